Background: an optimization exercise with open tools, aiming at small area, a short achievable clock period and few clock cycles per item. Do not read the settings as production practice.
At most, simulation tests tie the RTL to the original design; equivalence was not proved.
The runs stand in the order in which they began. Some may have run side by side, so a run need not build on the results above it, and the first need not be the original design.
Some runs may be left out. An edit can pass the tests and still lose a function that they never use.
Function not checked in runs 2, 5, 7, 9 and 21: the RTL went through the layout flow alone.

===== flow/config.mk =====
export PLATFORM = sky130hd
export DESIGN_NAME = row_mean_std_dev
export DESIGN_NICKNAME = row_mean_std_dev
export VERILOG_FILES = /design/flow/design.v
export SDC_FILE = /design/flow/constraint.sdc
export NUM_CORES = 4
export LEC_CHECK = 0
export CAP_MARGIN = 20
export CORE_MARGIN = 2
export CORE_UTILIZATION = 40
export PLACE_DENSITY = 0.6
export SLEW_MARGIN = 20

===== flow/constraint.sdc =====
create_clock -name core_clock -period 11.0 [get_ports {clk}]
set_input_delay 2.2000 -clock core_clock [delete_from_list [all_inputs] [get_ports {clk}]]
set_output_delay 2.2000 -clock core_clock [all_outputs]
set_load 0.01 [all_outputs]

===== flow/design.v =====
`default_nettype none
package rmsd_pkg;
  localparam int SAMPLE_W = 16;
  localparam int MAX_ROW  = 4096;
  localparam int CFG_W    = 13;
  localparam int FRAC_W   = 16;
  localparam int MEAN_W   = 32;
  localparam int SD_W     = 31;
  localparam int CNT_W    = $clog2(MAX_ROW + 1);
  localparam int LOG_ROW  = $clog2(MAX_ROW);
  localparam int SUM_W    = SAMPLE_W + LOG_ROW;
  localparam int SSQ_W    = 2 * SAMPLE_W + LOG_ROW;
  localparam int CFG_RESET = 1024;
  localparam int QLO_W  = SSQ_W / 2;
  localparam int QHI_W  = SSQ_W - QLO_W;
  localparam int MUL_W  = SUM_W;
  localparam int ACC_W  = CNT_W + SSQ_W;
  localparam int SCALE_W = 32;
  localparam int ROOT_W = (ACC_W + SCALE_W + 1) / 2;
  localparam int V_W    = 2 * ROOT_W;
  localparam int DIV_W  = (ROOT_W > SUM_W + FRAC_W) ? ROOT_W : SUM_W + FRAC_W;
  localparam int FIFO_DEPTH = 4;
  localparam int FPTR_W     = $clog2(FIFO_DEPTH);
  typedef struct packed {
    logic [CNT_W-1:0] n;
    logic [SUM_W-1:0] sum;
    logic [SSQ_W-1:0] ssq;
  } row_tot_t;
  typedef enum logic [2:0] {
    BK_IDLE,
    BK_MUL_LO,
    BK_MUL_HI,
    BK_MUL_SQ,
    BK_SUB,
    BK_ROOT,
    BK_DIV_SD,
    BK_OUT
  } back_state_t;
endpackage
`default_nettype wire
`default_nettype none
module rmsd_front (
  input  wire logic                          clk,
  input  wire logic                          rst_n,
  input  wire logic                          cfg_valid,
  output logic                               cfg_ready,
  input  wire logic [rmsd_pkg::CFG_W-1:0]    cfg_row_length,
  input  wire logic                          in_valid,
  output logic                               in_stall,
  input  wire logic [rmsd_pkg::SAMPLE_W-1:0] in_sample,
  input  wire logic                          fifo_full,
  output logic                               push,
  output rmsd_pkg::row_tot_t                 push_data
);
  localparam int EFF_W = (rmsd_pkg::CNT_W > rmsd_pkg::CFG_W) ?
                         rmsd_pkg::CNT_W : rmsd_pkg::CFG_W;
  logic [rmsd_pkg::CFG_W-1:0]      row_len_r, row_len_nxt;
  logic [rmsd_pkg::CNT_W-1:0]      cnt_r, cnt_nxt;
  logic [rmsd_pkg::SUM_W-1:0]      sum_r, sum_nxt;
  logic [rmsd_pkg::SSQ_W-1:0]      ssq_r, ssq_nxt;
  logic [rmsd_pkg::CNT_W-1:0]      cnt_inc;
  logic [rmsd_pkg::SUM_W-1:0]      sum_inc;
  logic [rmsd_pkg::SSQ_W-1:0]      ssq_inc;
  logic [2*rmsd_pkg::SAMPLE_W-1:0] sq;
  logic [EFF_W-1:0]                len_ext;
  logic [EFF_W-1:0]                eff_len;
  logic                            accept;
  logic                            row_end;
  assign cfg_ready = 1'b1;
  always_comb begin
    len_ext = EFF_W'(row_len_r);
    if (len_ext == '0) begin
      eff_len = EFF_W'(1);
    end else if (len_ext > EFF_W'(rmsd_pkg::MAX_ROW)) begin
      eff_len = EFF_W'(rmsd_pkg::MAX_ROW);
    end else begin
      eff_len = len_ext;
    end
  end
  assign in_stall = fifo_full;
  assign accept   = in_valid && !fifo_full;
  assign sq       = in_sample * in_sample;
  assign cnt_inc  = cnt_r + 1'b1;
  assign sum_inc  = sum_r + rmsd_pkg::SUM_W'(in_sample);
  assign ssq_inc  = ssq_r + rmsd_pkg::SSQ_W'(sq);
  assign row_end  = accept && (EFF_W'(cnt_inc) >= eff_len);
  assign push          = row_end;
  assign push_data.n   = cnt_inc;
  assign push_data.sum = sum_inc;
  assign push_data.ssq = ssq_inc;
  always_comb begin
    row_len_nxt = row_len_r;
    cnt_nxt     = cnt_r;
    sum_nxt     = sum_r;
    ssq_nxt     = ssq_r;
    if (cfg_valid) begin
      row_len_nxt = cfg_row_length;
    end
    if (row_end) begin
      cnt_nxt = '0;
      sum_nxt = '0;
      ssq_nxt = '0;
    end else if (accept) begin
      cnt_nxt = cnt_inc;
      sum_nxt = sum_inc;
      ssq_nxt = ssq_inc;
    end
  end
  always_ff @(posedge clk) begin
    if (!rst_n) begin
      row_len_r <= rmsd_pkg::CFG_W'(rmsd_pkg::CFG_RESET);
      cnt_r     <= '0;
      sum_r     <= '0;
      ssq_r     <= '0;
    end else begin
      row_len_r <= row_len_nxt;
      cnt_r     <= cnt_nxt;
      sum_r     <= sum_nxt;
      ssq_r     <= ssq_nxt;
    end
  end
endmodule
`default_nettype wire
`default_nettype none
module rmsd_fifo (
  input  wire logic               clk,
  input  wire logic               rst_n,
  input  wire logic               push,
  input  wire rmsd_pkg::row_tot_t push_data,
  output logic                    full,
  input  wire logic               pop,
  output rmsd_pkg::row_tot_t      pop_data,
  output logic                    empty
);
  localparam int DEPTH = rmsd_pkg::FIFO_DEPTH;
  localparam int TOT_W = rmsd_pkg::CNT_W + rmsd_pkg::SUM_W + rmsd_pkg::SSQ_W;
  logic [TOT_W-1:0]              mem_r [0:DEPTH-1];
  logic [rmsd_pkg::FPTR_W-1:0]   wr_ptr_r, wr_ptr_nxt;
  logic [rmsd_pkg::FPTR_W-1:0]   rd_ptr_r, rd_ptr_nxt;
  logic [rmsd_pkg::FPTR_W:0]     fill_r, fill_nxt;
  logic                          do_push;
  logic                          do_pop;
  assign full     = (fill_r == (rmsd_pkg::FPTR_W+1)'(rmsd_pkg::FIFO_DEPTH));
  assign empty    = (fill_r == '0);
  assign do_push  = push && !full;
  assign do_pop   = pop && !empty;
  assign pop_data = mem_r[rd_ptr_r];
  always_comb begin
    wr_ptr_nxt = do_push ? wr_ptr_r + 1'b1 : wr_ptr_r;
    rd_ptr_nxt = do_pop ? rd_ptr_r + 1'b1 : rd_ptr_r;
    fill_nxt   = fill_r;
    if (do_push && !do_pop) begin
      fill_nxt = fill_r + 1'b1;
    end else if (do_pop && !do_push) begin
      fill_nxt = fill_r - 1'b1;
    end
  end
  always_ff @(posedge clk) begin
    if (!rst_n) begin
      wr_ptr_r <= '0;
      rd_ptr_r <= '0;
      fill_r   <= '0;
    end else begin
      wr_ptr_r <= wr_ptr_nxt;
      rd_ptr_r <= rd_ptr_nxt;
      fill_r   <= fill_nxt;
    end
  end
  always_ff @(posedge clk) begin
    if (do_push) begin
      mem_r[wr_ptr_r] <= push_data;
    end
  end
endmodule
`default_nettype wire
`default_nettype none
module rmsd_div (
  input  wire logic                       clk,
  input  wire logic                       rst_n,
  input  wire logic                       start,
  input  wire logic [rmsd_pkg::DIV_W-1:0] dividend,
  input  wire logic [rmsd_pkg::CNT_W-1:0] divisor,
  output logic                            done,
  output logic [rmsd_pkg::DIV_W-1:0]      quotient
);
  localparam int DCNT_W = $clog2(rmsd_pkg::DIV_W);
  logic                          busy_r, busy_nxt;
  logic                          done_r, done_nxt;
  logic [DCNT_W-1:0]             step_r, step_nxt;
  logic [rmsd_pkg::DIV_W-1:0]    dvd_r, dvd_nxt;
  logic [rmsd_pkg::CNT_W-1:0]    rem_r, rem_nxt;
  logic [rmsd_pkg::CNT_W-1:0]    dsr_r, dsr_nxt;
  logic [rmsd_pkg::CNT_W:0]      rem_sh;
  logic [rmsd_pkg::CNT_W:0]      rem_diff;
  logic                          ge;
  assign rem_sh   = {rem_r, dvd_r[rmsd_pkg::DIV_W-1]};
  assign rem_diff = rem_sh - {1'b0, dsr_r};
  assign ge       = (rem_sh >= {1'b0, dsr_r});
  assign done     = done_r;
  assign quotient = dvd_r;
  always_comb begin
    busy_nxt = busy_r;
    done_nxt = 1'b0;
    step_nxt = step_r;
    dvd_nxt  = dvd_r;
    rem_nxt  = rem_r;
    dsr_nxt  = dsr_r;
    if (start) begin
      busy_nxt = 1'b1;
      step_nxt = '0;
      dvd_nxt  = dividend;
      rem_nxt  = '0;
      dsr_nxt  = divisor;
    end else if (busy_r) begin
      dvd_nxt  = {dvd_r[rmsd_pkg::DIV_W-2:0], ge};
      rem_nxt  = ge ? rem_diff[rmsd_pkg::CNT_W-1:0] : rem_sh[rmsd_pkg::CNT_W-1:0];
      step_nxt = step_r + 1'b1;
      if (step_r == DCNT_W'(rmsd_pkg::DIV_W - 1)) begin
        busy_nxt = 1'b0;
        done_nxt = 1'b1;
      end
    end
  end
  always_ff @(posedge clk) begin
    if (!rst_n) begin
      busy_r <= 1'b0;
      done_r <= 1'b0;
      step_r <= '0;
    end else begin
      busy_r <= busy_nxt;
      done_r <= done_nxt;
      step_r <= step_nxt;
    end
  end
  always_ff @(posedge clk) begin
    dvd_r <= dvd_nxt;
    rem_r <= rem_nxt;
    dsr_r <= dsr_nxt;
  end
endmodule
`default_nettype wire
`default_nettype none
module rmsd_back (
  input  wire logic                         clk,
  input  wire logic                         rst_n,
  input  wire logic                         fifo_empty,
  input  wire rmsd_pkg::row_tot_t           pop_data,
  output logic                              pop,
  output logic                              div_start,
  output logic [rmsd_pkg::DIV_W-1:0]        div_dividend,
  output logic [rmsd_pkg::CNT_W-1:0]        div_divisor,
  input  wire logic                         div_done,
  input  wire logic [rmsd_pkg::DIV_W-1:0]   div_quotient,
  output logic                              out_valid,
  input  wire logic                         out_stall,
  output logic [rmsd_pkg::MEAN_W-1:0]       out_row_mean,
  output logic [rmsd_pkg::SD_W-1:0]         out_row_std_dev
);
  localparam int SCNT_W = $clog2(rmsd_pkg::ROOT_W);
  rmsd_pkg::back_state_t             state_r, state_nxt;
  logic [rmsd_pkg::CNT_W-1:0]        n_r, n_nxt;
  logic [rmsd_pkg::SUM_W-1:0]        s_r, s_nxt;
  logic [rmsd_pkg::SSQ_W-1:0]        q_r, q_nxt;
  logic [2*rmsd_pkg::MUL_W-1:0]      prod_r, prod_nxt;
  logic [rmsd_pkg::ACC_W-1:0]        acc_r, acc_nxt;
  logic [rmsd_pkg::V_W-1:0]          v_r, v_nxt;
  logic [rmsd_pkg::ROOT_W-1:0]       root_r, root_nxt;
  logic [rmsd_pkg::ROOT_W:0]         rem_r, rem_nxt;
  logic [SCNT_W-1:0]                 scnt_r, scnt_nxt;
  logic                              root_done_r, root_done_nxt;
  logic                              mean_got_r, mean_got_nxt;
  logic [rmsd_pkg::MEAN_W-1:0]       mean_r, mean_nxt;
  logic [rmsd_pkg::SD_W-1:0]         sd_r, sd_nxt;
  logic                              out_valid_r, out_valid_nxt;
  logic [rmsd_pkg::MEAN_W-1:0]       out_mean_r, out_mean_nxt;
  logic [rmsd_pkg::SD_W-1:0]         out_sd_r, out_sd_nxt;
  logic [rmsd_pkg::MUL_W-1:0]        mul_a;
  logic [rmsd_pkg::MUL_W-1:0]        mul_b;
  logic [2*rmsd_pkg::MUL_W-1:0]      prod;
  logic [rmsd_pkg::ACC_W-1:0]        numer;
  logic [rmsd_pkg::ROOT_W+2:0]       rem_sh;
  logic [rmsd_pkg::ROOT_W+2:0]       trial;
  logic [rmsd_pkg::ROOT_W+2:0]       rem_diff;
  logic                              root_ge;
  logic                              out_free;
  logic                              both_ready;
  assign out_free   = !out_valid_r || !out_stall;
  assign both_ready = root_done_r && mean_got_r;
  always_comb begin
    state_nxt = state_r;
    case (state_r)
      rmsd_pkg::BK_IDLE:   if (!fifo_empty) state_nxt = rmsd_pkg::BK_MUL_LO;
      rmsd_pkg::BK_MUL_LO: state_nxt = rmsd_pkg::BK_MUL_HI;
      rmsd_pkg::BK_MUL_HI: state_nxt = rmsd_pkg::BK_MUL_SQ;
      rmsd_pkg::BK_MUL_SQ: state_nxt = rmsd_pkg::BK_SUB;
      rmsd_pkg::BK_SUB:    state_nxt = rmsd_pkg::BK_ROOT;
      rmsd_pkg::BK_ROOT:   if (both_ready) state_nxt = rmsd_pkg::BK_DIV_SD;
      rmsd_pkg::BK_DIV_SD: if (div_done) state_nxt = rmsd_pkg::BK_OUT;
      rmsd_pkg::BK_OUT:    if (out_free) state_nxt = rmsd_pkg::BK_IDLE;
      default:             state_nxt = rmsd_pkg::BK_IDLE;
    endcase
  end
  always_comb begin
    pop          = 1'b0;
    div_start    = 1'b0;
    div_dividend = rmsd_pkg::DIV_W'(root_r);
    mul_a        = '0;
    mul_b        = '0;
    case (state_r)
      rmsd_pkg::BK_IDLE: begin
        pop = !fifo_empty;
      end
      rmsd_pkg::BK_MUL_LO: begin
        mul_a = rmsd_pkg::MUL_W'(n_r);
        mul_b = rmsd_pkg::MUL_W'(q_r[rmsd_pkg::QLO_W-1:0]);
      end
      rmsd_pkg::BK_MUL_HI: begin
        mul_a = rmsd_pkg::MUL_W'(n_r);
        mul_b = rmsd_pkg::MUL_W'(q_r[rmsd_pkg::SSQ_W-1:rmsd_pkg::QLO_W]);
      end
      rmsd_pkg::BK_MUL_SQ: begin
        mul_a = s_r;
        mul_b = s_r;
      end
      rmsd_pkg::BK_SUB: begin
        div_start    = 1'b1;
        div_dividend = rmsd_pkg::DIV_W'({s_r, {rmsd_pkg::FRAC_W{1'b0}}});
      end
      rmsd_pkg::BK_ROOT: begin
        div_start = both_ready;
      end
      default: begin
      end
    endcase
  end
  assign div_divisor = n_r;
  assign prod        = mul_a * mul_b;
  assign numer       = acc_r - rmsd_pkg::ACC_W'(prod_r);
  assign rem_sh   = {rem_r, v_r[rmsd_pkg::V_W-1 -: 2]};
  assign trial    = (rmsd_pkg::ROOT_W+3)'({root_r, 2'b01});
  assign rem_diff = rem_sh - trial;
  assign root_ge  = (rem_sh >= trial);
  always_comb begin
    n_nxt         = n_r;
    s_nxt         = s_r;
    q_nxt         = q_r;
    prod_nxt      = prod_r;
    acc_nxt       = acc_r;
    v_nxt         = v_r;
    root_nxt      = root_r;
    rem_nxt       = rem_r;
    scnt_nxt      = scnt_r;
    root_done_nxt = root_done_r;
    mean_got_nxt  = mean_got_r;
    mean_nxt      = mean_r;
    sd_nxt        = sd_r;
    out_valid_nxt = out_valid_r && out_stall;
    out_mean_nxt  = out_mean_r;
    out_sd_nxt    = out_sd_r;
    case (state_r)
      rmsd_pkg::BK_IDLE: begin
        n_nxt = pop_data.n;
        s_nxt = pop_data.sum;
        q_nxt = pop_data.ssq;
      end
      rmsd_pkg::BK_MUL_LO: begin
        prod_nxt = prod;
      end
      rmsd_pkg::BK_MUL_HI: begin
        acc_nxt  = rmsd_pkg::ACC_W'(prod_r);
        prod_nxt = prod;
      end
      rmsd_pkg::BK_MUL_SQ: begin
        acc_nxt  = acc_r + (rmsd_pkg::ACC_W'(prod_r) << rmsd_pkg::QLO_W);
        prod_nxt = prod;
      end
      rmsd_pkg::BK_SUB: begin
        v_nxt         = rmsd_pkg::V_W'(numer) << rmsd_pkg::SCALE_W;
        root_nxt      = '0;
        rem_nxt       = '0;
        scnt_nxt      = '0;
        root_done_nxt = 1'b0;
        mean_got_nxt  = 1'b0;
      end
      rmsd_pkg::BK_ROOT: begin
        if (!root_done_r) begin
          v_nxt    = v_r << 2;
          root_nxt = {root_r[rmsd_pkg::ROOT_W-2:0], root_ge};
          rem_nxt  = root_ge ? rem_diff[rmsd_pkg::ROOT_W:0] : rem_sh[rmsd_pkg::ROOT_W:0];
          scnt_nxt = scnt_r + 1'b1;
          if (scnt_r == SCNT_W'(rmsd_pkg::ROOT_W - 1)) begin
            root_done_nxt = 1'b1;
          end
        end
        if (div_done) begin
          mean_nxt     = div_quotient[rmsd_pkg::MEAN_W-1:0];
          mean_got_nxt = 1'b1;
        end
      end
      rmsd_pkg::BK_DIV_SD: begin
        if (div_done) begin
          sd_nxt = div_quotient[rmsd_pkg::SD_W-1:0];
        end
      end
      rmsd_pkg::BK_OUT: begin
        if (out_free) begin
          out_valid_nxt = 1'b1;
          out_mean_nxt  = mean_r;
          out_sd_nxt    = sd_r;
        end
      end
      default: begin
      end
    endcase
  end
  always_ff @(posedge clk) begin
    if (!rst_n) begin
      state_r     <= rmsd_pkg::BK_IDLE;
      root_done_r <= 1'b0;
      mean_got_r  <= 1'b0;
      out_valid_r <= 1'b0;
    end else begin
      state_r     <= state_nxt;
      root_done_r <= root_done_nxt;
      mean_got_r  <= mean_got_nxt;
      out_valid_r <= out_valid_nxt;
    end
  end
  always_ff @(posedge clk) begin
    n_r        <= n_nxt;
    s_r        <= s_nxt;
    q_r        <= q_nxt;
    prod_r     <= prod_nxt;
    acc_r      <= acc_nxt;
    v_r        <= v_nxt;
    root_r     <= root_nxt;
    rem_r      <= rem_nxt;
    scnt_r     <= scnt_nxt;
    mean_r     <= mean_nxt;
    sd_r       <= sd_nxt;
    out_mean_r <= out_mean_nxt;
    out_sd_r   <= out_sd_nxt;
  end
  assign out_valid       = out_valid_r;
  assign out_row_mean    = out_mean_r;
  assign out_row_std_dev = out_sd_r;
endmodule
`default_nettype wire
`default_nettype none
module row_mean_std_dev (
  input  wire logic                          clk,
  input  wire logic                          rst_n,
  input  wire logic                          cfg_valid,
  output logic                               cfg_ready,
  input  wire logic [rmsd_pkg::CFG_W-1:0]    cfg_row_length,
  input  wire logic                          in_valid,
  output logic                               in_stall,
  input  wire logic [rmsd_pkg::SAMPLE_W-1:0] in_sample,
  output logic                               out_valid,
  input  wire logic                          out_stall,
  output logic [rmsd_pkg::MEAN_W-1:0]        out_row_mean,
  output logic [rmsd_pkg::SD_W-1:0]          out_row_std_dev
);
  rmsd_pkg::row_tot_t            push_data;
  rmsd_pkg::row_tot_t            pop_data;
  logic                          push;
  logic                          pop;
  logic                          fifo_full;
  logic                          fifo_empty;
  logic                          div_start;
  logic                          div_done;
  logic [rmsd_pkg::DIV_W-1:0]    div_dividend;
  logic [rmsd_pkg::CNT_W-1:0]    div_divisor;
  logic [rmsd_pkg::DIV_W-1:0]    div_quotient;
  rmsd_front u_front (
    .clk            (clk),
    .rst_n          (rst_n),
    .cfg_valid      (cfg_valid),
    .cfg_ready      (cfg_ready),
    .cfg_row_length (cfg_row_length),
    .in_valid       (in_valid),
    .in_stall       (in_stall),
    .in_sample      (in_sample),
    .fifo_full      (fifo_full),
    .push           (push),
    .push_data      (push_data)
  );
  rmsd_fifo u_fifo (
    .clk       (clk),
    .rst_n     (rst_n),
    .push      (push),
    .push_data (push_data),
    .full      (fifo_full),
    .pop       (pop),
    .pop_data  (pop_data),
    .empty     (fifo_empty)
  );
  rmsd_div u_div (
    .clk      (clk),
    .rst_n    (rst_n),
    .start    (div_start),
    .dividend (div_dividend),
    .divisor  (div_divisor),
    .done     (div_done),
    .quotient (div_quotient)
  );
  rmsd_back u_back (
    .clk             (clk),
    .rst_n           (rst_n),
    .fifo_empty      (fifo_empty),
    .pop_data        (pop_data),
    .pop             (pop),
    .div_start       (div_start),
    .div_dividend    (div_dividend),
    .div_divisor     (div_divisor),
    .div_done        (div_done),
    .div_quotient    (div_quotient),
    .out_valid       (out_valid),
    .out_stall       (out_stall),
    .out_row_mean    (out_row_mean),
    .out_row_std_dev (out_row_std_dev)
  );
endmodule
`default_nettype wire

===== flow/run.sh =====
#!/bin/bash
# synth_recipe.tcl (not shown) runs the flow's synth.tcl, then flattens the netlist and writes it again
# the make line also repeats each setting of config.mk as NAME=value (left out here)
make -C /OpenROAD-flow-scripts/flow DESIGN_CONFIG=/design/flow/config.mk WORK_HOME=/design/flow/orfs CLKGATE_MAP_FILE= SYNTH_SCRIPT=/design/flow/synth_recipe.tcl finish

==> reports/metrics.yaml, run 1 <==
run_status:
  status: "timing/DRC/antenna clean"
sta:
  finalMaxSlewViolations: 0
  fin_crit_sh: 0.9363
  hold_violations: 0
  slew_headroom: 0.2085
  rsz0062_at_grt: "no"
  skew_ns: 0.07750
  tightestPinTransition_ns: 1.187
  setup_violations: 0
  tns_ns: 0
  setup_ws_ns: 0.7007
  whs_ns: 0.4117
  max_freq_mhz: 97.09
  min_period_ns: 10.30
detailed_routing:
  dr_total_vias: 56371
  vias_per_cell: 5.344
  antenna_left: 0
  totalWireLength_um: 220700
  drc_errors: 0
  wire_per_inst_um: 20.92
  first_pass_iters: 6
  first_iter_violations: 4746
worst_setup_path:
  path_buf_inv: 5
  r2r_start: "u_back.state_r[1]$_SDFFE_PN0P_"
  cp_data_arrival_time_ns: 10.73
  crit_path_max_incr_delay_ns: 0.83
  r2r-end: "u_back.prod_r[47]$_DFFE_PN_"
  crit_path_top_delay_cell: "nor2b_4"
  critPathKind: "flop to flop"
  regToRegSetupSlack_ns: 0.70
  crit_family: "adder cells"
  cp-start-kind: "flop"
  end_kind: "flop"
  cp_common_cell: "fa_1"
  worstPathMaxFanout: 41
  worstRegToRegCells: 25
  required_ns: 11.43
logic_synthesis:
  synth-xor-area-share: 0.02907
  syn_area_per_cell_um2: 10.34
  synth_area_leaders: "edfxtp_1, fa_1, ha_1"
  ys_top_cells_by_count: "inv_1, edfxtp_1, fa_1"
  synth-simple-area-share: 0.1184
  synthMuxAreaShare: 0.03148
  yosysTopAreaCell: "edfxtp_1"
  synth_cell_types: 86
  synth_edf_count: 877
  synth_cells: 7834
  synthDominantCellAreaShare: 0.3250
  yosys_warnings: 4
  synth-seq-cells: 1009
  synth_fa_ha_area_frac: 0.2946
  yosysMostFrequentCell: "inv_1"
  synthArstFlopShare: 0
  synth_ff_type: "edfxtp_1"
  seq_area_frac_synth: 0.3576
  synth_area_um2: 81040
  synth-compound-area-share: 0.09068
  synth_comb_area_leader: "adder cells"
placement:
  gp_congestion: 0.9679
  pre_cts_slack_ns: 1.032
  dp_hpwl_um: 167900
  placed_area_um2: 85050
  numPortBuffers: 98
clocking:
  cts_hold_buf: 0
  clock_sinks: 1009
  max-clock-path-buffers: 3
  post-cts-setup-buffers: 0
  cts_tree: "done"
  ctsResizeCount: 0
  root_buffer: "clkbuf_16"
  htreeDepth: 3
  cts_made_buffers: 106
  clkLatencyLatePin_ns: 0.75
  cts.clk_slew.worst_paths_ns: 0.06
floorplanning:
  initial_core_util: 0.4018
  die_h_um: 454.1
  die_x_um: 454.1
  core-area_um2: 201700
  ios: 100
  die_area_um2: 206200
  num_rows: 165
hold_path:
  hold_path_class: "flop to flop"
  min_to: "u_back.out_mean_r[1]$_DFFE_PP_"
  hold_depth: 0
  hp-start: "u_back.mean_r[1]$_DFFE_PP_"
final_layout:
  layout-drive-gt1-share: 0.05613
  finalInstanceArea_um2: 88610
  areaGrowthSynthToFinish_pct: 9.347
  nets: 9205
global_route:
  gr-usage-all-layers: 0.2149
  gr-total-overflow: 0
  grt_max_degree: 150
  grt_pass1_wl_um: 342700
  grt_pass1_vias: 57860
  antenna_found_initial: 5
flow_run:
  maxCapViolCount: 0
## logic make-up after synthesis
| logic type | count (synthesis) |
|---|---|
| other | 1 |
| AND/OR/NAND/NOR | 2194 |
| AO/OA/AOI/OAI | 1144 |
| XOR/XNOR | 269 |
| flip-flops | 1009 |
| multiplexers | 148 |
| adder cells (fa/ha/maj) | 1385 |
| buffers and inverters | 1684 |
## final cells by class
type | instances | area [um^2]
sequential | 1009 | 28990
fill | 18872 | 113100
multi-input combinational | 5141 | 45970
clock buffer | 121 | 2719
clock inverter | 76 | 795.8
antenna | 1 | 2.502
timing repair buffer | 207 | 1837
tap | 2672 | 3343
inverter | 1321 | 4959
## worst reg2reg max path: stages (launching register included)
cell and delay, ns:
dfxtp_1 0.41, ha_1 0.47, nor2b_4 0.83, nand2_1 0.68, inv_1 0.46, buf_4 0.46, nand2_1 0.27, fa_1 0.55
fa_1 0.53, fa_1 0.51, fa_1 0.57, inv_1 0.06, fa_1 0.50, fa_1 0.49, inv_1 0.05, fa_1 0.47
inv_1 0.04, ha_1 0.41, nand4_1 0.22, nor3_1 0.28, o31ai_1 0.18, a311oi_1 0.63, o21ai_0 0.39, nand2b_1 0.26
a21oi_1 0.11, xnor2_1 0.15
## per-layer routing
layer / wire (um) / vias up / global-route usage / part of all wire
li1: - / 25774 / - / -
met1: 97250 / 28223 / 0.2993 / 0.44
met2: 99430 / 1995 / 0.3389 / 0.45
met3: 15880 / 375 / 0.03635 / 0.072
met4: 8074 / 4 / 0.07506 / 0.037
met5: 39 / - / 0 / 0.00018
## worst max path at each step
stage	from	to	slack, ns	cells after the start
finish	u_back.state_r[1]$_SDFFE_PN0P_	u_back.prod_r[47]$_DFFE_PN_	0.70	25
global route	u_back.state_r[1]$_SDFFE_PN0P_	u_back.prod_r[47]$_DFFE_PN_	0.29	25
CTS	u_back.state_r[1]$_SDFFE_PN0P_	u_back.prod_r[47]$_DFFE_PN_	0.98	25
floorplan	out_stall	u_back.out_mean_r[0]$_DFFE_PP_	1.09	3
global placement	u_back.state_r[1]$_SDFFE_PN0P_	u_back.prod_r[47]$_DFFE_PN_	1.23	25
detailed placement	u_back.state_r[1]$_SDFFE_PN0P_	u_back.prod_r[47]$_DFFE_PN_	1.03	25
## stage by stage
step / utilization / std cells
2_1_floorplan: - / 7834
3_3_place_gp: 0.4216 / 10348
3_5_place_dp: 0.4217 / 10348
4_1_cts: 0.4391 / 10545
5_1_grt: 0.4393 / 10547
6_report: 0.4393 / 10548
## sequential cells by signal, summed over array words and instances (netlist names), 13 cells and up
name and cells:
u_back.acc_r 57, u_back.q_r 44, u_front.ssq_r 44, u_front.row_len_r 13
u_back.sd_r 31, u_back.s_r 28, u_back.n_r 13, u_back.root_r 45
u_front.sum_r 28, u_back.out_mean_r 32, u_front.cnt_r 13, u_back.rem_r 46
u_back.mean_r 32, u_back.prod_r 56, u_fifo.mem_r 340, u_back.v_r 58
u_div.rem_r 13, u_div.dvd_r 45, u_div.dsr_r 13, u_back.out_sd_r 31
## cells in the final DEF, fill, tap and decap left out, types with 24 or more instances in the layout
cell and count:
fa_1 872, nor2_1 754, nand4_1 69, ha_1 513, o21ai_0 204, o21a_1 53, dfxtp_1 130, a31oi_1 53
nand3_1 66, nand2b_1 32, clkdlybuf4s50_1 98, o21bai_1 40, edfxtp_1 877, inv_1 1316, nand2_1 865, or3_1 24
buf_4 106, clkinv_2 24, o211ai_1 34, mux2i_1 58, a211oi_1 45, a21oi_1 367, and2_1 87, clkbuf_16 106
and3_1 75, xor2_1 112, nor3_1 75, nor2b_1 36, mux4_2 85, a21o_1 134, xnor2_1 157
Testbench counts, summed over its fixed seeds: cycles 97,274, rows 640.
Power of run 1 is not shown: the default activity estimate is doubtful for this run.
==> run 2: changes to the inputs <==
==> flow/design.v (replaced) <==
`default_nettype none
module row_mean_std_dev (
  input  wire logic        clk,
  input  wire logic        rst_n,
  input  wire logic        cfg_valid,
  output logic             cfg_ready,
  input  wire logic [12:0] cfg_row_length,
  input  wire logic        in_valid,
  output logic             in_stall,
  input  wire logic [15:0] in_sample,
  output logic             out_valid,
  input  wire logic        out_stall,
  output logic [31:0]      out_row_mean,
  output logic [30:0]      out_row_std_dev
);
  localparam logic [1:0] A_IDLE = 2'd0, A_WAIT = 2'd1, A_RUN = 2'd2, A_DONE = 2'd3;
  localparam logic [1:0] B_IDLE = 2'd0, B_RUN = 2'd1, B_OUT = 2'd2;
  logic rst;
  assign rst = !rst_n;
  assign cfg_ready = 1'b1;
  logic [12:0] len_r;     
  logic [12:0] np_r;      
  logic        ends;
  logic        a_free;
  logic        accept;
  logic        row_end;
  logic [15:0] x_r;       
  logic [31:0] sq_r;      
  logic [27:0] s_acc_r;
  logic [43:0] q_acc_r;
  logic        e1_r;      
  logic        cs_r;      
  logic        cq_r;      
  assign ends     = (np_r >= len_r) || (len_r[12] && np_r[12]);
  assign in_stall = ends && !a_free;
  assign accept   = in_valid && !in_stall && rst_n;
  assign row_end  = accept && ends;
  always_ff @(posedge clk) begin
    if (rst) begin
      len_r <= 13'd1024;
      np_r  <= 13'd1;
    end else begin
      if (cfg_valid) len_r <= cfg_row_length;
      if (accept) np_r <= ends ? 13'd1 : np_r + 13'd1;
    end
  end
  always_ff @(posedge clk) begin
    x_r     <= accept ? in_sample : 16'd0;
    sq_r    <= x_r * x_r;
    s_acc_r <= (cs_r ? 28'd0 : s_acc_r) + 28'(x_r);
    q_acc_r <= (cq_r ? 44'd0 : q_acc_r) + 44'(sq_r);
    e1_r    <= row_end;
    cs_r    <= rst || e1_r;
    cq_r    <= cs_r;
  end
  logic [1:0]  a_st_r;
  logic [5:0]  a_k_r;
  logic [12:0] a_n_r;
  logic [27:0] a_s_r;
  logic [53:0] a_q_r;
  logic [53:0] a_acc_r;
  logic        a_ph1;
  logic        a_bit;
  logic [53:0] a_base;
  logic [53:0] a_add;
  logic [53:0] a_sum;
  logic        b_take;
  logic [1:0]  b_st_r;
  assign a_free = (a_st_r == A_IDLE) || (a_st_r == A_DONE && b_st_r == B_IDLE);
  assign b_take = (a_st_r == A_DONE) && (b_st_r == B_IDLE);
  assign a_ph1  = (a_k_r < 6'd28);
  assign a_bit  = a_ph1 ? a_s_r[5'd27 - a_k_r[4:0]] : a_n_r[4'(a_k_r - 6'd28)];
  assign a_base = a_ph1 ? {a_acc_r[52:0], 1'b0} : a_acc_r;
  assign a_add  = !a_bit ? 54'd0 : (a_ph1 ? ~{26'd0, a_s_r} : a_q_r);
  assign a_sum  = a_base + a_add + {53'd0, a_ph1 && a_bit};
  always_ff @(posedge clk) begin
    if (rst) begin
      a_st_r <= A_IDLE;
    end else begin
      case (a_st_r)
        A_IDLE: if (row_end) a_st_r <= A_WAIT;
        A_WAIT: if (cs_r) a_st_r <= A_RUN;
        A_RUN:  if (a_k_r == 6'd40) a_st_r <= A_DONE;
        A_DONE: if (b_take) a_st_r <= row_end ? A_WAIT : A_IDLE;
        default: a_st_r <= A_IDLE;
      endcase
    end
  end
  always_ff @(posedge clk) begin
    if (row_end) a_n_r <= np_r;
    if (a_st_r == A_WAIT) begin
      a_s_r   <= s_acc_r;
      a_acc_r <= 54'd0;
      a_k_r   <= 6'd0;
    end else if (a_st_r == A_RUN) begin
      a_acc_r <= a_sum;
      a_k_r   <= a_k_r + 6'd1;
    end
    if (cq_r) a_q_r <= 54'(q_acc_r);
    else if (a_st_r == A_RUN && !a_ph1) a_q_r <= {a_q_r[52:0], 1'b0};
  end
  logic [5:0]  b_k_r;
  logic [12:0] b_n_r;
  logic [11:0] b_rm_r;    
  logic [31:0] b_mq_r;    
  logic [53:0] b_rad_r;   
  logic [43:0] b_rem_r;   
  logic [42:0] b_root_r;
  logic [11:0] b_rs_r;    
  logic [30:0] b_sq_r;    
  logic [45:0] r_sh;
  logic [44:0] r_trial;
  logic [45:0] r_diff;
  logic        r_ge;
  logic [12:0] m_sh;
  logic [13:0] m_diff;
  logic        m_ge;
  logic [12:0] d_sh;
  logic [13:0] d_diff;
  logic        d_ge;
  assign r_sh    = {b_rem_r, b_rad_r[53:52]};
  assign r_trial = {b_root_r[42:0], 2'b01};
  assign r_diff  = r_sh - 46'(r_trial);
  assign r_ge    = !r_diff[45];
  assign m_sh    = {b_rm_r, b_mq_r[31]};
  assign m_diff  = {1'b0, m_sh} - {1'b0, b_n_r};
  assign m_ge    = !m_diff[13];
  assign d_sh    = {b_rs_r, b_root_r[0]};
  assign d_diff  = {1'b0, d_sh} - {1'b0, b_n_r};
  assign d_ge    = !d_diff[13];
  always_ff @(posedge clk) begin
    if (rst) begin
      b_st_r <= B_IDLE;
    end else begin
      case (b_st_r)
        B_IDLE: if (b_take) b_st_r <= B_RUN;
        B_RUN:  if (b_k_r == 6'd43) b_st_r <= B_OUT;
        B_OUT:  if (!out_stall) b_st_r <= B_IDLE;
        default: b_st_r <= B_IDLE;
      endcase
    end
  end
  always_ff @(posedge clk) begin
    if (b_take) begin
      b_k_r    <= 6'd0;
      b_n_r    <= a_n_r;
      b_rm_r   <= a_s_r[27:16];
      b_mq_r   <= {a_s_r[15:0], 16'd0};
      b_rad_r  <= a_acc_r;
      b_rem_r  <= 44'd0;
      b_root_r <= 43'd0;
      b_rs_r   <= 12'd0;
    end else if (b_st_r == B_RUN) begin
      b_k_r    <= b_k_r + 6'd1;
      b_rad_r  <= {b_rad_r[51:0], 2'b00};
      b_rem_r  <= r_ge ? r_diff[43:0] : r_sh[43:0];
      b_root_r <= {b_root_r[41:0], r_ge};
      b_rs_r   <= d_ge ? d_diff[11:0] : d_sh[11:0];
      b_sq_r   <= {b_sq_r[29:0], d_ge};
      if (b_k_r < 6'd32) begin
        b_rm_r <= m_ge ? m_diff[11:0] : m_sh[11:0];
        b_mq_r <= {b_mq_r[30:0], m_ge};
      end
    end
  end
  assign out_valid       = (b_st_r == B_OUT);
  assign out_row_mean    = b_mq_r;
  assign out_row_std_dev = b_sq_r;
endmodule
`default_nettype wire
==> reports/metrics.yaml, run 2 <==
run_status:
  status: "timing/DRC/antenna clean"
sta:
  fin_crit_sh: 0.6659
  tns_ns: 0
  hold_violations: 0
  slew_headroom: 0.2636
  whs_ns: 0.4073
  setup_violations: 0
  max_freq_mhz: 136.5
  tightestPinTransition_ns: 1.102
  skew_ns: 0.03395
  min_period_ns: 7.325
  finalMaxSlewViolations: 0
  rsz0062_at_grt: "no"
final_layout:
  layout-drive-gt1-share: 0.05955
  fin_util: 0.4514
  most-common-layout-cells: "nand2_1, inv_1, dfxtp_1, nor2_1, ha_1"
  final_common_cell: "nand2_1"
  n_fill_cell: 9045
  diodes: 0
  areaGrowthSynthToFinish_pct: 11.85
  nets: 4676
  largestRegisters: "a_acc_r: 54 flops, a_q_r: 54 flops, b_rad_r: 54 flops"
placement:
  numPortBuffers: 98
  dp_hpwl_um: 67860
  gp_congestion: 0.8958
detailed_routing:
  wl_met1_um: 44590
  antenna_left: 0
  drc_errors: 0
  route.met2.wl_um: 40430
  first_iter_violations: 1949
  dr_total_vias: 28671
  vias_per_cell: 5.226
  wire_per_inst_um: 16.71
  top_layer_used: "met4"
  totalWireLength_um: 91660
  route.met3.wl_um: 4442
  first_pass_iters: 7
logic_synthesis:
  synth_ff_type: "dfxtp_1"
  yosys_warnings: 1
  synth_edf_count: 211
  ys_top_cells_by_count: "nand2_1, inv_1, dfxtp_1"
  synth_area_um2: 37610
  synthDominantCellAreaShare: 0.1826
  seq_area_frac_synth: 0.3511
  synth_area_leaders: "dfxtp_1, edfxtp_1, ha_1"
  syn_area_per_cell_um2: 9.053
  synth_cell_types: 95
  synthArstFlopShare: 0
  synth_cells: 4154
  yosysMostFrequentCell: "nand2_1"
  yosysTopAreaCell: "dfxtp_1"
  synth-seq-cells: 554
clocking:
  cts_made_buffers: 68
  max-clock-path-buffers: 3
  clock_sinks: 554
  cts.clk_slew.worst_paths_ns: 0.06
  post-cts-setup-buffers: 0
  clkLatencyLatePin_ns: 0.63
  root_buffer: "clkbuf_16"
  cts_hold_buf: 0
  ctsResizeCount: 0
  htreeDepth: 3
  cts_tree: "done"
global_route:
  gr-usage-all-layers: 0.1893
  gr-total-overflow: 0
  grt_max_degree: 85
  grt_pass1_vias: 27854
  antenna_found_initial: 0
  grt_pass1_wl_um: 150100
floorplanning:
  ios: 100
  initial_core_util: 0.4035
  num_rows: 112
  die_x_um: 310.6
  die_area_um2: 96480
  core-area_um2: 93190
  die_h_um: 310.6
flow_run:
  maxCapViolCount: 0
worst_setup_path:
  critPathKind: "flop to flop"
  crit_family: "adder cells"
  regToRegSetupSlack_ns: 3.67
  worstPathMaxFanout: 15
  crit_path_top_delay_cell: "dfxtp_1"
  end_kind: "flop"
  cp_data_arrival_time_ns: 7.83
  cp-start-kind: "flop"
  crit_path_max_incr_delay_ns: 0.70
  path_buf_inv: 7
  required_ns: 11.51
hold_path:
  hold_path_class: "flop to flop"
[run 2: changes by cell type after synthesis, moves of 43 or more]
cell | previous run | this run
xor2_1 | 112 | 61
mux2_2 | 5 | 50
ha_1 | 513 | 295
a21oi_1 | 374 | 218
inv_1 | 1316 | 403
mux4_2 | 85 | 11
fa_1 | 872 | 169
clkbuf_1 | 319 | 141
nor2_1 | 756 | 313
edfxtp_1 | 877 | 211
dfxtp_1 | 132 | 343
nand2_1 | 867 | 575
and3_1 | 76 | 33
[run 2: cell families (layout without fill, tap and decap cells)]
logic type | after synthesis | after routing | share of synthesized area
and+or+nand+nor | 1379 | 1379 | 0.1680
AOI/OAI and AO/OA | 832 | 832 | 0.1425
buffers and inverters | 576 | 654 | 0.05866
DFF | 554 | 554 | 0.3511
adders and majority gates | 464 | 464 | 0.1881
xor gates and xnor gates | 192 | 192 | 0.04472
muxes | 156 | 156 | 0.04685
other | 1 | 1 | 0.00009972
[run 2: worst paths after layout]
| check | startpoint | to | depth (start not counted) |
|---|---|---|---|
| max | x_r[1]$_SDFF_PN0_ | sq_r[31]$_DFF_P_ | 25 |
| min | e1_r$_DFF_P_ | cs_r$_DFF_P_ | 1 |
| max reg2reg | x_r[1]$_SDFF_PN0_ | sq_r[31]$_DFF_P_ | 25 |
| min reg2reg | e1_r$_DFF_P_ | cs_r$_DFF_P_ | 1 |
[run 2: stage by stage]
step	setup WS (ns)	instance area (um^2)	std cells
finish	3.675	42060	5486
CTS	3.632	42060	5486
detailed placement	3.656	39760	5362
floorplan	4.384	37610	4154
global route	3.255	42060	5486
global placement	3.672	39760	5362
[run 2: area by class of cell]
class	instances	area (um^2)	share of cell area
inverters	407	1529	0.03635
repair buffers	123	1169	0.02778
well taps	1254	1569	0.03730
multi-input cells	3024	22290	0.5300
flip-flops and latches	554	13210	0.3140
clock buffers	91	1911	0.04542
clock inverters	33	386.6	0.009192
[run 2: worst reg2reg max path, stage by stage, from the launching register on]
cell	delay, ns
dfxtp_1	0.70
clkinv_1	0.48
nor2_1	0.30
fa_1	0.20
inv_1	0.05
fa_1	0.47
inv_1	0.05
fa_1	0.50
inv_1	0.05
fa_1	0.47
inv_1	0.05
fa_1	0.52
inv_1	0.05
fa_1	0.52
inv_1	0.04
ha_1	0.33
and3_4	0.20
a221oi_2	0.32
a31oi_1	0.21
a2111oi_2	0.43
o31ai_1	0.16
o21a_1	0.20
o41a_1	0.38
a211oi_2	0.28
a21oi_1	0.12
xnor2_1	0.13
[run 2: routing by layer]
layer / up-vias / GRT usage
li1: 14292 / -
met1: 13638 / 0.2725
met2: 611 / 0.2965
met3: 130 / 0.02586
met4: 0 / 0.05329
met5: - / 0
Power of run 2 is not shown: the default activity estimate is doubtful for this run.
==> run 3: changes to the inputs <==
--- a/flow/design.v
+++ b/flow/design.v
@@ -25,7 +25,8 @@
   logic        accept;
   logic        row_end;
   logic [15:0] x_r;       
-  logic [31:0] sq_r;      
+  logic [31:0] pp_r;      
+  logic [15:0] pm_r;      
   logic [27:0] s_acc_r;
   logic [43:0] q_acc_r;
   logic        e1_r;      
@@ -46,9 +47,10 @@
   end
   always_ff @(posedge clk) begin
     x_r     <= accept ? in_sample : 16'd0;
-    sq_r    <= x_r * x_r;
-    s_acc_r <= (cs_r ? 28'd0 : s_acc_r) + 28'(x_r);
-    q_acc_r <= (cq_r ? 44'd0 : q_acc_r) + 44'(sq_r);
+    pp_r    <= {16'(x_r[15:8] * x_r[15:8]), 16'(x_r[7:0] * x_r[7:0])};
+    pm_r    <= x_r[15:8] * x_r[7:0];
+    s_acc_r <= (cs_r ? 28'd0 : s_acc_r) + {12'd0, x_r};
+    q_acc_r <= (cq_r ? 44'd0 : q_acc_r) + {12'd0, pp_r} + {19'd0, pm_r, 9'd0};
     e1_r    <= row_end;
     cs_r    <= rst || e1_r;
     cq_r    <= cs_r;
@@ -68,8 +70,9 @@
   logic [1:0]  b_st_r;
   assign a_free = (a_st_r == A_IDLE) || (a_st_r == A_DONE && b_st_r == B_IDLE);
   assign b_take = (a_st_r == A_DONE) && (b_st_r == B_IDLE);
-  assign a_ph1  = (a_k_r < 6'd28);
-  assign a_bit  = a_ph1 ? a_s_r[5'd27 - a_k_r[4:0]] : a_n_r[4'(a_k_r - 6'd28)];
+  logic a_ph1_r, a_bit_r;
+  assign a_ph1  = a_ph1_r;
+  assign a_bit  = a_bit_r;
   assign a_base = a_ph1 ? {a_acc_r[52:0], 1'b0} : a_acc_r;
   assign a_add  = !a_bit ? 54'd0 : (a_ph1 ? ~{26'd0, a_s_r} : a_q_r);
   assign a_sum  = a_base + a_add + {53'd0, a_ph1 && a_bit};
@@ -92,9 +95,13 @@
       a_s_r   <= s_acc_r;
       a_acc_r <= 54'd0;
       a_k_r   <= 6'd0;
+      a_ph1_r <= 1'b1;
+      a_bit_r <= s_acc_r[27];
     end else if (a_st_r == A_RUN) begin
       a_acc_r <= a_sum;
       a_k_r   <= a_k_r + 6'd1;
+      a_ph1_r <= (a_k_r < 6'd27);
+      a_bit_r <= (a_k_r < 6'd27) ? a_s_r[5'd26 - a_k_r[4:0]] : a_n_r[4'(a_k_r - 6'd27)];
     end
     if (cq_r) a_q_r <= 54'(q_acc_r);
     else if (a_st_r == A_RUN && !a_ph1) a_q_r <= {a_q_r[52:0], 1'b0};
==> reports/metrics.yaml, run 3 <==
floorplanning:
  die_h_um: 305.2
  ios: 100
  core-area_um2: 90010
  num_rows: 110
  initial_core_util: 0.4031
  die_area_um2: 93130
  die_x_um: 305.2
hold_path:
  hold_depth: 1
  hold_path_class: "flop to flop"
clocking:
  post-cts-setup-buffers: 0
  cts_tree: "done"
  clock_sinks: 571
  htreeDepth: 3
  cts_hold_buf: 0
  cts_made_buffers: 70
  clkLatencyLatePin_ns: 0.63
  root_buffer: "clkbuf_16"
  max-clock-path-buffers: 3
  cts.clk_slew.worst_paths_ns: 0.06
  ctsResizeCount: 0
final_layout:
  final-seq-area_um2: 13560
  diodes: 0
  nets: 4264
  multi_input_area_um2: 21090
  layout-drive-gt1-share: 0.07401
  areaGrowthSynthToFinish_pct: 12.14
  fin_util: 0.4520
  n_fill_cell: 8662
  largestRegisters: "a_acc_r: 54 flops, a_q_r: 54 flops, b_rad_r: 54 flops"
  layoutNonFillerInstCount: 5054
  final_common_cell: "nand2_1"
  most-common-layout-cells: "nand2_1, dfxtp_1, ha_1, inv_1, nor2_1"
logic_synthesis:
  synth_cells: 3797
  yosysTopAreaCell: "dfxtp_1"
  synth_cell_types: 89
  yosysMostFrequentCell: "nand2_1"
  syn_area_per_cell_um2: 9.555
  yosys_warnings: 1
  synthDominantCellAreaShare: 0.1981
  synthArstFlopShare: 0
  synth_area_leaders: "dfxtp_1, edfxtp_1, ha_1"
  synth-seq-cells: 571
  synth_area_um2: 36280
  ys_top_cells_by_count: "nand2_1, dfxtp_1, ha_1"
  seq_area_frac_synth: 0.3736
  synth_ff_type: "dfxtp_1"
  synth_edf_count: 212
worst_setup_path:
  path_buf_inv: 3
  critPathKind: "flop to primary output"
  crit_path_top_delay_cell: "clkdlybuf4s50_1"
  r2r_start: "a_ph1_r$_SDFFE_PP1N_"
  required_ns: 8.80
  worstPathMaxFanout: 17
  cp_common_cell: "a21o_1"
  worstRegToRegCells: 13
  cp_num_cells: 12
  crit_family: "compound AO/OA/AOI/OAI gates"
  end_kind: "primary output"
  regToRegSetupSlack_ns: 5.80
  critical_path.cell_chain: "inv_1, ha_1, nand2b_1, a21o_1, a21o_1, a21oi_1, o31ai_1, a31o_2, a211oi_1, buf_4, nor2_1, clkdlybuf4s50_1"
  cp_data_arrival_time_ns: 3.52
  crit_path_max_incr_delay_ns: 0.52
  r2r-end: "a_acc_r[51]$_SDFFE_PP0N_"
  cp-start-kind: "flop"
  startpoint: "np_r[0]$_SDFFE_PN1N_"
  endpoint: "in_stall"
placement:
  gp_congestion: 0.8633
  dp_hpwl_um: 59020
  numPortBuffers: 98
  placed_cells: 4924
global_route:
  antenna_found_initial: 0
  gr-usage-all-layers: 0.1755
  gr-total-overflow: 0
  grt_pass1_vias: 25919
  grt_pass1_wl_um: 135300
  grt_max_degree: 92
detailed_routing:
  vias_per_cell: 5.152
  first_pass_iters: 6
  antenna_left: 0
  totalWireLength_um: 80300
  wire_per_inst_um: 15.89
  first_iter_violations: 1435
  dr_total_vias: 26037
  drc_errors: 0
sta:
  max_freq_mhz: 174.9
  slew_headroom: 0.3625
  min_period_ns: 5.717
  fin_crit_sh: 0.5197
  tns_ns: 0
  setup_violations: 0
  tightestPinTransition_ns: 0.9562
  hold_violations: 0
  skew_ns: 0.01596
  rsz0062_at_grt: "no"
  finalMaxSlewViolations: 0
flow_run:
  maxCapViolCount: 0
run_status:
  status: "timing/DRC/antenna clean"
## run 3: cell count changes after synthesis, sizes merged, moves of 33 or more
cell   change
nand2    -158
inv      -110
nor2      -88
fa        -62
mux2      +57
a21oi     -38
and2      +33
## run 3: worst register-to-register path, cell delays in order, from the launching register on
cell and delay (ns):
dfxtp_4 0.70, buf_4 0.87, o211ai_1 0.29, fa_1 0.48, nor2b_1 0.17, o31ai_1 0.13
a22oi_2 0.35, a2111oi_4 0.15, o211a_1 0.33, o41a_4 0.51, o21a_4 0.23, o31ai_4 0.21
a2111oi_1 0.11, or4_1 0.54
## run 3: layer usage
metal,share of wire,vias to the layer above,GRT usage,routed length (um)
met5,0,-,0,0
met4,0.020,0,0.04582,1640
met3,0.032,95,0.02295,2531
met2,0.45,331,0.2849,36100
met1,0.50,12340,0.2465,40020
li1,-,13271,-,-
## run 3: worst min-delay path by stage
stage	from	slack [ns]	end
6_report	e1_r$_DFF_P_	0.41	cs_r$_DFF_P_
2_1_floorplan	e1_r$_DFF_P_	0.39	cs_r$_DFF_P_
3_5_place_dp	s_acc_r[3]$_DFF_P_	0.41	a_s_r[3]$_DFFE_PP_
4_1_cts	e1_r$_DFF_P_	0.42	cs_r$_DFF_P_
3_3_place_gp	e1_r$_DFF_P_	0.39	cs_r$_DFF_P_
5_1_grt	s_acc_r[10]$_DFF_P_	0.43	a_s_r[10]$_DFFE_PP_
## run 3: logic make-up (layout without fill, tap and decap cells)
family	count (synthesis)	after routing	share of synthesized area
AND/OR/NAND/NOR	1111	1111	0.1454
buffers and inverters	460	540	0.04794
multiplexers	225	225	0.06991
flip-flops	571	571	0.3736
other	2	3	0.0002070
XOR/XNOR	217	217	0.05239
AO/OA/AOI/OAI	802	802	0.1474
adder cells (fa/ha/maj)	409	409	0.1632
## run 3: per-stage QoR
| stage | area, um^2 | setup slack, ns | hold slack, ns |
|---|---|---|---|
| after detailed placement | 38330 | 5.806 | 0.4111 |
| after global routing | 40680 | 5.122 | 0.4350 |
| after global placement | 38320 | 5.888 | 0.3899 |
| final | 40680 | 5.283 | 0.4134 |
| after floorplan | 36280 | 6.258 | 0.3863 |
| after CTS | 40660 | 5.291 | 0.4174 |
## run 3: area by class of cell
type,instances,share of cell area
clock inverters,32,0.008949
repair buffers,117,0.02771
multi-input cells,2767,0.5184
clock buffers,97,0.04835
well taps,1176,0.03617
inverters,294,0.02716
flip-flops and latches,571,0.3333
Testbench counts for the RTL of run 3, summed over its fixed seeds: cycles 76,293, rows 640.
Power of run 3 is not shown: the default activity estimate is doubtful for this run.
==> run 4: changes to the inputs <==
==> flow/flow/run.sh (new file) <==
#!/bin/bash
set -euo pipefail
bash standard.sh SETUP_SLACK_MARGIN=7.5 finish > flow_make.log 2>&1
==> flow/standard.sh (new file) <==
#!/bin/bash
# synth_recipe.tcl (not shown) runs the flow's synth.tcl, then flattens the netlist and writes it again
# the make line also repeats each setting of config.mk as NAME=value (left out here)
make -C /OpenROAD-flow-scripts/flow DESIGN_CONFIG=/design/flow/config.mk WORK_HOME=/design/flow/orfs CLKGATE_MAP_FILE= SYNTH_SCRIPT=/design/flow/synth_recipe.tcl "${@:-finish}"
removed: flow/run.sh
==> reports/metrics.yaml, run 4 <==
run_status:
  status: "timing/DRC/antenna clean"
logic_synthesis:
  ys_top_cells_by_count: "nand2_1, dfxtp_1, ha_1"
  synth-seq-cells: 571
  yosysMostFrequentCell: "nand2_1"
  synthArstFlopShare: 0
  synth_area_um2: 36280
  synth_cells: 3797
  yosysTopAreaCell: "dfxtp_1"
  seq_area_frac_synth: 0.3736
  synth_ff_type: "dfxtp_1"
  synth_area_leaders: "dfxtp_1, edfxtp_1, ha_1"
  syn_area_per_cell_um2: 9.555
  synth_cell_types: 89
  synthDominantCellAreaShare: 0.1981
  synth_edf_count: 212
  yosys_warnings: 1
detailed_routing:
  vias_per_cell: 5.240
  drc_errors: 0
  first_pass_iters: 5
  antenna_left: 0
  wire_per_inst_um: 17.03
  totalWireLength_um: 89960
  dr_total_vias: 27680
  first_iter_violations: 1660
sta:
  whs_ns: 0.4143
  hold_violations: 0
  fin_crit_sh: 0.4396
  finalMaxSlewViolations: 0
  min_period_ns: 4.835
  max_freq_mhz: 206.8
  skew_ns: 0.04209
  rsz0062_at_grt: "yes"
  setup_violations: 0
  slew_headroom: 0.4451
  tightestPinTransition_ns: 0.8297
  tns_ns: 0
final_layout:
  nets: 4489
  final_common_cell: "nand2_1"
  most-common-layout-cells: "nand2_1, dfxtp_1, inv_1, ha_1, edfxtp_1"
  largestRegisters: "a_acc_r: 54 flops, a_q_r: 54 flops, b_rad_r: 54 flops"
  layout-drive-gt1-share: 0.2222
  areaGrowthSynthToFinish_pct: 24.79
floorplanning:
  ios: 100
  core-area_um2: 90010
  die_x_um: 305.2
  initial_core_util: 0.4031
  die_area_um2: 93130
  die_h_um: 305.2
  num_rows: 110
worst_setup_path:
  cp_data_arrival_time_ns: 2.64
  worstPathMaxFanout: 2
  end_kind: "primary output"
  regToRegSetupSlack_ns: 6.64
  critPathKind: "flop to primary output"
  cp-start-kind: "flop"
  required_ns: 8.80
global_route:
  grt_max_degree: 77
  gr-usage-all-layers: 0.1864
  antenna_found_initial: 1
  grt_pass1_wl_um: 143000
  gr-total-overflow: 0
  grt_pass1_vias: 27303
clocking:
  max-clock-path-buffers: 3
  cts_tree: "done"
  cts_hold_buf: 0
  root_buffer: "clkbuf_16"
  clkLatencyLatePin_ns: 0.64
  htreeDepth: 3
  cts_made_buffers: 71
  clock_sinks: 571
  cts.clk_slew.worst_paths_ns: 0.06
placement:
  numPortBuffers: 98
  gp_congestion: 0.8478
  dp_hpwl_um: 59380
hold_path:
  hold_path_class: "flop to flop"
flow_run:
  maxCapViolCount: 0
## run 4: layout make-up
| class | count | area (um^2) |
|---|---|---|
| tap | 1176 | 1471 |
| clock inverter | 44 | 430.4 |
| timing repair buffer | 341 | 3358 |
| antenna | 1 | 2.502 |
| multi-input combinational | 2767 | 23270 |
| inverter | 294 | 1126 |
| sequential | 571 | 13630 |
| fill | 8178 | 44740 |
| clock buffer | 88 | 1986 |
## run 4: final timing paths
check                       start               end  depth (start not counted)
min                  e1_r$_DFF_P_      cs_r$_DFF_P_                          1
max reg2reg     x_r[3]$_SDFF_PP0_  pp_r[15]$_DFF_P_                         17
max          np_r[0]$_SDFFE_PN1N_          in_stall                         11
min reg2reg          e1_r$_DFF_P_      cs_r$_DFF_P_                          1
## run 4: critical path, cell delays in order (launching register included)
cell,delay (ns)
dfxtp_4,0.34
inv_1,0.04
ha_1,0.25
nand2b_1,0.14
a21o_1,0.15
a21o_1,0.16
a21oi_2,0.14
o31ai_1,0.08
a31o_2,0.23
a211oi_4,0.28
nor2_4,0.07
buf_6,0.14
## run 4: through the flow
step           std cells    util  cell area, um^2  setup WS, ns
3_5_place_dp        4926  0.4315            38840         6.028
5_1_grt             5281  0.5029            45270         6.040
4_1_cts             5210  0.4853            43680         6.110
2_1_floorplan       3798       -            37060         6.780
6_report            5282  0.5030            45270         6.165
3_3_place_gp        4926  0.4315            38840         6.015
## run 4: what timing repair did
item,4_1_cts,5_1_grt
pin swaps,108,138
setup buffers,145,65
gates cloned,7,6
setup endpoints to repair,223,148
resized for setup,394,254
## run 4: kinds of logic (layout without fill, tap and decap cells)
group | after synthesis | in the layout | share of synthesized area
XOR/XNOR | 217 | 217 | 0.05239
buffers and inverters | 460 | 767 | 0.04794
other | 2 | 4 | 0.0002070
flip-flops | 571 | 571 | 0.3736
AO/OA/AOI/OAI | 802 | 802 | 0.1474
adder cells (fa/ha/maj) | 409 | 409 | 0.1632
AND/OR/NAND/NOR | 1111 | 1111 | 0.1454
multiplexers | 225 | 225 | 0.06991
## run 4: metal layers
metal / track usage / up-vias / share of wire / wire length, um
li1: - / 13751 / - / -
met1: 0.2531 / 13332 / 0.47 / 42170
met2: 0.3116 / 471 / 0.47 / 42290
met3: 0.02385 / 126 / 0.035 / 3138
met4: 0.05281 / 0 / 0.026 / 2361
met5: 0 / - / 0 / 0
Power of run 4 is not shown: the default activity estimate is doubtful for this run.
==> run 5: changes to the inputs <==
==> flow/design.v (replaced) <==
`default_nettype none
module rmsd_sq16 (
  input  wire logic [15:0] x,
  output logic [30:0] s,
  output logic [30:0] c
);
  logic hs1, hc2, hs3, hc4, fs5, fc6, hs7, hc8, fs9, fc10, hs11, hc12;
  logic fs13, fc14, fs15, fc16, hs17, hc18, fs19, fc20, fs21, fc22, fs23, fc24;
  logic fs25, fc26, fs27, fc28, fs29, fc30, hs31, hc32, hs33, hc34, fs35, fc36;
  logic hs37, hc38, fs39, fc40, hs41, hc42, fs43, fc44, fs45, fc46, fs47, fc48;
  logic fs49, fc50, fs51, fc52, fs53, fc54, fs55, fc56, fs57, fc58, fs59, fc60;
  logic fs61, fc62, fs63, fc64, fs65, fc66, fs67, fc68, fs69, fc70, fs71, fc72;
  logic fs73, fc74, fs75, fc76, fs77, fc78, fs79, fc80, fs81, fc82, fs83, fc84;
  logic fs85, fc86, fs87, fc88, fs89, fc90, hs91, hc92, hs93, hc94, fs95, fc96;
  logic fs97, fc98, fs99, fc100, fs101, fc102, fs103, fc104, fs105, fc106, fs107, fc108;
  logic fs109, fc110, fs111, fc112, fs113, fc114, fs115, fc116, fs117, fc118, fs119, fc120;
  logic fs121, fc122, fs123, fc124, fs125, fc126, fs127, fc128, fs129, fc130, fs131, fc132;
  logic hs133, hc134, hs135, hc136, fs137, fc138, fs139, fc140, fs141, fc142, fs143, fc144;
  logic fs145, fc146, fs147, fc148, fs149, fc150, fs151, fc152, fs153, fc154, fs155, fc156;
  logic fs157, fc158, fs159, fc160, fs161, fc162, fs163, fc164, fs165, fc166, fs167, fc168;
  logic fs169, fc170, fs171, fc172, fs173, fc174, fs175, fc176, fs177, fc178, fs179, fc180;
  logic fs181, fc182;
  assign hs1 = (x[0] & x[11]) ^ (x[1] & x[10]);
  assign hc2 = (x[0] & x[11]) & (x[1] & x[10]);
  assign hs3 = (x[0] & x[12]) ^ (x[1] & x[11]);
  assign hc4 = (x[0] & x[12]) & (x[1] & x[11]);
  assign fs5 = (x[0] & x[13]) ^ (x[1] & x[12]) ^ (x[2] & x[11]);
  assign fc6 = ((x[0] & x[13]) & (x[1] & x[12])) | ((x[0] & x[13]) & (x[2] & x[11])) | ((x[1] & x[12]) & (x[2] & x[11]));
  assign hs7 = (x[3] & x[10]) ^ (x[4] & x[9]);
  assign hc8 = (x[3] & x[10]) & (x[4] & x[9]);
  assign fs9 = (x[0] & x[14]) ^ (x[1] & x[13]) ^ (x[2] & x[12]);
  assign fc10 = ((x[0] & x[14]) & (x[1] & x[13])) | ((x[0] & x[14]) & (x[2] & x[12])) | ((x[1] & x[13]) & (x[2] & x[12]));
  assign hs11 = (x[3] & x[11]) ^ (x[4] & x[10]);
  assign hc12 = (x[3] & x[11]) & (x[4] & x[10]);
  assign fs13 = (x[0] & x[15]) ^ (x[1] & x[14]) ^ (x[2] & x[13]);
  assign fc14 = ((x[0] & x[15]) & (x[1] & x[14])) | ((x[0] & x[15]) & (x[2] & x[13])) | ((x[1] & x[14]) & (x[2] & x[13]));
  assign fs15 = (x[3] & x[12]) ^ (x[4] & x[11]) ^ (x[5] & x[10]);
  assign fc16 = ((x[3] & x[12]) & (x[4] & x[11])) | ((x[3] & x[12]) & (x[5] & x[10])) | ((x[4] & x[11]) & (x[5] & x[10]));
  assign hs17 = (x[6] & x[9]) ^ (x[7] & x[8]);
  assign hc18 = (x[6] & x[9]) & (x[7] & x[8]);
  assign fs19 = (x[1] & x[15]) ^ (x[2] & x[14]) ^ (x[3] & x[13]);
  assign fc20 = ((x[1] & x[15]) & (x[2] & x[14])) | ((x[1] & x[15]) & (x[3] & x[13])) | ((x[2] & x[14]) & (x[3] & x[13]));
  assign fs21 = (x[4] & x[12]) ^ (x[5] & x[11]) ^ (x[6] & x[10]);
  assign fc22 = ((x[4] & x[12]) & (x[5] & x[11])) | ((x[4] & x[12]) & (x[6] & x[10])) | ((x[5] & x[11]) & (x[6] & x[10]));
  assign fs23 = (x[2] & x[15]) ^ (x[3] & x[14]) ^ (x[4] & x[13]);
  assign fc24 = ((x[2] & x[15]) & (x[3] & x[14])) | ((x[2] & x[15]) & (x[4] & x[13])) | ((x[3] & x[14]) & (x[4] & x[13]));
  assign fs25 = (x[5] & x[12]) ^ (x[6] & x[11]) ^ (x[7] & x[10]);
  assign fc26 = ((x[5] & x[12]) & (x[6] & x[11])) | ((x[5] & x[12]) & (x[7] & x[10])) | ((x[6] & x[11]) & (x[7] & x[10]));
  assign fs27 = (x[3] & x[15]) ^ (x[4] & x[14]) ^ (x[5] & x[13]);
  assign fc28 = ((x[3] & x[15]) & (x[4] & x[14])) | ((x[3] & x[15]) & (x[5] & x[13])) | ((x[4] & x[14]) & (x[5] & x[13]));
  assign fs29 = (x[4] & x[15]) ^ (x[5] & x[14]) ^ (x[6] & x[13]);
  assign fc30 = ((x[4] & x[15]) & (x[5] & x[14])) | ((x[4] & x[15]) & (x[6] & x[13])) | ((x[5] & x[14]) & (x[6] & x[13]));
  assign hs31 = (x[0] & x[7]) ^ (x[1] & x[6]);
  assign hc32 = (x[0] & x[7]) & (x[1] & x[6]);
  assign hs33 = (x[0] & x[8]) ^ (x[1] & x[7]);
  assign hc34 = (x[0] & x[8]) & (x[1] & x[7]);
  assign fs35 = (x[0] & x[9]) ^ (x[1] & x[8]) ^ (x[2] & x[7]);
  assign fc36 = ((x[0] & x[9]) & (x[1] & x[8])) | ((x[0] & x[9]) & (x[2] & x[7])) | ((x[1] & x[8]) & (x[2] & x[7]));
  assign hs37 = (x[3] & x[6]) ^ (x[4] & x[5]);
  assign hc38 = (x[3] & x[6]) & (x[4] & x[5]);
  assign fs39 = (x[0] & x[10]) ^ (x[1] & x[9]) ^ (x[2] & x[8]);
  assign fc40 = ((x[0] & x[10]) & (x[1] & x[9])) | ((x[0] & x[10]) & (x[2] & x[8])) | ((x[1] & x[9]) & (x[2] & x[8]));
  assign hs41 = (x[3] & x[7]) ^ (x[4] & x[6]);
  assign hc42 = (x[3] & x[7]) & (x[4] & x[6]);
  assign fs43 = hs1 ^ (x[2] & x[9]) ^ (x[3] & x[8]);
  assign fc44 = (hs1 & (x[2] & x[9])) | (hs1 & (x[3] & x[8])) | ((x[2] & x[9]) & (x[3] & x[8]));
  assign fs45 = (x[4] & x[7]) ^ (x[5] & x[6]) ^ x[6];
  assign fc46 = ((x[4] & x[7]) & (x[5] & x[6])) | ((x[4] & x[7]) & x[6]) | ((x[5] & x[6]) & x[6]);
  assign fs47 = hc2 ^ hs3 ^ (x[2] & x[10]);
  assign fc48 = (hc2 & hs3) | (hc2 & (x[2] & x[10])) | (hs3 & (x[2] & x[10]));
  assign fs49 = (x[3] & x[9]) ^ (x[4] & x[8]) ^ (x[5] & x[7]);
  assign fc50 = ((x[3] & x[9]) & (x[4] & x[8])) | ((x[3] & x[9]) & (x[5] & x[7])) | ((x[4] & x[8]) & (x[5] & x[7]));
  assign fs51 = hc4 ^ fs5 ^ hs7;
  assign fc52 = (hc4 & fs5) | (hc4 & hs7) | (fs5 & hs7);
  assign fs53 = (x[5] & x[8]) ^ (x[6] & x[7]) ^ x[7];
  assign fc54 = ((x[5] & x[8]) & (x[6] & x[7])) | ((x[5] & x[8]) & x[7]) | ((x[6] & x[7]) & x[7]);
  assign fs55 = fc6 ^ hc8 ^ fs9;
  assign fc56 = (fc6 & hc8) | (fc6 & fs9) | (hc8 & fs9);
  assign fs57 = hs11 ^ (x[5] & x[9]) ^ (x[6] & x[8]);
  assign fc58 = (hs11 & (x[5] & x[9])) | (hs11 & (x[6] & x[8])) | ((x[5] & x[9]) & (x[6] & x[8]));
  assign fs59 = fc10 ^ hc12 ^ fs13;
  assign fc60 = (fc10 & hc12) | (fc10 & fs13) | (hc12 & fs13);
  assign fs61 = fs15 ^ hs17 ^ x[8];
  assign fc62 = (fs15 & hs17) | (fs15 & x[8]) | (hs17 & x[8]);
  assign fs63 = fc14 ^ fc16 ^ hc18;
  assign fc64 = (fc14 & fc16) | (fc14 & hc18) | (fc16 & hc18);
  assign fs65 = fs19 ^ fs21 ^ (x[7] & x[9]);
  assign fc66 = (fs19 & fs21) | (fs19 & (x[7] & x[9])) | (fs21 & (x[7] & x[9]));
  assign fs67 = fc20 ^ fc22 ^ fs23;
  assign fc68 = (fc20 & fc22) | (fc20 & fs23) | (fc22 & fs23);
  assign fs69 = fs25 ^ (x[8] & x[9]) ^ x[9];
  assign fc70 = (fs25 & (x[8] & x[9])) | (fs25 & x[9]) | ((x[8] & x[9]) & x[9]);
  assign fs71 = fc24 ^ fc26 ^ fs27;
  assign fc72 = (fc24 & fc26) | (fc24 & fs27) | (fc26 & fs27);
  assign fs73 = (x[6] & x[12]) ^ (x[7] & x[11]) ^ (x[8] & x[10]);
  assign fc74 = ((x[6] & x[12]) & (x[7] & x[11])) | ((x[6] & x[12]) & (x[8] & x[10])) | ((x[7] & x[11]) & (x[8] & x[10]));
  assign fs75 = fc28 ^ fs29 ^ (x[7] & x[12]);
  assign fc76 = (fc28 & fs29) | (fc28 & (x[7] & x[12])) | (fs29 & (x[7] & x[12]));
  assign fs77 = (x[8] & x[11]) ^ (x[9] & x[10]) ^ x[10];
  assign fc78 = ((x[8] & x[11]) & (x[9] & x[10])) | ((x[8] & x[11]) & x[10]) | ((x[9] & x[10]) & x[10]);
  assign fs79 = fc30 ^ (x[5] & x[15]) ^ (x[6] & x[14]);
  assign fc80 = (fc30 & (x[5] & x[15])) | (fc30 & (x[6] & x[14])) | ((x[5] & x[15]) & (x[6] & x[14]));
  assign fs81 = (x[7] & x[13]) ^ (x[8] & x[12]) ^ (x[9] & x[11]);
  assign fc82 = ((x[7] & x[13]) & (x[8] & x[12])) | ((x[7] & x[13]) & (x[9] & x[11])) | ((x[8] & x[12]) & (x[9] & x[11]));
  assign fs83 = (x[6] & x[15]) ^ (x[7] & x[14]) ^ (x[8] & x[13]);
  assign fc84 = ((x[6] & x[15]) & (x[7] & x[14])) | ((x[6] & x[15]) & (x[8] & x[13])) | ((x[7] & x[14]) & (x[8] & x[13]));
  assign fs85 = (x[9] & x[12]) ^ (x[10] & x[11]) ^ x[11];
  assign fc86 = ((x[9] & x[12]) & (x[10] & x[11])) | ((x[9] & x[12]) & x[11]) | ((x[10] & x[11]) & x[11]);
  assign fs87 = (x[7] & x[15]) ^ (x[8] & x[14]) ^ (x[9] & x[13]);
  assign fc88 = ((x[7] & x[15]) & (x[8] & x[14])) | ((x[7] & x[15]) & (x[9] & x[13])) | ((x[8] & x[14]) & (x[9] & x[13]));
  assign fs89 = (x[8] & x[15]) ^ (x[9] & x[14]) ^ (x[10] & x[13]);
  assign fc90 = ((x[8] & x[15]) & (x[9] & x[14])) | ((x[8] & x[15]) & (x[10] & x[13])) | ((x[9] & x[14]) & (x[10] & x[13]));
  assign hs91 = (x[0] & x[5]) ^ (x[1] & x[4]);
  assign hc92 = (x[0] & x[5]) & (x[1] & x[4]);
  assign hs93 = (x[0] & x[6]) ^ (x[1] & x[5]);
  assign hc94 = (x[0] & x[6]) & (x[1] & x[5]);
  assign fs95 = hs31 ^ (x[2] & x[5]) ^ (x[3] & x[4]);
  assign fc96 = (hs31 & (x[2] & x[5])) | (hs31 & (x[3] & x[4])) | ((x[2] & x[5]) & (x[3] & x[4]));
  assign fs97 = hc32 ^ hs33 ^ (x[2] & x[6]);
  assign fc98 = (hc32 & hs33) | (hc32 & (x[2] & x[6])) | (hs33 & (x[2] & x[6]));
  assign fs99 = hc34 ^ fs35 ^ hs37;
  assign fc100 = (hc34 & fs35) | (hc34 & hs37) | (fs35 & hs37);
  assign fs101 = fc36 ^ hc38 ^ fs39;
  assign fc102 = (fc36 & hc38) | (fc36 & fs39) | (hc38 & fs39);
  assign fs103 = fc40 ^ hc42 ^ fs43;
  assign fc104 = (fc40 & hc42) | (fc40 & fs43) | (hc42 & fs43);
  assign fs105 = fc44 ^ fc46 ^ fs47;
  assign fc106 = (fc44 & fc46) | (fc44 & fs47) | (fc46 & fs47);
  assign fs107 = fc48 ^ fc50 ^ fs51;
  assign fc108 = (fc48 & fc50) | (fc48 & fs51) | (fc50 & fs51);
  assign fs109 = fc52 ^ fc54 ^ fs55;
  assign fc110 = (fc52 & fc54) | (fc52 & fs55) | (fc54 & fs55);
  assign fs111 = fc56 ^ fc58 ^ fs59;
  assign fc112 = (fc56 & fc58) | (fc56 & fs59) | (fc58 & fs59);
  assign fs113 = fc60 ^ fc62 ^ fs63;
  assign fc114 = (fc60 & fc62) | (fc60 & fs63) | (fc62 & fs63);
  assign fs115 = fc64 ^ fc66 ^ fs67;
  assign fc116 = (fc64 & fc66) | (fc64 & fs67) | (fc66 & fs67);
  assign fs117 = fc68 ^ fc70 ^ fs71;
  assign fc118 = (fc68 & fc70) | (fc68 & fs71) | (fc70 & fs71);
  assign fs119 = fc72 ^ fc74 ^ fs75;
  assign fc120 = (fc72 & fc74) | (fc72 & fs75) | (fc74 & fs75);
  assign fs121 = fc76 ^ fc78 ^ fs79;
  assign fc122 = (fc76 & fc78) | (fc76 & fs79) | (fc78 & fs79);
  assign fs123 = fc80 ^ fc82 ^ fs83;
  assign fc124 = (fc80 & fc82) | (fc80 & fs83) | (fc82 & fs83);
  assign fs125 = fc84 ^ fc86 ^ fs87;
  assign fc126 = (fc84 & fc86) | (fc84 & fs87) | (fc86 & fs87);
  assign fs127 = fc88 ^ fs89 ^ (x[11] & x[12]);
  assign fc128 = (fc88 & fs89) | (fc88 & (x[11] & x[12])) | (fs89 & (x[11] & x[12]));
  assign fs129 = fc90 ^ (x[9] & x[15]) ^ (x[10] & x[14]);
  assign fc130 = (fc90 & (x[9] & x[15])) | (fc90 & (x[10] & x[14])) | ((x[9] & x[15]) & (x[10] & x[14]));
  assign fs131 = (x[10] & x[15]) ^ (x[11] & x[14]) ^ (x[12] & x[13]);
  assign fc132 = ((x[10] & x[15]) & (x[11] & x[14])) | ((x[10] & x[15]) & (x[12] & x[13])) | ((x[11] & x[14]) & (x[12] & x[13]));
  assign hs133 = (x[0] & x[3]) ^ (x[1] & x[2]);
  assign hc134 = (x[0] & x[3]) & (x[1] & x[2]);
  assign hs135 = (x[0] & x[4]) ^ (x[1] & x[3]);
  assign hc136 = (x[0] & x[4]) & (x[1] & x[3]);
  assign fs137 = hs91 ^ (x[2] & x[3]) ^ x[3];
  assign fc138 = (hs91 & (x[2] & x[3])) | (hs91 & x[3]) | ((x[2] & x[3]) & x[3]);
  assign fs139 = hc92 ^ hs93 ^ (x[2] & x[4]);
  assign fc140 = (hc92 & hs93) | (hc92 & (x[2] & x[4])) | (hs93 & (x[2] & x[4]));
  assign fs141 = hc94 ^ fs95 ^ x[4];
  assign fc142 = (hc94 & fs95) | (hc94 & x[4]) | (fs95 & x[4]);
  assign fs143 = fc96 ^ fs97 ^ (x[3] & x[5]);
  assign fc144 = (fc96 & fs97) | (fc96 & (x[3] & x[5])) | (fs97 & (x[3] & x[5]));
  assign fs145 = fc98 ^ fs99 ^ x[5];
  assign fc146 = (fc98 & fs99) | (fc98 & x[5]) | (fs99 & x[5]);
  assign fs147 = fc100 ^ fs101 ^ hs41;
  assign fc148 = (fc100 & fs101) | (fc100 & hs41) | (fs101 & hs41);
  assign fs149 = fc102 ^ fs103 ^ fs45;
  assign fc150 = (fc102 & fs103) | (fc102 & fs45) | (fs103 & fs45);
  assign fs151 = fc104 ^ fs105 ^ fs49;
  assign fc152 = (fc104 & fs105) | (fc104 & fs49) | (fs105 & fs49);
  assign fs153 = fc106 ^ fs107 ^ fs53;
  assign fc154 = (fc106 & fs107) | (fc106 & fs53) | (fs107 & fs53);
  assign fs155 = fc108 ^ fs109 ^ fs57;
  assign fc156 = (fc108 & fs109) | (fc108 & fs57) | (fs109 & fs57);
  assign fs157 = fc110 ^ fs111 ^ fs61;
  assign fc158 = (fc110 & fs111) | (fc110 & fs61) | (fs111 & fs61);
  assign fs159 = fc112 ^ fs113 ^ fs65;
  assign fc160 = (fc112 & fs113) | (fc112 & fs65) | (fs113 & fs65);
  assign fs161 = fc114 ^ fs115 ^ fs69;
  assign fc162 = (fc114 & fs115) | (fc114 & fs69) | (fs115 & fs69);
  assign fs163 = fc116 ^ fs117 ^ fs73;
  assign fc164 = (fc116 & fs117) | (fc116 & fs73) | (fs117 & fs73);
  assign fs165 = fc118 ^ fs119 ^ fs77;
  assign fc166 = (fc118 & fs119) | (fc118 & fs77) | (fs119 & fs77);
  assign fs167 = fc120 ^ fs121 ^ fs81;
  assign fc168 = (fc120 & fs121) | (fc120 & fs81) | (fs121 & fs81);
  assign fs169 = fc122 ^ fs123 ^ fs85;
  assign fc170 = (fc122 & fs123) | (fc122 & fs85) | (fs123 & fs85);
  assign fs171 = fc124 ^ fs125 ^ (x[10] & x[12]);
  assign fc172 = (fc124 & fs125) | (fc124 & (x[10] & x[12])) | (fs125 & (x[10] & x[12]));
  assign fs173 = fc126 ^ fs127 ^ x[12];
  assign fc174 = (fc126 & fs127) | (fc126 & x[12]) | (fs127 & x[12]);
  assign fs175 = fc128 ^ fs129 ^ (x[11] & x[13]);
  assign fc176 = (fc128 & fs129) | (fc128 & (x[11] & x[13])) | (fs129 & (x[11] & x[13]));
  assign fs177 = fc130 ^ fs131 ^ x[13];
  assign fc178 = (fc130 & fs131) | (fc130 & x[13]) | (fs131 & x[13]);
  assign fs179 = fc132 ^ (x[11] & x[15]) ^ (x[12] & x[14]);
  assign fc180 = (fc132 & (x[11] & x[15])) | (fc132 & (x[12] & x[14])) | ((x[11] & x[15]) & (x[12] & x[14]));
  assign fs181 = (x[12] & x[15]) ^ (x[13] & x[14]) ^ x[14];
  assign fc182 = ((x[12] & x[15]) & (x[13] & x[14])) | ((x[12] & x[15]) & x[14]) | ((x[13] & x[14]) & x[14]);
  assign s = {(x[14] & x[15]), fc182, fc180, fc178, fc176, fc174, fc172, fc170, fc168, fc166, fc164, fc162, fc160, fc158, fc156, fc154, fc152, fc150, fc148, fc146, fc144, fc142, fc140, fc138, hc136, hc134, hs133, (x[0] & x[2]), (x[0] & x[1]), 1'b0, x[0]};
  assign c = {x[15], (x[13] & x[15]), fs181, fs179, fs177, fs175, fs173, fs171, fs169, fs167, fs165, fs163, fs161, fs159, fs157, fs155, fs153, fs151, fs149, fs147, fs145, fs143, fs141, fs139, fs137, hs135, x[2], 1'b0, x[1], 1'b0, 1'b0};
endmodule
`default_nettype wire
`default_nettype none
module row_mean_std_dev (
  input  wire logic        clk,
  input  wire logic        rst_n,
  input  wire logic        cfg_valid,
  output logic             cfg_ready,
  input  wire logic [12:0] cfg_row_length,
  input  wire logic        in_valid,
  output logic             in_stall,
  input  wire logic [15:0] in_sample,
  output logic             out_valid,
  input  wire logic        out_stall,
  output logic [31:0]      out_row_mean,
  output logic [30:0]      out_row_std_dev
);
  localparam logic [1:0] A_IDLE = 2'd0, A_WAIT = 2'd1, A_RUN = 2'd2, A_DONE = 2'd3;
  localparam logic [1:0] B_IDLE = 2'd0, B_RUN = 2'd1, B_OUT = 2'd2;
  logic rst;
  assign rst = !rst_n;
  assign cfg_ready = 1'b1;
  logic [12:0] len_r, len_nxt;    
  logic [12:0] np_r, np_nxt;      
  logic        ends_r, ends_nxt;  
  logic        stall_r, stall_nxt;
  logic [1:0]  a_st_r, a_st_nxt;
  logic [1:0]  b_st_r, b_st_nxt;
  logic [4:0]  a_k_r;
  logic [5:0]  b_k_r;
  logic        accept;
  logic        row_end;
  logic        b_take;
  logic        cs_r;              
  logic        cq_r;              
  logic        e1_r;              
  assign in_stall = stall_r;
  assign accept   = in_valid && !stall_r && rst_n;
  assign row_end  = accept && ends_r;
  assign b_take   = (a_st_r == A_DONE) && (b_st_r == B_IDLE);
  always_comb begin
    len_nxt = cfg_valid ? cfg_row_length : len_r;
    np_nxt  = accept ? (ends_r ? 13'd1 : np_r + 13'd1) : np_r;
    if (rst) begin
      len_nxt = 13'd1024;
      np_nxt  = 13'd1;
    end
    ends_nxt = (np_nxt >= len_nxt) || (len_nxt[12] && np_nxt[12]);
    a_st_nxt = a_st_r;
    case (a_st_r)
      A_IDLE: if (row_end) a_st_nxt = A_WAIT;
      A_WAIT: if (cs_r) a_st_nxt = A_RUN;
      A_RUN:  if (a_k_r == 5'd27) a_st_nxt = A_DONE;
      default: if (b_take) a_st_nxt = row_end ? A_WAIT : A_IDLE;
    endcase
    b_st_nxt = b_st_r;
    case (b_st_r)
      B_IDLE: if (b_take) b_st_nxt = B_RUN;
      B_RUN:  if (b_k_r == 6'd43) b_st_nxt = B_OUT;
      B_OUT:  if (!out_stall) b_st_nxt = B_IDLE;
      default: b_st_nxt = B_IDLE;
    endcase
    if (rst) begin
      a_st_nxt = A_IDLE;
      b_st_nxt = B_IDLE;
    end
    stall_nxt = ends_nxt && !((a_st_nxt == A_IDLE) ||
                              (a_st_nxt == A_DONE && b_st_nxt == B_IDLE));
  end
  always_ff @(posedge clk) begin
    len_r   <= len_nxt;
    np_r    <= np_nxt;
    ends_r  <= ends_nxt;
    stall_r <= stall_nxt;
    a_st_r  <= a_st_nxt;
    b_st_r  <= b_st_nxt;
  end
  logic [15:0] x_r;       
  logic [30:0] sq_s, sq_c;
  logic [30:0] sq_s_r;    
  logic [30:0] sq_c_r;
  logic [27:0] s_acc_r;
  logic [43:0] q_acc_r;
  logic [43:0] q_base;
  logic [43:0] q_cs_s;    
  logic [43:0] q_cs_c;
  rmsd_sq16 u_sq (.x(x_r), .s(sq_s), .c(sq_c));
  assign q_base = cq_r ? 44'd0 : q_acc_r;
  assign q_cs_s = q_base ^ {13'd0, sq_s_r} ^ {13'd0, sq_c_r};
  assign q_cs_c = (q_base & {13'd0, sq_s_r}) | (q_base & {13'd0, sq_c_r}) |
                  ({13'd0, sq_s_r} & {13'd0, sq_c_r});
  always_ff @(posedge clk) begin
    x_r     <= accept ? in_sample : 16'd0;
    sq_s_r  <= sq_s;
    sq_c_r  <= sq_c;
    s_acc_r <= (cs_r ? 28'd0 : s_acc_r) + {12'd0, x_r};
    q_acc_r <= q_cs_s + {q_cs_c[42:0], 1'b0};
    e1_r    <= row_end;
    cs_r    <= rst || e1_r;
    cq_r    <= cs_r;
  end
  logic [12:0] a_n_r;
  logic [27:0] a_s_r;
  logic [43:0] a_q_r;
  logic [53:0] a_acc_r;
  logic        a_bs_r;    
  logic        a_bn_r;    
  logic [53:0] a_sum;
  logic [53:0] a_x, a_y, a_z;
  logic [53:0] a_cs_s, a_cs_c;
  assign a_x    = {a_acc_r[52:0], 1'b0};
  assign a_y    = a_bn_r ? {10'd0, a_q_r} : 54'd0;
  assign a_z    = a_bs_r ? ~{26'd0, a_s_r} : 54'd0;
  assign a_cs_s = a_x ^ a_y ^ a_z;
  assign a_cs_c = (a_x & a_y) | (a_x & a_z) | (a_y & a_z);
  assign a_sum  = a_cs_s + {a_cs_c[52:0], a_bs_r};
  always_ff @(posedge clk) begin
    if (row_end) a_n_r <= np_r;
    if (cq_r) a_q_r <= q_acc_r;
    if (a_st_r == A_WAIT) begin
      a_s_r   <= s_acc_r;
      a_acc_r <= 54'd0;
      a_k_r   <= 5'd0;
      a_bs_r  <= s_acc_r[27];
      a_bn_r  <= 1'b0;
    end else if (a_st_r == A_RUN) begin
      a_acc_r <= a_sum;
      a_k_r   <= a_k_r + 5'd1;
      a_bs_r  <= a_s_r[5'd26 - a_k_r];
      a_bn_r  <= (a_k_r >= 5'd14) && a_n_r[4'(5'd26 - a_k_r)];
    end
  end
  logic [12:0] b_n_r;
  logic [11:0] b_rm_r;    
  logic [31:0] b_mq_r;    
  logic [53:0] b_rad_r;   
  logic [43:0] b_rem_r;   
  logic [42:0] b_root_r;
  logic [11:0] b_rs_r;    
  logic [30:0] b_sq_r;    
  logic [45:0] r_sh;
  logic [45:0] r_diff;
  logic        r_ge;
  logic [12:0] m_sh;
  logic [13:0] m_diff;
  logic        m_ge;
  logic [12:0] d_sh;
  logic [13:0] d_diff;
  logic        d_ge;
  assign r_sh    = {b_rem_r, b_rad_r[53:52]};
  assign r_diff  = r_sh - {1'b0, b_root_r, 2'b01};
  assign r_ge    = !r_diff[45];
  assign m_sh    = {b_rm_r, b_mq_r[31]};
  assign m_diff  = {1'b0, m_sh} - {1'b0, b_n_r};
  assign m_ge    = !m_diff[13];
  assign d_sh    = {b_rs_r, b_root_r[0]};
  assign d_diff  = {1'b0, d_sh} - {1'b0, b_n_r};
  assign d_ge    = !d_diff[13];
  always_ff @(posedge clk) begin
    if (b_take) begin
      b_k_r    <= 6'd0;
      b_n_r    <= a_n_r;
      b_rm_r   <= a_s_r[27:16];
      b_mq_r   <= {a_s_r[15:0], 16'd0};
      b_rad_r  <= a_acc_r;
      b_rem_r  <= 44'd0;
      b_root_r <= 43'd0;
      b_rs_r   <= 12'd0;
    end else begin
      b_k_r    <= b_k_r + 6'd1;
      b_rad_r  <= {b_rad_r[51:0], 2'b00};
      b_rem_r  <= r_ge ? r_diff[43:0] : r_sh[43:0];
      b_root_r <= {b_root_r[41:0], r_ge};
      b_rs_r   <= d_ge ? d_diff[11:0] : d_sh[11:0];
      if (b_st_r == B_RUN) begin
        b_sq_r <= {b_sq_r[29:0], d_ge};
        if (b_k_r < 6'd32) begin
          b_rm_r <= m_ge ? m_diff[11:0] : m_sh[11:0];
          b_mq_r <= {b_mq_r[30:0], m_ge};
        end
      end
    end
  end
  assign out_valid       = b_st_r[1];
  assign out_row_mean    = b_mq_r;
  assign out_row_std_dev = b_sq_r;
endmodule
`default_nettype wire
==> flow/run.sh (new file) <==
#!/bin/bash
# synth_recipe.tcl (not shown) runs the flow's synth.tcl, then flattens the netlist and writes it again
# the make line also repeats each setting of config.mk as NAME=value (left out here)
make -C /OpenROAD-flow-scripts/flow DESIGN_CONFIG=/design/flow/config.mk WORK_HOME=/design/flow/orfs CLKGATE_MAP_FILE= SYNTH_SCRIPT=/design/flow/synth_recipe.tcl finish
removed: flow/flow/run.sh
removed: flow/standard.sh
==> reports/metrics.yaml, run 5 <==
floorplanning:
  die_area_um2: 85260
  die_x_um: 292
  core-area_um2: 82110
  ios: 100
  die_h_um: 292
  num_rows: 105
  initial_core_util: 0.4041
final_layout:
  final_common_cell: "inv_1"
  largestRegisters: "a_acc_r: 54 flops, b_rad_r: 54 flops"
  layout-drive-gt1-share: 0.05780
  layoutNonFillerInstCount: 4635
  most-common-layout-cells: "inv_1, dfxtp_1, nand2_1, nor2_1, ha_1"
  nets: 3917
  areaGrowthSynthToFinish_pct: 11.97
placement:
  gp_congestion: 0.8512
  dp_hpwl_um: 54020
  placed_cells: 4522
  numPortBuffers: 98
clocking:
  clkLatencyLatePin_ns: 0.64
  cts.clk_slew.worst_paths_ns: 0.07
  cts_made_buffers: 59
  cts_hold_buf: 0
  post-cts-setup-buffers: 0
  cts_tree: "done"
  max-clock-path-buffers: 3
  htreeDepth: 2
  ctsResizeCount: 0
  root_buffer: "clkbuf_16"
  clock_sinks: 574
sta:
  tightestPinTransition_ns: 0.9492
  tns_ns: 0
  setup_violations: 0
  slew_headroom: 0.3672
  rsz0062_at_grt: "no"
  min_period_ns: 6.095
  whs_ns: 0.4016
  max_freq_mhz: 164.1
  skew_ns: 0.04062
  finalMaxSlewViolations: 0
  fin_crit_sh: 0.5541
  hold_violations: 0
worst_setup_path:
  cp-start-kind: "input port"
  cp_data_arrival_time_ns: 6.62
  critical_path.cell_chain: "clkdlybuf4s50_1, and3b_1, nand2_1, nand2_1, nor2_1, ha_1, a21o_1, a21o_1, a21o_1, a21o_1, a21o_1, a21o_1, a211oi_1, nor3_1, and3_1"
  cp_common_cell: "a21o_1"
  end_kind: "flop"
  worstPathMaxFanout: 22
  required_ns: 11.53
  crit_path_max_incr_delay_ns: 0.94
  crit_family: "simple AND/OR/NAND/NOR gates"
  path_buf_inv: 1
  crit_path_top_delay_cell: "clkdlybuf4s50_1"
  critPathKind: "input port to flop"
global_route:
  gr-usage-all-layers: 0.1708
  grt_max_degree: 90
  gr-usage-met1: 0.2402
  busiest_layer: "met2"
  antenna_found_initial: 2
  gr-total-overflow: 0
  grt_pass1_wl_um: 119900
  grt_use_met3: 0.02367
  grt_pass1_vias: 22931
  grtUsageMet2: 0.2774
detailed_routing:
  drc_errors: 0
  wire_per_inst_um: 15.74
  dr_total_vias: 23397
  vias_per_cell: 5.048
  first_pass_iters: 5
  antenna_left: 0
  first_iter_violations: 1374
  totalWireLength_um: 72950
logic_synthesis:
  synthArstFlopShare: 0
  synth_cells: 3462
  synth-seq-cells: 574
  seq_area_frac_synth: 0.3940
  syn_area_per_cell_um2: 9.583
  yosysTopAreaCell: "dfxtp_1"
  ys_top_cells_by_count: "inv_1, dfxtp_1, nand2_1"
  synth_ff_type: "dfxtp_1"
  synthDominantCellAreaShare: 0.2510
  synth_cell_types: 97
  synth_edf_count: 158
  yosys_warnings: 1
  synth_area_um2: 33180
  yosysMostFrequentCell: "inv_1"
  synth_area_leaders: "dfxtp_1, edfxtp_1, fa_1"
run_status:
  status: "timing/DRC/antenna clean"
hold_path:
  hold_path_class: "flop to flop"
flow_run:
  maxCapViolCount: 0
run 5: cell count changes after synthesis, moves of 54 or more:
cell      delta
nand2_1    -117
o21ai_0     -63
ha_1        -78
inv_1      +146
edfxtp_1    -54
dfxtp_1     +57
mux2_2      -92
run 5: stage by stage:
step                      utilization  worst slack [ns]  cell area (um^2)
after floorplan                     -             6.159             33180
after global placement         0.4274             4.336             35090
after detailed placement       0.4274             4.241             35090
after CTS                      0.4524             4.940             37140
after global routing           0.4524             4.613             37150
final                          0.4524             4.905             37150
run 5: area by class of cell:
class                           count  area, um^2
Fill cell                        7831       44960
Multi-Input combinational cell   2318       17880
Sequential cell                   574       13070
Inverter                          439        1650
Clock buffer                       74        1614
Tap cell                         1070        1339
Timing Repair Buffer              121        1154
Clock inverter                     38       439.2
Antenna cell                        1       2.502
run 5: cells by family after synthesis:
| logic type | Yosys count | synth area share |
|---|---|---|
| buffers and inverters | 570 | 0.06803 |
| multiplexers | 108 | 0.03764 |
| XOR/XNOR | 170 | 0.04544 |
| adder cells (fa/ha/maj) | 370 | 0.1726 |
| other | 1 | 0.0001130 |
| AO/OA/AOI/OAI | 673 | 0.1368 |
| flip-flops | 574 | 0.3940 |
| AND/OR/NAND/NOR | 996 | 0.1454 |
run 5: final timing paths:
check                           slack, ns                start                        to  cells past startpoint
worst min register to register       0.40  b_rad_r[38]$_DFF_P_       b_rad_r[40]$_DFF_P_                      2
worst max-delay path                 4.91                rst_n           stall_r$_DFF_P_                     15
worst max register to register       6.15     a_bs_r$_DFFE_PP_  a_acc_r[45]$_SDFFE_PP0N_                     16
worst min-delay path                 0.40  b_rad_r[38]$_DFF_P_       b_rad_r[40]$_DFF_P_                      2
run 5: worst register-to-register path: cells and delay by family (launching register included):
| family | cells | cell delay [ns] |
|---|---|---|
| DFF | 1 | 0.32 |
| adders and majority gates | 2 | 0.79 |
| AOI/OAI and AO/OA | 7 | 2.09 |
| and+or+nand+nor | 4 | 0.73 |
| buffers and inverters | 3 | 0.78 |
run 5: layer usage:
metal | routed length [um] | part of all wire
met5 | 11 | 0.00015
met4 | 1357 | 0.019
met3 | 3127 | 0.043
met2 | 32820 | 0.45
met1 | 35630 | 0.49
Power of run 5 is not shown: the default activity estimate is doubtful for this run.
==> run 6: changes to the inputs <==
==> flow/design.v (replaced) <==
`default_nettype none
module rmsd_sqacc (
  input  wire logic [15:0] x,
  input  wire logic [43:0] qs,
  input  wire logic [43:0] qc,
  output logic [43:0] ns,
  output logic [43:0] nc
);
  logic hs1, hc2, hs3, hc4, fs5, fc6, hs7, hc8, fs9, fc10, fs11, fc12;
  logic hs13, hc14, hs15, hc16, fs17, fc18, hs19, hc20, fs21, fc22, hs23, hc24;
  logic fs25, fc26, fs27, fc28, hs29, hc30, fs31, fc32, fs33, fc34, hs35, hc36;
  logic fs37, fc38, fs39, fc40, fs41, fc42, fs43, fc44, fs45, fc46, fs47, fc48;
  logic fs49, fc50, fs51, fc52, fs53, fc54, fs55, fc56, fs57, fc58, fs59, fc60;
  logic fs61, fc62, fs63, fc64, fs65, fc66, fs67, fc68, fs69, fc70, fs71, fc72;
  logic fs73, fc74, fs75, fc76, fs77, fc78, fs79, fc80, fs81, fc82, fs83, fc84;
  logic fs85, fc86, fs87, fc88, fs89, fc90, hs91, hc92, hs93, hc94, fs95, fc96;
  logic hs97, hc98, fs99, fc100, hs101, hc102, fs103, fc104, fs105, fc106, fs107, fc108;
  logic fs109, fc110, fs111, fc112, fs113, fc114, fs115, fc116, fs117, fc118, fs119, fc120;
  logic fs121, fc122, fs123, fc124, fs125, fc126, fs127, fc128, fs129, fc130, fs131, fc132;
  logic fs133, fc134, fs135, fc136, fs137, fc138, fs139, fc140, fs141, fc142, fs143, fc144;
  logic fs145, fc146, fs147, fc148, fs149, fc150, fs151, fc152, fs153, fc154, fs155, fc156;
  logic fs157, fc158, fs159, fc160, fs161, fc162, fs163, fc164, fs165, fc166, fs167, fc168;
  logic fs169, fc170, fs171, fc172, fs173, fc174, fs175, fc176, fs177, fc178, fs179, fc180;
  logic fs181, fc182, hs183, hc184, hs185, hc186, fs187, fc188, fs189, fc190, fs191, fc192;
  logic fs193, fc194, fs195, fc196, fs197, fc198, fs199, fc200, fs201, fc202, fs203, fc204;
  logic fs205, fc206, fs207, fc208, fs209, fc210, fs211, fc212, fs213, fc214, fs215, fc216;
  logic fs217, fc218, fs219, fc220, fs221, fc222, fs223, fc224, fs225, fc226, fs227, fc228;
  logic fs229, fc230, fs231, fc232, fs233, fc234, fs235, fc236, fs237, fc238, fs239, fc240;
  logic hs241, hc242, hs243, hc244, fs245, fc246, fs247, fc248, fs249, fc250, fs251, fc252;
  logic fs253, fc254, fs255, fc256, fs257, fc258, fs259, fc260, fs261, fc262, fs263, fc264;
  logic fs265, fc266, fs267, fc268, fs269, fc270, fs271, fc272, fs273, fc274, fs275, fc276;
  logic fs277, fc278, fs279, fc280, fs281, fc282, fs283, fc284, fs285, fc286, fs287, fc288;
  logic fs289, fc290, fs291, fc292, fs293, fc294, fs295, fc296, fs297, fc298, fs299, fc300;
  logic fs301, fc302, fs303, fc304, hs305, hc306, hs307, hc308, hs309, hc310, hs311, hc312;
  logic hs313, hc314, hs315, hc316, hs317, hc318, hs319, hc320, hs321, hc322, hs323, hc324;
  logic hs325, hc326, hs327, hc328;
  assign hs1 = (x[0] & x[13]) ^ (x[1] & x[12]);
  assign hc2 = (x[0] & x[13]) & (x[1] & x[12]);
  assign hs3 = (x[0] & x[14]) ^ (x[1] & x[13]);
  assign hc4 = (x[0] & x[14]) & (x[1] & x[13]);
  assign fs5 = (x[0] & x[15]) ^ (x[1] & x[14]) ^ (x[2] & x[13]);
  assign fc6 = ((x[0] & x[15]) & (x[1] & x[14])) | ((x[0] & x[15]) & (x[2] & x[13])) | ((x[1] & x[14]) & (x[2] & x[13]));
  assign hs7 = (x[3] & x[12]) ^ (x[4] & x[11]);
  assign hc8 = (x[3] & x[12]) & (x[4] & x[11]);
  assign fs9 = (x[1] & x[15]) ^ (x[2] & x[14]) ^ (x[3] & x[13]);
  assign fc10 = ((x[1] & x[15]) & (x[2] & x[14])) | ((x[1] & x[15]) & (x[3] & x[13])) | ((x[2] & x[14]) & (x[3] & x[13]));
  assign fs11 = (x[2] & x[15]) ^ (x[3] & x[14]) ^ (x[4] & x[13]);
  assign fc12 = ((x[2] & x[15]) & (x[3] & x[14])) | ((x[2] & x[15]) & (x[4] & x[13])) | ((x[3] & x[14]) & (x[4] & x[13]));
  assign hs13 = (x[0] & x[7]) ^ (x[1] & x[6]);
  assign hc14 = (x[0] & x[7]) & (x[1] & x[6]);
  assign hs15 = (x[0] & x[8]) ^ (x[1] & x[7]);
  assign hc16 = (x[0] & x[8]) & (x[1] & x[7]);
  assign fs17 = (x[0] & x[9]) ^ (x[1] & x[8]) ^ (x[2] & x[7]);
  assign fc18 = ((x[0] & x[9]) & (x[1] & x[8])) | ((x[0] & x[9]) & (x[2] & x[7])) | ((x[1] & x[8]) & (x[2] & x[7]));
  assign hs19 = (x[3] & x[6]) ^ (x[4] & x[5]);
  assign hc20 = (x[3] & x[6]) & (x[4] & x[5]);
  assign fs21 = (x[0] & x[10]) ^ (x[1] & x[9]) ^ (x[2] & x[8]);
  assign fc22 = ((x[0] & x[10]) & (x[1] & x[9])) | ((x[0] & x[10]) & (x[2] & x[8])) | ((x[1] & x[9]) & (x[2] & x[8]));
  assign hs23 = (x[3] & x[7]) ^ (x[4] & x[6]);
  assign hc24 = (x[3] & x[7]) & (x[4] & x[6]);
  assign fs25 = (x[0] & x[11]) ^ (x[1] & x[10]) ^ (x[2] & x[9]);
  assign fc26 = ((x[0] & x[11]) & (x[1] & x[10])) | ((x[0] & x[11]) & (x[2] & x[9])) | ((x[1] & x[10]) & (x[2] & x[9]));
  assign fs27 = (x[3] & x[8]) ^ (x[4] & x[7]) ^ (x[5] & x[6]);
  assign fc28 = ((x[3] & x[8]) & (x[4] & x[7])) | ((x[3] & x[8]) & (x[5] & x[6])) | ((x[4] & x[7]) & (x[5] & x[6]));
  assign hs29 = x[6] ^ qs[12];
  assign hc30 = x[6] & qs[12];
  assign fs31 = (x[0] & x[12]) ^ (x[1] & x[11]) ^ (x[2] & x[10]);
  assign fc32 = ((x[0] & x[12]) & (x[1] & x[11])) | ((x[0] & x[12]) & (x[2] & x[10])) | ((x[1] & x[11]) & (x[2] & x[10]));
  assign fs33 = (x[3] & x[9]) ^ (x[4] & x[8]) ^ (x[5] & x[7]);
  assign fc34 = ((x[3] & x[9]) & (x[4] & x[8])) | ((x[3] & x[9]) & (x[5] & x[7])) | ((x[4] & x[8]) & (x[5] & x[7]));
  assign hs35 = qs[13] ^ qc[13];
  assign hc36 = qs[13] & qc[13];
  assign fs37 = hs1 ^ (x[2] & x[11]) ^ (x[3] & x[10]);
  assign fc38 = (hs1 & (x[2] & x[11])) | (hs1 & (x[3] & x[10])) | ((x[2] & x[11]) & (x[3] & x[10]));
  assign fs39 = (x[4] & x[9]) ^ (x[5] & x[8]) ^ (x[6] & x[7]);
  assign fc40 = ((x[4] & x[9]) & (x[5] & x[8])) | ((x[4] & x[9]) & (x[6] & x[7])) | ((x[5] & x[8]) & (x[6] & x[7]));
  assign fs41 = x[7] ^ qs[14] ^ qc[14];
  assign fc42 = (x[7] & qs[14]) | (x[7] & qc[14]) | (qs[14] & qc[14]);
  assign fs43 = hc2 ^ hs3 ^ (x[2] & x[12]);
  assign fc44 = (hc2 & hs3) | (hc2 & (x[2] & x[12])) | (hs3 & (x[2] & x[12]));
  assign fs45 = (x[3] & x[11]) ^ (x[4] & x[10]) ^ (x[5] & x[9]);
  assign fc46 = ((x[3] & x[11]) & (x[4] & x[10])) | ((x[3] & x[11]) & (x[5] & x[9])) | ((x[4] & x[10]) & (x[5] & x[9]));
  assign fs47 = (x[6] & x[8]) ^ qs[15] ^ qc[15];
  assign fc48 = ((x[6] & x[8]) & qs[15]) | ((x[6] & x[8]) & qc[15]) | (qs[15] & qc[15]);
  assign fs49 = hc4 ^ fs5 ^ hs7;
  assign fc50 = (hc4 & fs5) | (hc4 & hs7) | (fs5 & hs7);
  assign fs51 = (x[5] & x[10]) ^ (x[6] & x[9]) ^ (x[7] & x[8]);
  assign fc52 = ((x[5] & x[10]) & (x[6] & x[9])) | ((x[5] & x[10]) & (x[7] & x[8])) | ((x[6] & x[9]) & (x[7] & x[8]));
  assign fs53 = x[8] ^ qs[16] ^ qc[16];
  assign fc54 = (x[8] & qs[16]) | (x[8] & qc[16]) | (qs[16] & qc[16]);
  assign fs55 = fc6 ^ hc8 ^ fs9;
  assign fc56 = (fc6 & hc8) | (fc6 & fs9) | (hc8 & fs9);
  assign fs57 = (x[4] & x[12]) ^ (x[5] & x[11]) ^ (x[6] & x[10]);
  assign fc58 = ((x[4] & x[12]) & (x[5] & x[11])) | ((x[4] & x[12]) & (x[6] & x[10])) | ((x[5] & x[11]) & (x[6] & x[10]));
  assign fs59 = (x[7] & x[9]) ^ qs[17] ^ qc[17];
  assign fc60 = ((x[7] & x[9]) & qs[17]) | ((x[7] & x[9]) & qc[17]) | (qs[17] & qc[17]);
  assign fs61 = fc10 ^ fs11 ^ (x[5] & x[12]);
  assign fc62 = (fc10 & fs11) | (fc10 & (x[5] & x[12])) | (fs11 & (x[5] & x[12]));
  assign fs63 = (x[6] & x[11]) ^ (x[7] & x[10]) ^ (x[8] & x[9]);
  assign fc64 = ((x[6] & x[11]) & (x[7] & x[10])) | ((x[6] & x[11]) & (x[8] & x[9])) | ((x[7] & x[10]) & (x[8] & x[9]));
  assign fs65 = x[9] ^ qs[18] ^ qc[18];
  assign fc66 = (x[9] & qs[18]) | (x[9] & qc[18]) | (qs[18] & qc[18]);
  assign fs67 = fc12 ^ (x[3] & x[15]) ^ (x[4] & x[14]);
  assign fc68 = (fc12 & (x[3] & x[15])) | (fc12 & (x[4] & x[14])) | ((x[3] & x[15]) & (x[4] & x[14]));
  assign fs69 = (x[5] & x[13]) ^ (x[6] & x[12]) ^ (x[7] & x[11]);
  assign fc70 = ((x[5] & x[13]) & (x[6] & x[12])) | ((x[5] & x[13]) & (x[7] & x[11])) | ((x[6] & x[12]) & (x[7] & x[11]));
  assign fs71 = (x[8] & x[10]) ^ qs[19] ^ qc[19];
  assign fc72 = ((x[8] & x[10]) & qs[19]) | ((x[8] & x[10]) & qc[19]) | (qs[19] & qc[19]);
  assign fs73 = (x[4] & x[15]) ^ (x[5] & x[14]) ^ (x[6] & x[13]);
  assign fc74 = ((x[4] & x[15]) & (x[5] & x[14])) | ((x[4] & x[15]) & (x[6] & x[13])) | ((x[5] & x[14]) & (x[6] & x[13]));
  assign fs75 = (x[7] & x[12]) ^ (x[8] & x[11]) ^ (x[9] & x[10]);
  assign fc76 = ((x[7] & x[12]) & (x[8] & x[11])) | ((x[7] & x[12]) & (x[9] & x[10])) | ((x[8] & x[11]) & (x[9] & x[10]));
  assign fs77 = x[10] ^ qs[20] ^ qc[20];
  assign fc78 = (x[10] & qs[20]) | (x[10] & qc[20]) | (qs[20] & qc[20]);
  assign fs79 = (x[5] & x[15]) ^ (x[6] & x[14]) ^ (x[7] & x[13]);
  assign fc80 = ((x[5] & x[15]) & (x[6] & x[14])) | ((x[5] & x[15]) & (x[7] & x[13])) | ((x[6] & x[14]) & (x[7] & x[13]));
  assign fs81 = (x[8] & x[12]) ^ (x[9] & x[11]) ^ qs[21];
  assign fc82 = ((x[8] & x[12]) & (x[9] & x[11])) | ((x[8] & x[12]) & qs[21]) | ((x[9] & x[11]) & qs[21]);
  assign fs83 = (x[6] & x[15]) ^ (x[7] & x[14]) ^ (x[8] & x[13]);
  assign fc84 = ((x[6] & x[15]) & (x[7] & x[14])) | ((x[6] & x[15]) & (x[8] & x[13])) | ((x[7] & x[14]) & (x[8] & x[13]));
  assign fs85 = (x[9] & x[12]) ^ (x[10] & x[11]) ^ x[11];
  assign fc86 = ((x[9] & x[12]) & (x[10] & x[11])) | ((x[9] & x[12]) & x[11]) | ((x[10] & x[11]) & x[11]);
  assign fs87 = (x[7] & x[15]) ^ (x[8] & x[14]) ^ (x[9] & x[13]);
  assign fc88 = ((x[7] & x[15]) & (x[8] & x[14])) | ((x[7] & x[15]) & (x[9] & x[13])) | ((x[8] & x[14]) & (x[9] & x[13]));
  assign fs89 = (x[8] & x[15]) ^ (x[9] & x[14]) ^ (x[10] & x[13]);
  assign fc90 = ((x[8] & x[15]) & (x[9] & x[14])) | ((x[8] & x[15]) & (x[10] & x[13])) | ((x[9] & x[14]) & (x[10] & x[13]));
  assign hs91 = (x[0] & x[3]) ^ (x[1] & x[2]);
  assign hc92 = (x[0] & x[3]) & (x[1] & x[2]);
  assign hs93 = (x[0] & x[4]) ^ (x[1] & x[3]);
  assign hc94 = (x[0] & x[4]) & (x[1] & x[3]);
  assign fs95 = (x[0] & x[5]) ^ (x[1] & x[4]) ^ (x[2] & x[3]);
  assign fc96 = ((x[0] & x[5]) & (x[1] & x[4])) | ((x[0] & x[5]) & (x[2] & x[3])) | ((x[1] & x[4]) & (x[2] & x[3]));
  assign hs97 = x[3] ^ qs[6];
  assign hc98 = x[3] & qs[6];
  assign fs99 = (x[0] & x[6]) ^ (x[1] & x[5]) ^ (x[2] & x[4]);
  assign fc100 = ((x[0] & x[6]) & (x[1] & x[5])) | ((x[0] & x[6]) & (x[2] & x[4])) | ((x[1] & x[5]) & (x[2] & x[4]));
  assign hs101 = qs[7] ^ qc[7];
  assign hc102 = qs[7] & qc[7];
  assign fs103 = hs13 ^ (x[2] & x[5]) ^ (x[3] & x[4]);
  assign fc104 = (hs13 & (x[2] & x[5])) | (hs13 & (x[3] & x[4])) | ((x[2] & x[5]) & (x[3] & x[4]));
  assign fs105 = x[4] ^ qs[8] ^ qc[8];
  assign fc106 = (x[4] & qs[8]) | (x[4] & qc[8]) | (qs[8] & qc[8]);
  assign fs107 = hc14 ^ hs15 ^ (x[2] & x[6]);
  assign fc108 = (hc14 & hs15) | (hc14 & (x[2] & x[6])) | (hs15 & (x[2] & x[6]));
  assign fs109 = (x[3] & x[5]) ^ qs[9] ^ qc[9];
  assign fc110 = ((x[3] & x[5]) & qs[9]) | ((x[3] & x[5]) & qc[9]) | (qs[9] & qc[9]);
  assign fs111 = hc16 ^ fs17 ^ hs19;
  assign fc112 = (hc16 & fs17) | (hc16 & hs19) | (fs17 & hs19);
  assign fs113 = x[5] ^ qs[10] ^ qc[10];
  assign fc114 = (x[5] & qs[10]) | (x[5] & qc[10]) | (qs[10] & qc[10]);
  assign fs115 = fc18 ^ hc20 ^ fs21;
  assign fc116 = (fc18 & hc20) | (fc18 & fs21) | (hc20 & fs21);
  assign fs117 = hs23 ^ qs[11] ^ qc[11];
  assign fc118 = (hs23 & qs[11]) | (hs23 & qc[11]) | (qs[11] & qc[11]);
  assign fs119 = fc22 ^ hc24 ^ fs25;
  assign fc120 = (fc22 & hc24) | (fc22 & fs25) | (hc24 & fs25);
  assign fs121 = fs27 ^ hs29 ^ qc[12];
  assign fc122 = (fs27 & hs29) | (fs27 & qc[12]) | (hs29 & qc[12]);
  assign fs123 = fc26 ^ fc28 ^ hc30;
  assign fc124 = (fc26 & fc28) | (fc26 & hc30) | (fc28 & hc30);
  assign fs125 = fs31 ^ fs33 ^ hs35;
  assign fc126 = (fs31 & fs33) | (fs31 & hs35) | (fs33 & hs35);
  assign fs127 = fc32 ^ fc34 ^ hc36;
  assign fc128 = (fc32 & fc34) | (fc32 & hc36) | (fc34 & hc36);
  assign fs129 = fs37 ^ fs39 ^ fs41;
  assign fc130 = (fs37 & fs39) | (fs37 & fs41) | (fs39 & fs41);
  assign fs131 = fc38 ^ fc40 ^ fc42;
  assign fc132 = (fc38 & fc40) | (fc38 & fc42) | (fc40 & fc42);
  assign fs133 = fs43 ^ fs45 ^ fs47;
  assign fc134 = (fs43 & fs45) | (fs43 & fs47) | (fs45 & fs47);
  assign fs135 = fc44 ^ fc46 ^ fc48;
  assign fc136 = (fc44 & fc46) | (fc44 & fc48) | (fc46 & fc48);
  assign fs137 = fs49 ^ fs51 ^ fs53;
  assign fc138 = (fs49 & fs51) | (fs49 & fs53) | (fs51 & fs53);
  assign fs139 = fc50 ^ fc52 ^ fc54;
  assign fc140 = (fc50 & fc52) | (fc50 & fc54) | (fc52 & fc54);
  assign fs141 = fs55 ^ fs57 ^ fs59;
  assign fc142 = (fs55 & fs57) | (fs55 & fs59) | (fs57 & fs59);
  assign fs143 = fc56 ^ fc58 ^ fc60;
  assign fc144 = (fc56 & fc58) | (fc56 & fc60) | (fc58 & fc60);
  assign fs145 = fs61 ^ fs63 ^ fs65;
  assign fc146 = (fs61 & fs63) | (fs61 & fs65) | (fs63 & fs65);
  assign fs147 = fc62 ^ fc64 ^ fc66;
  assign fc148 = (fc62 & fc64) | (fc62 & fc66) | (fc64 & fc66);
  assign fs149 = fs67 ^ fs69 ^ fs71;
  assign fc150 = (fs67 & fs69) | (fs67 & fs71) | (fs69 & fs71);
  assign fs151 = fc68 ^ fc70 ^ fc72;
  assign fc152 = (fc68 & fc70) | (fc68 & fc72) | (fc70 & fc72);
  assign fs153 = fs73 ^ fs75 ^ fs77;
  assign fc154 = (fs73 & fs75) | (fs73 & fs77) | (fs75 & fs77);
  assign fs155 = fc74 ^ fc76 ^ fc78;
  assign fc156 = (fc74 & fc76) | (fc74 & fc78) | (fc76 & fc78);
  assign fs157 = fs79 ^ fs81 ^ qc[21];
  assign fc158 = (fs79 & fs81) | (fs79 & qc[21]) | (fs81 & qc[21]);
  assign fs159 = fc80 ^ fc82 ^ fs83;
  assign fc160 = (fc80 & fc82) | (fc80 & fs83) | (fc82 & fs83);
  assign fs161 = fs85 ^ qs[22] ^ qc[22];
  assign fc162 = (fs85 & qs[22]) | (fs85 & qc[22]) | (qs[22] & qc[22]);
  assign fs163 = fc84 ^ fc86 ^ fs87;
  assign fc164 = (fc84 & fc86) | (fc84 & fs87) | (fc86 & fs87);
  assign fs165 = (x[10] & x[12]) ^ qs[23] ^ qc[23];
  assign fc166 = ((x[10] & x[12]) & qs[23]) | ((x[10] & x[12]) & qc[23]) | (qs[23] & qc[23]);
  assign fs167 = fc88 ^ fs89 ^ (x[11] & x[12]);
  assign fc168 = (fc88 & fs89) | (fc88 & (x[11] & x[12])) | (fs89 & (x[11] & x[12]));
  assign fs169 = x[12] ^ qs[24] ^ qc[24];
  assign fc170 = (x[12] & qs[24]) | (x[12] & qc[24]) | (qs[24] & qc[24]);
  assign fs171 = fc90 ^ (x[9] & x[15]) ^ (x[10] & x[14]);
  assign fc172 = (fc90 & (x[9] & x[15])) | (fc90 & (x[10] & x[14])) | ((x[9] & x[15]) & (x[10] & x[14]));
  assign fs173 = (x[11] & x[13]) ^ qs[25] ^ qc[25];
  assign fc174 = ((x[11] & x[13]) & qs[25]) | ((x[11] & x[13]) & qc[25]) | (qs[25] & qc[25]);
  assign fs175 = (x[10] & x[15]) ^ (x[11] & x[14]) ^ (x[12] & x[13]);
  assign fc176 = ((x[10] & x[15]) & (x[11] & x[14])) | ((x[10] & x[15]) & (x[12] & x[13])) | ((x[11] & x[14]) & (x[12] & x[13]));
  assign fs177 = x[13] ^ qs[26] ^ qc[26];
  assign fc178 = (x[13] & qs[26]) | (x[13] & qc[26]) | (qs[26] & qc[26]);
  assign fs179 = (x[11] & x[15]) ^ (x[12] & x[14]) ^ qs[27];
  assign fc180 = ((x[11] & x[15]) & (x[12] & x[14])) | ((x[11] & x[15]) & qs[27]) | ((x[12] & x[14]) & qs[27]);
  assign fs181 = (x[12] & x[15]) ^ (x[13] & x[14]) ^ x[14];
  assign fc182 = ((x[12] & x[15]) & (x[13] & x[14])) | ((x[12] & x[15]) & x[14]) | ((x[13] & x[14]) & x[14]);
  assign hs183 = (x[0] & x[1]) ^ x[1];
  assign hc184 = (x[0] & x[1]) & x[1];
  assign hs185 = (x[0] & x[2]) ^ qs[3];
  assign hc186 = (x[0] & x[2]) & qs[3];
  assign fs187 = hs91 ^ x[2] ^ qs[4];
  assign fc188 = (hs91 & x[2]) | (hs91 & qs[4]) | (x[2] & qs[4]);
  assign fs189 = hc92 ^ hs93 ^ qs[5];
  assign fc190 = (hc92 & hs93) | (hc92 & qs[5]) | (hs93 & qs[5]);
  assign fs191 = hc94 ^ fs95 ^ hs97;
  assign fc192 = (hc94 & fs95) | (hc94 & hs97) | (fs95 & hs97);
  assign fs193 = fc96 ^ hc98 ^ fs99;
  assign fc194 = (fc96 & hc98) | (fc96 & fs99) | (hc98 & fs99);
  assign fs195 = fc100 ^ hc102 ^ fs103;
  assign fc196 = (fc100 & hc102) | (fc100 & fs103) | (hc102 & fs103);
  assign fs197 = fc104 ^ fc106 ^ fs107;
  assign fc198 = (fc104 & fc106) | (fc104 & fs107) | (fc106 & fs107);
  assign fs199 = fc108 ^ fc110 ^ fs111;
  assign fc200 = (fc108 & fc110) | (fc108 & fs111) | (fc110 & fs111);
  assign fs201 = fc112 ^ fc114 ^ fs115;
  assign fc202 = (fc112 & fc114) | (fc112 & fs115) | (fc114 & fs115);
  assign fs203 = fc116 ^ fc118 ^ fs119;
  assign fc204 = (fc116 & fc118) | (fc116 & fs119) | (fc118 & fs119);
  assign fs205 = fc120 ^ fc122 ^ fs123;
  assign fc206 = (fc120 & fc122) | (fc120 & fs123) | (fc122 & fs123);
  assign fs207 = fc124 ^ fc126 ^ fs127;
  assign fc208 = (fc124 & fc126) | (fc124 & fs127) | (fc126 & fs127);
  assign fs209 = fc128 ^ fc130 ^ fs131;
  assign fc210 = (fc128 & fc130) | (fc128 & fs131) | (fc130 & fs131);
  assign fs211 = fc132 ^ fc134 ^ fs135;
  assign fc212 = (fc132 & fc134) | (fc132 & fs135) | (fc134 & fs135);
  assign fs213 = fc136 ^ fc138 ^ fs139;
  assign fc214 = (fc136 & fc138) | (fc136 & fs139) | (fc138 & fs139);
  assign fs215 = fc140 ^ fc142 ^ fs143;
  assign fc216 = (fc140 & fc142) | (fc140 & fs143) | (fc142 & fs143);
  assign fs217 = fc144 ^ fc146 ^ fs147;
  assign fc218 = (fc144 & fc146) | (fc144 & fs147) | (fc146 & fs147);
  assign fs219 = fc148 ^ fc150 ^ fs151;
  assign fc220 = (fc148 & fc150) | (fc148 & fs151) | (fc150 & fs151);
  assign fs221 = fc152 ^ fc154 ^ fs155;
  assign fc222 = (fc152 & fc154) | (fc152 & fs155) | (fc154 & fs155);
  assign fs223 = fc156 ^ fc158 ^ fs159;
  assign fc224 = (fc156 & fc158) | (fc156 & fs159) | (fc158 & fs159);
  assign fs225 = fc160 ^ fc162 ^ fs163;
  assign fc226 = (fc160 & fc162) | (fc160 & fs163) | (fc162 & fs163);
  assign fs227 = fc164 ^ fc166 ^ fs167;
  assign fc228 = (fc164 & fc166) | (fc164 & fs167) | (fc166 & fs167);
  assign fs229 = fc168 ^ fc170 ^ fs171;
  assign fc230 = (fc168 & fc170) | (fc168 & fs171) | (fc170 & fs171);
  assign fs231 = fc172 ^ fc174 ^ fs175;
  assign fc232 = (fc172 & fc174) | (fc172 & fs175) | (fc174 & fs175);
  assign fs233 = fc176 ^ fc178 ^ fs179;
  assign fc234 = (fc176 & fc178) | (fc176 & fs179) | (fc178 & fs179);
  assign fs235 = fc180 ^ fs181 ^ qs[28];
  assign fc236 = (fc180 & fs181) | (fc180 & qs[28]) | (fs181 & qs[28]);
  assign fs237 = fc182 ^ (x[13] & x[15]) ^ qs[29];
  assign fc238 = (fc182 & (x[13] & x[15])) | (fc182 & qs[29]) | ((x[13] & x[15]) & qs[29]);
  assign fs239 = (x[14] & x[15]) ^ x[15] ^ qs[30];
  assign fc240 = ((x[14] & x[15]) & x[15]) | ((x[14] & x[15]) & qs[30]) | (x[15] & qs[30]);
  assign hs241 = x[0] ^ qs[0];
  assign hc242 = x[0] & qs[0];
  assign hs243 = qs[1] ^ qc[1];
  assign hc244 = qs[1] & qc[1];
  assign fs245 = hs183 ^ qs[2] ^ qc[2];
  assign fc246 = (hs183 & qs[2]) | (hs183 & qc[2]) | (qs[2] & qc[2]);
  assign fs247 = hc184 ^ hs185 ^ qc[3];
  assign fc248 = (hc184 & hs185) | (hc184 & qc[3]) | (hs185 & qc[3]);
  assign fs249 = hc186 ^ fs187 ^ qc[4];
  assign fc250 = (hc186 & fs187) | (hc186 & qc[4]) | (fs187 & qc[4]);
  assign fs251 = fc188 ^ fs189 ^ qc[5];
  assign fc252 = (fc188 & fs189) | (fc188 & qc[5]) | (fs189 & qc[5]);
  assign fs253 = fc190 ^ fs191 ^ qc[6];
  assign fc254 = (fc190 & fs191) | (fc190 & qc[6]) | (fs191 & qc[6]);
  assign fs255 = fc192 ^ fs193 ^ hs101;
  assign fc256 = (fc192 & fs193) | (fc192 & hs101) | (fs193 & hs101);
  assign fs257 = fc194 ^ fs195 ^ fs105;
  assign fc258 = (fc194 & fs195) | (fc194 & fs105) | (fs195 & fs105);
  assign fs259 = fc196 ^ fs197 ^ fs109;
  assign fc260 = (fc196 & fs197) | (fc196 & fs109) | (fs197 & fs109);
  assign fs261 = fc198 ^ fs199 ^ fs113;
  assign fc262 = (fc198 & fs199) | (fc198 & fs113) | (fs199 & fs113);
  assign fs263 = fc200 ^ fs201 ^ fs117;
  assign fc264 = (fc200 & fs201) | (fc200 & fs117) | (fs201 & fs117);
  assign fs265 = fc202 ^ fs203 ^ fs121;
  assign fc266 = (fc202 & fs203) | (fc202 & fs121) | (fs203 & fs121);
  assign fs267 = fc204 ^ fs205 ^ fs125;
  assign fc268 = (fc204 & fs205) | (fc204 & fs125) | (fs205 & fs125);
  assign fs269 = fc206 ^ fs207 ^ fs129;
  assign fc270 = (fc206 & fs207) | (fc206 & fs129) | (fs207 & fs129);
  assign fs271 = fc208 ^ fs209 ^ fs133;
  assign fc272 = (fc208 & fs209) | (fc208 & fs133) | (fs209 & fs133);
  assign fs273 = fc210 ^ fs211 ^ fs137;
  assign fc274 = (fc210 & fs211) | (fc210 & fs137) | (fs211 & fs137);
  assign fs275 = fc212 ^ fs213 ^ fs141;
  assign fc276 = (fc212 & fs213) | (fc212 & fs141) | (fs213 & fs141);
  assign fs277 = fc214 ^ fs215 ^ fs145;
  assign fc278 = (fc214 & fs215) | (fc214 & fs145) | (fs215 & fs145);
  assign fs279 = fc216 ^ fs217 ^ fs149;
  assign fc280 = (fc216 & fs217) | (fc216 & fs149) | (fs217 & fs149);
  assign fs281 = fc218 ^ fs219 ^ fs153;
  assign fc282 = (fc218 & fs219) | (fc218 & fs153) | (fs219 & fs153);
  assign fs283 = fc220 ^ fs221 ^ fs157;
  assign fc284 = (fc220 & fs221) | (fc220 & fs157) | (fs221 & fs157);
  assign fs285 = fc222 ^ fs223 ^ fs161;
  assign fc286 = (fc222 & fs223) | (fc222 & fs161) | (fs223 & fs161);
  assign fs287 = fc224 ^ fs225 ^ fs165;
  assign fc288 = (fc224 & fs225) | (fc224 & fs165) | (fs225 & fs165);
  assign fs289 = fc226 ^ fs227 ^ fs169;
  assign fc290 = (fc226 & fs227) | (fc226 & fs169) | (fs227 & fs169);
  assign fs291 = fc228 ^ fs229 ^ fs173;
  assign fc292 = (fc228 & fs229) | (fc228 & fs173) | (fs229 & fs173);
  assign fs293 = fc230 ^ fs231 ^ fs177;
  assign fc294 = (fc230 & fs231) | (fc230 & fs177) | (fs231 & fs177);
  assign fs295 = fc232 ^ fs233 ^ qc[27];
  assign fc296 = (fc232 & fs233) | (fc232 & qc[27]) | (fs233 & qc[27]);
  assign fs297 = fc234 ^ fs235 ^ qc[28];
  assign fc298 = (fc234 & fs235) | (fc234 & qc[28]) | (fs235 & qc[28]);
  assign fs299 = fc236 ^ fs237 ^ qc[29];
  assign fc300 = (fc236 & fs237) | (fc236 & qc[29]) | (fs237 & qc[29]);
  assign fs301 = fc238 ^ fs239 ^ qc[30];
  assign fc302 = (fc238 & fs239) | (fc238 & qc[30]) | (fs239 & qc[30]);
  assign fs303 = fc240 ^ qs[31] ^ qc[31];
  assign fc304 = (fc240 & qs[31]) | (fc240 & qc[31]) | (qs[31] & qc[31]);
  assign hs305 = qs[32] ^ qc[32];
  assign hc306 = qs[32] & qc[32];
  assign hs307 = qs[33] ^ qc[33];
  assign hc308 = qs[33] & qc[33];
  assign hs309 = qs[34] ^ qc[34];
  assign hc310 = qs[34] & qc[34];
  assign hs311 = qs[35] ^ qc[35];
  assign hc312 = qs[35] & qc[35];
  assign hs313 = qs[36] ^ qc[36];
  assign hc314 = qs[36] & qc[36];
  assign hs315 = qs[37] ^ qc[37];
  assign hc316 = qs[37] & qc[37];
  assign hs317 = qs[38] ^ qc[38];
  assign hc318 = qs[38] & qc[38];
  assign hs319 = qs[39] ^ qc[39];
  assign hc320 = qs[39] & qc[39];
  assign hs321 = qs[40] ^ qc[40];
  assign hc322 = qs[40] & qc[40];
  assign hs323 = qs[41] ^ qc[41];
  assign hc324 = qs[41] & qc[41];
  assign hs325 = qs[42] ^ qc[42];
  assign hc326 = qs[42] & qc[42];
  assign hs327 = qs[43] ^ qc[43];
  assign hc328 = qs[43] & qc[43];
  assign ns = {hc326, hc324, hc322, hc320, hc318, hc316, hc314, hc312, hc310, hc308, hc306, fc304, fc302, fc300, fc298, fc296, fc294, fc292, fc290, fc288, fc286, fc284, fc282, fc280, fc278, fc276, fc274, fc272, fc270, fc268, fc266, fc264, fc262, fc260, fc258, fc256, fc254, fc252, fc250, fc248, fc246, hc244, hc242, hs241};
  assign nc = {hs327, hs325, hs323, hs321, hs319, hs317, hs315, hs313, hs311, hs309, hs307, hs305, fs303, fs301, fs299, fs297, fs295, fs293, fs291, fs289, fs287, fs285, fs283, fs281, fs279, fs277, fs275, fs273, fs271, fs269, fs267, fs265, fs263, fs261, fs259, fs257, fs255, fs253, fs251, fs249, fs247, fs245, hs243, qc[0]};
endmodule
`default_nettype wire
`default_nettype none
module row_mean_std_dev (
  input  wire logic        clk,
  input  wire logic        rst_n,
  input  wire logic        cfg_valid,
  output logic             cfg_ready,
  input  wire logic [12:0] cfg_row_length,
  input  wire logic        in_valid,
  output logic             in_stall,
  input  wire logic [15:0] in_sample,
  output logic             out_valid,
  input  wire logic        out_stall,
  output logic [31:0]      out_row_mean,
  output logic [30:0]      out_row_std_dev
);
  localparam logic [1:0] A_IDLE = 2'd0, A_WAIT = 2'd1, A_RUN = 2'd2, A_DONE = 2'd3;
  localparam logic [1:0] B_IDLE = 2'd0, B_RUN = 2'd1, B_OUT = 2'd2;
  logic rst;
  assign rst = !rst_n;
  assign cfg_ready = 1'b1;
  logic [12:0] len_r, len_nxt;    
  logic [12:0] np_r, np_nxt;      
  logic        ends_r, ends_nxt;  
  logic        stall_r, stall_nxt;
  logic [1:0]  a_st_r, a_st_nxt;
  logic [1:0]  b_st_r, b_st_nxt;
  logic [4:0]  a_k_r;
  logic [5:0]  b_k_r;
  logic        accept;
  logic        row_end;
  logic        b_take;
  logic        cs_r;              
  logic        e1_r;              
  assign in_stall = stall_r;
  assign accept   = in_valid && !stall_r && rst_n;
  assign row_end  = accept && ends_r;
  assign b_take   = (a_st_r == A_DONE) && (b_st_r == B_IDLE);
  logic [12:0] np_inc;
  logic        e_keep, e_inc, e_one;
  logic        a_free_nxt;
  assign np_inc = np_r + 13'd1;
  assign e_keep = (np_r >= len_r) || (len_r[12] && np_r[12]);
  assign e_inc  = (np_inc >= len_r) || (len_r[12] && np_inc[12]);
  assign e_one  = (len_r <= 13'd1);
  always_comb begin
    len_nxt  = cfg_valid ? cfg_row_length : len_r;
    np_nxt   = accept ? (ends_r ? 13'd1 : np_inc) : np_r;
    ends_nxt = accept ? (ends_r ? e_one : e_inc) : e_keep;
    a_st_nxt = a_st_r;
    case (a_st_r)
      A_IDLE: if (row_end) a_st_nxt = A_WAIT;
      A_WAIT: if (cs_r) a_st_nxt = A_RUN;
      A_RUN:  if (a_k_r == 5'd27) a_st_nxt = A_DONE;
      default: if (b_take) a_st_nxt = row_end ? A_WAIT : A_IDLE;
    endcase
    b_st_nxt = b_st_r;
    case (b_st_r)
      B_IDLE: if (b_take) b_st_nxt = B_RUN;
      B_RUN:  if (b_k_r == 6'd43) b_st_nxt = B_OUT;
      B_OUT:  if (!out_stall) b_st_nxt = B_IDLE;
      default: b_st_nxt = B_IDLE;
    endcase
    a_free_nxt = (a_st_nxt == A_IDLE) || (a_st_nxt == A_DONE && b_st_nxt == B_IDLE);
    stall_nxt = cfg_valid || (ends_nxt && !a_free_nxt);
    if (rst) begin
      len_nxt   = 13'd1024;
      np_nxt    = 13'd1;
      ends_nxt  = 1'b0;
      stall_nxt = 1'b0;
      a_st_nxt  = A_IDLE;
      b_st_nxt  = B_IDLE;
    end
  end
  always_ff @(posedge clk) begin
    len_r   <= len_nxt;
    np_r    <= np_nxt;
    ends_r  <= ends_nxt;
    stall_r <= stall_nxt;
    a_st_r  <= a_st_nxt;
    b_st_r  <= b_st_nxt;
  end
  logic [15:0] x_r;       
  logic        v_r;       
  logic [15:0] xv;        
  logic [27:0] s_acc_r;
  logic [43:0] qs_r, qc_r;   
  logic [43:0] ns, nc;
  assign xv = v_r ? x_r : 16'd0;
  rmsd_sqacc u_sq (
    .x  (xv),
    .qs (cs_r ? 44'd0 : qs_r),
    .qc (cs_r ? 44'd0 : qc_r),
    .ns (ns),
    .nc (nc)
  );
  always_ff @(posedge clk) begin
    x_r     <= in_sample;
    v_r     <= accept;
    s_acc_r <= (cs_r ? 28'd0 : s_acc_r) + {12'd0, xv};
    qs_r    <= ns;
    qc_r    <= nc;
    e1_r    <= row_end;
    cs_r    <= rst || e1_r;
  end
  logic [12:0] a_n_r;
  logic [27:0] a_s_r;
  logic [43:0] a_q_r;
  logic [29:0] a_lo_r;
  logic [25:0] a_hi_r;
  logic        a_bs_r;    
  logic        a_bn_r;    
  logic [27:0] l_y, l_z;
  logic [28:0] l_x;
  logic [28:0] l_s, l_c;
  logic [29:0] l_sum;
  logic [25:0] h_x, h_y, h_w, h_s, h_c;
  logic [25:0] h_sum;
  logic [53:0] numer;
  assign l_y   = a_bn_r ? a_q_r[27:0] : 28'd0;
  assign l_z   = a_bs_r ? ~a_s_r : 28'd0;
  assign l_x   = {a_lo_r[27:0], 1'b0};
  assign l_s   = l_x ^ {1'b0, l_y} ^ {1'b0, l_z};
  assign l_c   = (l_x & {1'b0, l_y}) | (l_x & {1'b0, l_z}) | ({1'b0, l_y} & {1'b0, l_z});
  assign l_sum = {1'b0, l_s} + {l_c, a_bs_r};
  assign h_x   = {a_hi_r[24:0], 1'b0};
  assign h_y   = a_bn_r ? {10'd0, a_q_r[43:28]} : 26'd0;
  assign h_w   = {{23{1'b0}}, a_lo_r[29:28], 1'b0} - {25'd0, a_bs_r};
  assign h_s   = h_x ^ h_y ^ h_w;
  assign h_c   = (h_x & h_y) | (h_x & h_w) | (h_y & h_w);
  assign h_sum = h_s + {h_c[24:0], 1'b0};
  assign numer = {a_hi_r + {24'd0, a_lo_r[29:28]}, a_lo_r[27:0]};
  always_ff @(posedge clk) begin
    if (a_st_r == A_IDLE || b_take) a_n_r <= np_r;
    if (a_st_r == A_WAIT) begin
      a_s_r   <= s_acc_r;
      a_q_r   <= qs_r + qc_r;
      a_lo_r  <= 30'd0;
      a_hi_r  <= 26'd0;
      a_k_r   <= 5'd0;
      a_bs_r  <= s_acc_r[27];
      a_bn_r  <= 1'b0;
    end else if (a_st_r == A_RUN) begin
      a_lo_r  <= l_sum;
      a_hi_r  <= h_sum;
      a_k_r   <= a_k_r + 5'd1;
      a_bs_r  <= a_s_r[5'd26 - a_k_r];
      a_bn_r  <= (a_k_r >= 5'd14) && a_n_r[4'(5'd26 - a_k_r)];
    end
  end
  logic [12:0] b_n_r;
  logic [11:0] b_rm_r;    
  logic [31:0] b_mq_r;    
  logic [53:0] b_rad_r;   
  logic [43:0] b_rem_r;   
  logic [42:0] b_root_r;
  logic [11:0] b_rs_r;    
  logic [30:0] b_sq_r;    
  logic [45:0] r_sh;
  logic [45:0] r_diff;
  logic        r_ge;
  logic [12:0] m_sh;
  logic [13:0] m_diff;
  logic        m_ge;
  logic [12:0] d_sh;
  logic [13:0] d_diff;
  logic        d_ge;
  assign r_sh    = {b_rem_r, b_rad_r[53:52]};
  assign r_diff  = r_sh - {1'b0, b_root_r, 2'b01};
  assign r_ge    = !r_diff[45];
  assign m_sh    = {b_rm_r, b_mq_r[31]};
  assign m_diff  = {1'b0, m_sh} - {1'b0, b_n_r};
  assign m_ge    = !m_diff[13];
  assign d_sh    = {b_rs_r, b_root_r[0]};
  assign d_diff  = {1'b0, d_sh} - {1'b0, b_n_r};
  assign d_ge    = !d_diff[13];
  always_ff @(posedge clk) begin
    if (b_take) begin
      b_k_r    <= 6'd0;
      b_n_r    <= a_n_r;
      b_rm_r   <= a_s_r[27:16];
      b_mq_r   <= {a_s_r[15:0], 16'd0};
      b_rad_r  <= numer;
      b_rem_r  <= 44'd0;
      b_root_r <= 43'd0;
      b_rs_r   <= 12'd0;
    end else begin
      b_k_r    <= b_k_r + 6'd1;
      b_rad_r  <= {b_rad_r[51:0], 2'b00};
      b_rem_r  <= r_ge ? r_diff[43:0] : r_sh[43:0];
      b_root_r <= {b_root_r[41:0], r_ge};
      b_rs_r   <= d_ge ? d_diff[11:0] : d_sh[11:0];
      if (b_st_r == B_RUN) begin
        b_sq_r <= {b_sq_r[29:0], d_ge};
        if (b_k_r < 6'd32) begin
          b_rm_r <= m_ge ? m_diff[11:0] : m_sh[11:0];
          b_mq_r <= {b_mq_r[30:0], m_ge};
        end
      end
    end
  end
  assign out_valid       = b_st_r[1];
  assign out_row_mean    = b_mq_r;
  assign out_row_std_dev = b_sq_r;
endmodule
`default_nettype wire
==> reports/metrics.yaml, run 6 <==
floorplanning:
  initial_core_util: 0.4031
  die_x_um: 296.7
  num_rows: 107
  die_area_um2: 88030
  ios: 100
  die_h_um: 296.7
  core-area_um2: 85010
logic_synthesis:
  synthDominantCellAreaShare: 0.2354
  synth-seq-cells: 561
  seq_area_frac_synth: 0.3739
  yosysTopAreaCell: "dfxtp_1"
  ys_top_cells_by_count: "dfxtp_1, inv_1, nor2_1"
  synth_cell_types: 86
  synth_area_um2: 34270
  synth_ff_type: "dfxtp_1"
  syn_area_per_cell_um2: 9.783
  yosysMostFrequentCell: "dfxtp_1"
  yosys_warnings: 1
  synth_edf_count: 158
  synth_cells: 3503
  synth_area_leaders: "dfxtp_1, edfxtp_1, fa_1"
  synthArstFlopShare: 0
worst_setup_path:
  end_kind: "flop"
  cp_data_arrival_time_ns: 5.25
  r2r-end: "qc_r[17]$_DFF_P_"
  cp-start-kind: "flop"
  startpoint: "v_r$_DFF_P_"
  r2r_start: "v_r$_DFF_P_"
  critPathKind: "flop to flop"
  regToRegSetupSlack_ns: 6.26
  endpoint: "qc_r[17]$_DFF_P_"
  worstPathMaxFanout: 60
  required_ns: 11.51
  worstRegToRegCells: 10
sta:
  tightestPinTransition_ns: 1.098
  hold_violations: 0
  finalMaxSlewViolations: 0
  setup_violations: 0
  rsz0062_at_grt: "no"
  skew_ns: 0.01878
  slew_headroom: 0.2656
  fin_crit_sh: 0.4307
  min_period_ns: 4.738
  max_freq_mhz: 211.1
  tns_ns: 0
clocking:
  cts_made_buffers: 61
  clkLatencyLatePin_ns: 0.65
  cts_hold_buf: 0
  ctsResizeCount: 0
  cts.clk_slew.worst_paths_ns: 0.07
  root_buffer: "clkbuf_16"
  post-cts-setup-buffers: 0
  clock_sinks: 561
  max-clock-path-buffers: 3
  cts_tree: "done"
  htreeDepth: 2
placement:
  gp_congestion: 0.8132
  numPortBuffers: 98
  dp_hpwl_um: 53990
global_route:
  grt_max_degree: 80
  grt_pass1_vias: 24206
  gr-usage-all-layers: 0.1678
  antenna_found_initial: 0
  gr-total-overflow: 0
  grt_pass1_wl_um: 123500
detailed_routing:
  wire_per_inst_um: 15.43
  wl_met1_um: 35900
  first_iter_violations: 1119
  route.met2.wl_um: 33210
  first_pass_iters: 5
  dr_total_vias: 23888
  totalWireLength_um: 73220
  antenna_left: 0
  vias_per_cell: 5.034
  drc_errors: 0
  top_layer_used: "met4"
  route.met3.wl_um: 2480
final_layout:
  n_fill_cell: 8089
  nets: 4025
  most-common-layout-cells: "dfxtp_1, inv_1, nor2_1, nand2_1, ha_1"
  largest_register_ffs: 54
  layout-drive-gt1-share: 0.04722
  areaGrowthSynthToFinish_pct: 11.80
  top_register: "b_rad_r"
  final_common_cell: "dfxtp_1"
hold_path:
  hold_path_class: "flop to flop"
flow_run:
  maxCapViolCount: 0
run_status:
  status: "timing/DRC/antenna clean"
run 6: changes by cell type in the layout (fill, tap and decap cells not counted), moves of 39 or more:
cell	before	now
ha_1	222	261
inv_1	438	308
nor2b_1	47	109
nor2_1	248	288
and2_1	124	60
and3_1	26	96
run 6: layer usage:
metal,global-route usage,vias up
li1,-,12099
met1,0.2330,11369
met2,0.2749,315
met3,0.02092,105
met4,0.04689,0
met5,0,-
run 6: layout make-up:
class,instances,area [um^2],share of cell area
Inverter,312,1174,0.03063
Clock inverter,39,292.8,0.007641
Timing Repair Buffer,121,1154,0.03011
Multi-Input combinational cell,2490,19770,0.5160
Antenna cell,1,2.502,0.00006531
Tap cell,1144,1431,0.03736
Sequential cell,561,12820,0.3345
Clock buffer,77,1672,0.04363
run 6: how the worst min path moves through the flow:
stage	cells past startpoint	slack, ns	startpoint	endpoint
floorplan	1	0.39	e1_r$_DFF_P_	cs_r$_DFF_P_
global placement	0	0.41	s_acc_r[15]$_DFF_P_	a_s_r[15]$_DFFE_PP_
detailed placement	0	0.41	s_acc_r[9]$_DFF_P_	a_s_r[9]$_DFFE_PP_
CTS	2	0.41	b_rad_r[2]$_DFF_P_	b_rad_r[4]$_DFF_P_
global route	2	0.43	b_rad_r[11]$_DFF_P_	b_rad_r[13]$_DFF_P_
finish	2	0.41	b_rad_r[11]$_DFF_P_	b_rad_r[13]$_DFF_P_
run 6: per-stage QoR:
stage	hold slack [ns]	util	instance area, um^2	instances	setup slack [ns]
2_1_floorplan	0.3863	-	34270	3503	6.785
3_3_place_gp	0.4065	0.4276	36350	4628	5.765
3_5_place_dp	0.4075	0.4276	36350	4628	5.731
4_1_cts	0.4080	0.4507	38310	4744	6.228
5_1_grt	0.4266	0.4507	38310	4744	6.028
6_report	0.4126	0.4507	38320	4745	6.262
run 6: kinds of logic after synthesis:
family | share of synthesized area
compound gates | 0.1267
xor+xnor | 0.05491
fa+ha+maj | 0.2018
buf+inv | 0.05049
flops | 0.3739
mux | 0.03950
other cells | 0.0001094
simple gates | 0.1527
run 6: worst max-delay path, stage by stage (launching register included):
cell and delay, ns:
dfxtp_2 0.33, buf_4 0.40, buf_4 0.32, and2_0 0.81
nand2_1 0.19, fa_1 0.60, fa_1 0.45, fa_1 0.45
fa_1 0.51, inv_1 0.05, fa_1 0.45
Testbench counts for the RTL of run 6, summed over its fixed seeds: cycles 75,942, rows 640.
Power of run 6 is not shown: the default activity estimate is doubtful for this run.
==> run 7: changes to the inputs <==
--- a/flow/design.v
+++ b/flow/design.v
@@ -384,6 +384,7 @@
   localparam logic [1:0] A_IDLE = 2'd0, A_WAIT = 2'd1, A_RUN = 2'd2, A_DONE = 2'd3;
   localparam logic [1:0] B_IDLE = 2'd0, B_RUN = 2'd1, B_OUT = 2'd2;
   logic rst;
+  logic rst_q;
   assign rst = !rst_n;
   assign cfg_ready = 1'b1;
   logic [12:0] len_r, len_nxt;    
@@ -400,7 +401,7 @@
   logic        cs_r;              
   logic        e1_r;              
   assign in_stall = stall_r;
-  assign accept   = in_valid && !stall_r && rst_n;
+  assign accept   = in_valid && !stall_r;
   assign row_end  = accept && ends_r;
   assign b_take   = (a_st_r == A_DONE) && (b_st_r == B_IDLE);
   logic [12:0] np_inc;
@@ -430,11 +431,13 @@
     endcase
     a_free_nxt = (a_st_nxt == A_IDLE) || (a_st_nxt == A_DONE && b_st_nxt == B_IDLE);
     stall_nxt = cfg_valid || (ends_nxt && !a_free_nxt);
-    if (rst) begin
-      len_nxt   = 13'd1024;
+    if (rst_q) begin
+      len_nxt   = cfg_valid ? cfg_row_length : 13'd1024;
       np_nxt    = 13'd1;
       ends_nxt  = 1'b0;
-      stall_nxt = 1'b0;
+    end
+    if (rst) begin
+      stall_nxt = 1'b1;
       a_st_nxt  = A_IDLE;
       b_st_nxt  = B_IDLE;
     end
@@ -444,31 +447,28 @@
     np_r    <= np_nxt;
     ends_r  <= ends_nxt;
     stall_r <= stall_nxt;
+    rst_q   <= rst;
     a_st_r  <= a_st_nxt;
     b_st_r  <= b_st_nxt;
   end
   logic [15:0] x_r;       
-  logic        v_r;       
-  logic [15:0] xv;        
   logic [27:0] s_acc_r;
   logic [43:0] qs_r, qc_r;   
   logic [43:0] ns, nc;
-  assign xv = v_r ? x_r : 16'd0;
   rmsd_sqacc u_sq (
-    .x  (xv),
+    .x  (x_r),
     .qs (cs_r ? 44'd0 : qs_r),
     .qc (cs_r ? 44'd0 : qc_r),
     .ns (ns),
     .nc (nc)
   );
   always_ff @(posedge clk) begin
-    x_r     <= in_sample;
-    v_r     <= accept;
-    s_acc_r <= (cs_r ? 28'd0 : s_acc_r) + {12'd0, xv};
+    x_r     <= accept ? in_sample : 16'd0;
+    s_acc_r <= (cs_r ? 28'd0 : s_acc_r) + {12'd0, x_r};
     qs_r    <= ns;
     qc_r    <= nc;
     e1_r    <= row_end;
-    cs_r    <= rst || e1_r;
+    cs_r    <= rst_q || e1_r;
   end
   logic [12:0] a_n_r;
   logic [27:0] a_s_r;
==> reports/metrics.yaml, run 7 <==
run_status:
  status: "timing/DRC/antenna clean"
sta:
  finalMaxSlewViolations: 0
  rsz0062_at_grt: "no"
  hold_violations: 0
  setup_violations: 0
  min_period_ns: 4.829
  slew_headroom: 0.3789
  max_freq_mhz: 207.1
  fin_crit_sh: 0.4390
  tightestPinTransition_ns: 0.9305
  tns_ns: 0
  skew_ns: 0.02154
detailed_routing:
  vias_per_cell: 5.036
  drc_errors: 0
  antenna_left: 0
  first_iter_violations: 1249
  totalWireLength_um: 75450
  wire_per_inst_um: 15.68
  first_pass_iters: 5
  dr_total_vias: 24231
logic_synthesis:
  synth_edf_count: 171
  synth-seq-cells: 561
  yosys_warnings: 1
  synth_area_leaders: "dfxtp_1, edfxtp_1, fa_1"
  yosysMostFrequentCell: "dfxtp_1"
  synth_area_um2: 34160
  yosysTopAreaCell: "dfxtp_1"
  synth_cell_types: 83
  seq_area_frac_synth: 0.3789
  ys_top_cells_by_count: "dfxtp_1, nand2_1, inv_1"
  synth_ff_type: "dfxtp_1"
  synthDominantCellAreaShare: 0.2286
  synthArstFlopShare: 0
  synth_cells: 3544
  syn_area_per_cell_um2: 9.639
final_layout:
  final_common_cell: "dfxtp_1"
  nets: 4091
  layout-drive-gt1-share: 0.05154
  areaGrowthSynthToFinish_pct: 12.97
  largest_register_ffs: 54
  most-common-layout-cells: "dfxtp_1, nand2_1, inv_1, nor2_1, ha_1"
  top_register: "b_rad_r"
worst_setup_path:
  worstPathMaxFanout: 32
  endpoint: "a_hi_r[21]$_SDFFE_PP0N_"
  cp-start-kind: "flop"
  end_kind: "flop"
  worstRegToRegCells: 15
  regToRegSetupSlack_ns: 6.17
  startpoint: "a_bs_r$_DFFE_PP_"
  critPathKind: "flop to flop"
  cp_data_arrival_time_ns: 5.34
  required_ns: 11.52
  r2r_start: "a_bs_r$_DFFE_PP_"
  r2r-end: "a_hi_r[21]$_SDFFE_PP0N_"
clocking:
  cts.clk_slew.worst_paths_ns: 0.06
  cts_tree: "done"
  max-clock-path-buffers: 3
  cts_hold_buf: 0
  ctsResizeCount: 0
  post-cts-setup-buffers: 0
  root_buffer: "clkbuf_16"
  clkLatencyLatePin_ns: 0.61
  cts_made_buffers: 67
  clock_sinks: 561
  htreeDepth: 3
floorplanning:
  initial_core_util: 0.4024
  core-area_um2: 84880
  die_h_um: 296.2
  num_rows: 107
  ios: 100
  die_x_um: 296.2
  die_area_um2: 87750
global_route:
  grt_pass1_wl_um: 125900
  grt_max_degree: 82
  gr-usage-all-layers: 0.1766
  antenna_found_initial: 0
  gr-total-overflow: 0
  grt_pass1_vias: 24083
placement:
  gp_congestion: 0.8769
  numPortBuffers: 98
  dp_hpwl_um: 55270
flow_run:
  maxCapViolCount: 0
hold_path:
  hold_path_class: "flop to flop"
-- run 7: cells by family (layout without fill, tap and decap cells) --
family          Yosys count  in the layout  synth area share
mux                      70             70           0.02516
flops                   561            561            0.3789
simple gates           1146           1146            0.1652
xor+xnor                192            192           0.04923
fa+ha+maj               444            444            0.2024
buf+inv                 450            573           0.05036
compound gates          680            680            0.1286
other cells               1              2         0.0001098
-- run 7: layout make-up --
type | instances | area [um^2]
Inverter | 323 | 1215
Clock buffer | 94 | 1923
Antenna cell | 1 | 2.502
Fill cell | 8173 | 46290
Tap cell | 1144 | 1431
Timing Repair Buffer | 127 | 1199
Sequential cell | 561 | 12950
Multi-Input combinational cell | 2533 | 19560
Clock inverter | 29 | 316.6
-- run 7: per-layer routing --
metal  vias up  global-route usage  share of wire
li1      12188                   -              -
met1     11582              0.2517           0.50
met2       363              0.2823           0.45
met3        98             0.02533          0.036
met4         0             0.04225          0.020
met5         -                   0              0
-- run 7: worst min path at each step --
stage,startpoint,endpoint,slack (ns),cells past startpoint
after floorplan,e1_r$_DFF_P_,cs_r$_DFF_P_,0.39,1
after global placement,s_acc_r[13]$_DFF_P_,a_s_r[13]$_DFFE_PP_,0.40,0
after detailed placement,b_rad_r[18]$_DFF_P_,b_rad_r[20]$_DFF_P_,0.41,2
after CTS,s_acc_r[15]$_DFF_P_,a_s_r[15]$_DFFE_PP_,0.41,0
after global routing,s_acc_r[15]$_DFF_P_,a_s_r[15]$_DFFE_PP_,0.42,0
final,b_rad_r[3]$_DFF_P_,b_rad_r[5]$_DFF_P_,0.42,2
-- run 7: worst max-delay path, cell delays in order (launching register included) --
cell and delay, ns:
edfxtp_1 0.32, buf_4 0.34, and3_1 0.21, buf_4 0.36
fa_1 0.50, ha_1 0.33, nor2b_1 0.14, o21ai_0 0.22
a21boi_0 0.20, o211ai_1 0.25, a2111oi_0 0.18, nor4b_1 0.81
nor4_1 0.13, o32ai_1 0.36, xor2_1 0.11, a211oi_1 0.24
-- run 7: metrics by stage --
| step | std cells | instance area [um^2] | setup slack (ns) | hold slack (ns) | utilization |
|---|---|---|---|---|---|
| after global placement | 4688 | 36340 | 6.341 | 0.4039 | 0.4282 |
| after CTS | 4811 | 38580 | 6.192 | 0.4073 | 0.4546 |
| after floorplan | 3544 | 34160 | 6.694 | 0.3895 | - |
| after detailed placement | 4688 | 36340 | 6.267 | 0.4097 | 0.4282 |
| final | 4812 | 38590 | 6.171 | 0.4184 | 0.4546 |
| after global routing | 4811 | 38590 | 5.754 | 0.4186 | 0.4546 |
Power of run 7 is not shown: the default activity estimate is doubtful for this run.
==> run 8: changes to the inputs <==
--- a/flow/design.v
+++ b/flow/design.v
@@ -403,7 +403,8 @@
   assign in_stall = stall_r;
   assign accept   = in_valid && !stall_r;
   assign row_end  = accept && ends_r;
-  assign b_take   = (a_st_r == A_DONE) && (b_st_r == B_IDLE);
+  assign b_take   = (a_st_r == A_DONE) &&
+                    ((b_st_r == B_IDLE) || (b_st_r == B_OUT && !out_stall));
   logic [12:0] np_inc;
   logic        e_keep, e_inc, e_one;
   logic        a_free_nxt;
@@ -419,14 +420,14 @@
     case (a_st_r)
       A_IDLE: if (row_end) a_st_nxt = A_WAIT;
       A_WAIT: if (cs_r) a_st_nxt = A_RUN;
-      A_RUN:  if (a_k_r == 5'd27) a_st_nxt = A_DONE;
+      A_RUN:  if (a_k_r == 5'd28) a_st_nxt = A_DONE;
       default: if (b_take) a_st_nxt = row_end ? A_WAIT : A_IDLE;
     endcase
     b_st_nxt = b_st_r;
     case (b_st_r)
       B_IDLE: if (b_take) b_st_nxt = B_RUN;
       B_RUN:  if (b_k_r == 6'd43) b_st_nxt = B_OUT;
-      B_OUT:  if (!out_stall) b_st_nxt = B_IDLE;
+      B_OUT:  if (!out_stall) b_st_nxt = b_take ? B_RUN : B_IDLE;
       default: b_st_nxt = B_IDLE;
     endcase
     a_free_nxt = (a_st_nxt == A_IDLE) || (a_st_nxt == A_DONE && b_st_nxt == B_IDLE);
@@ -473,46 +474,46 @@
   logic [12:0] a_n_r;
   logic [27:0] a_s_r;
   logic [43:0] a_q_r;
-  logic [29:0] a_lo_r;
-  logic [25:0] a_hi_r;
+  logic [53:0] a_as_r, a_ac_r;
   logic        a_bs_r;    
   logic        a_bn_r;    
-  logic [27:0] l_y, l_z;
-  logic [28:0] l_x;
-  logic [28:0] l_s, l_c;
-  logic [29:0] l_sum;
-  logic [25:0] h_x, h_y, h_w, h_s, h_c;
-  logic [25:0] h_sum;
+  logic [53:0] a_x1, a_x2, a_y, a_z;
+  logic [53:0] a_s1, a_c1, a_c1s, a_s2, a_c2;
+  logic [53:0] a_fin;
   logic [53:0] numer;
-  assign l_y   = a_bn_r ? a_q_r[27:0] : 28'd0;
-  assign l_z   = a_bs_r ? ~a_s_r : 28'd0;
-  assign l_x   = {a_lo_r[27:0], 1'b0};
-  assign l_s   = l_x ^ {1'b0, l_y} ^ {1'b0, l_z};
-  assign l_c   = (l_x & {1'b0, l_y}) | (l_x & {1'b0, l_z}) | ({1'b0, l_y} & {1'b0, l_z});
-  assign l_sum = {1'b0, l_s} + {l_c, a_bs_r};
-  assign h_x   = {a_hi_r[24:0], 1'b0};
-  assign h_y   = a_bn_r ? {10'd0, a_q_r[43:28]} : 26'd0;
-  assign h_w   = {{23{1'b0}}, a_lo_r[29:28], 1'b0} - {25'd0, a_bs_r};
-  assign h_s   = h_x ^ h_y ^ h_w;
-  assign h_c   = (h_x & h_y) | (h_x & h_w) | (h_y & h_w);
-  assign h_sum = h_s + {h_c[24:0], 1'b0};
-  assign numer = {a_hi_r + {24'd0, a_lo_r[29:28]}, a_lo_r[27:0]};
+  assign a_x1  = {a_as_r[52:0], 1'b0};
+  assign a_x2  = {a_ac_r[52:0], 1'b0};
+  assign a_y   = a_bn_r ? {10'd0, a_q_r} : 54'd0;
+  assign a_z   = a_bs_r ? ~{26'd0, a_s_r} : 54'd0;
+  assign a_s1  = a_x1 ^ a_x2 ^ a_y;
+  assign a_c1  = (a_x1 & a_x2) | (a_x1 & a_y) | (a_x2 & a_y);
+  assign a_c1s = {a_c1[52:0], 1'b0};
+  assign a_s2  = a_s1 ^ a_c1s ^ a_z;
+  assign a_c2  = (a_s1 & a_c1s) | (a_s1 & a_z) | (a_c1s & a_z);
+  assign a_fin = a_as_r + a_ac_r;
+  assign numer = a_as_r;
+  logic f_ge;
+  assign f_ge = (numer[53:52] != 2'd0);
   always_ff @(posedge clk) begin
     if (a_st_r == A_IDLE || b_take) a_n_r <= np_r;
     if (a_st_r == A_WAIT) begin
       a_s_r   <= s_acc_r;
       a_q_r   <= qs_r + qc_r;
-      a_lo_r  <= 30'd0;
-      a_hi_r  <= 26'd0;
+      a_as_r  <= 54'd0;
+      a_ac_r  <= 54'd0;
       a_k_r   <= 5'd0;
       a_bs_r  <= s_acc_r[27];
       a_bn_r  <= 1'b0;
     end else if (a_st_r == A_RUN) begin
-      a_lo_r  <= l_sum;
-      a_hi_r  <= h_sum;
+      if (a_k_r == 5'd28) begin
+        a_as_r <= a_fin;
+      end else begin
+        a_as_r <= a_s2;
+        a_ac_r <= {a_c2[52:0], a_bs_r};
+      end
       a_k_r   <= a_k_r + 5'd1;
-      a_bs_r  <= a_s_r[5'd26 - a_k_r];
-      a_bn_r  <= (a_k_r >= 5'd14) && a_n_r[4'(5'd26 - a_k_r)];
+      a_bs_r  <= (a_k_r < 5'd27) && a_s_r[5'd26 - a_k_r];
+      a_bn_r  <= (a_k_r >= 5'd14) && (a_k_r < 5'd27) && a_n_r[4'(5'd26 - a_k_r)];
     end
   end
   logic [12:0] b_n_r;
@@ -543,13 +544,13 @@
   assign d_ge    = !d_diff[13];
   always_ff @(posedge clk) begin
     if (b_take) begin
-      b_k_r    <= 6'd0;
+      b_k_r    <= 6'd1;
       b_n_r    <= a_n_r;
       b_rm_r   <= a_s_r[27:16];
       b_mq_r   <= {a_s_r[15:0], 16'd0};
-      b_rad_r  <= numer;
-      b_rem_r  <= 44'd0;
-      b_root_r <= 43'd0;
+      b_rad_r  <= {numer[51:0], 2'b00};
+      b_rem_r  <= {42'd0, numer[53:52] - {1'b0, f_ge}};
+      b_root_r <= {42'd0, f_ge};
       b_rs_r   <= 12'd0;
     end else begin
       b_k_r    <= b_k_r + 6'd1;
@@ -559,7 +560,7 @@
       b_rs_r   <= d_ge ? d_diff[11:0] : d_sh[11:0];
       if (b_st_r == B_RUN) begin
         b_sq_r <= {b_sq_r[29:0], d_ge};
-        if (b_k_r < 6'd32) begin
+        if (b_k_r < 6'd33) begin
           b_rm_r <= m_ge ? m_diff[11:0] : m_sh[11:0];
           b_mq_r <= {b_mq_r[30:0], m_ge};
         end
==> reports/metrics.yaml, run 8 <==
run_status:
  status: "timing/DRC/antenna clean"
detailed_routing:
  wire_per_inst_um: 16.26
  drc_errors: 0
  totalWireLength_um: 85610
  first_pass_iters: 5
  dr_total_vias: 26958
  antenna_left: 0
  first_iter_violations: 1762
  vias_per_cell: 5.120
worst_setup_path:
  critical_path.cell_chain: "clkdlybuf4s50_1, nand2_1, nand3b_1, buf_4, inv_6, o21ai_0, o31ai_1, or4_1, nor2_1, a21oi_1, a211o_1"
  critPathKind: "input port to flop"
  worstPathMaxFanout: 104
  regToRegSetupSlack_ns: 6.74
  crit_path_top_delay_cell: "or4_1"
  startpoint: "out_stall"
  crit_family: "buffers and inverters"
  crit_path_max_incr_delay_ns: 0.49
  r2r_start: "b_root_r[3]$_SDFF_PN0_"
  path_buf_inv: 3
  end_kind: "flop"
  cp_data_arrival_time_ns: 4.88
  required_ns: 11.51
  cp-start-kind: "input port"
hold_path:
  hold_path_class: "flop to flop"
  hp-start: "b_rad_r[30]$_DFF_P_"
logic_synthesis:
  yosysMostFrequentCell: "nand2_1"
  synth_edf_count: 171
  yosys_warnings: 1
  synthDominantCellAreaShare: 0.2346
  syn_area_per_cell_um2: 9.560
  synth_area_um2: 37540
  synth_ff_type: "dfxtp_1"
  synth_cells: 3927
  seq_area_frac_synth: 0.3714
  synth-seq-cells: 611
  synth_area_leaders: "dfxtp_1, edfxtp_1, fa_1"
  synthArstFlopShare: 0
  synth_cell_types: 93
  ys_top_cells_by_count: "nand2_1, dfxtp_1, nor2_1"
  yosysTopAreaCell: "dfxtp_1"
sta:
  tightestPinTransition_ns: 0.9911
  finalMaxSlewViolations: 0
  slew_headroom: 0.3393
  setup_ws_ns: 6.626
  setup_violations: 0
  rsz0062_at_grt: "no"
  fin_crit_sh: 0.3977
  hold_violations: 0
  tns_ns: 0
  skew_ns: 0.03195
  min_period_ns: 4.374
  max_freq_mhz: 228.6
clocking:
  cts_tree: "done"
  htreeDepth: 3
  clock_sinks: 611
  cts_made_buffers: 71
  root_buffer: "clkbuf_16"
  cts.clk_slew.worst_paths_ns: 0.06
  ctsResizeCount: 0
  cts_hold_buf: 0
  post-cts-setup-buffers: 0
  max-clock-path-buffers: 3
  clkLatencyLatePin_ns: 0.63
floorplanning:
  initial_core_util: 0.4029
  die_area_um2: 96320
  die_h_um: 310.4
  num_rows: 112
  core-area_um2: 93190
  ios: 100
  die_x_um: 310.4
final_layout:
  areaGrowthSynthToFinish_pct: 11.61
  n_fill_cell: 8903
  layout-drive-gt1-share: 0.04637
  final-seq-area_um2: 13950
  diodes: 0
  multi_input_area_um2: 21800
  final_common_cell: "nand2_1"
  most-common-layout-cells: "nand2_1, dfxtp_1, nor2_1, inv_1, ha_1"
  nets: 4478
  finalInstanceArea_um2: 41900
  largestRegisters: "a_ac_r: 54 flops, a_as_r: 54 flops, b_rad_r: 52 flops"
placement:
  placed_area_um2: 39550
  dp_hpwl_um: 62570
  numPortBuffers: 98
  pre_cts_slack_ns: 5.937
  gp_congestion: 0.8378
global_route:
  antenna_found_initial: 0
  grt_pass1_wl_um: 141800
  grt_pass1_vias: 26796
  grt_max_degree: 105
  gr-usage-all-layers: 0.1821
  gr-total-overflow: 0
flow_run:
  maxCapViolCount: 0
-- run 8: cell types whose count changed in the layout (fill, tap and decap cells not counted), sizes merged, moves of 14 or more --
cell,delta
nand2,+196
a21oi,+20
inv,-34
dfxtp,+50
nor2,+70
xor2,-29
o21ai,-14
a22o,-16
fa,+59
nor2b,-25
a311oi,+41
-- run 8: kinds of logic after synthesis --
group,Yosys count,synth area share
multiplexers,76,0.02400
AO/OA/AOI/OAI,741,0.1323
adder cells (fa/ha/maj),491,0.2116
AND/OR/NAND/NOR,1381,0.1713
XOR/XNOR,171,0.03989
flip-flops,611,0.3714
other,1,0.00009989
buffers and inverters,455,0.04939
-- run 8: metrics by stage --
step                      instances  hold slack, ns    util
after detailed placement       5134          0.3935  0.4244
after global placement         5134          0.4013  0.4243
after floorplan                3927          0.3881       -
after CTS                      5265          0.4100  0.4496
final                          5265          0.4069  0.4496
after global routing           5265          0.4252  0.4496
-- run 8: final timing paths --
path / endpoint / cells after the start
max: stall_r$_SDFF_PN1_ / 11
min: b_rad_r[32]$_DFF_P_ / 2
max reg2reg: b_rem_r[14]$_SDFF_PN0_ / 13
min reg2reg: b_rad_r[32]$_DFF_P_ / 2
-- run 8: layout make-up --
type | count | share of cell area
Tap cell | 1254 | 0.03745
Clock inverter | 32 | 0.008600
Sequential cell | 611 | 0.3329
Timing Repair Buffer | 122 | 0.02771
Clock buffer | 99 | 0.04745
Multi-Input combinational cell | 2861 | 0.5202
Inverter | 286 | 0.02574
-- run 8: worst reg2reg max path: stages, from the launching register on --
cell	delay [ns]
dfxtp_1	0.31
inv_1	0.05
ha_1	0.34
a21o_1	0.23
a41o_1	0.28
a2111oi_4	0.34
o211ai_4	0.18
a2111oi_4	0.44
o21bai_2	0.14
a31oi_2	0.23
nand3_2	0.75
buf_4	0.57
mux2i_1	0.21
nor2_1	0.05
-- run 8: routing by layer --
metal	GRT usage	share of wire	up-vias
li1	-	-	13399
met3	0.02329	0.033	141
met1	0.2517	0.48	13019
met4	0.05685	0.029	0
met2	0.2967	0.46	399
met5	0	0	-
Testbench counts for the RTL of run 8, summed over its fixed seeds: cycles 75,298, rows 640.
Power of run 8 is not shown: the default activity estimate is doubtful for this run.
==> run 9: changes to the inputs <==
--- a/flow/design.v
+++ b/flow/design.v
@@ -420,7 +420,7 @@
     case (a_st_r)
       A_IDLE: if (row_end) a_st_nxt = A_WAIT;
       A_WAIT: if (cs_r) a_st_nxt = A_RUN;
-      A_RUN:  if (a_k_r == 5'd28) a_st_nxt = A_DONE;
+      A_RUN:  if (a_k_r == 5'd27) a_st_nxt = A_DONE;
       default: if (b_take) a_st_nxt = row_end ? A_WAIT : A_IDLE;
     endcase
     b_st_nxt = b_st_r;
@@ -474,24 +474,30 @@
   logic [12:0] a_n_r;
   logic [27:0] a_s_r;
   logic [43:0] a_q_r;
-  logic [53:0] a_as_r, a_ac_r;
+  logic [29:0] a_lo_r;
+  logic [25:0] a_hi_r;
   logic        a_bs_r;    
   logic        a_bn_r;    
-  logic [53:0] a_x1, a_x2, a_y, a_z;
-  logic [53:0] a_s1, a_c1, a_c1s, a_s2, a_c2;
-  logic [53:0] a_fin;
+  logic [27:0] l_y, l_z;
+  logic [28:0] l_x;
+  logic [28:0] l_s, l_c;
+  logic [29:0] l_sum;
+  logic [25:0] h_x, h_y, h_w, h_s, h_c;
+  logic [25:0] h_sum;
   logic [53:0] numer;
-  assign a_x1  = {a_as_r[52:0], 1'b0};
-  assign a_x2  = {a_ac_r[52:0], 1'b0};
-  assign a_y   = a_bn_r ? {10'd0, a_q_r} : 54'd0;
-  assign a_z   = a_bs_r ? ~{26'd0, a_s_r} : 54'd0;
-  assign a_s1  = a_x1 ^ a_x2 ^ a_y;
-  assign a_c1  = (a_x1 & a_x2) | (a_x1 & a_y) | (a_x2 & a_y);
-  assign a_c1s = {a_c1[52:0], 1'b0};
-  assign a_s2  = a_s1 ^ a_c1s ^ a_z;
-  assign a_c2  = (a_s1 & a_c1s) | (a_s1 & a_z) | (a_c1s & a_z);
-  assign a_fin = a_as_r + a_ac_r;
-  assign numer = a_as_r;
+  assign l_y   = a_bn_r ? a_q_r[27:0] : 28'd0;
+  assign l_z   = a_bs_r ? ~a_s_r : 28'd0;
+  assign l_x   = {a_lo_r[27:0], 1'b0};
+  assign l_s   = l_x ^ {1'b0, l_y} ^ {1'b0, l_z};
+  assign l_c   = (l_x & {1'b0, l_y}) | (l_x & {1'b0, l_z}) | ({1'b0, l_y} & {1'b0, l_z});
+  assign l_sum = {1'b0, l_s} + {l_c, a_bs_r};
+  assign h_x   = {a_hi_r[24:0], 1'b0};
+  assign h_y   = a_bn_r ? {10'd0, a_q_r[43:28]} : 26'd0;
+  assign h_w   = {{23{1'b0}}, a_lo_r[29:28], 1'b0} - {25'd0, a_bs_r};
+  assign h_s   = h_x ^ h_y ^ h_w;
+  assign h_c   = (h_x & h_y) | (h_x & h_w) | (h_y & h_w);
+  assign h_sum = h_s + {h_c[24:0], 1'b0};
+  assign numer = {a_hi_r + {24'd0, a_lo_r[29:28]}, a_lo_r[27:0]};
   logic f_ge;
   assign f_ge = (numer[53:52] != 2'd0);
   always_ff @(posedge clk) begin
@@ -499,18 +505,14 @@
     if (a_st_r == A_WAIT) begin
       a_s_r   <= s_acc_r;
       a_q_r   <= qs_r + qc_r;
-      a_as_r  <= 54'd0;
-      a_ac_r  <= 54'd0;
+      a_lo_r  <= 30'd0;
+      a_hi_r  <= 26'd0;
       a_k_r   <= 5'd0;
       a_bs_r  <= s_acc_r[27];
       a_bn_r  <= 1'b0;
     end else if (a_st_r == A_RUN) begin
-      if (a_k_r == 5'd28) begin
-        a_as_r <= a_fin;
-      end else begin
-        a_as_r <= a_s2;
-        a_ac_r <= {a_c2[52:0], a_bs_r};
-      end
+      a_lo_r  <= l_sum;
+      a_hi_r  <= h_sum;
       a_k_r   <= a_k_r + 5'd1;
       a_bs_r  <= (a_k_r < 5'd27) && a_s_r[5'd26 - a_k_r];
       a_bn_r  <= (a_k_r >= 5'd14) && (a_k_r < 5'd27) && a_n_r[4'(5'd26 - a_k_r)];
==> flow/flow/run.sh (new file) <==
#!/bin/bash
# The standard layout (standard.sh: ORFS from synthesis to finish with the
# unchanged scripts, config.mk and SDC), with a larger setup slack margin for
# ORFS's timing repair so that it also works on paths that already meet 11 ns.
set -euo pipefail
bash standard.sh SETUP_SLACK_MARGIN=7.5 finish > flow_make.log 2>&1
==> flow/standard.sh (new file) <==
#!/bin/bash
# synth_recipe.tcl (not shown) runs the flow's synth.tcl, then flattens the netlist and writes it again
# the make line also repeats each setting of config.mk as NAME=value (left out here)
make -C /OpenROAD-flow-scripts/flow DESIGN_CONFIG=/design/flow/config.mk WORK_HOME=/design/flow/orfs CLKGATE_MAP_FILE= SYNTH_SCRIPT=/design/flow/synth_recipe.tcl "${@:-finish}"
removed: flow/run.sh
==> reports/metrics.yaml, run 9 <==
run_status:
  status: "timing/DRC/antenna clean"
clocking:
  cts_made_buffers: 60
  root_buffer: "clkbuf_16"
  cts_hold_buf: 0
  htreeDepth: 2
  clock_sinks: 559
  max-clock-path-buffers: 3
  cts_tree: "done"
  cts.clk_slew.worst_paths_ns: 0.06
  clkLatencyLatePin_ns: 0.67
worst_setup_path:
  r2r_start: "a_bs_r$_DFFE_PP_"
  cp-start-kind: "flop"
  critical_path.cell_chain: "buf_12, buf_6, nand2b_1, fa_1, inv_1, ha_4, a21o_1, a21oi_4, a211oi_4, a221oi_4, o41ai_4, nand2_1, o221ai_2, nor4b_1, or4_1"
  cp_data_arrival_time_ns: 4.34
  endpoint: "a_lo_r[27]$_SDFFE_PP0N_"
  path_buf_inv: 3
  critPathKind: "flop to flop"
  regToRegSetupSlack_ns: 7.15
  r2r-end: "a_lo_r[27]$_SDFFE_PP0N_"
  crit_path_max_incr_delay_ns: 0.54
  cp_num_cells: 15
  end_kind: "flop"
  required_ns: 11.49
  worstPathMaxFanout: 9
  crit_family: "compound AO/OA/AOI/OAI gates"
  crit_path_top_delay_cell: "or4_1"
  startpoint: "a_bs_r$_DFFE_PP_"
  worstRegToRegCells: 15
detailed_routing:
  drc_errors: 0
  dr_total_vias: 24735
  top_layer_used: "met4"
  vias_per_cell: 5.070
  wl_met1_um: 39120
  route.met2.wl_um: 37150
  first_iter_violations: 1355
  totalWireLength_um: 80720
  first_pass_iters: 5
  route.met3.wl_um: 2913
  wire_per_inst_um: 16.54
  antenna_left: 0
floorplanning:
  die_h_um: 296.7
  die_area_um2: 88030
  die_x_um: 296.7
  core-area_um2: 85010
  ios: 100
  initial_core_util: 0.4031
  num_rows: 107
final_layout:
  areaGrowthSynthToFinish_pct: 17.31
  finalInstanceArea_um2: 40200
  final_common_cell: "dfxtp_1"
  diodes: 0
  nets: 4161
  top_register: "b_rad_r"
  layout-drive-gt1-share: 0.1216
  most-common-layout-cells: "dfxtp_1, inv_1, nor2_1, nand2_1, ha_1"
  largest_register_ffs: 52
  n_fill_cell: 7945
flow_run:
  maxCapViolCount: 0
sta:
  skew_ns: 0.05654
  hold_violations: 0
  fin_crit_sh: 0.3500
  slew_headroom: 0.3470
  finalMaxSlewViolations: 0
  tns_ns: 0
  rsz0062_at_grt: "yes"
  setup_violations: 0
  min_period_ns: 3.850
  tightestPinTransition_ns: 0.9795
  max_freq_mhz: 259.8
hold_path:
  hold_path_class: "flop to flop"
logic_synthesis:
  synth-simple-area-share: 0.1641
  syn_area_per_cell_um2: 9.725
  yosysTopAreaCell: "dfxtp_1"
  synth_ff_type: "dfxtp_1"
  synthDominantCellAreaShare: 0.2267
  synth-compound-area-share: 0.1240
  synth_edf_count: 171
  synthMuxAreaShare: 0.03147
  synth_area_um2: 34270
  synth-seq-cells: 559
  seq_area_frac_synth: 0.3765
  yosys_warnings: 1
  synthArstFlopShare: 0
  yosysMostFrequentCell: "dfxtp_1"
  synth_cells: 3524
  ys_top_cells_by_count: "dfxtp_1, inv_1, nor2_1"
  synth_area_leaders: "dfxtp_1, edfxtp_1, fa_1"
  synth_comb_area_leader: "adder cells"
  synth_cell_types: 77
  synth_fa_ha_area_frac: 0.2018
  synth-xor-area-share: 0.05214
placement:
  gp_congestion: 0.8325
  numPortBuffers: 98
  placed_area_um2: 36480
  dp_hpwl_um: 53550
global_route:
  gr-usage-all-layers: 0.1771
  grt_pass1_wl_um: 128900
  gr-total-overflow: 0
  grt_max_degree: 90
  antenna_found_initial: 2
  grt_pass1_vias: 24597
## run 9: cell count changes after synthesis, sizes merged, moves of 34 or more
cell,before,now
nor2,334,281
a311oi,45,4
xor2,54,88
nand2,529,276
clkbuf,141,103
a21oi,223,171
dfxtp,440,388
fa,240,181
## run 9: area by class of cell
class                   instances  area (um^2)  area share
inverters                     319         1224     0.03044
repair buffers                217         1989     0.04948
multi-input cells            2524        20400      0.5075
clock inverters                36        555.5     0.01382
clock buffers                  78         1639     0.04077
repair inverters                2        22.52   0.0005602
flip-flops and latches        559        12940      0.3218
well taps                    1144         1431     0.03560
## run 9: kinds of logic (layout without fill, tap and decap cells)
kind of cell | after synthesis | count (layout)
multiplexers | 92 | 92
AO/OA/AOI/OAI | 647 | 648
XOR/XNOR | 204 | 204
flip-flops | 559 | 559
buffers and inverters | 447 | 652
adder cells (fa/ha/maj) | 444 | 444
other | 1 | 1
AND/OR/NAND/NOR | 1130 | 1135
## run 9: metal layers
layer | global-route usage | vias up
met5 | 0 | -
met4 | 0.04121 | 0
met3 | 0.02246 | 99
met2 | 0.2928 | 365
met1 | 0.2468 | 11968
li1 | - | 12303
## run 9: worst register-to-register path, cell delays in order, from the launching register on
cell and delay, ns:
edfxtp_1 0.40, buf_12 0.16, buf_6 0.15, nand2b_1 0.09, fa_1 0.49, inv_1 0.07, ha_4 0.28, a21o_1 0.19
a21oi_4 0.09, a211oi_4 0.29, a221oi_4 0.13, o41ai_4 0.41, nand2_1 0.12, o221ai_2 0.19, nor4b_1 0.07, or4_1 0.54
## run 9: metrics by stage
step           cells  hold WS (ns)  utilization  setup slack, ns
6_report        4879        0.4031       0.4729            7.150
3_5_place_dp    4657        0.3965       0.4292            5.781
5_1_grt         4879        0.4354       0.4729            7.036
2_1_floorplan   3524        0.3841            -            7.439
4_1_cts         4838        0.4058       0.4654            7.213
3_3_place_gp    4657        0.4027       0.4292            5.780
## run 9: worst min-delay path by stage
stage | from | to | slack, ns | depth (start not counted)
after floorplan | b_k_r[0]$_SDFF_PN1_ | b_k_r[0]$_SDFF_PN1_ | 0.38 | 1
final | b_rad_r[38]$_DFF_P_ | b_rad_r[40]$_DFF_P_ | 0.40 | 2
after global placement | b_rad_r[3]$_SDFF_PP0_ | b_rad_r[5]$_DFF_P_ | 0.40 | 2
after CTS | b_rad_r[38]$_DFF_P_ | b_rad_r[40]$_DFF_P_ | 0.41 | 2
after detailed placement | e1_r$_DFF_P_ | cs_r$_DFF_P_ | 0.40 | 1
after global routing | s_acc_r[3]$_DFF_P_ | a_s_r[3]$_DFFE_PP_ | 0.44 | 0
## run 9: repair_timing
| item | CTS | global route |
|---|---|---|
| setup buffers | 58 | 31 |
| pin swaps | 30 | 23 |
| endpoints found under the setup margin | 356 | 161 |
| gates cloned | 9 | 10 |
| resized for setup | 347 | 70 |
Power of run 9 is not shown: the default activity estimate is doubtful for this run.
==> run 10: changes to the inputs <==
==> flow/design.v: back to that of run 8 <==
==> flow/flow/run.sh (replaced) <==
#!/bin/bash
# The standard layout (standard.sh: ORFS from synthesis to finish with the
# unchanged scripts, config.mk and SDC), with a larger setup slack margin for
# ORFS's timing repair so that it also works on paths that already meet 11 ns.
set -euo pipefail
bash standard.sh SETUP_SLACK_MARGIN=8.0 finish > flow_make.log 2>&1
==> reports/metrics.yaml, run 10 <==
worst_setup_path:
  cp-start-kind: "flop"
  worstPathMaxFanout: 2
  critPathKind: "flop to primary output"
  critical_path.cell_chain: "buf_2"
  path_buf_inv: 1
  crit_family: "flip-flops"
  cp_data_arrival_time_ns: 1.27
  regToRegSetupSlack_ns: 7.68
  crit_path_max_incr_delay_ns: 0.45
  crit_path_top_delay_cell: "edfxtp_1"
  end_kind: "primary output"
  required_ns: 8.80
detailed_routing:
  wire_per_inst_um: 17.63
  first_pass_iters: 5
  totalWireLength_um: 97300
  dr_total_vias: 28503
  first_iter_violations: 1476
  antenna_left: 0
  drc_errors: 0
  vias_per_cell: 5.165
sta:
  max_freq_mhz: 288.0
  setup_ws_ns: 7.528
  tns_ns: 0
  finalMaxSlewViolations: 0
  rsz0062_at_grt: "yes"
  whs_ns: 0.4133
  hold_violations: 0
  setup_violations: 0
  fin_crit_sh: 0.3157
  slew_headroom: 0.5108
  min_period_ns: 3.472
  tightestPinTransition_ns: 0.7286
  skew_ns: 0.02597
final_layout:
  layout-drive-gt1-share: 0.1991
  most-common-layout-cells: "nand2_1, dfxtp_1, nor2_1, inv_1, fa_1"
  fin_util: 0.4962
  diodes: 0
  final_common_cell: "nand2_1"
  areaGrowthSynthToFinish_pct: 23.18
  multi_input_area_um2: 23350
  final-seq-area_um2: 14130
  n_fill_cell: 8445
  largestRegisters: "a_ac_r: 54 flops, a_as_r: 54 flops, b_rad_r: 52 flops"
  nets: 4733
flow_run:
  maxCapViolCount: 0
floorplanning:
  die_h_um: 310.4
  die_x_um: 310.4
  core-area_um2: 93190
  ios: 100
  initial_core_util: 0.4029
  num_rows: 112
  die_area_um2: 96320
placement:
  gp_congestion: 0.8367
  pre_cts_slack_ns: 5.929
  numPortBuffers: 98
  dp_hpwl_um: 62680
logic_synthesis:
  yosysMostFrequentCell: "nand2_1"
  synth_area_leaders: "dfxtp_1, edfxtp_1, fa_1"
  synth-seq-cells: 611
  yosysTopAreaCell: "dfxtp_1"
  syn_area_per_cell_um2: 9.560
  ys_top_cells_by_count: "nand2_1, dfxtp_1, nor2_1"
  synthArstFlopShare: 0
  synth_area_um2: 37540
  synthDominantCellAreaShare: 0.2346
  synth_edf_count: 171
  seq_area_frac_synth: 0.3714
  yosys_warnings: 1
  synth_ff_type: "dfxtp_1"
  synth_cell_types: 93
  synth_cells: 3927
clocking:
  clock_sinks: 611
  clkLatencyLatePin_ns: 0.64
  cts_made_buffers: 72
  htreeDepth: 3
  cts.clk_slew.worst_paths_ns: 0.06
  cts_hold_buf: 0
  root_buffer: "clkbuf_16"
  max-clock-path-buffers: 3
  cts_tree: "done"
global_route:
  grt_pass1_vias: 28092
  grt_max_degree: 78
  antenna_found_initial: 0
  gr-total-overflow: 0
  gr-usage-all-layers: 0.1961
  grt_pass1_wl_um: 151100
hold_path:
  hold_path_class: "flop to flop"
run_status:
  status: "timing/DRC/antenna clean"
[run 10: cell types whose count changed in the layout (fill, tap and decap cells not counted), moves of 34 or more]
cell      change
dfxtp_2      +51
a311oi_1     +39
a21oi_1      +34
nand2_1     +249
inv_1        -56
nor2_1       +46
buf_4       +102
ha_1         -41
buf_6        +58
[run 10: path summary, 6_finish.rpt]
| check | start | to | cells past startpoint |
|---|---|---|---|
| max | b_mq_r[28]$_DFFE_PP_ | out_row_mean[28] | 1 |
| max reg2reg | b_root_r[0]$_DFF_P_ | b_rem_r[27]$_SDFF_PN0_ | 16 |
| min | b_rad_r[28]$_DFF_P_ | b_rad_r[30]$_DFF_P_ | 2 |
| min reg2reg | b_rad_r[28]$_DFF_P_ | b_rad_r[30]$_DFF_P_ | 2 |
[run 10: logic make-up (layout without fill, tap and decap cells)]
family | Yosys count | after routing | synth area share
xor gates and xnor gates | 171 | 171 | 0.03989
other | 1 | 1 | 0.00009989
AOI/OAI and AO/OA | 741 | 742 | 0.1323
muxes | 76 | 76 | 0.02400
and+or+nand+nor | 1381 | 1382 | 0.1713
buffers and inverters | 455 | 791 | 0.04939
DFF | 611 | 611 | 0.3714
adders and majority gates | 491 | 491 | 0.2116
[run 10: tightest hold or removal path: stages (launching register included)]
cell     delay (ns)
dfxtp_1        0.30
nand2_1        0.04
nand2_1        0.05
[run 10: area by class of cell]
| cell class | instances | share of cell area |
|---|---|---|
| clock buffers | 100 | 0.04543 |
| repair inverters | 3 | 0.0008388 |
| repair buffers | 371 | 0.07790 |
| multi-input cells | 2863 | 0.5050 |
| flip-flops and latches | 611 | 0.3056 |
| inverters | 286 | 0.02422 |
| clock inverters | 31 | 0.007062 |
| well taps | 1254 | 0.03393 |
[run 10: what timing repair did]
action,CTS,global route
endpoints found under the setup margin,479,338
gates cloned,14,7
gates resized for setup,544,235
setup buffers,158,79
pin swaps,87,131
[run 10: per-stage QoR]
stage / instance area (um^2) / instances
floorplan: 38110 / 3927
global placement: 39750 / 5129
detailed placement: 39750 / 5129
CTS: 44590 / 5432
global route: 46240 / 5519
finish: 46240 / 5519
[run 10: per-layer routing]
metal / track usage / routed length (um) / vias up
met2: 0.3281 / 46330 / 463
met3: 0.02268 / 3287 / 152
met5: 0 / 0 / -
li1: - / - / 13946
met4: 0.06157 / 2768 / 0
met1: 0.2654 / 44910 / 13942
Testbench counts for the RTL of run 10, summed over its fixed seeds: cycles 75,298, rows 640.
Power of run 10 is not shown: the default activity estimate is doubtful for this run.
==> run 11: changes to the inputs <==
==> flow/flow/run.sh (replaced) <==
#!/bin/bash
# The standard layout (standard.sh: ORFS from synthesis to finish with the
# unchanged scripts, config.mk and SDC), with a larger setup slack margin for
# ORFS's timing repair so that it also works on paths that already meet 11 ns.
set -euo pipefail
bash standard.sh SETUP_SLACK_MARGIN=7.5 finish > flow_make.log 2>&1
==> reports/metrics.yaml, run 11 <==
final_layout:
  most-common-layout-cells: "nand2_1, dfxtp_1, nor2_1, inv_1, ha_1"
  final_common_cell: "nand2_1"
  layout-drive-gt1-share: 0.1074
  largestRegisters: "a_ac_r: 54 flops, a_as_r: 54 flops, b_rad_r: 52 flops"
  diodes: 0
  nets: 4581
  fin_util: 0.4645
  areaGrowthSynthToFinish_pct: 15.31
  n_fill_cell: 8820
floorplanning:
  die_x_um: 310.4
  die_area_um2: 96320
  initial_core_util: 0.4029
  num_rows: 112
  core-area_um2: 93190
  die_h_um: 310.4
  ios: 100
placement:
  dp_hpwl_um: 63370
  gp_congestion: 0.8661
  numPortBuffers: 98
logic_synthesis:
  synth_edf_count: 171
  yosysTopAreaCell: "dfxtp_1"
  synthMuxAreaShare: 0.02400
  syn_area_per_cell_um2: 9.560
  synth_area_leaders: "dfxtp_1, edfxtp_1, fa_1"
  synth_cells: 3927
  synth_cell_types: 93
  synth_ff_type: "dfxtp_1"
  yosys_warnings: 1
  synth-xor-area-share: 0.03989
  synthArstFlopShare: 0
  synth_area_um2: 37540
  synth-compound-area-share: 0.1323
  seq_area_frac_synth: 0.3714
  synthDominantCellAreaShare: 0.2346
  synth_fa_ha_area_frac: 0.2116
  yosysMostFrequentCell: "nand2_1"
  synth-simple-area-share: 0.1713
  synth-seq-cells: 611
  ys_top_cells_by_count: "nand2_1, dfxtp_1, nor2_1"
  synth_comb_area_leader: "adder cells"
global_route:
  grt_pass1_wl_um: 147500
  antenna_found_initial: 0
  gr-total-overflow: 0
  grt_max_degree: 85
  gr-usage-all-layers: 0.1907
  grt_pass1_vias: 27244
hold_path:
  hold_path_class: "flop to flop"
detailed_routing:
  first_iter_violations: 1719
  wire_per_inst_um: 16.93
  antenna_left: 0
  first_pass_iters: 5
  drc_errors: 0
  dr_total_vias: 27597
  vias_per_cell: 5.139
  totalWireLength_um: 90940
sta:
  tightestPinTransition_ns: 0.9344
  setup_violations: 0
  tns_ns: 0
  slew_headroom: 0.3771
  finalMaxSlewViolations: 0
  skew_ns: 0.03453
  fin_crit_sh: 0.3159
  whs_ns: 0.4084
  hold_violations: 0
  min_period_ns: 3.475
  rsz0062_at_grt: "yes"
  max_freq_mhz: 287.7
clocking:
  cts.clk_slew.worst_paths_ns: 0.06
  max-clock-path-buffers: 3
  cts_made_buffers: 73
  clock_sinks: 611
  cts_tree: "done"
  root_buffer: "clkbuf_16"
  clkLatencyLatePin_ns: 0.63
  htreeDepth: 3
flow_run:
  maxCapViolCount: 0
worst_setup_path:
  required_ns: 8.80
  crit_path_top_delay_cell: "dfxtp_1"
  path_buf_inv: 1
  crit_family: "flip-flops"
  worstPathMaxFanout: 3
  cp-start-kind: "flop"
  critical_path.cell_chain: "dlygate4sd2_1"
  cp_data_arrival_time_ns: 1.28
  critPathKind: "flop to primary output"
  crit_path_max_incr_delay_ns: 0.36
  end_kind: "primary output"
run_status:
  status: "timing/DRC/antenna clean"
[run 11: cell types whose count changed in the layout (fill, tap and decap cells not counted), sizes merged]
cell	delta
clkinv	-1
clkdlybuf4s15	+11
buf	-181
dlygate4sd2	+3
a2111oi	-1
bufinv	+3
clkinvlp	-4
bufbuf	-4
inv	+10
clkbuf	+15
[run 11: area by class of cell]
| cell class | count | area (um^2) | share of cell area |
|---|---|---|---|
| clock buffer | 95 | 2042 | 0.04717 |
| clock inverter | 40 | 430.4 | 0.009942 |
| inverter | 286 | 1092 | 0.02523 |
| multi-input combinational | 2862 | 22260 | 0.5142 |
| sequential | 611 | 13990 | 0.3232 |
| tap | 1254 | 1569 | 0.03624 |
| timing repair buffer | 220 | 1889 | 0.04364 |
| timing repair inverter | 2 | 17.52 | 0.0004046 |
[run 11: layer usage]
metal	global-route usage	routed length [um]
met4	0.04887	2252
met2	0.3074	41450
met5	0	0
met1	0.2695	43720
met3	0.02602	3517
[run 11: kinds of logic (layout without fill, tap and decap cells)]
kind of cell	Yosys count	count (layout)
DFF	611	611
buffers and inverters	455	643
AOI/OAI and AO/OA	741	741
xor gates and xnor gates	171	171
other	1	1
muxes	76	76
adders and majority gates	491	491
and+or+nand+nor	1381	1382
[run 11: path summary, 6_finish.rpt]
kind,start,to,slack [ns],cells after the start
worst max-delay path,b_st_r[1]$_SDFF_PN0_,out_valid,7.52,1
worst min-delay path,b_rad_r[13]$_DFF_P_,b_rad_r[15]$_DFF_P_,0.41,2
worst max register to register,b_root_r[5]$_SDFF_PN0_,b_rem_r[6]$_SDFF_PN0_,7.55,15
worst min register to register,b_rad_r[13]$_DFF_P_,b_rad_r[15]$_DFF_P_,0.41,2
[run 11: per-stage QoR]
step / setup WS [ns] / instances / cell area, um^2
2_1_floorplan: 7.310 / 3927 / 37580
3_5_place_dp: 6.103 / 5136 / 39590
6_report: 7.525 / 5370 / 43290
5_1_grt: 7.451 / 5370 / 43290
3_3_place_gp: 6.119 / 5136 / 39590
4_1_cts: 7.405 / 5321 / 42670
[run 11: repair_timing]
| item | 4_1_cts | 5_1_grt |
|---|---|---|
| pin swaps | 15 | 30 |
| hold buffers | 0 | 0 |
| resized for setup | 236 | 145 |
| gates cloned | 6 | 1 |
| setup buffers | 44 | 48 |
| setup endpoints to repair | 312 | 183 |
Power of run 11 is not shown: the default activity estimate is doubtful for this run.
==> run 12: changes to the inputs <==
--- a/flow/config.mk
+++ b/flow/config.mk
@@ -8,5 +8,6 @@
 export CAP_MARGIN = 20
 export CORE_MARGIN = 2
 export CORE_UTILIZATION = 40
+export CTS_BUF_LIST = sky130_fd_sc_hd__clkbuf_4
 export PLACE_DENSITY = 0.6
 export SLEW_MARGIN = 20
==> reports/metrics.yaml, run 12 <==
detailed_routing:
  wire_per_inst_um: 16.43
  vias_per_cell: 5.050
  antenna_left: 0
  drc_errors: 0
  totalWireLength_um: 91660
  first_pass_iters: 7
  first_iter_violations: 1632
  dr_total_vias: 28181
floorplanning:
  ios: 100
  die_h_um: 310.4
  num_rows: 112
  die_x_um: 310.4
  initial_core_util: 0.4029
  core-area_um2: 93190
  die_area_um2: 96320
placement:
  gp_congestion: 0.8661
  numPortBuffers: 98
  dp_hpwl_um: 63370
  pre_cts_slack_ns: 6.103
global_route:
  gr-total-overflow: 0
  grt_max_degree: 85
  gr-usage-all-layers: 0.1931
  grt_pass1_wl_um: 148200
  antenna_found_initial: 2
  grt_pass1_vias: 28050
clocking:
  cts_tree: "done"
  clkLatencyLatePin_ns: 1.09
  max-clock-path-buffers: 3
  cts.clk_slew.worst_paths_ns: 0.07
  cts_hold_buf: 0
  root_buffer: "clkbuf_4"
  clock_sinks: 611
  htreeDepth: 4
  cts_made_buffers: 170
flow_run:
  maxCapViolCount: 0
sta:
  rsz0062_at_grt: "yes"
  whs_ns: 0.3817
  setup_ws_ns: 7.127
  tightestPinTransition_ns: 0.9384
  tns_ns: 0
  hold_violations: 0
  fin_crit_sh: 0.3521
  min_period_ns: 3.874
  setup_violations: 0
  finalMaxSlewViolations: 0
  max_freq_mhz: 258.2
  slew_headroom: 0.3744
  skew_ns: 0.08168
worst_setup_path:
  end_kind: "primary output"
  cp-start-kind: "flop"
  critical_path.cell_chain: "buf_2"
  crit_path_top_delay_cell: "edfxtp_1"
  critPathKind: "flop to primary output"
  cp_data_arrival_time_ns: 1.67
  crit_path_max_incr_delay_ns: 0.43
  path_buf_inv: 1
  required_ns: 8.80
  crit_family: "flip-flops"
  worstPathMaxFanout: 2
final_layout:
  final_common_cell: "nand2_1"
  nets: 4703
  most-common-layout-cells: "nand2_1, dfxtp_1, nor2_1, inv_1, clkbuf_4"
  layout-drive-gt1-share: 0.1474
  areaGrowthSynthToFinish_pct: 15.29
  largestRegisters: "a_ac_r: 54 flops, a_as_r: 54 flops, b_rad_r: 52 flops"
  fin_util: 0.4645
  n_fill_cell: 8927
logic_synthesis:
  synth_edf_count: 171
  yosysTopAreaCell: "dfxtp_1"
  synth_area_um2: 37540
  ys_top_cells_by_count: "nand2_1, dfxtp_1, nor2_1"
  synth-seq-cells: 611
  synthDominantCellAreaShare: 0.2346
  synthArstFlopShare: 0
  synth_cell_types: 93
  yosys_warnings: 1
  syn_area_per_cell_um2: 9.560
  seq_area_frac_synth: 0.3714
  yosysMostFrequentCell: "nand2_1"
  synth_area_leaders: "dfxtp_1, edfxtp_1, fa_1"
  synth_cells: 3927
  synth_ff_type: "dfxtp_1"
hold_path:
  hold_path_class: "flop to flop"
run_status:
  status: "timing/DRC/antenna clean"
[run 12: area by class of cell]
type                            instances  area, um^2  area share
Tap cell                             1254        1569     0.03625
Sequential cell                       611       14010      0.3238
Multi-Input combinational cell       2862       22200      0.5129
Clock inverter                         63       436.7     0.01009
Inverter                              286        1089     0.02515
Antenna cell                            5       12.51   0.0002891
Timing Repair Buffer                  247        2072     0.04787
Clock buffer                          252        1892     0.04371
[run 12: through the flow]
step	instances	instance area, um^2
4_1_cts	5510	42420
3_3_place_gp	5136	39590
6_report	5580	43280
3_5_place_dp	5136	39590
5_1_grt	5580	43280
2_1_floorplan	3927	37580
[run 12: path summary, 6_finish.rpt]
kind	from	end	slack, ns	depth (start not counted)
max	b_mq_r[18]$_DFFE_PP_	out_row_mean[18]	7.13	1
min	b_rad_r[6]$_DFF_P_	b_rad_r[8]$_DFF_P_	0.38	2
max reg2reg	qs_r[2]$_DFF_P_	a_q_r[32]$_DFFE_PP_	7.62	11
min reg2reg	b_rad_r[6]$_DFF_P_	b_rad_r[8]$_DFF_P_	0.38	2
[run 12: per-layer routing]
| metal | routed length (um) | global-route usage |
|---|---|---|
| met1 | 43210 | 0.2620 |
| met2 | 41460 | 0.3050 |
| met3 | 4455 | 0.03828 |
| met4 | 2532 | 0.07145 |
| met5 | 0 | 0 |
[run 12: cell families (layout without fill, tap and decap cells)]
kind of cell | count (synthesis) | in the layout | share of synthesized area
XOR/XNOR | 171 | 171 | 0.03989
multiplexers | 76 | 76 | 0.02400
buffers and inverters | 455 | 848 | 0.04939
AND/OR/NAND/NOR | 1381 | 1382 | 0.1713
flip-flops | 611 | 611 | 0.3714
AO/OA/AOI/OAI | 741 | 741 | 0.1323
other | 1 | 6 | 0.00009989
adder cells (fa/ha/maj) | 491 | 491 | 0.2116
[run 12: timing repair]
action	4_1_cts	5_1_grt
endpoints found under the hold margin	0	0
setup buffers	57	63
gates cloned	2	2
resized for setup	348	90
pin swaps	15	38
setup endpoints to repair	177	172
Power of run 12 is not shown: the default activity estimate is doubtful for this run.
==> run 13: changes to the inputs <==
--- a/flow/config.mk
+++ b/flow/config.mk
@@ -7,7 +7,6 @@
 export LEC_CHECK = 0
 export CAP_MARGIN = 20
 export CORE_MARGIN = 2
-export CORE_UTILIZATION = 40
-export CTS_BUF_LIST = sky130_fd_sc_hd__clkbuf_4
-export PLACE_DENSITY = 0.6
+export CORE_UTILIZATION = 55
+export PLACE_DENSITY = 0.75
 export SLEW_MARGIN = 20
==> reports/metrics.yaml, run 13 <==
worst_setup_path:
  path_buf_inv: 1
  r2r_start: "cs_r$_DFF_P_"
  worstRegToRegCells: 16
  required_ns: 8.80
  critical_path.cell_chain: "clkdlybuf4s15_2"
  regToRegSetupSlack_ns: 7.53
  critPathKind: "flop to primary output"
  crit_path_max_incr_delay_ns: 0.41
  cp-start-kind: "flop"
  end_kind: "primary output"
  worstPathMaxFanout: 2
  r2r-end: "s_acc_r[22]$_DFF_P_"
  crit_family: "flip-flops"
  cp_data_arrival_time_ns: 1.28
  crit_path_top_delay_cell: "edfxtp_1"
detailed_routing:
  drc_errors: 0
  dr_total_vias: 28142
  totalWireLength_um: 87430
  vias_per_cell: 5.667
  antenna_left: 0
  first_pass_iters: 7
  first_iter_violations: 2023
  wire_per_inst_um: 17.61
global_route:
  grt_pass1_vias: 27840
  grt_max_degree: 78
  gr-usage-all-layers: 0.2488
  antenna_found_initial: 0
  grt_pass1_wl_um: 143100
  gr-total-overflow: 0
sta:
  tightestPinTransition_ns: 0.9039
  setup_ws_ns: 7.518
  tns_ns: 0
  fin_crit_sh: 0.3165
  max_freq_mhz: 287.2
  skew_ns: 0.03238
  whs_ns: 0.4143
  min_period_ns: 3.482
  hold_violations: 0
  rsz0062_at_grt: "yes"
  slew_headroom: 0.3966
  finalMaxSlewViolations: 0
  setup_violations: 0
logic_synthesis:
  syn_area_per_cell_um2: 9.560
  synth_cells: 3927
  yosysMostFrequentCell: "nand2_1"
  synthArstFlopShare: 0
  synth_cell_types: 93
  synth-seq-cells: 611
  seq_area_frac_synth: 0.3714
  yosys_warnings: 1
  synth_area_leaders: "dfxtp_1, edfxtp_1, fa_1"
  synth_ff_type: "dfxtp_1"
  synth_edf_count: 171
  synth_area_um2: 37540
  ys_top_cells_by_count: "nand2_1, dfxtp_1, nor2_1"
  yosysTopAreaCell: "dfxtp_1"
  synthDominantCellAreaShare: 0.2346
floorplanning:
  core-area_um2: 67400
  initial_core_util: 0.5570
  die_area_um2: 70370
  ios: 100
  die_h_um: 265.3
  die_x_um: 265.3
  num_rows: 95
clocking:
  cts_made_buffers: 70
  htreeDepth: 3
  cts_hold_buf: 0
  cts_tree: "done"
  max-clock-path-buffers: 3
  cts.clk_slew.worst_paths_ns: 0.06
  clkLatencyLatePin_ns: 0.63
  clock_sinks: 611
  root_buffer: "clkbuf_16"
placement:
  gp_congestion: 0.8949
  pre_cts_slack_ns: 6.238
  dp_hpwl_um: 59800
  numPortBuffers: 98
hold_path:
  min_to: "b_rad_r[10]$_DFF_P_"
  hold_path_class: "flop to flop"
  hold_depth: 2
  hp-start: "b_rad_r[8]$_DFF_P_"
final_layout:
  layout-drive-gt1-share: 0.09406
  largestRegisters: "a_ac_r: 54 flops, a_as_r: 54 flops, b_rad_r: 52 flops"
  fin_util: 0.6324
  diodes: 0
  n_fill_cell: 5352
  final_common_cell: "nand2_1"
  most-common-layout-cells: "nand2_1, dfxtp_1, nor2_1, inv_1, ha_1"
  nets: 4561
  areaGrowthSynthToFinish_pct: 13.53
flow_run:
  maxCapViolCount: 0
run_status:
  status: "timing/DRC/antenna clean"
## run 13: cell counts after synthesis
Identical to the previous run, type by type.
## run 13: worst max path at each step
stage,start,to,cells past startpoint
floorplan,in_valid,stall_r$_SDFF_PN1_,9
global placement,out_stall,stall_r$_SDFF_PN1_,8
detailed placement,out_stall,stall_r$_SDFF_PN1_,8
CTS,b_root_r[6]$_SDFF_PN0_,b_rem_r[27]$_SDFF_PN0_,15
global route,cs_r$_DFF_P_,s_acc_r[22]$_DFF_P_,16
finish,b_mq_r[24]$_DFFE_PP_,out_row_mean[24],1
## run 13: repair_timing
action	4_1_cts	5_1_grt
pin swaps	21	36
resized for setup	207	100
setup buffers	46	35
gates cloned	6	1
endpoints found under the setup margin	283	140
## run 13: per-stage QoR
| stage | cells | instance area (um^2) |
|---|---|---|
| after floorplan | 3927 | 37580 |
| after global placement | 4748 | 39060 |
| after detailed placement | 4748 | 39060 |
| after CTS | 4929 | 42140 |
| after global routing | 4966 | 42620 |
| final | 4966 | 42620 |
## run 13: routing by layer
layer | vias up | global-route usage | wire length, um
met5 | - | 0 | 0
met4 | 0 | 0.08948 | 3002
met3 | 194 | 0.04342 | 5108
met2 | 747 | 0.3987 | 40550
met1 | 13621 | 0.3400 | 38770
li1 | 13580 | - | -
## run 13: final cells by class
type / count / area [um^2] / area share
Sequential cell: 611 / 13990 / 0.3282
Timing Repair Buffer: 202 / 1833 / 0.04301
Timing Repair inverter: 3 / 28.78 / 0.0006752
Clock buffer: 99 / 1992 / 0.04674
Inverter: 286 / 1097 / 0.02575
Clock inverter: 30 / 384.1 / 0.009012
Tap cell: 873 / 1092 / 0.02563
Multi-Input combinational cell: 2862 / 22210 / 0.5210
## run 13: cell families (layout without fill, tap and decap cells)
kind of cell	Yosys count	after routing	synth area share
compound gates	741	741	0.1323
simple gates	1381	1382	0.1713
flops	611	611	0.3714
other cells	1	1	0.00009989
buf+inv	455	620	0.04939
mux	76	76	0.02400
xor+xnor	171	171	0.03989
fa+ha+maj	491	491	0.2116
Power of run 13 is not shown: the default activity estimate is doubtful for this run.
==> run 14: changes to the inputs <==
--- a/flow/design.v
+++ b/flow/design.v
@@ -492,8 +492,12 @@
   assign a_c2  = (a_s1 & a_c1s) | (a_s1 & a_z) | (a_c1s & a_z);
   assign a_fin = a_as_r + a_ac_r;
   assign numer = a_as_r;
-  logic f_ge;
-  assign f_ge = (numer[53:52] != 2'd0);
+  logic        f_sk;
+  logic [53:0] f_nm;
+  logic        f_ge;
+  assign f_sk = (numer[53:38] == 16'd0);
+  assign f_nm = f_sk ? {numer[37:0], 16'd0} : numer;
+  assign f_ge = (f_nm[53:52] != 2'd0);
   always_ff @(posedge clk) begin
     if (a_st_r == A_IDLE || b_take) a_n_r <= np_r;
     if (a_st_r == A_WAIT) begin
@@ -524,6 +528,7 @@
   logic [42:0] b_root_r;
   logic [11:0] b_rs_r;    
   logic [30:0] b_sq_r;    
+  logic        b_sk_r;    
   logic [45:0] r_sh;
   logic [45:0] r_diff;
   logic        r_ge;
@@ -544,12 +549,13 @@
   assign d_ge    = !d_diff[13];
   always_ff @(posedge clk) begin
     if (b_take) begin
-      b_k_r    <= 6'd1;
+      b_k_r    <= f_sk ? 6'd9 : 6'd1;
+      b_sk_r   <= f_sk;
       b_n_r    <= a_n_r;
       b_rm_r   <= a_s_r[27:16];
       b_mq_r   <= {a_s_r[15:0], 16'd0};
-      b_rad_r  <= {numer[51:0], 2'b00};
-      b_rem_r  <= {42'd0, numer[53:52] - {1'b0, f_ge}};
+      b_rad_r  <= {f_nm[51:0], 2'b00};
+      b_rem_r  <= {42'd0, f_nm[53:52] - {1'b0, f_ge}};
       b_root_r <= {42'd0, f_ge};
       b_rs_r   <= 12'd0;
     end else begin
@@ -560,7 +566,7 @@
       b_rs_r   <= d_ge ? d_diff[11:0] : d_sh[11:0];
       if (b_st_r == B_RUN) begin
         b_sq_r <= {b_sq_r[29:0], d_ge};
-        if (b_k_r < 6'd33) begin
+        if (b_k_r < (b_sk_r ? 6'd41 : 6'd33)) begin
           b_rm_r <= m_ge ? m_diff[11:0] : m_sh[11:0];
           b_mq_r <= {b_mq_r[30:0], m_ge};
         end
--- a/flow/config.mk
+++ b/flow/config.mk
@@ -7,6 +7,6 @@
 export LEC_CHECK = 0
 export CAP_MARGIN = 20
 export CORE_MARGIN = 2
-export CORE_UTILIZATION = 55
-export PLACE_DENSITY = 0.75
+export CORE_UTILIZATION = 40
+export PLACE_DENSITY = 0.6
 export SLEW_MARGIN = 20
==> reports/metrics.yaml, run 14 <==
final_layout:
  largestRegisters: "a_ac_r: 54 flops, a_as_r: 54 flops, b_rad_r: 52 flops"
  areaGrowthSynthToFinish_pct: 14.49
  nets: 4592
  n_fill_cell: 8865
  most-common-layout-cells: "nand2_1, dfxtp_1, inv_1, nor2_1, a21oi_1"
  final_common_cell: "nand2_1"
  layout-drive-gt1-share: 0.09071
logic_synthesis:
  synthDominantCellAreaShare: 0.2347
  synth_fa_ha_area_frac: 0.2120
  seq_area_frac_synth: 0.3722
  synthMuxAreaShare: 0.01493
  yosys_warnings: 1
  synth_edf_count: 172
  synth_ff_type: "dfxtp_1"
  synth_cell_types: 82
  synth_area_um2: 37540
  synthArstFlopShare: 0
  synth_comb_area_leader: "adder cells"
  syn_area_per_cell_um2: 9.425
  synth_cells: 3983
  synth-seq-cells: 612
  synth_area_leaders: "dfxtp_1, edfxtp_1, fa_1"
  synth-xor-area-share: 0.04340
  synth-compound-area-share: 0.1421
  ys_top_cells_by_count: "nand2_1, dfxtp_1, nor2_1"
  yosysMostFrequentCell: "nand2_1"
  synth-simple-area-share: 0.1678
  yosysTopAreaCell: "dfxtp_1"
sta:
  max_freq_mhz: 288.9
  finalMaxSlewViolations: 0
  skew_ns: 0.02398
  tns_ns: 0
  tightestPinTransition_ns: 1.070
  min_period_ns: 3.462
  setup_violations: 0
  rsz0062_at_grt: "yes"
  slew_headroom: 0.2870
  whs_ns: 0.4122
  fin_crit_sh: 0.3147
  hold_violations: 0
floorplanning:
  core-area_um2: 93190
  die_h_um: 310.3
  initial_core_util: 0.4028
  ios: 100
  die_x_um: 310.3
  num_rows: 112
  die_area_um2: 96310
worst_setup_path:
  required_ns: 11.51
  worstPathMaxFanout: 9
  cp-start-kind: "input port"
  end_kind: "flop"
  critPathKind: "input port to flop"
  cp_data_arrival_time_ns: 3.97
detailed_routing:
  antenna_left: 0
  wire_per_inst_um: 17.15
  drc_errors: 0
  top_layer_used: "met5"
  route.met2.wl_um: 42410
  first_iter_violations: 1786
  vias_per_cell: 5.173
  dr_total_vias: 27823
  first_pass_iters: 6
  route.met3.wl_um: 4323
  wl_met1_um: 43530
  totalWireLength_um: 92250
global_route:
  grt_pass1_wl_um: 149200
  gr-usage-all-layers: 0.1929
  gr-total-overflow: 0
  grt_max_degree: 174
  antenna_found_initial: 1
  grt_pass1_vias: 27414
clocking:
  root_buffer: "clkbuf_16"
  cts_hold_buf: 0
  cts.clk_slew.worst_paths_ns: 0.06
  max-clock-path-buffers: 3
  clkLatencyLatePin_ns: 0.63
  htreeDepth: 3
  cts_tree: "done"
  clock_sinks: 612
  cts_made_buffers: 72
placement:
  dp_hpwl_um: 65750
  gp_congestion: 0.8871
  numPortBuffers: 98
hold_path:
  hold_path_class: "flop to flop"
run_status:
  status: "timing/DRC/antenna clean"
flow_run:
  maxCapViolCount: 0
[run 14: cell types whose count changed after synthesis, sizes merged, moves of 12 or more]
cell and delta:
o21ai +34, nor2 -31, xor2 +12, nand2 -22
inv +18, nor3 +16, mux2i -34, a31oi +17
a21oi +54, o31ai -12
[run 14: repair_timing]
item	in CTS	in global routing
pin swaps	7	16
gates resized for setup	263	91
setup endpoints to repair	281	137
gates cloned	4	2
setup buffers	30	17
[run 14: worst paths after layout]
check                              start                      end  slack [ns]  depth (start not counted)
hold reg to reg      b_rad_r[12]$_DFF_P_      b_rad_r[14]$_DFF_P_        0.41                          2
hold / removal       b_rad_r[12]$_DFF_P_      b_rad_r[14]$_DFF_P_        0.41                          2
setup / recovery                in_valid       stall_r$_SDFF_PN1_        7.54                          9
setup reg to reg  a_as_r[0]$_SDFFE_PP0P_  a_as_r[52]$_SDFFE_PP0P_        7.60                         13
[run 14: area by class of cell]
type                    instances  area [um^2]  area share
clock buffers                 109         2165     0.05037
inverters                     304         1161     0.02702
clock inverters                22        320.3    0.007453
well taps                    1254         1569     0.03651
repair inverters                1        8.758   0.0002038
repair buffers                173         1535     0.03572
multi-input cells            2902        22180      0.5162
diodes                          1        2.502  0.00005823
flip-flops and latches        612        14030      0.3265
[run 14: worst max-delay path, cell delays in order]
cell and delay, ns:
clkdlybuf4s50_1 0.44, nor2b_4 0.16, buf_12 0.13, a2111oi_4 0.32, a21oi_1 0.07, nor2_1 0.10
o21ai_0 0.11, nor3b_2 0.31, o21ai_1 0.12
[run 14: metal layers]
layer / up-vias / track usage
li1: 13771 / -
met1: 13387 / 0.2663
met2: 545 / 0.3179
met3: 118 / 0.02745
met4: 2 / 0.04898
met5: - / 0
[run 14: cell families (layout without fill, tap and decap cells)]
family                     after synthesis  in the layout
xor gates and xnor gates               186            186
and+or+nand+nor                       1345           1346
AOI/OAI and AO/OA                      834            834
adders and majority gates              492            492
DFF                                    612            612
other                                    1              2
muxes                                   43             43
buffers and inverters                  470            609
[run 14: through the flow]
stage,instance area (um^2),setup slack [ns],utilization,instances
after floorplan,37550,7.507,-,3983
after global placement,39720,6.114,0.4263,5193
after detailed placement,39720,6.096,0.4263,5193
after CTS,42700,7.495,0.4582,5358
after global routing,42970,7.476,0.4611,5377
final,42980,7.538,0.4612,5378
Testbench counts for the RTL of run 14, summed over its fixed seeds: cycles 72,899, rows 640.
Power of run 14 is not shown: the default activity estimate is doubtful for this run.
==> run 15: changes to the inputs <==
--- a/flow/design.v
+++ b/flow/design.v
@@ -474,24 +474,43 @@
   logic [12:0] a_n_r;
   logic [27:0] a_s_r;
   logic [43:0] a_q_r;
-  logic [53:0] a_as_r, a_ac_r;
+  logic [53:0] a_v_r;
+  logic [1:0]  a_p_r [1:6];
   logic        a_bs_r;    
   logic        a_bn_r;    
-  logic [53:0] a_x1, a_x2, a_y, a_z;
-  logic [53:0] a_s1, a_c1, a_c1s, a_s2, a_c2;
+  logic [55:0] a_y, a_z, a_x;
+  logic [55:0] a_v2;      
+  logic [1:0]  a_p2 [1:7];
+  logic [53:0] a_pv;      
   logic [53:0] a_fin;
   logic [53:0] numer;
-  assign a_x1  = {a_as_r[52:0], 1'b0};
-  assign a_x2  = {a_ac_r[52:0], 1'b0};
-  assign a_y   = a_bn_r ? {10'd0, a_q_r} : 54'd0;
-  assign a_z   = a_bs_r ? ~{26'd0, a_s_r} : 54'd0;
-  assign a_s1  = a_x1 ^ a_x2 ^ a_y;
-  assign a_c1  = (a_x1 & a_x2) | (a_x1 & a_y) | (a_x2 & a_y);
-  assign a_c1s = {a_c1[52:0], 1'b0};
-  assign a_s2  = a_s1 ^ a_c1s ^ a_z;
-  assign a_c2  = (a_s1 & a_c1s) | (a_s1 & a_z) | (a_c1s & a_z);
-  assign a_fin = a_as_r + a_ac_r;
-  assign numer = a_as_r;
+  assign a_y = a_bn_r ? {12'd0, a_q_r} : 56'd0;
+  assign a_z = a_bs_r ? {2'b00, ~{26'd0, a_s_r}} : 56'd0;
+  assign a_x = {2'b00, a_v_r[52:0], a_bs_r};
+  for (genvar j = 0; j < 7; j++) begin : g_blk
+    logic [7:0] bx, by, bz, bw, s1, c1, c1s, s2, c2;
+    logic [9:0] t;
+    assign bx  = a_x[8*j +: 8];
+    assign by  = a_y[8*j +: 8];
+    assign bz  = a_z[8*j +: 8];
+    if (j == 0) begin : g_w0
+      assign bw = 8'd0;
+    end else begin : g_w
+      assign bw = {5'd0, a_p_r[j], 1'b0};
+    end
+    assign s1  = bx ^ by ^ bz;
+    assign c1  = (bx & by) | (bx & bz) | (by & bz);
+    assign c1s = {c1[6:0], 1'b0};
+    assign s2  = s1 ^ c1s ^ bw;
+    assign c2  = (s1 & c1s) | (s1 & bw) | (c1s & bw);
+    assign t   = {2'b00, s2} + {1'b0, c2, 1'b0} + {1'b0, c1[7], 8'd0};
+    assign a_v2[8*j +: 8] = t[7:0];
+    assign a_p2[j+1]      = t[9:8];
+  end
+  assign a_pv  = {4'd0, a_p_r[6], 6'd0, a_p_r[5], 6'd0, a_p_r[4], 6'd0,
+                  a_p_r[3], 6'd0, a_p_r[2], 6'd0, a_p_r[1], 8'd0};
+  assign a_fin = a_v_r + a_pv;
+  assign numer = a_v_r;
   logic        f_sk;
   logic [53:0] f_nm;
   logic        f_ge;
@@ -503,17 +522,18 @@
     if (a_st_r == A_WAIT) begin
       a_s_r   <= s_acc_r;
       a_q_r   <= qs_r + qc_r;
-      a_as_r  <= 54'd0;
-      a_ac_r  <= 54'd0;
+      a_v_r   <= 54'd0;
+      for (int j = 1; j < 7; j++) a_p_r[j] <= 2'd0;
       a_k_r   <= 5'd0;
       a_bs_r  <= s_acc_r[27];
       a_bn_r  <= 1'b0;
     end else if (a_st_r == A_RUN) begin
       if (a_k_r == 5'd28) begin
-        a_as_r <= a_fin;
+        a_v_r <= a_fin;
+        for (int j = 1; j < 7; j++) a_p_r[j] <= 2'd0;
       end else begin
-        a_as_r <= a_s2;
-        a_ac_r <= {a_c2[52:0], a_bs_r};
+        a_v_r <= a_v2[53:0];
+        for (int j = 1; j < 7; j++) a_p_r[j] <= a_p2[j];
       end
       a_k_r   <= a_k_r + 5'd1;
       a_bs_r  <= (a_k_r < 5'd27) && a_s_r[5'd26 - a_k_r];
==> reports/metrics.yaml, run 15 <==
floorplanning:
  initial_core_util: 0.4047
  ios: 100
  die_x_um: 303.3
  die_area_um2: 91960
  core-area_um2: 88510
  die_h_um: 303.3
  num_rows: 109
clocking:
  cts_tree: "done"
  cts_hold_buf: 0
  cts.clk_slew.worst_paths_ns: 0.06
  clock_sinks: 570
  max-clock-path-buffers: 3
  root_buffer: "clkbuf_16"
  cts_made_buffers: 68
  htreeDepth: 3
  clkLatencyLatePin_ns: 0.62
logic_synthesis:
  seq_area_frac_synth: 0.3666
  yosysTopAreaCell: "dfxtp_1"
  synth_edf_count: 172
  syn_area_per_cell_um2: 9.497
  synth_cell_types: 75
  yosysMostFrequentCell: "dfxtp_1"
  synth-seq-cells: 570
  synth_ff_type: "dfxtp_1"
  synth_cells: 3772
  ys_top_cells_by_count: "dfxtp_1, nand2_1, inv_1"
  synth_area_leaders: "dfxtp_1, edfxtp_1, fa_1"
  synth_area_um2: 35820
  synthDominantCellAreaShare: 0.2224
  yosys_warnings: 3
  synthArstFlopShare: 0
placement:
  dp_hpwl_um: 59470
  placed_area_um2: 38030
  gp_congestion: 0.8359
  numPortBuffers: 98
detailed_routing:
  drc_errors: 0
  totalWireLength_um: 85760
  first_pass_iters: 5
  wire_per_inst_um: 16.88
  first_iter_violations: 1687
  antenna_left: 0
  dr_total_vias: 26132
  vias_per_cell: 5.144
final_layout:
  largestRegisters: "a_v_r: 54 flops, b_rad_r: 52 flops"
  finalInstanceArea_um2: 41150
  nets: 4394
  n_fill_cell: 8438
  layout-drive-gt1-share: 0.09732
  largest_register_ffs: 54
  areaGrowthSynthToFinish_pct: 14.88
  final-seq-area_um2: 13170
  most-common-layout-cells: "dfxtp_1, nand2_1, inv_1, nor2_1, ha_1"
  final_common_cell: "dfxtp_1"
  top_register: "a_v_r"
  diodes: 0
  multi_input_area_um2: 21290
sta:
  fin_crit_sh: 0.3155
  tightestPinTransition_ns: 1.061
  tns_ns: 0
  finalMaxSlewViolations: 0
  slew_headroom: 0.2927
  rsz0062_at_grt: "yes"
  hold_violations: 0
  setup_violations: 0
  skew_ns: 0.02519
  min_period_ns: 3.471
  max_freq_mhz: 288.1
worst_setup_path:
  crit_path_top_delay_cell: "edfxtp_1"
  cp_data_arrival_time_ns: 1.27
  path_buf_inv: 1
  critPathKind: "flop to primary output"
  critical_path.cell_chain: "clkdlybuf4s15_2"
  end_kind: "primary output"
  required_ns: 8.80
  cp-start-kind: "flop"
  worstPathMaxFanout: 2
  crit_path_max_incr_delay_ns: 0.40
  crit_family: "flip-flops"
run_status:
  status: "timing/DRC/antenna clean"
global_route:
  grt_pass1_vias: 25827
  grt_max_degree: 102
  antenna_found_initial: 1
  gr-total-overflow: 0
  grt_pass1_wl_um: 139200
  gr-usage-all-layers: 0.1882
hold_path:
  hold_path_class: "flop to flop"
flow_run:
  maxCapViolCount: 0
[run 15: cell types whose count changed after synthesis, moves of 28 or more]
cell / delta
a311oi_1: -30
a21oi_1: -56
inv_1: +28
nand2_1: -173
ha_1: +46
dfxtp_1: -42
mux2i_1: +37
fa_1: -40
[run 15: timing repair]
action | in CTS | in global routing
cloned | 8 | 1
gates resized for setup | 217 | 91
endpoints found under the setup margin | 301 | 142
pin swaps | 9 | 27
setup buffers | 28 | 24
[run 15: through the flow]
| stage | hold WS, ns | setup slack, ns | instances | util |
|---|---|---|---|---|
| 3_5_place_dp | 0.4022 | 6.241 | 4896 | 0.4297 |
| 5_1_grt | 0.4358 | 7.459 | 5080 | 0.4650 |
| 2_1_floorplan | 0.3885 | 6.968 | 3772 | - |
| 4_1_cts | 0.4179 | 7.471 | 5055 | 0.4615 |
| 3_3_place_gp | 0.3954 | 6.298 | 4896 | 0.4297 |
| 6_report | 0.4146 | 7.529 | 5080 | 0.4650 |
[run 15: routing by layer]
layer | track usage | up-vias | wire, um
met2 | 0.3008 | 406 | 38570
met4 | 0.04692 | 0 | 1830
met3 | 0.02377 | 121 | 3088
li1 | - | 13045 | -
met5 | 0 | - | 0
met1 | 0.2698 | 12560 | 42270
[run 15: cell families after synthesis]
logic type | synth area share
and+or+nand+nor | 0.1609
DFF | 0.3666
other | 0.0001047
adders and majority gates | 0.2159
muxes | 0.02756
buffers and inverters | 0.05239
xor gates and xnor gates | 0.04177
AOI/OAI and AO/OA | 0.1348
[run 15: path summary, 6_finish.rpt]
| path | startpoint | endpoint | slack [ns] | cells past startpoint |
|---|---|---|---|---|
| worst max-delay path | b_mq_r[22]$_DFFE_PP_ | out_row_mean[22] | 7.53 | 1 |
| worst min register to register | b_rad_r[11]$_DFF_P_ | b_rad_r[13]$_DFF_P_ | 0.41 | 2 |
| worst max register to register | a_bs_r$_DFFE_PP_ | a_v_r[23]$_SDFFE_PP0P_ | 7.59 | 13 |
| worst min-delay path | b_rad_r[11]$_DFF_P_ | b_rad_r[13]$_DFF_P_ | 0.41 | 2 |
[run 15: worst register-to-register path: cells and delay by family (launching register included)]
family | cells | cell delay [ns]
adder cells (fa/ha/maj) | 3 | 1.15
AO/OA/AOI/OAI | 5 | 0.96
AND/OR/NAND/NOR | 3 | 0.48
flip-flops | 1 | 0.43
buffers and inverters | 2 | 0.28
[run 15: cell type report]
class	instances	area share
clock buffer	99	0.04886
clock inverter	24	0.007114
inverter	330	0.03113
multi-input combinational	2710	0.5173
sequential	570	0.3201
tap	1165	0.03542
timing repair buffer	179	0.03949
timing repair inverter	3	0.0006385
Testbench counts for the RTL of run 15, summed over its fixed seeds: cycles 72,899, rows 640.
Power of run 15 is not shown: the default activity estimate is doubtful for this run.
==> run 16: changes to the inputs <==
==> flow/flow/run.sh (replaced) <==
#!/bin/bash
# The standard layout (standard.sh: ORFS from synthesis to finish with the
# unchanged scripts, config.mk and SDC), with a larger setup slack margin for
# ORFS's timing repair so that it also works on paths that already meet 11 ns.
set -euo pipefail
bash standard.sh SETUP_SLACK_MARGIN=7.6 finish > flow_make.log 2>&1
--- a/flow/config.mk
+++ b/flow/config.mk
@@ -8,5 +8,7 @@
 export CAP_MARGIN = 20
 export CORE_MARGIN = 2
 export CORE_UTILIZATION = 40
+export CTS_CLUSTER_DIAMETER = 120
+export CTS_CLUSTER_SIZE = 30
 export PLACE_DENSITY = 0.6
 export SLEW_MARGIN = 20
==> reports/metrics.yaml, run 16 <==
worst_setup_path:
  crit_family: "flip-flops"
  crit_path_max_incr_delay_ns: 0.46
  required_ns: 8.80
  critPathKind: "flop to primary output"
  cp-start-kind: "flop"
  crit_path_top_delay_cell: "edfxtp_1"
  worstRegToRegCells: 14
  critical_path.cell_chain: "buf_6"
  r2r-end: "a_p_r[4][0]$_SDFFE_PP0P_"
  worstPathMaxFanout: 2
  regToRegSetupSlack_ns: 7.60
  end_kind: "primary output"
  r2r_start: "a_bs_r$_DFFE_PP_"
  cp_data_arrival_time_ns: 1.23
  path_buf_inv: 1
logic_synthesis:
  synthDominantCellAreaShare: 0.2224
  ys_top_cells_by_count: "dfxtp_1, nand2_1, inv_1"
  syn_area_per_cell_um2: 9.497
  yosysTopAreaCell: "dfxtp_1"
  yosysMostFrequentCell: "dfxtp_1"
  synth_cell_types: 75
  synth_edf_count: 172
  synth_cells: 3772
  synth_area_leaders: "dfxtp_1, edfxtp_1, fa_1"
  synth-seq-cells: 570
  synth_area_um2: 35820
  synthArstFlopShare: 0
  synth_ff_type: "dfxtp_1"
  seq_area_frac_synth: 0.3666
  yosys_warnings: 3
global_route:
  grt_pass1_wl_um: 136200
  gr-usage-all-layers: 0.1819
  gr-total-overflow: 0
  grt_pass1_vias: 25426
  grt_max_degree: 109
  antenna_found_initial: 1
flow_run:
  maxCapViolCount: 0
final_layout:
  largestRegisters: "a_v_r: 54 flops, b_rad_r: 52 flops"
  final_common_cell: "dfxtp_1"
  layout-drive-gt1-share: 0.1151
  areaGrowthSynthToFinish_pct: 12.40
  diodes: 0
  largest_register_ffs: 54
  n_fill_cell: 8451
  nets: 4428
  most-common-layout-cells: "dfxtp_1, nand2_1, inv_1, nor2_1, ha_1"
  top_register: "a_v_r"
detailed_routing:
  wire_per_inst_um: 16.75
  first_pass_iters: 5
  drc_errors: 0
  totalWireLength_um: 85010
  first_iter_violations: 1921
  vias_per_cell: 5.166
  antenna_left: 0
  dr_total_vias: 26219
floorplanning:
  die_h_um: 303.3
  core-area_um2: 88510
  ios: 100
  die_x_um: 303.3
  num_rows: 109
  initial_core_util: 0.4047
  die_area_um2: 91960
placement:
  dp_hpwl_um: 59060
  gp_congestion: 0.8347
  numPortBuffers: 98
sta:
  tightestPinTransition_ns: 1.057
  setup_violations: 0
  skew_ns: 0.01739
  fin_crit_sh: 0.3117
  hold_violations: 0
  max_freq_mhz: 291.6
  min_period_ns: 3.429
  slew_headroom: 0.2956
  finalMaxSlewViolations: 0
  rsz0062_at_grt: "yes"
  tns_ns: 0
  whs_ns: 0.4255
clocking:
  cts_made_buffers: 23
  cts_hold_buf: 0
  clock_sinks: 570
  cts_tree: "done"
  root_buffer: "clkbuf_16"
  cts.clk_slew.worst_paths_ns: 0.12
  htreeDepth: 1
  max-clock-path-buffers: 3
  clkLatencyLatePin_ns: 0.61
run_status:
  status: "timing/DRC/antenna clean"
hold_path:
  min_to: "b_rad_r[5]$_DFF_P_"
  hold_depth: 2
  hold_path_class: "flop to flop"
  hp-start: "b_rad_r[3]$_SDFF_PP0_"
==> run 16: area by class of cell <==
cell class	count	area, um^2	area share
sequential	570	13210	0.3280
clock inverter	4	43.79	0.001088
inverter	330	1281	0.03182
multi-input combinational	2711	21470	0.5331
timing repair inverter	5	43.79	0.001088
tap	1165	1458	0.03620
timing repair buffer	255	2143	0.05323
clock buffer	35	620.6	0.01541
==> run 16: cell families after synthesis <==
kind of cell	Yosys count	share of synthesized area
xor+xnor	170	0.04177
fa+ha+maj	498	0.2159
mux	84	0.02756
flops	570	0.3666
buf+inv	492	0.05239
other cells	1	0.0001047
compound gates	763	0.1348
simple gates	1194	0.1609
==> run 16: per-stage QoR <==
step                      instances    util  setup WS [ns]  cell area (um^2)
after floorplan                3772       -          6.968             36130
after global placement         4892  0.4297          6.250             38030
after detailed placement       4892  0.4297          6.233             38030
after CTS                      5027  0.4464          7.544             39510
after global routing           5075  0.4549          7.427             40260
final                          5075  0.4549          7.571             40260
==> run 16: worst max-delay path by stage <==
stage	depth (start not counted)	slack, ns	from	to
floorplan	13	6.97	a_bs_r$_DFFE_PP_	a_v_r[23]$_SDFFE_PP0P_
finish	1	7.57	b_mq_r[16]$_DFFE_PP_	out_row_mean[16]
global placement	8	6.25	in_valid	stall_r$_SDFF_PN1_
detailed placement	7	6.23	out_stall	b_rem_r[0]$_DFF_P_
global route	14	7.43	a_bs_r$_DFFE_PP_	a_p_r[2][0]$_SDFFE_PP0P_
CTS	1	7.54	b_sq_r[0]$_DFFE_PP_	out_row_std_dev[0]
==> run 16: per-layer routing <==
| layer | global-route usage | vias up | part of all wire |
|---|---|---|---|
| met5 | 0 | - | 0 |
| met4 | 0.03003 | 0 | 0.016 |
| met3 | 0.01435 | 75 | 0.038 |
| met2 | 0.2989 | 423 | 0.46 |
| met1 | 0.2655 | 12687 | 0.49 |
| li1 | - | 13034 | - |
==> run 16: repair_timing <==
| item | 4_1_cts | 5_1_grt |
|---|---|---|
| setup buffers | 88 | 44 |
| cloned | 8 | 3 |
| endpoints found under the setup margin | 367 | 179 |
| gates resized for setup | 351 | 97 |
| pin swaps | 18 | 72 |
Power of run 16 is not shown: the default activity estimate is doubtful for this run.
==> run 17: changes to the inputs <==
--- a/flow/config.mk
+++ b/flow/config.mk
@@ -8,7 +8,7 @@
 export CAP_MARGIN = 20
 export CORE_MARGIN = 2
 export CORE_UTILIZATION = 40
-export CTS_CLUSTER_DIAMETER = 120
-export CTS_CLUSTER_SIZE = 30
+export CTS_CLUSTER_DIAMETER = 100
+export CTS_CLUSTER_SIZE = 24
 export PLACE_DENSITY = 0.6
 export SLEW_MARGIN = 20
==> reports/metrics.yaml, run 17 <==
run_status:
  status: "timing/DRC/antenna clean"
detailed_routing:
  first_pass_iters: 5
  antenna_left: 0
  first_iter_violations: 1850
  totalWireLength_um: 84610
  drc_errors: 0
  vias_per_cell: 5.148
  dr_total_vias: 26117
  wire_per_inst_um: 16.68
sta:
  slew_headroom: 0.2565
  min_period_ns: 3.440
  max_freq_mhz: 290.7
  hold_violations: 0
  tightestPinTransition_ns: 1.115
  rsz0062_at_grt: "yes"
  finalMaxSlewViolations: 0
  tns_ns: 0
  fin_crit_sh: 0.3127
  skew_ns: 0.03592
  setup_violations: 0
final_layout:
  largest_register_ffs: 54
  layoutNonFillerInstCount: 5073
  areaGrowthSynthToFinish_pct: 12.38
  nets: 4422
  largestRegisters: "a_v_r: 54 flops, b_rad_r: 52 flops"
  diodes: 0
  most-common-layout-cells: "dfxtp_1, nand2_1, inv_1, nor2_1, ha_1"
  top_register: "a_v_r"
  n_fill_cell: 8450
  layout-drive-gt1-share: 0.1121
  final_common_cell: "dfxtp_1"
global_route:
  grt_pass1_vias: 25372
  antenna_found_initial: 3
  grt_use_met3: 0.01364
  grtUsageMet2: 0.2976
  gr-usage-all-layers: 0.1817
  grt_max_degree: 109
  gr-total-overflow: 0
  busiest_layer: "met2"
  gr-usage-met1: 0.2664
  grt_pass1_wl_um: 135900
logic_synthesis:
  yosysMostFrequentCell: "dfxtp_1"
  synth_area_um2: 35820
  synthDominantCellAreaShare: 0.2224
  synthArstFlopShare: 0
  syn_area_per_cell_um2: 9.497
  ys_top_cells_by_count: "dfxtp_1, nand2_1, inv_1"
  yosysTopAreaCell: "dfxtp_1"
  synth_cells: 3772
  synth-seq-cells: 570
  synth_edf_count: 172
  seq_area_frac_synth: 0.3666
  synth_cell_types: 75
  synth_area_leaders: "dfxtp_1, edfxtp_1, fa_1"
  synth_ff_type: "dfxtp_1"
  yosys_warnings: 3
worst_setup_path:
  cp-start-kind: "flop"
  crit_family: "adder cells"
  cp_common_cell: "o21a_1"
  critical_path.cell_chain: "buf_12, clkinv_16, nor2_4, fa_1, fa_2, ha_4, a21o_1, a21oi_2, nor2b_1, o21a_1, o21a_1, or3_1, a311oi_1"
  regToRegSetupSlack_ns: 7.56
  end_kind: "flop"
  critPathKind: "flop to flop"
  crit_path_top_delay_cell: "fa_1"
  cp_data_arrival_time_ns: 3.95
  path_buf_inv: 2
  required_ns: 11.51
  crit_path_max_incr_delay_ns: 0.52
  worstPathMaxFanout: 12
floorplanning:
  die_x_um: 303.3
  initial_core_util: 0.4047
  die_h_um: 303.3
  ios: 100
  core-area_um2: 88510
  num_rows: 109
  die_area_um2: 91960
clocking:
  cts.clk_slew.worst_paths_ns: 0.11
  cts_tree: "done"
  clkLatencyLatePin_ns: 0.63
  max-clock-path-buffers: 3
  htreeDepth: 1
  cts_made_buffers: 28
  clock_sinks: 570
  root_buffer: "clkbuf_16"
  cts_hold_buf: 0
placement:
  dp_hpwl_um: 59060
  gp_congestion: 0.8347
  placed_cells: 4892
  numPortBuffers: 98
hold_path:
  hold_path_class: "flop to flop"
flow_run:
  maxCapViolCount: 0
run 17: cell counts after synthesis:
No cell type changed its count.
run 17: worst paths after layout:
kind,startpoint,to,depth (start not counted)
max,a_bs_r$_DFFE_PP_,a_v_r[23]$_SDFFE_PP0P_,13
min reg2reg,b_rad_r[13]$_DFF_P_,b_rad_r[15]$_DFF_P_,2
min,b_rad_r[13]$_DFF_P_,b_rad_r[15]$_DFF_P_,2
max reg2reg,a_bs_r$_DFFE_PP_,a_v_r[23]$_SDFFE_PP0P_,13
run 17: cell families (layout without fill, tap and decap cells):
logic type,count (synthesis),in the layout,synth area share
XOR/XNOR,170,170,0.04177
AND/OR/NAND/NOR,1194,1195,0.1609
buffers and inverters,492,627,0.05239
flip-flops,570,570,0.3666
other,1,1,0.0001047
adder cells (fa/ha/maj),498,498,0.2159
AO/OA/AOI/OAI,763,763,0.1348
multiplexers,84,84,0.02756
run 17: what timing repair did:
| item | in CTS | in global routing |
|---|---|---|
| gates cloned | 7 | 2 |
| endpoints found under the setup margin | 354 | 175 |
| setup buffers | 82 | 42 |
| pin swaps | 17 | 54 |
| gates resized for setup | 353 | 86 |
run 17: stage by stage:
| stage | utilization | hold WS [ns] | cell area (um^2) | setup slack, ns |
|---|---|---|---|---|
| 5_1_grt | 0.4548 | 0.4366 | 40260 | 7.447 |
| 2_1_floorplan | - | 0.3885 | 36130 | 6.968 |
| 3_3_place_gp | 0.4297 | 0.3947 | 38030 | 6.250 |
| 4_1_cts | 0.4468 | 0.4225 | 39550 | 7.530 |
| 3_5_place_dp | 0.4297 | 0.3976 | 38030 | 6.233 |
| 6_report | 0.4548 | 0.4215 | 40260 | 7.560 |
run 17: metal layers:
layer  share of wire  routed length [um]  vias up
met5               0                   0        -
met4           0.016                1339        0
met3           0.038                3188       77
met2            0.45               38430      404
met1            0.49               41640    12605
li1                -                   -    13031
run 17: final cells by class:
type | count | area (um^2) | area share
inverter | 330 | 1291 | 0.03208
timing repair inverter | 4 | 37.54 | 0.0009324
sequential | 570 | 13210 | 0.3281
tap | 1165 | 1458 | 0.03621
multi-input combinational | 2711 | 21430 | 0.5323
timing repair buffer | 245 | 2019 | 0.05016
clock buffer | 41 | 759.5 | 0.01887
clock inverter | 7 | 55.05 | 0.001368
run 17: tightest hold or removal path, delay by kind of cell (launching register included):
| kind | cells | cell delay, ns |
|---|---|---|
| and+or+nand+nor | 2 | 0.08 |
| DFF | 1 | 0.32 |
Power of run 17 is not shown: the default activity estimate is doubtful for this run.
==> run 18: changes to the inputs <==
--- a/flow/design.v
+++ b/flow/design.v
@@ -406,16 +406,29 @@
   assign b_take   = (a_st_r == A_DONE) &&
                     ((b_st_r == B_IDLE) || (b_st_r == B_OUT && !out_stall));
   logic [12:0] np_inc;
+  logic        e_keep_r, e_inc_r, e_one_r;
+  logic        e_keep_c, e_inc_c, e_one_c;
   logic        e_keep, e_inc, e_one;
   logic        a_free_nxt;
-  assign np_inc = np_r + 13'd1;
-  assign e_keep = (np_r >= len_r) || (len_r[12] && np_r[12]);
-  assign e_inc  = (np_inc >= len_r) || (len_r[12] && np_inc[12]);
-  assign e_one  = (len_r <= 13'd1);
+  assign np_inc   = np_r + 13'd1;
+  assign e_keep_r = (np_r >= len_r) || (len_r[12] && np_r[12]);
+  assign e_inc_r  = (np_inc >= len_r) || (len_r[12] && np_inc[12]);
+  assign e_one_r  = (len_r <= 13'd1);
+  assign e_keep_c = (np_r >= cfg_row_length) || (cfg_row_length[12] && np_r[12]);
+  assign e_inc_c  = (np_inc >= cfg_row_length) || (cfg_row_length[12] && np_inc[12]);
+  assign e_one_c  = (cfg_row_length <= 13'd1);
+  assign e_keep   = cfg_valid ? e_keep_c : e_keep_r;
+  assign e_inc    = cfg_valid ? e_inc_c : e_inc_r;
+  assign e_one    = cfg_valid ? e_one_c : (e_one_r && !rst_q);
   always_comb begin
     len_nxt  = cfg_valid ? cfg_row_length : len_r;
     np_nxt   = accept ? (ends_r ? 13'd1 : np_inc) : np_r;
-    ends_nxt = accept ? (ends_r ? e_one : e_inc) : e_keep;
+    ends_nxt = (accept && ends_r) ? e_one : (accept ? e_inc : e_keep);
+    if (rst_q) begin
+      len_nxt  = cfg_valid ? cfg_row_length : 13'd1024;
+      np_nxt   = 13'd1;
+      ends_nxt = e_one;
+    end
     a_st_nxt = a_st_r;
     case (a_st_r)
       A_IDLE: if (row_end) a_st_nxt = A_WAIT;
@@ -431,12 +444,7 @@
       default: b_st_nxt = B_IDLE;
     endcase
     a_free_nxt = (a_st_nxt == A_IDLE) || (a_st_nxt == A_DONE && b_st_nxt == B_IDLE);
-    stall_nxt = cfg_valid || (ends_nxt && !a_free_nxt);
-    if (rst_q) begin
-      len_nxt   = cfg_valid ? cfg_row_length : 13'd1024;
-      np_nxt    = 13'd1;
-      ends_nxt  = 1'b0;
-    end
+    stall_nxt = ends_nxt && !a_free_nxt;
     if (rst) begin
       stall_nxt = 1'b1;
       a_st_nxt  = A_IDLE;
==> reports/metrics.yaml, run 18 <==
run_status:
  status: "timing/DRC/antenna clean"
clocking:
  htreeDepth: 1
  cts_made_buffers: 31
  cts_tree: "done"
  max-clock-path-buffers: 3
  clkLatencyLatePin_ns: 0.64
  root_buffer: "clkbuf_16"
  clock_sinks: 570
  cts_hold_buf: 0
  cts.clk_slew.worst_paths_ns: 0.10
logic_synthesis:
  synthDominantCellAreaShare: 0.2181
  synth_area_leaders: "dfxtp_1, edfxtp_1, ha_1"
  synthArstFlopShare: 0
  syn_area_per_cell_um2: 9.522
  synth_ff_type: "dfxtp_1"
  synth_cell_types: 102
  synth-seq-cells: 570
  yosysTopAreaCell: "dfxtp_1"
  seq_area_frac_synth: 0.3595
  synth_area_um2: 36540
  yosys_warnings: 3
  synth_edf_count: 172
  ys_top_cells_by_count: "dfxtp_1, inv_1, nor2_1"
  synth_cells: 3837
  yosysMostFrequentCell: "dfxtp_1"
global_route:
  gr-usage-all-layers: 0.1862
  grt_pass1_wl_um: 142700
  grt_pass1_vias: 26326
  gr-total-overflow: 0
  grt_max_degree: 80
  antenna_found_initial: 1
sta:
  tightestPinTransition_ns: 0.8708
  fin_crit_sh: 0.3294
  hold_violations: 0
  whs_ns: 0.4212
  max_freq_mhz: 275.9
  finalMaxSlewViolations: 0
  min_period_ns: 3.624
  setup_ws_ns: 7.376
  setup_violations: 0
  skew_ns: 0.02956
  tns_ns: 0
  slew_headroom: 0.4153
  rsz0062_at_grt: "yes"
detailed_routing:
  vias_per_cell: 5.168
  drc_errors: 0
  first_pass_iters: 5
  wire_per_inst_um: 17.08
  antenna_left: 0
  totalWireLength_um: 87960
  dr_total_vias: 26617
  first_iter_violations: 1874
final_layout:
  top_register: "a_v_r"
  final_common_cell: "dfxtp_1"
  diodes: 0
  largest_register_ffs: 54
  nets: 4512
  layout-drive-gt1-share: 0.1263
  areaGrowthSynthToFinish_pct: 13.15
  largestRegisters: "a_v_r: 54 flops, b_rad_r: 52 flops"
  most-common-layout-cells: "dfxtp_1, nand2_1, nor2_1, inv_1, ha_1"
floorplanning:
  ios: 100
  core-area_um2: 90290
  die_area_um2: 93770
  die_h_um: 306.2
  num_rows: 110
  initial_core_util: 0.4047
  die_x_um: 306.2
flow_run:
  maxCapViolCount: 0
worst_setup_path:
  path_buf_inv: 4
  required_ns: 11.53
  cp_data_arrival_time_ns: 4.16
  cp_common_cell: "buf_12"
  cp-start-kind: "flop"
  crit_path_max_incr_delay_ns: 0.52
  end_kind: "flop"
  crit_family: "adder cells"
  worstPathMaxFanout: 6
  critical_path.cell_chain: "buf_12, clkinvlp_4, buf_12, buf_12, nor2_4, fa_1, fa_2, ha_4, a21o_1, a21oi_2, nor2b_2, o21a_1, o21a_1, or3_4, a311oi_1"
  critPathKind: "flop to flop"
  crit_path_top_delay_cell: "fa_1"
placement:
  dp_hpwl_um: 61310
  numPortBuffers: 98
  pre_cts_slack_ns: 5.554
  gp_congestion: 0.9079
hold_path:
  hold_path_class: "flop to flop"
-- run 18: cell count changes in the layout (fill, tap and decap cells not counted), sizes merged, moves of 10 or more --
cell / change
nor3: +10
inv: +12
mux2i: -19
clkdlybuf4s50: -12
ha: +28
nand2b: -19
buf: -13
o21ai: -11
a21o: +34
nor2: +20
-- run 18: what timing repair did --
item,CTS,global route
cloned,11,3
gates resized for setup,391,113
setup buffers,62,40
setup endpoints to repair,364,186
pin swaps,27,85
-- run 18: tightest hold or removal path: cells and delay by family, from the launching register on --
family | cells | cell delay, ns
DFF | 1 | 0.32
and+or+nand+nor | 2 | 0.08
-- run 18: layout make-up --
cell class                      instances  area [um^2]
Clock inverter                         14        176.4
Tap cell                             1176         1471
Fill cell                            8645        48950
Timing Repair Buffer                  231         1997
Inverter                              342         1326
Clock buffer                           41        855.8
Multi-Input combinational cell       2775        22310
Timing Repair inverter                  1        8.758
Sequential cell                       570        13190
-- run 18: worst paths after layout --
path              slack [ns]          startpoint                endpoint  depth (start not counted)
hold / removal          0.42  b_rad_r[4]$_DFF_P_      b_rad_r[6]$_DFF_P_                          2
hold reg to reg         0.42  b_rad_r[4]$_DFF_P_      b_rad_r[6]$_DFF_P_                          2
setup reg to reg        7.38    a_bs_r$_DFFE_PP_  a_v_r[31]$_SDFFE_PP0P_                         15
setup / recovery        7.38    a_bs_r$_DFFE_PP_  a_v_r[31]$_SDFFE_PP0P_                         15
-- run 18: metrics by stage --
stage                     instance area, um^2  utilization  instances
after floorplan                         36770            -       3837
after global placement                  38770       0.4294       4979
after detailed placement                38770       0.4294       4979
after CTS                               40510       0.4487       5107
after global routing                    41340       0.4579       5150
final                                   41340       0.4579       5150
-- run 18: cell families after synthesis --
| family | Yosys count | share of synthesized area |
|---|---|---|
| other | 1 | 0.0001026 |
| AO/OA/AOI/OAI | 776 | 0.1411 |
| flip-flops | 570 | 0.3595 |
| AND/OR/NAND/NOR | 1233 | 0.1638 |
| adder cells (fa/ha/maj) | 526 | 0.2212 |
| XOR/XNOR | 173 | 0.04147 |
| multiplexers | 61 | 0.02079 |
| buffers and inverters | 497 | 0.05205 |
-- run 18: routing by layer --
metal  part of all wire  GRT usage
met1               0.49     0.2663
met2               0.45     0.3021
met3              0.042    0.02668
met4              0.017    0.03283
met5                  0          0
Testbench counts for the RTL of run 18, summed over its fixed seeds: cycles 72,858, rows 640.
Power of run 18 is not shown: the default activity estimate is doubtful for this run.
==> run 19: changes to the inputs <==
--- a/flow/design.v
+++ b/flow/design.v
@@ -483,40 +483,42 @@
   logic [27:0] a_s_r;
   logic [43:0] a_q_r;
   logic [53:0] a_v_r;
-  logic [1:0]  a_p_r [1:6];
+  logic [1:0]  a_p_r [1:8];
   logic        a_bs_r;    
   logic        a_bn_r;    
-  logic [55:0] a_y, a_z, a_x;
-  logic [55:0] a_v2;      
-  logic [1:0]  a_p2 [1:7];
+  logic [53:0] a_y, a_z, a_x;
+  logic [53:0] a_v2;      
+  logic [1:0]  a_p2 [1:9];
   logic [53:0] a_pv;      
   logic [53:0] a_fin;
   logic [53:0] numer;
-  assign a_y = a_bn_r ? {12'd0, a_q_r} : 56'd0;
-  assign a_z = a_bs_r ? {2'b00, ~{26'd0, a_s_r}} : 56'd0;
-  assign a_x = {2'b00, a_v_r[52:0], a_bs_r};
-  for (genvar j = 0; j < 7; j++) begin : g_blk
-    logic [7:0] bx, by, bz, bw, s1, c1, c1s, s2, c2;
-    logic [9:0] t;
-    assign bx  = a_x[8*j +: 8];
-    assign by  = a_y[8*j +: 8];
-    assign bz  = a_z[8*j +: 8];
+  assign a_y = a_bn_r ? {10'd0, a_q_r} : 54'd0;
+  assign a_z = a_bs_r ? ~{26'd0, a_s_r} : 54'd0;
+  assign a_x = {a_v_r[52:0], a_bs_r};
+  for (genvar j = 0; j < 9; j++) begin : g_blk
+    logic [5:0] bx, by, bz, bw, s1, c1, c1s, s2, c2;
+    logic [7:0] t;
+    assign bx  = a_x[6*j +: 6];
+    assign by  = a_y[6*j +: 6];
+    assign bz  = a_z[6*j +: 6];
     if (j == 0) begin : g_w0
-      assign bw = 8'd0;
+      assign bw = 6'd0;
     end else begin : g_w
-      assign bw = {5'd0, a_p_r[j], 1'b0};
+      assign bw = {3'd0, a_p_r[j], 1'b0};
     end
     assign s1  = bx ^ by ^ bz;
     assign c1  = (bx & by) | (bx & bz) | (by & bz);
-    assign c1s = {c1[6:0], 1'b0};
+    assign c1s = {c1[4:0], 1'b0};
     assign s2  = s1 ^ c1s ^ bw;
     assign c2  = (s1 & c1s) | (s1 & bw) | (c1s & bw);
-    assign t   = {2'b00, s2} + {1'b0, c2, 1'b0} + {1'b0, c1[7], 8'd0};
-    assign a_v2[8*j +: 8] = t[7:0];
-    assign a_p2[j+1]      = t[9:8];
+    assign t   = {2'b00, s2} + {1'b0, c2, 1'b0} + {1'b0, c1[5], 6'd0};
+    assign a_v2[6*j +: 6] = t[5:0];
+    assign a_p2[j+1]      = t[7:6];
+  end
+  always_comb begin
+    a_pv = 54'd0;
+    for (int j = 1; j < 9; j++) a_pv[6*j +: 2] = a_p_r[j];
   end
-  assign a_pv  = {4'd0, a_p_r[6], 6'd0, a_p_r[5], 6'd0, a_p_r[4], 6'd0,
-                  a_p_r[3], 6'd0, a_p_r[2], 6'd0, a_p_r[1], 8'd0};
   assign a_fin = a_v_r + a_pv;
   assign numer = a_v_r;
   logic        f_sk;
@@ -531,17 +533,17 @@
       a_s_r   <= s_acc_r;
       a_q_r   <= qs_r + qc_r;
       a_v_r   <= 54'd0;
-      for (int j = 1; j < 7; j++) a_p_r[j] <= 2'd0;
+      for (int j = 1; j < 9; j++) a_p_r[j] <= 2'd0;
       a_k_r   <= 5'd0;
       a_bs_r  <= s_acc_r[27];
       a_bn_r  <= 1'b0;
     end else if (a_st_r == A_RUN) begin
       if (a_k_r == 5'd28) begin
         a_v_r <= a_fin;
-        for (int j = 1; j < 7; j++) a_p_r[j] <= 2'd0;
+        for (int j = 1; j < 9; j++) a_p_r[j] <= 2'd0;
       end else begin
-        a_v_r <= a_v2[53:0];
-        for (int j = 1; j < 7; j++) a_p_r[j] <= a_p2[j];
+        a_v_r <= a_v2;
+        for (int j = 1; j < 9; j++) a_p_r[j] <= a_p2[j];
       end
       a_k_r   <= a_k_r + 5'd1;
       a_bs_r  <= (a_k_r < 5'd27) && a_s_r[5'd26 - a_k_r];
==> reports/metrics.yaml, run 19 <==
worst_setup_path:
  worstRegToRegCells: 14
  critPathKind: "input port to flop"
  r2r-end: "a_p_r[1][1]$_SDFFE_PP0P_"
  regToRegSetupSlack_ns: 7.59
  worstPathMaxFanout: 12
  r2r_start: "a_bs_r$_DFFE_PP_"
  cp-start-kind: "input port"
  required_ns: 11.51
  end_kind: "flop"
  cp_data_arrival_time_ns: 4.13
logic_synthesis:
  ys_top_cells_by_count: "dfxtp_1, inv_1, nor2_1"
  syn_area_per_cell_um2: 9.543
  yosysTopAreaCell: "dfxtp_1"
  synth_edf_count: 172
  synth_ff_type: "dfxtp_1"
  synth_area_um2: 36580
  seq_area_frac_synth: 0.3612
  yosys_warnings: 3
  synth_cells: 3833
  synth-seq-cells: 574
  synth_area_leaders: "dfxtp_1, edfxtp_1, fa_1"
  synth_cell_types: 87
  synthArstFlopShare: 0
  yosysMostFrequentCell: "dfxtp_1"
  synthDominantCellAreaShare: 0.2200
final_layout:
  layout-drive-gt1-share: 0.1305
  largestRegisters: "a_v_r: 54 flops, b_rad_r: 52 flops"
  top_register: "a_v_r"
  most-common-layout-cells: "dfxtp_1, nor2_1, inv_1, nand2_1, ha_1"
  largest_register_ffs: 54
  final_common_cell: "dfxtp_1"
  areaGrowthSynthToFinish_pct: 14.65
  nets: 4540
detailed_routing:
  wire_per_inst_um: 17.26
  first_pass_iters: 5
  antenna_left: 0
  dr_total_vias: 26695
  vias_per_cell: 5.155
  totalWireLength_um: 89380
  first_iter_violations: 1596
  drc_errors: 0
placement:
  dp_hpwl_um: 61390
  gp_congestion: 0.8143
  numPortBuffers: 98
floorplanning:
  die_h_um: 306.4
  initial_core_util: 0.4051
  die_area_um2: 93880
  core-area_um2: 90290
  die_x_um: 306.4
  num_rows: 110
  ios: 100
clocking:
  cts_tree: "done"
  cts_hold_buf: 0
  htreeDepth: 2
  clock_sinks: 574
  cts_made_buffers: 34
  cts.clk_slew.worst_paths_ns: 0.11
  max-clock-path-buffers: 3
  clkLatencyLatePin_ns: 0.59
  root_buffer: "clkbuf_16"
global_route:
  gr-usage-all-layers: 0.1884
  grt_pass1_wl_um: 143100
  grt_max_degree: 93
  gr-total-overflow: 0
  grt_pass1_vias: 26201
  antenna_found_initial: 0
hold_path:
  hold_depth: 2
  min_to: "b_rad_r[14]$_DFF_P_"
  hp-start: "b_rad_r[12]$_DFF_P_"
  hold_path_class: "flop to flop"
sta:
  max_freq_mhz: 276.6
  min_period_ns: 3.615
  setup_violations: 0
  rsz0062_at_grt: "yes"
  tns_ns: 0
  fin_crit_sh: 0.3287
  hold_violations: 0
  slew_headroom: 0.3053
  tightestPinTransition_ns: 1.042
  finalMaxSlewViolations: 0
  skew_ns: 0.04129
run_status:
  status: "timing/DRC/antenna clean"
flow_run:
  maxCapViolCount: 0
## run 19: cell types whose count changed after synthesis, moves of 7 or more
cell	previous run	this run
nand2b_1	33	59
mux2i_1	47	63
nor3_1	48	34
nor2_1	335	346
o211ai_1	12	23
a21o_1	100	90
and3_1	33	23
nand4_1	18	28
inv_1	341	350
nand2_1	332	323
o21ai_1	11	2
a22oi_1	27	19
nor3b_1	10	2
a211oi_1	22	29
## run 19: critical path: stages
cell and delay [ns]:
clkdlybuf4s50_1 0.42, nor2b_4 0.15, buf_12 0.15, nand2_1 0.11, inv_1 0.08, nand2_1 0.07, a31oi_1 0.08, a311oi_2 0.33
nor3_1 0.09, a21o_1 0.18, a221oi_2 0.26
## run 19: kinds of logic after synthesis
logic type      synth area share
buf+inv                  0.05247
other cells            0.0001025
mux                      0.02617
flops                     0.3612
xor+xnor                 0.04094
simple gates              0.1622
compound gates            0.1341
fa+ha+maj                 0.2229
## run 19: worst max-delay path by stage
| stage | start | end | slack (ns) | cells after the start |
|---|---|---|---|---|
| after floorplan | cfg_row_length[1] | ends_r$_DFF_P_ | 7.07 | 13 |
| after CTS | cfg_row_length[1] | stall_r$_SDFF_PN1_ | 7.37 | 14 |
| after global placement | out_stall | b_rem_r[36]$_SDFF_PP0_ | 5.84 | 7 |
| final | in_valid | stall_r$_SDFF_PN1_ | 7.38 | 11 |
| after detailed placement | out_stall | b_rem_r[40]$_SDFF_PP0_ | 5.78 | 7 |
| after global routing | in_valid | stall_r$_SDFF_PN1_ | 7.27 | 10 |
## run 19: timing repair
action,in CTS,in global routing
pin swaps,41,81
resized for setup,406,127
endpoints found under the setup margin,396,175
gates cloned,11,3
setup buffers,77,51
## run 19: cell type report
cell class	count	area (um^2)
multi-input combinational	2754	22340
clock buffer	42	880.8
inverter	351	1340
timing repair buffer	260	2412
tap	1176	1471
timing repair inverter	3	28.78
clock inverter	17	187.7
sequential	574	13280
antenna	1	2.502
fill	8577	48350
## run 19: stage by stage
step	setup WS (ns)	utilization	cell area, um^2	hold slack (ns)	std cells
final	7.385	0.4645	41940	0.4205	5178
after global routing	7.272	0.4645	41940	0.4305	5177
after CTS	7.368	0.4541	41000	0.4136	5123
after detailed placement	5.776	0.4300	38820	0.3978	4976
after global placement	5.840	0.4300	38820	0.3968	4976
after floorplan	7.066	-	36800	0.3885	3833
## run 19: metal layers
| metal | share of wire | vias to the layer above | track usage |
|---|---|---|---|
| met5 | 0 | - | 0 |
| met4 | 0.022 | 0 | 0.04549 |
| met1 | 0.48 | 12874 | 0.2671 |
| li1 | - | 13292 | - |
| met2 | 0.46 | 436 | 0.3074 |
| met3 | 0.038 | 93 | 0.02067 |
Testbench counts for the RTL of run 19, summed over its fixed seeds: cycles 72,858, rows 640.
Power of run 19 is not shown: the default activity estimate is doubtful for this run.
==> run 20: changes to the inputs <==
--- a/flow/design.v
+++ b/flow/design.v
@@ -402,32 +402,27 @@
   logic        e1_r;              
   assign in_stall = stall_r;
   assign accept   = in_valid && !stall_r;
-  assign row_end  = accept && ends_r;
+  assign row_end  = accept && ends_t;
   assign b_take   = (a_st_r == A_DONE) &&
                     ((b_st_r == B_IDLE) || (b_st_r == B_OUT && !out_stall));
   logic [12:0] np_inc;
-  logic        e_keep_r, e_inc_r, e_one_r;
-  logic        e_keep_c, e_inc_c, e_one_c;
+  logic        cfgw_r;
+  logic        ends_t;
   logic        e_keep, e_inc, e_one;
   logic        a_free_nxt;
-  assign np_inc   = np_r + 13'd1;
-  assign e_keep_r = (np_r >= len_r) || (len_r[12] && np_r[12]);
-  assign e_inc_r  = (np_inc >= len_r) || (len_r[12] && np_inc[12]);
-  assign e_one_r  = (len_r <= 13'd1);
-  assign e_keep_c = (np_r >= cfg_row_length) || (cfg_row_length[12] && np_r[12]);
-  assign e_inc_c  = (np_inc >= cfg_row_length) || (cfg_row_length[12] && np_inc[12]);
-  assign e_one_c  = (cfg_row_length <= 13'd1);
-  assign e_keep   = cfg_valid ? e_keep_c : e_keep_r;
-  assign e_inc    = cfg_valid ? e_inc_c : e_inc_r;
-  assign e_one    = cfg_valid ? e_one_c : (e_one_r && !rst_q);
+  assign np_inc = np_r + 13'd1;
+  assign e_keep = (np_r >= len_r) || (len_r[12] && np_r[12]);
+  assign e_inc  = (np_inc >= len_r) || (len_r[12] && np_inc[12]);
+  assign e_one  = (len_r <= 13'd1);
+  assign ends_t = cfgw_r ? e_keep : ends_r;
   always_comb begin
     len_nxt  = cfg_valid ? cfg_row_length : len_r;
-    np_nxt   = accept ? (ends_r ? 13'd1 : np_inc) : np_r;
-    ends_nxt = (accept && ends_r) ? e_one : (accept ? e_inc : e_keep);
+    np_nxt   = accept ? (ends_t ? 13'd1 : np_inc) : np_r;
+    ends_nxt = accept ? (ends_t ? e_one : e_inc) : e_keep;
     if (rst_q) begin
       len_nxt  = cfg_valid ? cfg_row_length : 13'd1024;
       np_nxt   = 13'd1;
-      ends_nxt = e_one;
+      ends_nxt = 1'b0;
     end
     a_st_nxt = a_st_r;
     case (a_st_r)
@@ -444,7 +439,7 @@
       default: b_st_nxt = B_IDLE;
     endcase
     a_free_nxt = (a_st_nxt == A_IDLE) || (a_st_nxt == A_DONE && b_st_nxt == B_IDLE);
-    stall_nxt = ends_nxt && !a_free_nxt;
+    stall_nxt = (ends_nxt || cfg_valid) && !a_free_nxt;
     if (rst) begin
       stall_nxt = 1'b1;
       a_st_nxt  = A_IDLE;
@@ -457,6 +452,7 @@
     ends_r  <= ends_nxt;
     stall_r <= stall_nxt;
     rst_q   <= rst;
+    cfgw_r  <= cfg_valid;
     a_st_r  <= a_st_nxt;
     b_st_r  <= b_st_nxt;
   end
==> reports/metrics.yaml, run 20 <==
sta:
  tns_ns: 0
  finalMaxSlewViolations: 0
  skew_ns: 0.02700
  min_period_ns: 3.427
  tightestPinTransition_ns: 0.9623
  max_freq_mhz: 291.8
  rsz0062_at_grt: "yes"
  setup_violations: 0
  hold_violations: 0
  setup_ws_ns: 7.573
  fin_crit_sh: 0.3115
  slew_headroom: 0.3584
worst_setup_path:
  crit_path_max_incr_delay_ns: 0.44
  crit_family: "flip-flops"
  critPathKind: "flop to primary output"
  cp_data_arrival_time_ns: 1.23
  r2r_start: "a_bs_r$_DFFE_PP_"
  startpoint: "b_mq_r[22]$_DFFE_PP_"
  worstPathMaxFanout: 2
  critical_path.cell_chain: "buf_2"
  required_ns: 8.80
  cp-start-kind: "flop"
  end_kind: "primary output"
  crit_path_top_delay_cell: "edfxtp_1"
  path_buf_inv: 1
floorplanning:
  die_h_um: 305.0
  ios: 100
  initial_core_util: 0.4032
  num_rows: 110
  die_area_um2: 93010
  core-area_um2: 89870
  die_x_um: 305.0
detailed_routing:
  wire_per_inst_um: 16.91
  dr_total_vias: 26655
  top_layer_used: "met4"
  route.met2.wl_um: 39640
  wl_met1_um: 41480
  drc_errors: 0
  route.met3.wl_um: 3593
  totalWireLength_um: 86830
  first_pass_iters: 6
  antenna_left: 0
  vias_per_cell: 5.190
  first_iter_violations: 1642
logic_synthesis:
  synth_cell_types: 82
  synth_area_um2: 36230
  synth-seq-cells: 575
  synth_cells: 3832
  synth_area_leaders: "dfxtp_1, edfxtp_1, fa_1"
  ys_top_cells_by_count: "dfxtp_1, nand2_1, inv_1"
  synthArstFlopShare: 0
  synthDominantCellAreaShare: 0.2227
  yosysTopAreaCell: "dfxtp_1"
  syn_area_per_cell_um2: 9.456
  synth_ff_type: "dfxtp_1"
  synth_edf_count: 172
  yosysMostFrequentCell: "dfxtp_1"
  seq_area_frac_synth: 0.3652
  yosys_warnings: 3
global_route:
  grt_pass1_vias: 25884
  gr-total-overflow: 0
  grt_pass1_wl_um: 139500
  grt_max_degree: 102
  antenna_found_initial: 1
  gr-usage-all-layers: 0.1828
hold_path:
  hold_path_class: "flop to flop"
  hp-start: "b_rad_r[11]$_DFF_P_"
clocking:
  cts.clk_slew.worst_paths_ns: 0.11
  max-clock-path-buffers: 3
  cts_tree: "done"
  clkLatencyLatePin_ns: 0.62
  root_buffer: "clkbuf_16"
  cts_made_buffers: 28
  clock_sinks: 575
  htreeDepth: 1
final_layout:
  fin_util: 0.4517
  final_common_cell: "dfxtp_1"
  largest_register_ffs: 54
  n_fill_cell: 8660
  nets: 4474
  most-common-layout-cells: "dfxtp_1, nand2_1, inv_1, nor2_1, ha_1"
  layout-drive-gt1-share: 0.1051
  largestRegisters: "a_v_r: 54 flops, b_rad_r: 52 flops"
  top_register: "a_v_r"
  areaGrowthSynthToFinish_pct: 12.05
  diodes: 0
placement:
  gp_congestion: 0.8171
  dp_hpwl_um: 61180
  numPortBuffers: 98
  pre_cts_slack_ns: 6.011
run_status:
  status: "timing/DRC/antenna clean"
flow_run:
  maxCapViolCount: 0
## run 20: cell types whose count changed in the layout (fill, tap and decap cells not counted), moves of 11 or more
cell / previous run / this run
nor2_1: 334 / 299
o31ai_1: 10 / 22
a21o_1: 89 / 74
a21oi_1: 191 / 218
nand2_1: 323 / 358
nand2b_1: 57 / 39
buf_2: 48 / 61
ha_1: 299 / 268
buf_4: 125 / 114
mux2i_1: 63 / 51
o21ai_0: 137 / 152
buf_6: 24 / 9
## run 20: routing by layer
metal | up-vias | GRT usage
li1 | 13253 | -
met1 | 12807 | 0.2571
met2 | 497 | 0.3015
met3 | 98 | 0.02030
met4 | 0 | 0.04202
met5 | - | 0
## run 20: final timing paths
path	to	slack, ns	depth (start not counted)
hold reg to reg	b_rad_r[13]$_DFF_P_	0.42	2
hold / removal	b_rad_r[13]$_DFF_P_	0.42	2
setup / recovery	out_row_mean[22]	7.57	1
setup reg to reg	a_p_r[1][0]$_SDFFE_PP0P_	7.70	16
## run 20: cells by family (layout without fill, tap and decap cells)
kind of cell,count (synthesis),count (layout),share of synthesized area
xor gates and xnor gates,167,167,0.04089
DFF,575,575,0.3652
buffers and inverters,507,635,0.05359
adders and majority gates,499,499,0.2150
and+or+nand+nor,1223,1223,0.1635
AOI/OAI and AO/OA,793,793,0.1394
muxes,67,67,0.02234
other,1,1,0.0001035
## run 20: timing repair
action,CTS,global route
gates cloned,7,2
hold buffers,0,0
setup endpoints to repair,348,222
pin swaps,5,29
setup buffers,59,44
resized for setup,343,102
## run 20: area by class of cell
class / count / area [um^2] / share of cell area
inverter: 350 / 1346 / 0.03316
timing repair inverter: 3 / 26.28 / 0.0006472
clock inverter: 2 / 27.53 / 0.0006780
clock buffer: 47 / 794.5 / 0.01957
timing repair buffer: 233 / 1943 / 0.04786
multi-input combinational: 2750 / 21690 / 0.5343
tap: 1176 / 1471 / 0.03624
sequential: 575 / 13300 / 0.3275
## run 20: per-stage QoR
step	area [um^2]	hold WS [ns]	std cells
after floorplan	36420	0.3881	3832
after global placement	38410	0.4037	4975
after detailed placement	38410	0.4005	4975
after CTS	39800	0.4225	5090
after global routing	40600	0.4440	5136
final	40600	0.4244	5136
## run 20: worst reg2reg max path, cell delays in order (launching register included)
cell and delay (ns):
edfxtp_1 0.42, buf_12 0.14, clkinvlp_4 0.19, clkbuf_16 0.23, buf_4 0.15, nor2_1 0.14
fa_1 0.43, ha_1 0.30, ha_1 0.16, inv_1 0.06, fa_1 0.39, inv_1 0.07
a21o_1 0.10, a21oi_1 0.07, xnor2_1 0.13, a2bb2oi_1 0.14, nor2_1 0.05
Testbench counts for the RTL of run 20, summed over its fixed seeds: cycles 72,891, rows 640.
Power of run 20 is not shown: the default activity estimate is doubtful for this run.
==> run 21: changes to the inputs <==
--- a/flow/design.v
+++ b/flow/design.v
@@ -479,42 +479,40 @@
   logic [27:0] a_s_r;
   logic [43:0] a_q_r;
   logic [53:0] a_v_r;
-  logic [1:0]  a_p_r [1:8];
+  logic [1:0]  a_p_r [1:6];
   logic        a_bs_r;    
   logic        a_bn_r;    
-  logic [53:0] a_y, a_z, a_x;
-  logic [53:0] a_v2;      
-  logic [1:0]  a_p2 [1:9];
+  logic [55:0] a_y, a_z, a_x;
+  logic [55:0] a_v2;      
+  logic [1:0]  a_p2 [1:7];
   logic [53:0] a_pv;      
   logic [53:0] a_fin;
   logic [53:0] numer;
-  assign a_y = a_bn_r ? {10'd0, a_q_r} : 54'd0;
-  assign a_z = a_bs_r ? ~{26'd0, a_s_r} : 54'd0;
-  assign a_x = {a_v_r[52:0], a_bs_r};
-  for (genvar j = 0; j < 9; j++) begin : g_blk
-    logic [5:0] bx, by, bz, bw, s1, c1, c1s, s2, c2;
-    logic [7:0] t;
-    assign bx  = a_x[6*j +: 6];
-    assign by  = a_y[6*j +: 6];
-    assign bz  = a_z[6*j +: 6];
+  assign a_y = a_bn_r ? {12'd0, a_q_r} : 56'd0;
+  assign a_z = a_bs_r ? {2'b00, ~{26'd0, a_s_r}} : 56'd0;
+  assign a_x = {2'b00, a_v_r[52:0], a_bs_r};
+  for (genvar j = 0; j < 7; j++) begin : g_blk
+    logic [7:0] bx, by, bz, bw, s1, c1, c1s, s2, c2;
+    logic [9:0] t;
+    assign bx  = a_x[8*j +: 8];
+    assign by  = a_y[8*j +: 8];
+    assign bz  = a_z[8*j +: 8];
     if (j == 0) begin : g_w0
-      assign bw = 6'd0;
+      assign bw = 8'd0;
     end else begin : g_w
-      assign bw = {3'd0, a_p_r[j], 1'b0};
+      assign bw = {5'd0, a_p_r[j], 1'b0};
     end
     assign s1  = bx ^ by ^ bz;
     assign c1  = (bx & by) | (bx & bz) | (by & bz);
-    assign c1s = {c1[4:0], 1'b0};
+    assign c1s = {c1[6:0], 1'b0};
     assign s2  = s1 ^ c1s ^ bw;
     assign c2  = (s1 & c1s) | (s1 & bw) | (c1s & bw);
-    assign t   = {2'b00, s2} + {1'b0, c2, 1'b0} + {1'b0, c1[5], 6'd0};
-    assign a_v2[6*j +: 6] = t[5:0];
-    assign a_p2[j+1]      = t[7:6];
-  end
-  always_comb begin
-    a_pv = 54'd0;
-    for (int j = 1; j < 9; j++) a_pv[6*j +: 2] = a_p_r[j];
+    assign t   = {2'b00, s2} + {1'b0, c2, 1'b0} + {1'b0, c1[7], 8'd0};
+    assign a_v2[8*j +: 8] = t[7:0];
+    assign a_p2[j+1]      = t[9:8];
   end
+  assign a_pv  = {4'd0, a_p_r[6], 6'd0, a_p_r[5], 6'd0, a_p_r[4], 6'd0,
+                  a_p_r[3], 6'd0, a_p_r[2], 6'd0, a_p_r[1], 8'd0};
   assign a_fin = a_v_r + a_pv;
   assign numer = a_v_r;
   logic        f_sk;
@@ -529,17 +527,17 @@
       a_s_r   <= s_acc_r;
       a_q_r   <= qs_r + qc_r;
       a_v_r   <= 54'd0;
-      for (int j = 1; j < 9; j++) a_p_r[j] <= 2'd0;
+      for (int j = 1; j < 7; j++) a_p_r[j] <= 2'd0;
       a_k_r   <= 5'd0;
       a_bs_r  <= s_acc_r[27];
       a_bn_r  <= 1'b0;
     end else if (a_st_r == A_RUN) begin
       if (a_k_r == 5'd28) begin
         a_v_r <= a_fin;
-        for (int j = 1; j < 9; j++) a_p_r[j] <= 2'd0;
+        for (int j = 1; j < 7; j++) a_p_r[j] <= 2'd0;
       end else begin
-        a_v_r <= a_v2;
-        for (int j = 1; j < 9; j++) a_p_r[j] <= a_p2[j];
+        a_v_r <= a_v2[53:0];
+        for (int j = 1; j < 7; j++) a_p_r[j] <= a_p2[j];
       end
       a_k_r   <= a_k_r + 5'd1;
       a_bs_r  <= (a_k_r < 5'd27) && a_s_r[5'd26 - a_k_r];
==> reports/metrics.yaml, run 21 <==
sta:
  skew_ns: 0.03640
  tightestPinTransition_ns: 0.9750
  finalMaxSlewViolations: 0
  min_period_ns: 3.641
  setup_ws_ns: 7.359
  setup_violations: 0
  rsz0062_at_grt: "yes"
  slew_headroom: 0.3500
  fin_crit_sh: 0.3310
  max_freq_mhz: 274.6
  hold_violations: 0
  tns_ns: 0
global_route:
  grt_use_met3: 0.01790
  busiest_layer: "met2"
  grt_pass1_wl_um: 139900
  gr-total-overflow: 0
  gr-usage-all-layers: 0.1894
  grt_max_degree: 85
  gr-usage-met1: 0.2605
  grt_pass1_vias: 26108
  grtUsageMet2: 0.3232
  antenna_found_initial: 1
run_status:
  status: "timing/DRC/antenna clean"
logic_synthesis:
  seq_area_frac_synth: 0.3686
  ys_top_cells_by_count: "dfxtp_1, nand2_1, inv_1"
  synth_area_um2: 35680
  synth_ff_type: "dfxtp_1"
  synthArstFlopShare: 0
  synth_edf_count: 172
  synthDominantCellAreaShare: 0.2239
  yosys_warnings: 3
  synth-seq-cells: 571
  synth_area_leaders: "dfxtp_1, edfxtp_1, fa_1"
  syn_area_per_cell_um2: 9.434
  synth_cells: 3782
  synth_cell_types: 80
  yosysTopAreaCell: "dfxtp_1"
  yosysMostFrequentCell: "dfxtp_1"
detailed_routing:
  first_iter_violations: 1657
  vias_per_cell: 5.175
  totalWireLength_um: 86390
  first_pass_iters: 5
  dr_total_vias: 26421
  wire_per_inst_um: 16.92
  antenna_left: 0
  drc_errors: 0
floorplanning:
  die_h_um: 302.7
  ios: 100
  die_x_um: 302.7
  initial_core_util: 0.4037
  num_rows: 109
  die_area_um2: 91610
  core-area_um2: 88370
worst_setup_path:
  worstPathMaxFanout: 6
  critical_path.cell_chain: "buf_12, clkinvlp_4, buf_12, buf_12, nor2_2, fa_1, fa_2, ha_4, inv_2, fa_2, nor2b_4, o21ai_2, nor2b_4, o21bai_1, a21oi_1, xnor2_1, a22oi_1, nor2_1"
  cp_common_cell: "buf_12"
  crit_family: "adder cells"
  end_kind: "flop"
  crit_path_top_delay_cell: "fa_2"
  cp-start-kind: "flop"
  critPathKind: "flop to flop"
  path_buf_inv: 5
  required_ns: 11.42
  cp_data_arrival_time_ns: 4.06
  crit_path_max_incr_delay_ns: 0.57
clocking:
  htreeDepth: 2
  clock_sinks: 571
  clkLatencyLatePin_ns: 0.59
  cts_tree: "done"
  root_buffer: "clkbuf_16"
  max-clock-path-buffers: 3
  cts_made_buffers: 34
  cts.clk_slew.worst_paths_ns: 0.10
  cts_hold_buf: 0
hold_path:
  hold_path_class: "flop to flop"
final_layout:
  largestRegisters: "a_v_r: 54 flops, b_rad_r: 52 flops"
  finalInstanceArea_um2: 40980
  n_fill_cell: 8476
  multi_input_area_um2: 21620
  largest_register_ffs: 54
  most-common-layout-cells: "dfxtp_1, nand2_1, inv_1, nor2_1, ha_1"
  layout-drive-gt1-share: 0.1322
  areaGrowthSynthToFinish_pct: 14.85
  top_register: "a_v_r"
  final_common_cell: "dfxtp_1"
  final-seq-area_um2: 13220
  nets: 4448
placement:
  dp_hpwl_um: 60000
  placed_area_um2: 37910
  numPortBuffers: 98
  gp_congestion: 0.8262
  pre_cts_slack_ns: 5.929
flow_run:
  maxCapViolCount: 0
[run 21: metal layers]
metal	vias to the layer above	wire length (um)
met2	460	41040
met4	0	1584
met5	-	0
met3	89	3188
li1	13066	-
met1	12806	40580
[run 21: worst paths after layout]
| path | startpoint | to | slack, ns | cells past startpoint |
|---|---|---|---|---|
| hold / removal | b_rad_r[14]$_DFF_P_ | b_rad_r[16]$_DFF_P_ | 0.42 | 2 |
| setup reg to reg | a_bs_r$_DFFE_PP_ | a_p_r[4][0]$_SDFFE_PP0P_ | 7.36 | 18 |
| setup / recovery | a_bs_r$_DFFE_PP_ | a_p_r[4][0]$_SDFFE_PP0P_ | 7.36 | 18 |
| hold reg to reg | b_rad_r[14]$_DFF_P_ | b_rad_r[16]$_DFF_P_ | 0.42 | 2 |
[run 21: worst register-to-register path, stage by stage, from the launching register on]
cell,delay [ns]
edfxtp_1,0.46
buf_12,0.17
clkinvlp_4,0.07
buf_12,0.12
buf_12,0.15
nor2_2,0.06
fa_1,0.44
fa_2,0.57
ha_4,0.14
inv_2,0.04
fa_2,0.39
nor2b_4,0.15
o21ai_2,0.06
nor2b_4,0.13
o21bai_1,0.12
a21oi_1,0.09
xnor2_1,0.12
a22oi_1,0.14
nor2_1,0.06
[run 21: through the flow]
stage	cells	util	hold slack, ns
3_5_place_dp	4919	0.4290	0.4018
5_1_grt	5105	0.4637	0.4384
3_3_place_gp	4919	0.4290	0.4011
6_report	5106	0.4637	0.4204
2_1_floorplan	3782	-	0.3881
4_1_cts	5064	0.4534	0.4160
[run 21: kinds of logic (layout without fill, tap and decap cells)]
logic type | count (synthesis) | in the layout | share of synthesized area
DFF | 571 | 571 | 0.3686
buffers and inverters | 488 | 645 | 0.05176
muxes | 65 | 65 | 0.02213
and+or+nand+nor | 1214 | 1215 | 0.1621
xor gates and xnor gates | 176 | 176 | 0.04320
adders and majority gates | 497 | 497 | 0.2164
other | 1 | 2 | 0.0001051
AOI/OAI and AO/OA | 770 | 770 | 0.1357
[run 21: area by class of cell]
class,instances,share of cell area
multi-input cells,2724,0.5275
flip-flops and latches,571,0.3225
repair buffers,250,0.05630
well taps,1165,0.03557
inverters,334,0.03108
clock buffers,45,0.02229
clock inverters,14,0.004275
repair inverters,2,0.0004275
diodes,1,0.00006106
[run 21: timing repair]
action,CTS,global route
setup buffers,78,39
pin swaps,62,96
gates cloned,8,2
resized for setup,389,154
setup endpoints to repair,331,146
Power of run 21 is not shown: the default activity estimate is doubtful for this run.

what the ideal ports hide:
No port has a modelled driver above. Below, the same layouts with a new extraction and two added sets of constraints. Step 1 sets driving cells, clkbuf_16 on the clock port and buf_2 on the other inputs (assumed; they add their load-dependent delay and slew). Step 2 times the ports against the registers' clock, not the clock port: input delays grow and output delays shrink by t, the midpoint of the rising clock arrivals with the driver on. Three values: ideal, step 1, step 2; two values: the first two.
| run | shift t [ns] | setup WS [ns] | slew at the worst register clock pin (ns) | worst slew at a driven data input, ns |
|---|---|---|---|---|
| run 1 | 0.795 | 0.701 / 0.701 / 0.701 | 0.07 / 0.07 | 0.06 |
| run 2 | 0.677 | 3.675 / 3.675 / 3.675 | 0.07 / 0.07 | 0.07 |
| run 3 | 0.678 | 5.283 / 5.220 / 5.802 | 0.06 / 0.06 | 0.04 |
| run 4 | 0.675 | 6.165 / 6.105 / 6.641 | 0.06 / 0.06 | 0.05 |
| run 5 | 0.673 | 4.905 / 4.934 / 4.261 | 0.07 / 0.07 | 0.04 |
| run 6 | 0.704 | 6.262 / 6.262 / 5.709 | 0.07 / 0.07 | 0.03 |
| run 7 | 0.668 | 6.171 / 6.171 / 6.171 | 0.06 / 0.06 | 0.05 |
| run 8 | 0.679 | 6.626 / 6.667 / 5.988 | 0.06 / 0.06 | 0.04 |
| run 9 | 0.714 | 7.150 / 7.150 / 6.957 | 0.07 / 0.07 | 0.04 |
| run 10 | 0.701 | 7.528 / 7.457 / 7.071 | 0.07 / 0.07 | 0.05 |
| run 11 | 0.685 | 7.525 / 7.456 / 6.872 | 0.07 / 0.07 | 0.05 |
| run 12 | 1.107 | 7.126 / 7.065 / 6.495 | 0.08 / 0.08 | 0.04 |
| run 13 | 0.677 | 7.518 / 7.456 / 6.932 | 0.07 / 0.07 | 0.08 |
| run 14 | 0.683 | 7.538 / 7.482 / 6.886 | 0.06 / 0.06 | 0.05 |
| run 15 | 0.678 | 7.529 / 7.460 / 6.935 | 0.06 / 0.06 | 0.05 |
| run 16 | 0.673 | 7.571 / 7.502 / 7.119 | 0.12 / 0.12 | 0.06 |
| run 17 | 0.678 | 7.560 / 7.496 / 7.117 | 0.11 / 0.11 | 0.05 |
| run 18 | 0.689 | 7.376 / 7.376 / 6.931 | 0.10 / 0.10 | 0.07 |
| run 19 | 0.641 | 7.385 / 7.409 / 6.769 | 0.11 / 0.11 | 0.05 |
| run 20 | 0.676 | 7.573 / 7.509 / 7.070 | 0.11 / 0.11 | 0.07 |
| run 21 | 0.637 | 7.359 / 7.359 / 7.028 | 0.10 / 0.10 | 0.03 |
After both steps setup and hold are still met in every run listed. The setup slack of run 11, which loses most, moves by -0.069 ns with the drivers and by -0.653 ns with both steps.
